Background: an optimization exercise with open tools, aiming at small area, a short achievable clock period and few clock cycles per item. Do not read the settings as production practice.
Where RTL was checked, it was by simulation tests only, not by an equivalence proof against the original.
Order is by start time. A run may have started before the one above it ended, and the first run may already hold edits.
Some runs may be left out. An edit can pass the tests and still lose a function that they never use.
No functional check of the RTL was part of runs 3 to 5, 8 to 15, 23 and 24.

### design/flow/design.v
package sobel_pkg;
    typedef logic [11:0] rgb_t;
    typedef logic [3:0] luma_t;
    typedef logic signed [7:0] grad_t;
    typedef logic [12:0] mag_t;
    typedef logic [3:0] margin_t;
    typedef logic [7:0] apb_addr_t;
    typedef logic [31:0] apb_data_t;
    localparam apb_addr_t REG_CTRL       = 8'h00;
    localparam apb_addr_t REG_THRESH     = 8'h04;
    localparam apb_addr_t REG_MARGIN     = 8'h08;
    localparam apb_addr_t REG_STATUS     = 8'h0C;
    localparam apb_addr_t REG_EDGE_COUNT = 8'h10;
    localparam mag_t THRESH_RESET = 13'd3000;
endpackage
`timescale 1ns/1ps
import sobel_pkg::*;
module sobel_apb_regs (
    input  logic                 clk,
    input  logic                 rst_n,
    input  logic                 psel,
    input  logic                 penable,
    input  logic                 pwrite,
    input  sobel_pkg::apb_addr_t paddr,
    input  sobel_pkg::apb_data_t pwdata,
    output sobel_pkg::apb_data_t prdata,
    output logic                 pready,
    output logic                 pslverr,
    input  logic                 frame_done,
    input  logic [31:0]          edge_count,
    output logic                 frame_start,
    output sobel_pkg::mag_t      threshold,
    output sobel_pkg::margin_t   margin
);
    logic        busy;
    logic        done;
    logic [31:0] last_count;
    logic        access;
    logic        mapped;
    logic        cfg_addr;
    logic        wr_ok;
    logic        start_req;
    assign access   = psel && penable;
    assign pready   = 1'b1;
    assign mapped   = (paddr == REG_CTRL) || (paddr == REG_THRESH) || (paddr == REG_MARGIN)
                   || (paddr == REG_STATUS) || (paddr == REG_EDGE_COUNT);
    assign cfg_addr = (paddr == REG_CTRL) || (paddr == REG_THRESH) || (paddr == REG_MARGIN);
    assign pslverr = access && (!mapped || (pwrite && busy && cfg_addr));
    assign wr_ok     = access && pwrite && !pslverr;
    assign start_req = wr_ok && (paddr == REG_CTRL) && pwdata[0];
    always_comb begin
        prdata = '0;
        case (paddr)
            REG_THRESH:     prdata = {19'd0, threshold};
            REG_MARGIN:     prdata = {28'd0, margin};
            REG_STATUS:     prdata = {30'd0, done, busy};
            REG_EDGE_COUNT: prdata = last_count;
            default:        prdata = '0;
        endcase
    end
    always_ff @(posedge clk or negedge rst_n) begin
        if (!rst_n) begin
            threshold <= THRESH_RESET;
            margin    <= '0;
        end else if (wr_ok) begin
            if (paddr == REG_THRESH) begin
                threshold <= pwdata[12:0];
            end
            if (paddr == REG_MARGIN) begin
                margin <= pwdata[3:0];
            end
        end
    end
    always_ff @(posedge clk or negedge rst_n) begin
        if (!rst_n) begin
            frame_start <= 1'b0;
            busy        <= 1'b0;
            done        <= 1'b0;
            last_count  <= '0;
        end else begin
            frame_start <= start_req;
            if (start_req) begin
                busy <= 1'b1;
                done <= 1'b0;
            end else if (frame_done) begin
                busy       <= 1'b0;
                done       <= 1'b1;
                last_count <= edge_count;
            end
        end
    end
endmodule
`timescale 1ns/1ps
import sobel_pkg::*;
module sobel_window_fetch #(
    parameter int IMG_WIDTH  = 640,
    parameter int IMG_HEIGHT = 480,
    parameter int ADDR_W     = 19
) (
    input  logic              clk,
    input  logic              rst_n,
    input  logic              frame_start,
    output logic              src_rd_en,
    output logic [ADDR_W-1:0] src_addr,
    input  sobel_pkg::rgb_t   src_data,
    output logic              win_valid,
    output sobel_pkg::luma_t  w0,
    output sobel_pkg::luma_t  w1,
    output sobel_pkg::luma_t  w2,
    output sobel_pkg::luma_t  w3,
    output sobel_pkg::luma_t  w4,
    output sobel_pkg::luma_t  w5,
    output sobel_pkg::luma_t  w6,
    output sobel_pkg::luma_t  w7,
    output sobel_pkg::luma_t  w8,
    output logic [15:0]       win_x,
    output logic [15:0]       win_y
);
    typedef enum logic [1:0] {
        IDLE,
        READ,
        DRAIN
    } fetch_state_e;
    localparam logic [ADDR_W-1:0] ROW    = ADDR_W'(IMG_WIDTH);
    localparam logic [ADDR_W-1:0] ONE    = ADDR_W'(1);
    localparam logic [15:0]       X_LAST = 16'(IMG_WIDTH - 2);
    localparam logic [15:0]       Y_LAST = 16'(IMG_HEIGHT - 2);
    fetch_state_e      state;
    logic [3:0]        tap;
    logic [15:0]       cx;
    logic [15:0]       cy;
    logic [ADDR_W-1:0] ctr_addr;
    logic              rd_vld;
    logic [3:0]        rd_tap;
    logic [15:0]       rd_x;
    logic [15:0]       rd_y;
    sobel_pkg::luma_t             luma;
    sobel_pkg::luma_t             win [0:8];
    always_ff @(posedge clk or negedge rst_n) begin
        if (!rst_n) begin
            state    <= IDLE;
            tap      <= '0;
            cx       <= '0;
            cy       <= '0;
            ctr_addr <= '0;
        end else begin
            case (state)
                IDLE: begin
                    if (frame_start) begin
                        state    <= READ;
                        tap      <= '0;
                        cx       <= 16'd1;
                        cy       <= 16'd1;
                        ctr_addr <= ROW + ONE;
                    end
                end
                READ: begin
                    if (tap == 4'd8) begin
                        tap <= '0;
                        if (cx == X_LAST) begin
                            cx       <= 16'd1;
                            cy       <= cy + 16'd1;
                            ctr_addr <= ctr_addr + ADDR_W'(3);
                            if (cy == Y_LAST) begin
                                state <= DRAIN;
                            end
                        end else begin
                            cx       <= cx + 16'd1;
                            ctr_addr <= ctr_addr + ONE;
                        end
                    end else begin
                        tap <= tap + 4'd1;
                    end
                end
                DRAIN: begin
                    if (rd_vld && rd_tap == 4'd8) begin
                        state <= IDLE;
                    end
                end
                default: state <= IDLE;
            endcase
        end
    end
    assign src_rd_en = (state == READ);
    always_comb begin
        case (tap)
            4'd0:    src_addr = ctr_addr - ROW - ONE;
            4'd1:    src_addr = ctr_addr - ROW;
            4'd2:    src_addr = ctr_addr - ROW + ONE;
            4'd3:    src_addr = ctr_addr - ONE;
            4'd4:    src_addr = ctr_addr;
            4'd5:    src_addr = ctr_addr + ONE;
            4'd6:    src_addr = ctr_addr + ROW - ONE;
            4'd7:    src_addr = ctr_addr + ROW;
            default: src_addr = ctr_addr + ROW + ONE;
        endcase
    end
    assign luma = (src_data[11:8] >> 2) + (src_data[7:4] >> 1)
                + (src_data[7:4] >> 3) + (src_data[3:0] >> 3);
    always_ff @(posedge clk or negedge rst_n) begin
        if (!rst_n) begin
            rd_vld    <= 1'b0;
            rd_tap    <= '0;
            win_valid <= 1'b0;
        end else begin
            rd_vld    <= src_rd_en;
            win_valid <= rd_vld && (rd_tap == 4'd8);
            if (src_rd_en) begin
                rd_tap <= tap;
            end
        end
    end
    always_ff @(posedge clk) begin
        if (src_rd_en) begin
            rd_x <= cx;
            rd_y <= cy;
        end
        if (rd_vld) begin
            win[rd_tap] <= luma;
            if (rd_tap == 4'd8) begin
                win_x <= rd_x;
                win_y <= rd_y;
            end
        end
    end
    assign w0 = win[0];
    assign w1 = win[1];
    assign w2 = win[2];
    assign w3 = win[3];
    assign w4 = win[4];
    assign w5 = win[5];
    assign w6 = win[6];
    assign w7 = win[7];
    assign w8 = win[8];
endmodule
`timescale 1ns/1ps
import sobel_pkg::*;
module sobel_gradient (
    input  logic             clk,
    input  logic             rst_n,
    input  logic             win_valid,
    input  sobel_pkg::luma_t w0,
    input  sobel_pkg::luma_t w1,
    input  sobel_pkg::luma_t w2,
    input  sobel_pkg::luma_t w3,
    input  sobel_pkg::luma_t w4,
    input  sobel_pkg::luma_t w5,
    input  sobel_pkg::luma_t w6,
    input  sobel_pkg::luma_t w7,
    input  sobel_pkg::luma_t w8,
    input  logic [15:0]      win_x,
    input  logic [15:0]      win_y,
    output logic             mag_valid,
    output sobel_pkg::mag_t  mag,
    output logic [15:0]      mag_x,
    output logic [15:0]      mag_y
);
    logic [7:0]         left;
    logic [7:0]         right;
    logic [7:0]         top;
    logic [7:0]         bottom;
    sobel_pkg::grad_t              gx;
    sobel_pkg::grad_t              gy;
    logic               grad_valid;
    logic [15:0]        grad_x;
    logic [15:0]        grad_y;
    logic signed [15:0] gx_sq;
    logic signed [15:0] gy_sq;
    always_comb begin
        left   = {4'd0, w0} + {3'd0, w3, 1'b0} + {4'd0, w6};
        right  = {4'd0, w2} + {3'd0, w5, 1'b0} + {4'd0, w8};
        top    = {4'd0, w0} + {3'd0, w1, 1'b0} + {4'd0, w2};
        bottom = {4'd0, w6} + {3'd0, w7, 1'b0} + {4'd0, w8};
    end
    assign gx_sq = gx * gx;
    assign gy_sq = gy * gy;
    always_ff @(posedge clk or negedge rst_n) begin
        if (!rst_n) begin
            grad_valid <= 1'b0;
            mag_valid  <= 1'b0;
        end else begin
            grad_valid <= win_valid;
            mag_valid  <= grad_valid;
        end
    end
    always_ff @(posedge clk) begin
        gx     <= left - right;
        gy     <= top - bottom;
        grad_x <= win_x;
        grad_y <= win_y;
        mag    <= gx_sq[12:0] + gy_sq[12:0];
        mag_x  <= grad_x;
        mag_y  <= grad_y;
    end
endmodule
`timescale 1ns/1ps
import sobel_pkg::*;
module sobel_edge_writer #(
    parameter int IMG_WIDTH  = 640,
    parameter int IMG_HEIGHT = 480,
    parameter int ADDR_W     = 19
) (
    input  logic               clk,
    input  logic               rst_n,
    input  logic               frame_start,
    input  logic               mag_valid,
    input  sobel_pkg::mag_t    mag,
    input  logic [15:0]        mag_x,
    input  logic [15:0]        mag_y,
    input  sobel_pkg::mag_t    threshold,
    input  sobel_pkg::margin_t margin,
    output logic               edge_we,
    output logic [ADDR_W-1:0]  edge_addr,
    output logic               edge_bit,
    output logic               frame_done,
    output logic [31:0]        edge_count
);
    localparam logic [15:0] X_MAX  = 16'(IMG_WIDTH - 1);
    localparam logic [15:0] Y_MAX  = 16'(IMG_HEIGHT - 1);
    localparam logic [15:0] X_LAST = 16'(IMG_WIDTH - 2);
    localparam logic [15:0] Y_LAST = 16'(IMG_HEIGHT - 2);
    logic [15:0] m16;
    logic [15:0] x_hi;
    logic [15:0] y_hi;
    logic        in_margin;
    logic        is_edge;
    logic        is_last;
    logic        last_wr;
    logic [31:0] lin_addr;
    assign m16  = {12'd0, margin};
    assign x_hi = X_MAX - m16;
    assign y_hi = Y_MAX - m16;
    assign in_margin = (mag_x < m16) || (mag_x > x_hi)
                    || (mag_y < m16) || (mag_y > y_hi);
    assign is_edge   = (mag > threshold) && !in_margin;
    assign is_last   = (mag_x == X_LAST) && (mag_y == Y_LAST);
    assign lin_addr = mag_y * IMG_WIDTH + mag_x;
    always_ff @(posedge clk) begin
        if (mag_valid) begin
            edge_addr <= lin_addr[ADDR_W-1:0];
            edge_bit  <= is_edge;
        end
    end
    always_ff @(posedge clk or negedge rst_n) begin
        if (!rst_n) begin
            edge_we    <= 1'b0;
            last_wr    <= 1'b0;
            frame_done <= 1'b0;
            edge_count <= '0;
        end else begin
            edge_we    <= mag_valid;
            last_wr    <= mag_valid && is_last;
            frame_done <= last_wr;
            if (frame_start) begin
                edge_count <= '0;
            end else if (edge_we && edge_bit) begin
                edge_count <= edge_count + 32'd1;
            end
        end
    end
endmodule
`timescale 1ns/1ps
import sobel_pkg::*;
module sobel_top #(
    parameter int IMG_WIDTH  = 160,
    parameter int IMG_HEIGHT = 120,
    parameter int ADDR_W     = 15
) (
    input  logic                 clk,
    input  logic                 rst_n,
    input  logic                 psel,
    input  logic                 penable,
    input  logic                 pwrite,
    input  sobel_pkg::apb_addr_t paddr,
    input  sobel_pkg::apb_data_t pwdata,
    output sobel_pkg::apb_data_t prdata,
    output logic                 pready,
    output logic                 pslverr,
    output logic                 src_rd_en,
    output logic [ADDR_W-1:0]    src_addr,
    input  sobel_pkg::rgb_t      src_data,
    output logic                 edge_we,
    output logic [ADDR_W-1:0]    edge_addr,
    output logic                 edge_bit
);
    logic        frame_start;
    logic        frame_done;
    logic [31:0] edge_count;
    sobel_pkg::mag_t        threshold;
    sobel_pkg::margin_t     margin;
    logic        win_valid;
    sobel_pkg::luma_t       w0, w1, w2, w3, w4, w5, w6, w7, w8;
    logic [15:0] win_x;
    logic [15:0] win_y;
    logic        mag_valid;
    sobel_pkg::mag_t        mag;
    logic [15:0] mag_x;
    logic [15:0] mag_y;
    sobel_apb_regs u_apb_regs (
        .clk         (clk),
        .rst_n       (rst_n),
        .psel        (psel),
        .penable     (penable),
        .pwrite      (pwrite),
        .paddr       (paddr),
        .pwdata      (pwdata),
        .prdata      (prdata),
        .pready      (pready),
        .pslverr     (pslverr),
        .frame_done  (frame_done),
        .edge_count  (edge_count),
        .frame_start (frame_start),
        .threshold   (threshold),
        .margin      (margin)
    );
    sobel_window_fetch #(
        .IMG_WIDTH  (IMG_WIDTH),
        .IMG_HEIGHT (IMG_HEIGHT),
        .ADDR_W     (ADDR_W)
    ) u_window_fetch (
        .clk         (clk),
        .rst_n       (rst_n),
        .frame_start (frame_start),
        .src_rd_en   (src_rd_en),
        .src_addr    (src_addr),
        .src_data    (src_data),
        .win_valid   (win_valid),
        .w0          (w0),
        .w1          (w1),
        .w2          (w2),
        .w3          (w3),
        .w4          (w4),
        .w5          (w5),
        .w6          (w6),
        .w7          (w7),
        .w8          (w8),
        .win_x       (win_x),
        .win_y       (win_y)
    );
    sobel_gradient u_gradient (
        .clk       (clk),
        .rst_n     (rst_n),
        .win_valid (win_valid),
        .w0        (w0),
        .w1        (w1),
        .w2        (w2),
        .w3        (w3),
        .w4        (w4),
        .w5        (w5),
        .w6        (w6),
        .w7        (w7),
        .w8        (w8),
        .win_x     (win_x),
        .win_y     (win_y),
        .mag_valid (mag_valid),
        .mag       (mag),
        .mag_x     (mag_x),
        .mag_y     (mag_y)
    );
    sobel_edge_writer #(
        .IMG_WIDTH  (IMG_WIDTH),
        .IMG_HEIGHT (IMG_HEIGHT),
        .ADDR_W     (ADDR_W)
    ) u_edge_writer (
        .clk         (clk),
        .rst_n       (rst_n),
        .frame_start (frame_start),
        .mag_valid   (mag_valid),
        .mag         (mag),
        .mag_x       (mag_x),
        .mag_y       (mag_y),
        .threshold   (threshold),
        .margin      (margin),
        .edge_we     (edge_we),
        .edge_addr   (edge_addr),
        .edge_bit    (edge_bit),
        .frame_done  (frame_done),
        .edge_count  (edge_count)
    );
endmodule
### design/flow/run.sh
#!/bin/bash
# synth_recipe.tcl (not shown) runs the flow's synth.tcl, then flattens the netlist and writes it again
# the make line also repeats each setting of config.mk as NAME=value (left out here)
make -C /OpenROAD-flow-scripts/flow DESIGN_CONFIG=/design/flow/config.mk WORK_HOME=/design/flow/orfs CLKGATE_MAP_FILE= SYNTH_SCRIPT=/design/flow/synth_recipe.tcl finish
### design/flow/config.mk
export PLATFORM = sky130hd
export DESIGN_NAME = sobel_top
export DESIGN_NICKNAME = sobel_top
export VERILOG_FILES = /design/flow/design.v
export SDC_FILE = /design/flow/constraint.sdc
export NUM_CORES = 4
export LEC_CHECK = 0
export CAP_MARGIN = 20
export CORE_MARGIN = 2
export CORE_UTILIZATION = 40
export SLEW_MARGIN = 20
### design/flow/constraint.sdc
create_clock -name core_clock -period 5.5 [get_ports {clk}]
set_input_delay 1.1000 -clock core_clock [delete_from_list [all_inputs] [get_ports {clk}]]
set_output_delay 1.1000 -clock core_clock [all_outputs]
set_load 0.01 [all_outputs]
==> summary.txt, run 1 <==
Setup path
  • Largest stage delay on the critical path: 520 ps
  • Max Fanout on Critical Path: 6
  • Crit. End Element: primary output
  • Slowest cell on crit path: clkdlybuf4s50_1
  • CP bufs+invs: 5
  • Critical-path cell list: inv_1 -> ha_1 -> nand2_2 -> clkinvlp_4 -> buf_4 -> buf_4 -> ha_1 -> mux2_2 -> a222oi_1 -> o221ai_1 -> a21oi_1 -> o211ai_1 -> clkdlybuf4s50_1
  • Crit path launch type: flop
  • Crit path kind: flop to primary output
  • Top delay family on crit path: buffers and inverters
  • CP startpoint: u_window_fetch.tap[0]
  • Arrival @ worst endpoint: between 4000 and 5000 ps
  • Required @ worst endpoint: ~4400 ps
  • RR Startpoint: u_gradient.gx[0]

Global route
  • Largest net degree at the start of global routing: 64
  • Vias in the first global route: 14.80k
  • GRT overflow: 0
  • First-pass GRT wire length: 77340 µm
  • Gr usage total: 16.90%
  • Initial antenna violation count: 0

Routing
  • Final ANT Viol Nets: 0
  • Via count: 14.71k
  • DR iter-0 viols: 841
  • Residual DRC: 0
  • Vias/cell: between 5 and 6
  • WL final: 46700 µm
  • DRT Pass-1 Iters: 8
  • Avg WL per Cell: between 15 and 20 µm

Clocking
  • Worst-skew pair later-pin latency: 540 ps
  • CTS buffer count: 37
  • Worst-path clk slew: 60 ps
  • Clock buffer depth: 3
  • CTS tree: built
  • Sinks on Clock Net: 352
  • Hold buffers post-CTS: 0
  • H-tree depth: 2
  • CTS Root Cell: clkbuf_16

STA
  • Hold_ws: roughly 320 ps
  • Setup Total Neg Slack: 0 ps
  • Worst Tran Pin Value: approximately 1100 ps
  • Setup Skew: approximately 21 ps
  • Final Hold Fails: 0
  • RSZ-0062 raised after global routing: no
  • Slew Limit Headroom: 28.57%
  • Fin crit period: 5319 ps
  • Final Max Slew Viols: 0
  • Fmax: 188.0 MHz
  • Fin worst setup slack: 181.2 ps
  • Final setup violation count: 0
  • Crit share post-route: roughly 97%

Final layout
  • Ratio of cells with drive above 1 in the final layout: 8.525%
  • Top flop regs: u_apb_regs.last_count: 32 flops, u_edge_writer.edge_count: 32 flops, u_window_fetch.win: 32 flops
  • Total area of sequential cells: slightly below 9000 µm²
  • Fin util: between 40% and 50%
  • Commonest non-fill, non-tap cell in the layout: inv_1
  • Most frequent cells in the layout: inv_1, ha_1, dfrtp_1
  • Final-layout fill cell count: about 4.8k
  • # nets final: 2468
  • Synthesis-to-finish area growth: 14.84%
  • ANT cells: 0
  • Area taken by multi-input logic gates: around 11000 µm²

Synthesis
  • Number of enable flip-flop cells after synthesis: 112
  • Avg Inst Size Synth: roughly 11 µm²
  • Synthesis warning total: 4
  • Async S/R FF share, synth: 42.05%
  • Synthesized instance count: about 2.0k
  • Seq cells post-synth: 352
  • Distinct cells, synth: 79
  • Sequential fraction of the synthesis area: 41.74%
  • Top FF cell, synth: dfrtp_1
  • Area of the mapped netlist: roughly 21000 µm²

Min path
  • Min-delay src: u_gradient.grad_y[3]
  • Hold WC Path Type: flop to flop

Floorplanning
  • Die width: 235.1 µm
  • Initial Util: approximately 41%
  • Die H: 235.1 µm
  • Rows: 84
  • # IOs: between 100 and 150
  • Core Area: 52660 µm²
  • Die area: 55270 µm²

Placed design
  • Placer congestion estimate: approximately 0.85
  • IO Port Bufs: 97
  • HPWL after DPL: about 36000 µm
  • Post-place setup slack: 110.7 ps

Flow run
  • Max cap viols: 0

Outcome
  • Outcome: complete, no violations
==> per-layer routing <==
layer / track usage [%] / part of all wire (%) / vias up
met2: 28.38 / 47 / 303
met5: 0 / 0 / -
met3: 2.333 / 4.0 / 57
met4: 4.277 / 1.8 / 0
li1: - / - / 7194
met1: 23.04 / 47 / 7154
==> final cells by class <==
type / count / share of cell area (%)
multi-input combinational: 1398 / 46.48
sequential: 352 / 36.37
timing repair buffer: 140 / 5.279
clock buffer: 55 / 4.386
tap: 688 / 3.509
inverter: 212 / 3.275
clock inverter: 13 / 0.6988
==> through the flow <==
step	std cells	instance area [µm²]
floorplan	2030	21360
global placement	2786	23210
detailed placement	2786	23210
CTS	2857	24490
global route	2858	24530
finish	2858	24530
==> worst reg2reg max path: stages, from the launching register on <==
cell     delay (ps)
dfxtp_1         330
buf_4           230
and2_1          180
inv_1            60
fa_1            530
inv_1            50
fa_1            490
fa_1            440
fa_1            530
fa_1            540
inv_1            50
fa_1            520
inv_1            40
ha_1            320
o21a_1          150
o41ai_2         280
o21ai_0         180
xnor2_1         150
==> cells by family after synthesis <==
group           count (synthesis)  share of synthesized area [%]
simple gates                  564                          13.47
flops                         352                          41.74
compound gates                342                          10.42
buf+inv                       280                          5.061
fa+ha+maj                     270                          19.68
xor+xnor                      171                          7.011
mux                            50                          2.595
other cells                     1                        0.01755
==> cells in the mapped netlist, types with 27 or more instances <==
| master | number | area (µm²) |
|---|---|---|
| nand3_1 | 50 | 250.2 |
| xnor2_1 | 107 | 937.2 |
| edfxtp_1 | 112 | 3363 |
| fa_1 | 110 | 2202 |
| a21oi_1 | 77 | 385.4 |
| dfxtp_1 | 92 | 1842 |
| nor3_1 | 34 | 170.2 |
| a21o_1 | 27 | 202.7 |
| dfrtp_1 | 141 | 3528 |
| clkbuf_1 | 41 | 153.9 |
| inv_1 | 211 | 792.0 |
| ha_1 | 160 | 2002 |
| o21ai_0 | 90 | 450.4 |
| mux2_2 | 43 | 484.2 |
| nand2_1 | 138 | 518.0 |
| nor2_1 | 131 | 491.7 |
| xor2_1 | 64 | 560.5 |
| and2_1 | 54 | 337.8 |
==> final timing paths <==
kind	endpoint	slack [ps]	cells after the start
hold / removal	u_gradient.mag_y[3]	320	0
hold reg to reg	u_gradient.mag_y[3]	320	0
min in group asynchronous	u_window_fetch.cx[11]	530	1
setup / recovery	src_addr[13]	180	13
setup reg to reg	u_gradient.mag[12]	310	17
max in group asynchronous	u_edge_writer.edge_count[28]	3730	2
==> repair_timing <==
item	in CTS	in global routing
pin swaps	0	0
setup buffers	3	1
setup endpoints to repair	3	7
gates resized for setup	2	12
Testbench counts, summed over its fixed seeds: cycles 2,685,072, frames 16.
Power of run 1 is not shown: the default activity estimate is doubtful for this run.
==> inputs of run 2 (changes only) <==
==> design/flow/design.v (replaced) <==
package sobel_pkg;
    typedef logic [11:0] rgb_t;
    typedef logic [7:0]  apb_addr_t;
    typedef logic [31:0] apb_data_t;
endpackage
`timescale 1ns/1ps
module sobel_top #(
    parameter int IMG_WIDTH  = 160,
    parameter int IMG_HEIGHT = 120,
    parameter int ADDR_W     = 15
) (
    input  logic                 clk,
    input  logic                 rst_n,
    input  logic                 psel,
    input  logic                 penable,
    input  logic                 pwrite,
    input  sobel_pkg::apb_addr_t paddr,
    input  sobel_pkg::apb_data_t pwdata,
    output sobel_pkg::apb_data_t prdata,
    output logic                 pready,
    output logic                 pslverr,
    output logic                 src_rd_en,
    output logic [ADDR_W-1:0]    src_addr,
    input  sobel_pkg::rgb_t      src_data,
    output logic                 edge_we,
    output logic [ADDR_W-1:0]    edge_addr,
    output logic                 edge_bit
);
    localparam int L      = 12;
    localparam int K      = L - 2;
    localparam int NSTRIP = (IMG_HEIGHT - 2 + K - 1) / K;
    localparam int J_LAST = (IMG_HEIGHT - 1) - (NSTRIP - 1) * K;
    localparam int CH     = 2 * L + 3;
    localparam logic [ADDR_W-1:0] STEP_ROW   = ADDR_W'(IMG_WIDTH);
    localparam logic [ADDR_W-1:0] STEP_COL   = ADDR_W'(1 - (L - 1) * IMG_WIDTH);
    localparam logic [ADDR_W-1:0] STEP_STRIP = ADDR_W'(-IMG_WIDTH - (IMG_WIDTH - 1));
    localparam logic [ADDR_W-1:0] EDGE_INIT  = ADDR_W'(-3 * IMG_WIDTH + (IMG_WIDTH - 1) - IMG_WIDTH - 1);
    logic [12:0] thresh;
    logic [3:0]  margin;
    logic        busy;
    logic        done;
    logic [14:0] last_count;
    logic [14:0] cnt;
    logic [14:0] cnt_next;
    logic sel_th, sel_mg, sel_st, sel_cn, unmapped, cfg_wr;
    always_ff @(posedge clk) begin
        sel_th   <= (paddr == 8'h04);
        sel_mg   <= (paddr == 8'h08);
        sel_st   <= (paddr == 8'h0C);
        sel_cn   <= (paddr == 8'h10);
        unmapped <= !((paddr == 8'h00) || (paddr == 8'h04) || (paddr == 8'h08)
                      || (paddr == 8'h0C) || (paddr == 8'h10));
        cfg_wr   <= pwrite && ((paddr == 8'h00) || (paddr == 8'h04) || (paddr == 8'h08));
    end
    logic access_wr;
    logic start;
    assign pready    = 1'b1;
    assign pslverr   = unmapped || (cfg_wr && busy);
    assign access_wr = psel && penable && pwrite && !busy;
    assign start     = access_wr && (paddr == 8'h00) && pwdata[0];
    always_comb begin
        prdata = '0;
        if (sel_th) prdata[12:0] = thresh;
        if (sel_mg) prdata[3:0]  = margin;
        if (sel_st) prdata[1:0]  = {done, busy};
        if (sel_cn) prdata[14:0] = last_count;
    end
    always_ff @(posedge clk or negedge rst_n) begin
        if (!rst_n) begin
            thresh <= 13'd3000;
            margin <= 4'd0;
        end else begin
            if (access_wr && sel_th) thresh <= pwdata[12:0];
            if (access_wr && sel_mg) margin <= pwdata[3:0];
        end
    end
    logic [3:0]  j;       
    logic [7:0]  x;       
    logic [6:0]  ry;      
    logic        rd_done;
    logic        col_end;
    logic        strip_end;
    logic        final_rd;
    assign col_end   = (j == 4'(L - 1));
    assign strip_end = (x == 8'(IMG_WIDTH - 1));
    assign src_rd_en = busy && !rd_done && (ry < 7'(IMG_HEIGHT));
    assign final_rd  = strip_end && (ry == 7'(IMG_HEIGHT - 1)) && (j == 4'(J_LAST));
    always_ff @(posedge clk) begin
        if (start) begin
            j         <= '0;
            x         <= '0;
            ry        <= '0;
            src_addr  <= '0;
            edge_addr <= EDGE_INIT;
            rd_done   <= 1'b0;
        end else begin
            if (col_end) begin
                j <= '0;
                if (strip_end) begin
                    x        <= '0;
                    ry       <= ry - 7'd1;
                    src_addr <= src_addr + STEP_STRIP;
                end else begin
                    x        <= x + 8'd1;
                    ry       <= ry - 7'(L - 1);
                    src_addr <= src_addr + STEP_COL;
                end
            end else begin
                j        <= j + 4'd1;
                ry       <= ry + 7'd1;
                src_addr <= src_addr + STEP_ROW;
            end
            if (j == 4'd4) begin
                edge_addr <= edge_addr + ((x == 8'd0) ? STEP_STRIP : STEP_COL);
            end else begin
                edge_addr <= edge_addr + STEP_ROW;
            end
            if (src_rd_en && final_rd) rd_done <= 1'b1;
        end
    end
    logic [3:0] luma;
    logic [3:0] ch [0:CH-1];
    assign luma = 4'(src_data[11:10]) + 4'(src_data[7:5]) + 4'(src_data[7]) + 4'(src_data[3]);
    always_ff @(posedge clk) begin
        ch[0] <= luma;
        for (int i = 1; i < CH; i++) ch[i] <= ch[i-1];
    end
    logic [5:0]        sum_l, sum_r, sum_t, sum_b;
    logic signed [6:0] gx, gy;
    logic [5:0]        ax, ay;
    logic [11:0]       sqx, sqy;
    logic [12:0]       mag;
    assign ax  = gx[6] ? 6'(-gx) : 6'(gx);
    assign ay  = gy[6] ? 6'(-gy) : 6'(gy);
    assign sqx = ax * ax;
    assign sqy = ay * ay;
    assign sum_l = 6'(ch[2*L+2]) + {1'b0, ch[2*L+1], 1'b0} + 6'(ch[2*L]);
    assign sum_r = 6'(ch[2])     + {1'b0, ch[1], 1'b0}     + 6'(ch[0]);
    assign sum_t = 6'(ch[2*L+2]) + {1'b0, ch[L+2], 1'b0}   + 6'(ch[2]);
    assign sum_b = 6'(ch[2*L])   + {1'b0, ch[L], 1'b0}     + 6'(ch[0]);
    always_ff @(posedge clk) begin
        gx  <= {1'b0, sum_l} - {1'b0, sum_r};
        gy  <= {1'b0, sum_t} - {1'b0, sum_b};
        mag <= 13'(sqx) + 13'(sqy);
    end
    logic v0, m0;
    logic [4:1] v;
    logic [4:1] m;
    assign v0 = src_rd_en && (j >= 4'd2) && (x >= 8'd2);
    assign m0 = (x <= 8'(margin)) || ((9'(x) + 9'(margin)) > 9'(IMG_WIDTH))
             || (ry <= 7'(margin)) || ((8'(ry) + 8'(margin)) > 8'(IMG_HEIGHT));
    always_ff @(posedge clk or negedge rst_n) begin
        if (!rst_n) begin
            v       <= '0;
            edge_we <= 1'b0;
        end else begin
            v       <= {v[3:1], v0};
            edge_we <= v[4];
        end
    end
    always_ff @(posedge clk) begin
        m        <= {m[3:1], m0};
        edge_bit <= (mag > thresh) && !m[4];
    end
    assign cnt_next = cnt + 15'(edge_we && edge_bit);
    always_ff @(posedge clk) begin
        if (start) cnt <= '0;
        else       cnt <= cnt_next;
    end
    always_ff @(posedge clk or negedge rst_n) begin
        if (!rst_n) begin
            busy       <= 1'b0;
            done       <= 1'b0;
            last_count <= '0;
        end else if (start) begin
            busy <= 1'b1;
            done <= 1'b0;
        end else if (busy && rd_done && (v == 4'd0)) begin
            busy       <= 1'b0;
            done       <= 1'b1;
            last_count <= cnt_next;
        end
    end
endmodule
==> summary.txt, run 2 <==
Synthesis
  • Synthesis warning total: 2 (was 4)
  • Simple-gate share of the synthesized area: 13.10% (was 13.47%)
  • Mux cell area share after synthesis: 1.939% (was 2.595%)
  • Seq cells post-synth: 250 (was 352)
  • Avg Inst Size Synth: 10.25 µm² (was 10.52 µm²)
  • Number of enable flip-flop cells after synthesis: 0 (was 112)
  • Adder-Cell Fraction of Synth Area: 21.81% (was 19.68%)
  • Area of the mapped netlist: 12580 µm² (was 21360 µm²)
  • Cell with the most instances after synthesis: dfxtp_1 (was inv_1)
  • Async S/R FF share, synth: 15.60% (was 42.05%)
  • Post-synthesis xor/xnor area fraction: 5.558% (was 7.011%)
  • Synth area leader: dfxtp_1 (was dfrtp_1)
  • Distinct cells, synth: 80 (was 79)
  • Synth top area share: 33.57% (was 16.52%)
  • Synth cell count leaders: dfxtp_1, inv_1, ha_1 (was inv_1, ha_1, dfrtp_1)
  • Synthesized instance count: 1228 (was 2030)
  • Sequential fraction of the synthesis area: 41.39% (was 41.74%)
  • Compound-Gate Fraction of Synth Area: 9.555% (was 10.42%)
  • Top FF cell, synth: dfxtp_1 (was dfrtp_1)
  • Main combinational cell family by area after synthesis: adder cells (unchanged)
  • Synth top area cells: dfxtp_1, fa_1, ha_1, dfrtp_1, inv_1 (was dfrtp_1, edfxtp_1, fa_1, ha_1, dfxtp_1)

Setup path
  • Crit. End Element: flop (was primary output)
  • CP most frequent cell: fa_1
  • Critical-path cell list: or3_4 -> nand2_2 -> xnor2_2 -> inv_2 -> or2_4 -> fa_1 -> fa_1 -> inv_1 -> fa_1 -> inv_1 -> fa_1 -> fa_1 -> inv_1 -> fa_2 -> a21o_1 -> a21oi_2 -> o21ai_2 -> o41ai_2 -> xnor2_1 (was inv_1 -> ha_1 -> nand2_2 -> clkinvlp_4 -> buf_4 -> buf_4 -> ha_1 -> mux2_2 -> a222oi_1 -> o221ai_1 -> a21oi_1 -> o211ai_1 -> clkdlybuf4s50_1)
  • Crit path launch type: flop (unchanged)
  • R2R Setup Slk: 230 ps (was 310 ps)
  • Crit path kind: flop to flop (was flop to primary output)
  • Max Fanout on Critical Path: 3 (was 6)
  • Arrival @ worst endpoint: 5730 ps (was 4220 ps)
  • Largest stage delay on the critical path: 560 ps (was 520 ps)
  • Slowest cell on crit path: fa_1 (was clkdlybuf4s50_1)
  • Required @ worst endpoint: 5960 ps (was 4400 ps)

STA
  • RSZ-0062 raised after global routing: no (unchanged)
  • Final setup violation count: 0 (unchanged)
  • Setup Skew: 21.14 ps (was 20.71 ps)
  • Fin crit period: 5270 ps (was 5319 ps)
  • Final Hold Fails: 0 (unchanged)
  • Final Max Slew Viols: 0 (unchanged)
  • Slew Limit Headroom: 40.57% (was 28.57%)
  • Crit share post-route: 95.83% (was 96.71%)
  • Fmax: 189.7 MHz (was 188.0 MHz)
  • Worst Tran Pin Value: 891.5 ps (was 1063 ps)
  • Setup Total Neg Slack: 0 ps (unchanged)

Final layout
  • Most flop-heavy register: ch
  • Final-layout fill cell count: 2877 (was 4805)
  • Commonest non-fill, non-tap cell in the layout: dfxtp_1 (was inv_1)
  • ANT cells: 0 (unchanged)
  • # nets final: 1573 (was 2468)
  • Total area of sequential cells: 5214 µm² (was 8922 µm²)
  • Ratio of cells with drive above 1 in the final layout: 12.06% (was 8.525%)
  • Area taken by multi-input logic gates: 6706 µm² (was 11400 µm²)
  • Fin util: 48.58% (was 46.59%)
  • Synthesis-to-finish area growth: 18.70% (was 14.84%)
  • Most frequent cells in the layout: dfxtp_1, inv_1, ha_1 (was inv_1, ha_1, dfrtp_1)
  • Largest register FFs: 108

Routing
  • DRT Pass-1 Iters: 4 (was 8)
  • Vias/cell: 4.714 (was 5.146)
  • Avg WL per Cell: 13.06 µm (was 16.34 µm)
  • WL final: 22940 µm (was 46700 µm)
  • Residual DRC: 0 (unchanged)
  • DR iter-0 viols: 237 (was 841)
  • Final ANT Viol Nets: 0 (unchanged)
  • Via count: 8278 (was 14.71k)

Placed design
  • HPWL after DPL: 17310 µm (was 35760 µm)
  • Placer congestion estimate: 0.8097 (was 0.8513)
  • IO Port Bufs: 80 (was 97)

Clocking
  • Worst-skew pair later-pin latency: 530 ps (was 540 ps)
  • Clock buffer depth: 3 (unchanged)
  • Worst-path clk slew: 60 ps (about the same)
  • CTS buffer count: 28 (was 37)
  • CTS tree: built (unchanged)
  • Sinks on Clock Net: 250 (was 352)
  • H-tree depth: 1 (was 2)
  • CTS Root Cell: clkbuf_16 (unchanged)

Min path
  • Hold WC Path Type: flop to flop (unchanged)

Global route
  • First-pass GRT wire length: 39540 µm (was 77340 µm)
  • GRT overflow: 0 (unchanged)
  • Vias in the first global route: 8447 (was 14.80k)
  • Largest net degree at the start of global routing: 46 (was 64)
  • Gr usage total: 14.16% (was 16.90%)
  • Initial antenna violation count: 0 (unchanged)

Floorplanning
  • Die area: 32900 µm² (was 55270 µm²)
  • Initial Util: 40.93% (was 40.57%)
  • Die width: 181.4 µm (was 235.1 µm)
  • Rows: 64 (was 84)
  • Die H: 181.4 µm (was 235.1 µm)
  • # IOs: 124 (unchanged)
  • Core Area: 30750 µm² (was 52660 µm²)

Flow run
  • Max cap viols: 0 (unchanged)

Outcome
  • Outcome: complete, no violations (unchanged)
-- run 2: changes by cell type after synthesis, moves of 35 or more --
| cell | delta |
|---|---|
| edfxtp_1 | -112 |
| nor2_1 | -41 |
| o21ai_0 | -41 |
| a21oi_1 | -35 |
| dfrtp_1 | -109 |
| fa_1 | -41 |
| and2_1 | -47 |
| nand2_1 | -37 |
| inv_1 | -63 |
| xnor2_1 | -64 |
| ha_1 | -51 |
| dfxtp_1 | +119 |
-- run 2: layer usage --
metal	vias to the layer above	wire, µm	track usage (%)
met5	-	0	0
met4	0	457	3.220
met3	34	767	2.206
met2	122	10790	24.66
met1	3884	10930	18.55
li1	4238	-	-
-- run 2: path summary, 6_finish.rpt --
check,startpoint,endpoint,depth (start not counted)
min reg2reg,m[1],m[2],0
max in group asynchronous,rst_n,edge_we,1
min in group asynchronous,rst_n,last_count[14],1
min,m[1],m[2],0
max reg2reg,gy[1],mag[12],19
max,gy[1],mag[12],19
-- run 2: kinds of logic (layout without fill, tap and decap cells) --
kind of cell | Yosys count | in the layout
and+or+nand+nor | 330 | 330
DFF | 250 | 250
buffers and inverters | 187 | 303
AOI/OAI and AO/OA | 180 | 180
adders and majority gates | 178 | 178
xor gates and xnor gates | 79 | 79
muxes | 22 | 22
other | 2 | 18
-- run 2: metrics by stage --
step,area [µm²],worst slack [ps],hold slack [ps],instances
finish,14940,229.6,310.9,1756
global route,14940,13.18,330.6,1756
CTS,14860,68.43,308.4,1755
detailed placement,13860,-22.08,312.1,1703
global placement,13860,21.52,309.9,1703
floorplan,12670,14.94,309.6,1244
-- run 2: repair_timing --
action	in CTS	in global routing
hold buffers	0	0
endpoints found under the setup margin	2	3
setup buffers	0	1
pin swaps	1	25
gates resized for setup	1	21
-- run 2: critical path: cells and delay by family (launching register included) --
family / cells / cell delay [ps]
xor+xnor: 2 / 270
fa+ha+maj: 6 / 2890
buf+inv: 4 / 220
simple gates: 3 / 730
flops: 1 / 330
compound gates: 4 / 770
-- run 2: final cells by class --
cell class                      instances  share of cell area (%)
Sequential cell                       250                   34.90
Inverter                              149                   3.761
Clock buffer                           37                   5.528
Multi-Input combinational cell        807                   44.89
Clock inverter                         15                   1.164
Timing Repair Buffer                  102                   6.433
Tap cell                              396                   3.317
Testbench counts for the RTL of run 2, summed over its fixed seeds: cycles 368,928, frames 16.
Power of run 2 is not shown: default switching activity piles up to over one toggle a cycle in this logic, so the estimate is an artifact.
==> inputs of run 3 (changes only) <==
--- a/design/flow/design.v
+++ b/design/flow/design.v
@@ -3,6 +3,279 @@
     typedef logic [7:0]  apb_addr_t;
     typedef logic [31:0] apb_data_t;
 endpackage
+module sobel_mag_rows (
+    input  logic [6:0]  gx,
+    input  logic [6:0]  gy,
+    input  logic [12:0] thresh,
+    output logic [13:4] r1,
+    output logic [13:4] r2,
+    output logic        c_lo
+);
+    logic [5:0]  bx, by;
+    logic        sx, sy;
+    logic [12:0] nt;
+    logic m_1;
+    logic m_2;
+    logic m_3;
+    logic m_4;
+    logic m_5;
+    logic m_6;
+    logic m_7;
+    logic m_8;
+    logic m_9;
+    logic m_10;
+    logic m_11;
+    logic m_12;
+    logic m_13;
+    logic m_14;
+    logic m_15;
+    logic m_16;
+    logic m_17;
+    logic m_18;
+    logic m_19;
+    logic m_20;
+    logic m_21;
+    logic m_22;
+    logic m_23;
+    logic m_24;
+    logic m_25;
+    logic m_26;
+    logic m_27;
+    logic m_28;
+    logic m_29;
+    logic m_30;
+    logic m_31;
+    logic m_32;
+    logic m_33;
+    logic m_34;
+    logic m_35;
+    logic m_36;
+    logic m_37;
+    logic m_38;
+    logic m_39;
+    logic m_40;
+    logic m_41;
+    logic m_42;
+    logic m_43;
+    logic m_44;
+    logic m_45;
+    logic m_46;
+    logic m_47;
+    logic m_48;
+    logic m_49;
+    logic m_50;
+    logic m_51;
+    logic m_52;
+    logic m_53;
+    logic m_54;
+    logic m_55;
+    logic m_56;
+    logic m_57;
+    logic m_58;
+    logic m_59;
+    logic m_60;
+    logic m_61;
+    logic m_62;
+    logic m_63;
+    logic m_64;
+    logic m_65;
+    logic m_66;
+    logic m_67;
+    logic m_68;
+    logic m_69;
+    logic m_70;
+    logic m_71;
+    logic m_72;
+    logic m_73;
+    logic m_74;
+    logic m_75;
+    logic m_76;
+    logic m_77;
+    logic m_78;
+    logic m_79;
+    logic m_80;
+    logic m_81;
+    logic m_82;
+    logic m_83;
+    logic m_84;
+    logic m_85;
+    logic m_86;
+    logic m_87;
+    logic m_88;
+    logic m_89;
+    logic m_90;
+    logic m_91;
+    logic m_92;
+    logic m_93;
+    logic m_94;
+    logic m_95;
+    logic m_96;
+    logic m_97;
+    logic m_98;
+    logic m_99;
+    logic m_100;
+    logic m_101;
+    logic m_102;
+    logic m_103;
+    logic m_104;
+    logic [4:0] lc;
+    logic [3:0] l1, l2;
+    assign sx = gx[6];
+    assign sy = gy[6];
+    assign bx = gx[5:0] ^ {6{sx}};
+    assign by = gy[5:0] ^ {6{sy}};
+    assign nt = ~thresh;
+    assign m_1 = (bx[0] & bx[2]) ^ (bx[1] & bx[0]);
+    assign m_2 = (bx[0] & bx[2]) & (bx[1] & bx[0]);
+    assign m_3 = (bx[0] & bx[3]) ^ (bx[2] & ~bx[1]) ^ (sx & bx[3]);
+    assign m_4 = ((bx[0] & bx[3]) & (bx[2] & ~bx[1])) | ((bx[0] & bx[3]) & (sx & bx[3])) | ((bx[2] & ~bx[1]) & (sx & bx[3]));
+    assign m_5 = (bx[0] & bx[4]) ^ (bx[1] & bx[3]) ^ (bx[2] & bx[1]);
+    assign m_6 = ((bx[0] & bx[4]) & (bx[1] & bx[3])) | ((bx[0] & bx[4]) & (bx[2] & bx[1])) | ((bx[1] & bx[3]) & (bx[2] & bx[1]));
+    assign m_7 = (sx & bx[4]) ^ (by[0] & by[4]) ^ (by[1] & by[3]);
+    assign m_8 = ((sx & bx[4]) & (by[0] & by[4])) | ((sx & bx[4]) & (by[1] & by[3])) | ((by[0] & by[4]) & (by[1] & by[3]));
+    assign m_9 = (bx[0] & bx[5]) ^ (bx[1] & bx[4]) ^ (bx[3] & ~bx[2]);
+    assign m_10 = ((bx[0] & bx[5]) & (bx[1] & bx[4])) | ((bx[0] & bx[5]) & (bx[3] & ~bx[2])) | ((bx[1] & bx[4]) & (bx[3] & ~bx[2]));
+    assign m_11 = (sx & bx[5]) ^ (by[0] & by[5]) ^ (by[1] & by[4]);
+    assign m_12 = ((sx & bx[5]) & (by[0] & by[5])) | ((sx & bx[5]) & (by[1] & by[4])) | ((by[0] & by[5]) & (by[1] & by[4]));
+    assign m_13 = (by[3] & ~by[2]) ^ (sy & by[5]);
+    assign m_14 = (by[3] & ~by[2]) & (sy & by[5]);
+    assign m_15 = (bx[1] & bx[5]) ^ (bx[2] & bx[4]) ^ (bx[3] & bx[2]);
+    assign m_16 = ((bx[1] & bx[5]) & (bx[2] & bx[4])) | ((bx[1] & bx[5]) & (bx[3] & bx[2])) | ((bx[2] & bx[4]) & (bx[3] & bx[2]));
+    assign m_17 = (by[1] & by[5]) ^ (by[2] & by[4]) ^ (by[3] & by[2]);
+    assign m_18 = ((by[1] & by[5]) & (by[2] & by[4])) | ((by[1] & by[5]) & (by[3] & by[2])) | ((by[2] & by[4]) & (by[3] & by[2]));
+    assign m_19 = (bx[2] & bx[5]) ^ (bx[4] & ~bx[3]);
+    assign m_20 = (bx[2] & bx[5]) & (bx[4] & ~bx[3]);
+    assign m_21 = bx[0] ^ sx;
+    assign m_22 = bx[0] & sx;
+    assign m_23 = (bx[1] & ~bx[0]) ^ (sx & bx[1]);
+    assign m_24 = (bx[1] & ~bx[0]) & (sx & bx[1]);
+    assign m_25 = m_1 ^ (sx & bx[2]) ^ (by[0] & by[2]);
+    assign m_26 = (m_1 & (sx & bx[2])) | (m_1 & (by[0] & by[2])) | ((sx & bx[2]) & (by[0] & by[2]));
+    assign m_27 = (by[1] & by[0]) ^ (sy & by[2]);
+    assign m_28 = (by[1] & by[0]) & (sy & by[2]);
+    assign m_29 = m_3 ^ (by[0] & by[3]) ^ (by[2] & ~by[1]);
+    assign m_30 = (m_3 & (by[0] & by[3])) | (m_3 & (by[2] & ~by[1])) | ((by[0] & by[3]) & (by[2] & ~by[1]));
+    assign m_31 = (sy & by[3]) ^ nt[4] ^ m_2;
+    assign m_32 = ((sy & by[3]) & nt[4]) | ((sy & by[3]) & m_2) | (nt[4] & m_2);
+    assign m_33 = m_5 ^ m_7 ^ (by[2] & by[1]);
+    assign m_34 = (m_5 & m_7) | (m_5 & (by[2] & by[1])) | (m_7 & (by[2] & by[1]));
+    assign m_35 = (sy & by[4]) ^ nt[5] ^ m_4;
+    assign m_36 = ((sy & by[4]) & nt[5]) | ((sy & by[4]) & m_4) | (nt[5] & m_4);
+    assign m_37 = m_9 ^ m_11 ^ m_13;
+    assign m_38 = (m_9 & m_11) | (m_9 & m_13) | (m_11 & m_13);
+    assign m_39 = nt[6] ^ m_6 ^ m_8;
+    assign m_40 = (nt[6] & m_6) | (nt[6] & m_8) | (m_6 & m_8);
+    assign m_41 = m_15 ^ m_17 ^ nt[7];
+    assign m_42 = (m_15 & m_17) | (m_15 & nt[7]) | (m_17 & nt[7]);
+    assign m_43 = m_10 ^ m_12 ^ m_14;
+    assign m_44 = (m_10 & m_12) | (m_10 & m_14) | (m_12 & m_14);
+    assign m_45 = m_19 ^ (by[2] & by[5]) ^ (by[4] & ~by[3]);
+    assign m_46 = (m_19 & (by[2] & by[5])) | (m_19 & (by[4] & ~by[3])) | ((by[2] & by[5]) & (by[4] & ~by[3]));
+    assign m_47 = nt[8] ^ m_16 ^ m_18;
+    assign m_48 = (nt[8] & m_16) | (nt[8] & m_18) | (m_16 & m_18);
+    assign m_49 = (bx[3] & bx[5]) ^ (bx[4] & bx[3]) ^ (by[3] & by[5]);
+    assign m_50 = ((bx[3] & bx[5]) & (bx[4] & bx[3])) | ((bx[3] & bx[5]) & (by[3] & by[5])) | ((bx[4] & bx[3]) & (by[3] & by[5]));
+    assign m_51 = (by[4] & by[3]) ^ nt[9] ^ m_20;
+    assign m_52 = ((by[4] & by[3]) & nt[9]) | ((by[4] & by[3]) & m_20) | (nt[9] & m_20);
+    assign m_53 = (bx[5] & ~bx[4]) ^ (by[5] & ~by[4]);
+    assign m_54 = (bx[5] & ~bx[4]) & (by[5] & ~by[4]);
+    assign m_55 = m_21 ^ by[0];
+    assign m_56 = m_21 & by[0];
+    assign m_57 = (sx & bx[0]) ^ (sy & by[0]) ^ nt[1];
+    assign m_58 = ((sx & bx[0]) & (sy & by[0])) | ((sx & bx[0]) & nt[1]) | ((sy & by[0]) & nt[1]);
+    assign m_59 = m_23 ^ (by[1] & ~by[0]) ^ (sy & by[1]);
+    assign m_60 = (m_23 & (by[1] & ~by[0])) | (m_23 & (sy & by[1])) | ((by[1] & ~by[0]) & (sy & by[1]));
+    assign m_61 = m_25 ^ m_27 ^ nt[3];
+    assign m_62 = (m_25 & m_27) | (m_25 & nt[3]) | (m_27 & nt[3]);
+    assign m_63 = m_29 ^ m_31 ^ m_26;
+    assign m_64 = (m_29 & m_31) | (m_29 & m_26) | (m_31 & m_26);
+    assign m_65 = m_33 ^ m_35 ^ m_30;
+    assign m_66 = (m_33 & m_35) | (m_33 & m_30) | (m_35 & m_30);
+    assign m_67 = m_37 ^ m_39 ^ m_34;
+    assign m_68 = (m_37 & m_39) | (m_37 & m_34) | (m_39 & m_34);
+    assign m_69 = m_41 ^ m_43 ^ m_38;
+    assign m_70 = (m_41 & m_43) | (m_41 & m_38) | (m_43 & m_38);
+    assign m_71 = m_45 ^ m_47 ^ m_42;
+    assign m_72 = (m_45 & m_47) | (m_45 & m_42) | (m_47 & m_42);
+    assign m_73 = m_49 ^ m_51 ^ m_46;
+    assign m_74 = (m_49 & m_51) | (m_49 & m_46) | (m_51 & m_46);
+    assign m_75 = m_53 ^ nt[10] ^ m_50;
+    assign m_76 = (m_53 & nt[10]) | (m_53 & m_50) | (nt[10] & m_50);
+    assign m_77 = (bx[5] & bx[4]) ^ (by[5] & by[4]) ^ nt[11];
+    assign m_78 = ((bx[5] & bx[4]) & (by[5] & by[4])) | ((bx[5] & bx[4]) & nt[11]) | ((by[5] & by[4]) & nt[11]);
+    assign m_79 = m_55 ^ sy;
+    assign m_80 = m_55 & sy;
+    assign m_81 = m_57 ^ m_22 ^ m_56;
+    assign m_82 = (m_57 & m_22) | (m_57 & m_56) | (m_22 & m_56);
+    assign m_83 = m_59 ^ nt[2] ^ m_58;
+    assign m_84 = (m_59 & nt[2]) | (m_59 & m_58) | (nt[2] & m_58);
+    assign m_85 = m_61 ^ m_24 ^ m_60;
+    assign m_86 = (m_61 & m_24) | (m_61 & m_60) | (m_24 & m_60);
+    assign m_87 = m_63 ^ m_28 ^ m_62;
+    assign m_88 = (m_63 & m_28) | (m_63 & m_62) | (m_28 & m_62);
+    assign m_89 = m_65 ^ m_32 ^ m_64;
+    assign m_90 = (m_65 & m_32) | (m_65 & m_64) | (m_32 & m_64);
+    assign m_91 = m_67 ^ m_36 ^ m_66;
+    assign m_92 = (m_67 & m_36) | (m_67 & m_66) | (m_36 & m_66);
+    assign m_93 = m_69 ^ m_40 ^ m_68;
+    assign m_94 = (m_69 & m_40) | (m_69 & m_68) | (m_40 & m_68);
+    assign m_95 = m_71 ^ m_44 ^ m_70;
+    assign m_96 = (m_71 & m_44) | (m_71 & m_70) | (m_44 & m_70);
+    assign m_97 = m_73 ^ m_48 ^ m_72;
+    assign m_98 = (m_73 & m_48) | (m_73 & m_72) | (m_48 & m_72);
+    assign m_99 = m_75 ^ m_52 ^ m_74;
+    assign m_100 = (m_75 & m_52) | (m_75 & m_74) | (m_52 & m_74);
+    assign m_101 = m_77 ^ m_54 ^ m_76;
+    assign m_102 = (m_77 & m_54) | (m_77 & m_76) | (m_54 & m_76);
+    assign m_103 = nt[12] ^ m_78;
+    assign m_104 = nt[12] & m_78;
+    assign l1[0] = m_79;
+    assign l2[0] = nt[0];
+    assign l1[1] = m_81;
+    assign l2[1] = m_80;
+    assign l1[2] = m_83;
+    assign l2[2] = m_82;
+    assign l1[3] = m_85;
+    assign l2[3] = m_84;
+    assign r1[4] = m_87;
+    assign r2[4] = m_86;
+    assign r1[5] = m_89;
+    assign r2[5] = m_88;
+    assign r1[6] = m_91;
+    assign r2[6] = m_90;
+    assign r1[7] = m_93;
+    assign r2[7] = m_92;
+    assign r1[8] = m_95;
+    assign r2[8] = m_94;
+    assign r1[9] = m_97;
+    assign r2[9] = m_96;
+    assign r1[10] = m_99;
+    assign r2[10] = m_98;
+    assign r1[11] = m_101;
+    assign r2[11] = m_100;
+    assign r1[12] = m_103;
+    assign r2[12] = m_102;
+    assign r1[13] = m_104;
+    assign r2[13] = 1'b0;
+    assign lc[0] = 1'b0;
+    for (genvar i = 0; i < 4; i++) begin : g_lc
+        assign lc[i+1] = (l1[i] & l2[i]) | ((l1[i] | l2[i]) & lc[i]);
+    end
+    assign c_lo = lc[4];
+endmodule
+module sobel_mag_carry (
+    input  logic [13:4] r1,
+    input  logic [13:4] r2,
+    input  logic        c_lo,
+    output logic        is_edge
+);
+    logic [13:4] cc;
+    assign cc[4] = c_lo;
+    for (genvar i = 4; i < 13; i++) begin : g_cc
+        assign cc[i+1] = (r1[i] & r2[i]) | ((r1[i] | r2[i]) & cc[i]);
+    end
+    assign is_edge = r1[13] ^ r2[13] ^ cc[13];
+endmodule
 `timescale 1ns/1ps
 module sobel_top #(
     parameter int IMG_WIDTH  = 160,
@@ -86,7 +359,7 @@
     assign src_rd_en = busy && !rd_done && (ry < 7'(IMG_HEIGHT));
     assign final_rd  = strip_end && (ry == 7'(IMG_HEIGHT - 1)) && (j == 4'(J_LAST));
     always_ff @(posedge clk) begin
-        if (start) begin
+        if (!busy) begin
             j         <= '0;
             x         <= '0;
             ry        <= '0;
@@ -125,23 +398,35 @@
         ch[0] <= luma;
         for (int i = 1; i < CH; i++) ch[i] <= ch[i-1];
     end
-    logic [5:0]        sum_l, sum_r, sum_t, sum_b;
-    logic signed [6:0] gx, gy;
-    logic [5:0]        ax, ay;
-    logic [11:0]       sqx, sqy;
-    logic [12:0]       mag;
-    assign ax  = gx[6] ? 6'(-gx) : 6'(gx);
-    assign ay  = gy[6] ? 6'(-gy) : 6'(gy);
-    assign sqx = ax * ax;
-    assign sqy = ay * ay;
+    logic [5:0]  sum_l, sum_r, sum_t, sum_b;
+    logic [6:0]  gx, gy;
+    logic [13:4] r1_d, r2_d, r1, r2;
+    logic        c_lo_d, c_lo;
+    logic        is_edge;
     assign sum_l = 6'(ch[2*L+2]) + {1'b0, ch[2*L+1], 1'b0} + 6'(ch[2*L]);
     assign sum_r = 6'(ch[2])     + {1'b0, ch[1], 1'b0}     + 6'(ch[0]);
     assign sum_t = 6'(ch[2*L+2]) + {1'b0, ch[L+2], 1'b0}   + 6'(ch[2]);
     assign sum_b = 6'(ch[2*L])   + {1'b0, ch[L], 1'b0}     + 6'(ch[0]);
+    sobel_mag_rows u_rows (
+        .gx     (gx),
+        .gy     (gy),
+        .thresh (thresh),
+        .r1     (r1_d),
+        .r2     (r2_d),
+        .c_lo   (c_lo_d)
+    );
+    sobel_mag_carry u_carry (
+        .r1      (r1),
+        .r2      (r2),
+        .c_lo    (c_lo),
+        .is_edge (is_edge)
+    );
     always_ff @(posedge clk) begin
-        gx  <= {1'b0, sum_l} - {1'b0, sum_r};
-        gy  <= {1'b0, sum_t} - {1'b0, sum_b};
-        mag <= 13'(sqx) + 13'(sqy);
+        gx   <= {1'b0, sum_l} - {1'b0, sum_r};
+        gy   <= {1'b0, sum_t} - {1'b0, sum_b};
+        r1   <= r1_d;
+        r2   <= r2_d;
+        c_lo <= c_lo_d;
     end
     logic v0, m0;
     logic [4:1] v;
@@ -160,11 +445,11 @@
     end
     always_ff @(posedge clk) begin
         m        <= {m[3:1], m0};
-        edge_bit <= (mag > thresh) && !m[4];
+        edge_bit <= is_edge && !m[4];
     end
     assign cnt_next = cnt + 15'(edge_we && edge_bit);
     always_ff @(posedge clk) begin
-        if (start) cnt <= '0;
+        if (!busy) cnt <= '0;
         else       cnt <= cnt_next;
     end
     always_ff @(posedge clk or negedge rst_n) begin
==> summary.txt, run 3 <==
Setup path
  • Top delay family on crit path: buffers and inverters (was adder cells)
  • Max Fanout on Critical Path: 5 (was 3)
  • Critical-path cell list: nor2b_1 -> a22oi_1 -> nor2_1 -> a21oi_1 -> o21ai_0 -> clkdlybuf4s50_1 (was or3_4 -> nand2_2 -> xnor2_2 -> inv_2 -> or2_4 -> fa_1 -> fa_1 -> inv_1 -> fa_1 -> inv_1 -> fa_1 -> fa_1 -> inv_1 -> fa_2 -> a21o_1 -> a21oi_2 -> o21ai_2 -> o41ai_2 -> xnor2_1)
  • Crit. End Element: primary output (was flop)
  • CP bufs+invs: 1 (was 4)
  • Crit path launch type: flop (unchanged)
  • Critical path depth: 6 (was 19)
  • Required @ worst endpoint: 4400 ps (was 5960 ps)
  • Slowest cell on crit path: clkdlybuf4s50_1 (was fa_1)
  • Length in cells of the worst reg-to-reg path: 7 (was 19)
  • Arrival @ worst endpoint: 2420 ps (was 5730 ps)
  • Crit path kind: flop to primary output (was flop to flop)
  • Largest stage delay on the critical path: 620 ps (was 560 ps)

Placed design
  • Post-place setup slack: 1994 ps (was -22.08 ps)
  • HPWL after DPL: 17280 µm (was 17310 µm)
  • IO Port Bufs: 80 (unchanged)
  • Placer congestion estimate: 0.7579 (was 0.8097)

Synthesis
  • Synthesized instance count: 1154 (was 1228)
  • Async S/R FF share, synth: 15.18% (was 15.60%)
  • Avg Inst Size Synth: 10.45 µm² (was 10.25 µm²)
  • Area of the mapped netlist: 12060 µm² (was 12580 µm²)
  • Synth cell count leaders: dfxtp_1, inv_1, nor2_1 (was dfxtp_1, inv_1, ha_1)
  • Seq cells post-synth: 257 (was 250)
  • Number of enable flip-flop cells after synthesis: 0 (unchanged)
  • Synth top area share: 36.20% (was 33.57%)
  • Synth top area cells: dfxtp_1, fa_1, ha_1, dfrtp_1, inv_1 (unchanged)
  • Sequential fraction of the synthesis area: 44.37% (was 41.39%)
  • Synth area leader: dfxtp_1 (unchanged)
  • Distinct cells, synth: 66 (was 80)
  • Top FF cell, synth: dfxtp_1 (unchanged)
  • Synthesis warning total: 2 (unchanged)
  • Cell with the most instances after synthesis: dfxtp_1 (unchanged)

Floorplanning
  • Core Area: 29640 µm² (was 30750 µm²)
  • Die width: 177.6 µm (was 181.4 µm)
  • Rows: 63 (was 64)
  • Die area: 31540 µm² (was 32900 µm²)
  • Initial Util: 40.67% (was 40.93%)
  • # IOs: 124 (unchanged)
  • Die H: 177.6 µm (was 181.4 µm)

Clocking
  • CTS buffer count: 27 (was 28)
  • Setup Buffers After CTS: 0 (unchanged)
  • Worst-skew pair later-pin latency: 540 ps (was 530 ps)
  • Sinks on Clock Net: 257 (was 250)
  • Clock buffer depth: 3 (unchanged)
  • CTS tree: built (unchanged)
  • H-tree depth: 1 (unchanged)
  • CTS Root Cell: clkbuf_16 (unchanged)
  • Hold buffers post-CTS: 0 (unchanged)
  • Worst-path clk slew: 60 ps (about the same)
  • Post-CTS resize count: 0 (was 1)

STA
  • RSZ-0062 raised after global routing: no (unchanged)
  • Slew Limit Headroom: 32.60% (was 40.57%)
  • Setup Total Neg Slack: 0 ps (unchanged)
  • Crit share post-route: 63.92% (was 95.83%)
  • Final Hold Fails: 0 (unchanged)
  • Fmax: 284.5 MHz (was 189.7 MHz)
  • Fin crit period: 3515 ps (was 5270 ps)
  • Final setup violation count: 0 (unchanged)
  • Worst Tran Pin Value: 1011 ps (was 891.5 ps)
  • Hold_ws: 323.7 ps (was 310.9 ps)
  • Fin worst setup slack: 1985 ps (was 229.6 ps)
  • Final Max Slew Viols: 0 (unchanged)
  • Setup Skew: 16.54 ps (was 21.14 ps)

Routing
  • DRT Pass-1 Iters: 4 (unchanged)
  • Via count: 7843 (was 8278)
  • DR iter-0 viols: 282 (was 237)
  • Avg WL per Cell: 13.99 µm (was 13.06 µm)
  • Vias/cell: 4.748 (was 4.714)
  • WL final: 23110 µm (was 22940 µm)
  • Final ANT Viol Nets: 0 (unchanged)
  • Residual DRC: 0 (unchanged)

Final layout
  • Fin util: 47.59% (was 48.58%)
  • Total area of sequential cells: 5349 µm² (was 5214 µm²)
  • Final-layout fill cell count: 2805 (was 2877)
  • Most flop-heavy register: ch (unchanged)
  • ANT cells: 0 (unchanged)
  • # nets final: 1463 (was 1573)
  • Synthesis-to-finish area growth: 16.99% (was 18.70%)
  • Ratio of cells with drive above 1 in the final layout: 7.369% (was 12.06%)
  • Area taken by multi-input logic gates: 6003 µm² (was 6706 µm²)
  • Most frequent cells in the layout: dfxtp_1, inv_1, nor2_1 (was dfxtp_1, inv_1, ha_1)
  • Largest register FFs: 108 (unchanged)
  • Commonest non-fill, non-tap cell in the layout: dfxtp_1 (unchanged)

Global route
  • GRT overflow: 0 (unchanged)
  • Gr usage total: 14.80% (was 14.16%)
  • Initial antenna violation count: 0 (unchanged)
  • First-pass GRT wire length: 37870 µm (was 39540 µm)
  • Vias in the first global route: 7765 (was 8447)
  • Largest net degree at the start of global routing: 49 (was 46)

Min path
  • Hold WC Path Type: flop to flop (unchanged)
  • Hold depth: 0 (unchanged)

Flow run
  • Max cap viols: 0 (unchanged)

Outcome
  • Outcome: complete, no violations (unchanged)
-- run 3: changes by cell type in the layout (fill, tap and decap cells not counted), sizes merged, moves of 12 or more --
cell	delta
nand2	-35
ha	-22
o21ai	-19
buf	-18
a21oi	+13
xor2	-13
nor2	+12
-- run 3: cell families (layout without fill, tap and decap cells) --
| family | after synthesis | after routing | share of synthesized area, % |
|---|---|---|---|
| mux | 24 | 24 | 2.200 |
| other cells | 2 | 18 | 0.06230 |
| fa+ha+maj | 166 | 166 | 21.98 |
| buf+inv | 183 | 275 | 6.331 |
| xor+xnor | 60 | 60 | 4.359 |
| flops | 257 | 257 | 44.37 |
| simple gates | 300 | 300 | 12.24 |
| compound gates | 162 | 162 | 8.459 |
-- run 3: through the flow --
| step | instance area, µm² | std cells |
|---|---|---|
| final | 14100 | 1652 |
| after floorplan | 12120 | 1170 |
| after detailed placement | 13200 | 1603 |
| after global routing | 14100 | 1652 |
| after CTS | 14100 | 1652 |
| after global placement | 13200 | 1603 |
-- run 3: final cells by class --
| cell class | count | area share [%] |
|---|---|---|
| multi-input cells | 730 | 42.57 |
| flip-flops and latches | 257 | 37.93 |
| repair buffers | 84 | 5.855 |
| clock buffers | 36 | 5.243 |
| inverters | 142 | 3.779 |
| well taps | 390 | 3.460 |
| clock inverters | 13 | 1.171 |
-- run 3: path summary, 6_finish.rpt --
path	from	endpoint	slack [ps]
worst max register to register	gx[6]	r1[6]	2040
max in group asynchronous	rst_n	margin[0]	4250
min in group asynchronous	rst_n	thresh[6]	690
worst min-delay path	ch[17][3]	ch[18][3]	320
worst min register to register	ch[17][3]	ch[18][3]	320
worst max-delay path	sel_th	prdata[1]	1980
-- run 3: worst reg2reg max path: stages (launching register included) --
cell and delay [ps]:
dfxtp_1 530, ha_1 400, or2_2 330, fa_1 510, fa_1 550, inv_1 60, fa_1 500, fa_1 480
-- run 3: per-layer routing --
metal,wire length (µm),vias to the layer above,GRT usage (%)
met4,397,0,3.723
met5,0,-,0
met2,10140,158,23.68
met3,1166,29,2.506
met1,11410,3722,20.82
li1,-,3934,-
Power of run 3 is not shown: the default activity estimate is doubtful for this run.
==> inputs of run 4 (changes only) <==
==> design/flow/flow/run.sh (new file) <==
#!/bin/bash
# The standard flow, with Yosys's adder-cell mapping turned off (adders are left as
# plain gates for ABC) and ABC's area script. Everything else is the standard flow.
set -euo pipefail
bash standard.sh ADDER_MAP_FILE= ABC_AREA=1 finish > flow_standard.log 2>&1
==> design/flow/standard.sh (new file) <==
#!/bin/bash
# synth_recipe.tcl (not shown) runs the flow's synth.tcl, then flattens the netlist and writes it again
# the make line also repeats each setting of config.mk as NAME=value (left out here)
make -C /OpenROAD-flow-scripts/flow DESIGN_CONFIG=/design/flow/config.mk WORK_HOME=/design/flow/orfs CLKGATE_MAP_FILE= SYNTH_SCRIPT=/design/flow/synth_recipe.tcl "${@:-finish}"
removed: design/flow/run.sh
==> summary.txt, run 4 <==
Global route
  • Initial antenna violation count: 0 (unchanged)
  • First-pass GRT wire length: 47640 µm (was 37870 µm)
  • GRT overflow: 0 (unchanged)
  • Largest net degree at the start of global routing: 40 (was 49)
  • Vias in the first global route: 10.46k (was 7765)
  • Gr usage total: 16.62% (was 14.80%)

Clocking
  • CTS tree: built (unchanged)
  • Setup Buffers After CTS: 0 (unchanged)
  • Worst-path clk slew: 60 ps (about the same)
  • Worst-skew pair later-pin latency: 540 ps (about the same)
  • Clock buffer depth: 3 (unchanged)
  • CTS buffer count: 27 (unchanged)
  • Hold buffers post-CTS: 0 (unchanged)
  • Sinks on Clock Net: 257 (unchanged)
  • H-tree depth: 1 (unchanged)
  • CTS Root Cell: clkbuf_16 (unchanged)
  • Post-CTS resize count: 0 (unchanged)

STA
  • Slew Limit Headroom: 40.01% (was 32.60%)
  • Fin crit period: 3503 ps (was 3515 ps)
  • Fmax: 285.4 MHz (was 284.5 MHz)
  • RSZ-0062 raised after global routing: no (unchanged)
  • Final Max Slew Viols: 0 (unchanged)
  • Worst Tran Pin Value: 899.9 ps (was 1011 ps)
  • Crit share post-route: 63.70% (was 63.92%)
  • Final setup violation count: 0 (unchanged)
  • Fin worst setup slack: 1997 ps (was 1985 ps)
  • Setup Skew: 9.929 ps (was 16.54 ps)
  • Final Hold Fails: 0 (unchanged)
  • Setup Total Neg Slack: 0 ps (unchanged)

Final layout
  • Ratio of cells with drive above 1 in the final layout: 7.460% (was 7.369%)
  • Largest register FFs: 108 (unchanged)
  • Commonest non-fill, non-tap cell in the layout: nand2_1 (was dfxtp_1)
  • Synthesis-to-finish area growth: 16.01% (was 16.99%)
  • Most flop-heavy register: ch (unchanged)
  • Fin util: 47.00% (was 47.59%)
  • # nets final: 2087 (was 1463)
  • Final-layout fill cell count: 3248 (was 2805)
  • Most frequent cells in the layout: nand2_1, inv_1, dfxtp_1 (was dfxtp_1, inv_1, nor2_1)
  • ANT cells: 0 (unchanged)

Placed design
  • Post-place setup slack: 2538 ps (was 1994 ps)
  • HPWL after DPL: 21470 µm (was 17280 µm)
  • IO Port Bufs: 80 (unchanged)
  • Placer congestion estimate: 0.8623 (was 0.7579)

Synthesis
  • Main combinational cell family by area after synthesis: simple AND/OR/NAND/NOR gates (was adder cells)
  • Distinct cells, synth: 58 (was 66)
  • Top FF cell, synth: dfxtp_1 (unchanged)
  • Async S/R FF share, synth: 15.18% (unchanged)
  • Area of the mapped netlist: 13150 µm² (was 12060 µm²)
  • Synthesis warning total: 2 (unchanged)
  • Adder-Cell Fraction of Synth Area: 0% (was 21.98%)
  • Synth top area share: 33.19% (was 36.20%)
  • Number of enable flip-flop cells after synthesis: 0 (unchanged)
  • Synth cell count leaders: nand2_1, inv_1, dfxtp_1 (was dfxtp_1, inv_1, nor2_1)
  • Synthesized instance count: 1942 (was 1154)
  • Avg Inst Size Synth: 6.771 µm² (was 10.45 µm²)
  • Compound-Gate Fraction of Synth Area: 9.325% (was 8.459%)
  • Post-synthesis xor/xnor area fraction: 3.987% (was 4.359%)
  • Mux cell area share after synthesis: 0% (was 2.200%)
  • Synth top area cells: dfxtp_1, nand2_1, inv_1, dfrtp_1, nand3_1 (was dfxtp_1, fa_1, ha_1, dfrtp_1, inv_1)
  • Synth area leader: dfxtp_1 (unchanged)
  • Cell with the most instances after synthesis: nand2_1 (was dfxtp_1)
  • Sequential fraction of the synthesis area: 40.68% (was 44.37%)
  • Seq cells post-synth: 257 (unchanged)
  • Simple-gate share of the synthesized area: 35.96% (was 12.24%)

Floorplanning
  • Core Area: 32450 µm² (was 29640 µm²)
  • Initial Util: 40.52% (was 40.67%)
  • # IOs: 124 (unchanged)
  • Rows: 66 (was 63)
  • Die area: 34340 µm² (was 31540 µm²)
  • Die width: 185.3 µm (was 177.6 µm)
  • Die H: 185.3 µm (was 177.6 µm)

Setup path
  • Length in cells of the worst reg-to-reg path: 19 (was 7)
  • Arrival @ worst endpoint: 2400 ps (was 2420 ps)
  • Crit path launch type: flop (unchanged)
  • R2R Setup Slk: 2860 ps (was 2040 ps)
  • Crit path kind: flop to primary output (unchanged)
  • Crit. End Element: primary output (unchanged)
  • R2r endpoint: r1[6] (unchanged)
  • Required @ worst endpoint: 4400 ps (about the same)
  • RR Startpoint: gx[6] (unchanged)
  • Max Fanout on Critical Path: 15 (was 5)

Routing
  • Final ANT Viol Nets: 0 (unchanged)
  • Max layer used: met4 (unchanged)
  • DR WL met3: 1069 µm (was 1166 µm)
  • M1 WL: 13630 µm (was 11410 µm)
  • Residual DRC: 0 (unchanged)
  • Avg WL per Cell: 11.28 µm (was 13.99 µm)
  • WL final: 28120 µm (was 23110 µm)
  • Via count: 11.51k (was 7843)
  • Vias/cell: 4.615 (was 4.748)
  • Detail Route met2 WL: 12960 µm (was 10140 µm)
  • DR iter-0 viols: 500 (was 282)
  • DRT Pass-1 Iters: 7 (was 4)

Min path
  • Min-delay src: ch[11][2] (was ch[17][3])
  • Hold depth: 0 (unchanged)
  • Hold WC Path Type: flop to flop (unchanged)
  • Hold EP: ch[12][2] (was ch[18][3])

Outcome
  • Outcome: complete, no violations (unchanged)

Flow run
  • Max cap viols: 0 (unchanged)
-- run 4: changes by cell type in the layout (fill, tap and decap cells not counted), moves of 27 or more --
cell and change:
inv_1 +126, nand2_2 +37, ha_1 -87, o21ai_0 +60
nor2_1 +63, fa_1 -77, nand3_1 +109, xnor2_1 -27
nand2_1 +582
-- run 4: critical path, stage by stage, from the launching register on --
cell and delay (ps):
dfxtp_1 480, inv_1 230, nand2_1 220, o21ai_0 320
clkdlybuf4s50_1 600
-- run 4: layer usage --
layer	track usage, %	vias up
met4	3.365	0
met5	0	-
li1	-	6231
met3	2.399	30
met2	28.75	163
met1	22.04	5081
-- run 4: final cells by class --
cell class / instances / area [µm²] / share of cell area [%]
Multi-Input combinational cell: 1379 / 6546 / 42.92
Sequential cell: 257 / 5349 / 35.07
Inverter: 281 / 1057 / 6.931
Timing Repair Buffer: 84 / 825.8 / 5.414
Clock buffer: 33 / 718.2 / 4.708
Tap cell: 442 / 553.0 / 3.626
Clock inverter: 17 / 203.9 / 1.337
-- run 4: worst max path at each step --
stage                     slack, ps  depth (start not counted)        end  startpoint
after floorplan                3250                          4  prdata[0]        busy
after global placement         2520                          4  prdata[4]      sel_cn
after detailed placement       2540                          4  prdata[4]      sel_cn
after CTS                      1930                          4  prdata[4]      sel_cn
after global routing           1780                          4  prdata[4]      sel_cn
final                          2000                          4  prdata[4]      sel_cn
-- run 4: logic make-up after synthesis --
kind of cell,count (synthesis)
AND/OR/NAND/NOR,1086
buffers and inverters,322
flip-flops,257
AO/OA/AOI/OAI,220
XOR/XNOR,55
other,2
-- run 4: through the flow --
step	area [µm²]	hold WS, ps	std cells
after floorplan	13210	309.6	1958
final	15250	323.7	2493
after global placement	14330	310.3	2443
after detailed placement	14330	312.1	2443
after global routing	15250	331.5	2493
after CTS	15250	326.2	2493
Power of run 4 is not shown: the default activity estimate is doubtful for this run.
==> inputs of run 5 (changes only) <==
--- a/design/flow/design.v
+++ b/design/flow/design.v
@@ -315,36 +315,40 @@
     logic [14:0] last_count;
     logic [14:0] cnt;
     logic [14:0] cnt_next;
-    logic sel_th, sel_mg, sel_st, sel_cn, unmapped, cfg_wr;
+    logic [14:0] rd_q;
+    logic        err_q;
+    logic        wr_th_q, wr_mg_q, wr_ct_q;
+    logic        a_ct, a_th, a_mg, a_st, a_cn;
+    assign a_ct = (paddr == 8'h00);
+    assign a_th = (paddr == 8'h04);
+    assign a_mg = (paddr == 8'h08);
+    assign a_st = (paddr == 8'h0C);
+    assign a_cn = (paddr == 8'h10);
     always_ff @(posedge clk) begin
-        sel_th   <= (paddr == 8'h04);
-        sel_mg   <= (paddr == 8'h08);
-        sel_st   <= (paddr == 8'h0C);
-        sel_cn   <= (paddr == 8'h10);
-        unmapped <= !((paddr == 8'h00) || (paddr == 8'h04) || (paddr == 8'h08)
-                      || (paddr == 8'h0C) || (paddr == 8'h10));
-        cfg_wr   <= pwrite && ((paddr == 8'h00) || (paddr == 8'h04) || (paddr == 8'h08));
+        rd_q <= '0;
+        if (a_th) rd_q[12:0] <= thresh;
+        if (a_mg) rd_q[3:0]  <= margin;
+        if (a_st) rd_q[1:0]  <= {done, busy};
+        if (a_cn) rd_q       <= last_count;
+        err_q   <= !(a_ct || a_th || a_mg || a_st || a_cn) || (pwrite && busy && (a_ct || a_th || a_mg));
+        wr_th_q <= pwrite && !busy && a_th;
+        wr_mg_q <= pwrite && !busy && a_mg;
+        wr_ct_q <= pwrite && !busy && a_ct;
     end
-    logic access_wr;
+    logic access;
     logic start;
-    assign pready    = 1'b1;
-    assign pslverr   = unmapped || (cfg_wr && busy);
-    assign access_wr = psel && penable && pwrite && !busy;
-    assign start     = access_wr && (paddr == 8'h00) && pwdata[0];
-    always_comb begin
-        prdata = '0;
-        if (sel_th) prdata[12:0] = thresh;
-        if (sel_mg) prdata[3:0]  = margin;
-        if (sel_st) prdata[1:0]  = {done, busy};
-        if (sel_cn) prdata[14:0] = last_count;
-    end
+    assign pready  = 1'b1;
+    assign pslverr = err_q;
+    assign prdata  = {17'd0, rd_q};
+    assign access  = psel && penable;
+    assign start   = access && wr_ct_q && pwdata[0];
     always_ff @(posedge clk or negedge rst_n) begin
         if (!rst_n) begin
             thresh <= 13'd3000;
             margin <= 4'd0;
         end else begin
-            if (access_wr && sel_th) thresh <= pwdata[12:0];
-            if (access_wr && sel_mg) margin <= pwdata[3:0];
+            if (access && wr_th_q) thresh <= pwdata[12:0];
+            if (access && wr_mg_q) margin <= pwdata[3:0];
         end
     end
     logic [3:0]  j;       
==> summary.txt, run 5 <==
Routing
  • DRT Pass-1 Iters: 4 (was 7)
  • Final ANT Viol Nets: 0 (unchanged)
  • Residual DRC: 0 (unchanged)
  • Vias/cell: 4.623 (was 4.615)
  • WL final: 28570 µm (was 28120 µm)
  • Avg WL per Cell: 11.53 µm (was 11.28 µm)
  • DR iter-0 viols: 476 (was 500)
  • Via count: 11.46k (was 11.51k)

Floorplanning
  • Die H: 186.2 µm (was 185.3 µm)
  • Rows: 66 (unchanged)
  • Initial Util: 40.69% (was 40.52%)
  • # IOs: 124 (unchanged)
  • Die width: 186.2 µm (was 185.3 µm)
  • Die area: 34660 µm² (was 34340 µm²)
  • Core Area: 32620 µm² (was 32450 µm²)

Setup path
  • Critical-path cell list: buf_4 -> inv_1 -> buf_4 -> a21oi_1 -> inv_1 -> nor2_1 -> clkdlybuf4s50_1 (was inv_1 -> nand2_1 -> o21ai_0 -> clkdlybuf4s50_1)
  • Max Fanout on Critical Path: 36 (was 15)
  • Largest stage delay on the critical path: 560 ps (was 600 ps)
  • Arrival @ worst endpoint: 2550 ps (was 2400 ps)
  • Crit. End Element: primary output (unchanged)
  • Slowest cell on crit path: clkdlybuf4s50_1 (unchanged)
  • Required @ worst endpoint: 4400 ps (about the same)
  • Crit path launch type: flop (unchanged)
  • Crit path kind: flop to primary output (unchanged)
  • R2R Setup Slk: 2900 ps (was 2860 ps)

Synthesis
  • Top FF cell, synth: dfxtp_1 (unchanged)
  • Area of the mapped netlist: 13270 µm² (was 13150 µm²)
  • Sequential fraction of the synthesis area: 42.26% (was 40.68%)
  • Async S/R FF share, synth: 14.44% (was 15.18%)
  • Synthesized instance count: 1925 (was 1942)
  • Synthesis warning total: 2 (unchanged)
  • Synth top area cells: dfxtp_1, nand2_1, inv_1, dfrtp_1, nand3_1 (unchanged)
  • Synth top area share: 34.84% (was 33.19%)
  • Avg Inst Size Synth: 6.896 µm² (was 6.771 µm²)
  • Synth area leader: dfxtp_1 (unchanged)
  • Distinct cells, synth: 64 (was 58)
  • Synth cell count leaders: nand2_1, inv_1, dfxtp_1 (unchanged)
  • Number of enable flip-flop cells after synthesis: 0 (unchanged)
  • Cell with the most instances after synthesis: nand2_1 (unchanged)
  • Seq cells post-synth: 270 (was 257)

Clocking
  • Hold buffers post-CTS: 0 (unchanged)
  • H-tree depth: 1 (unchanged)
  • CTS Root Cell: clkbuf_16 (unchanged)
  • Clock buffer depth: 3 (unchanged)
  • Worst-path clk slew: 60 ps (about the same)
  • Sinks on Clock Net: 270 (was 257)
  • Post-CTS resize count: 0 (unchanged)
  • CTS tree: built (unchanged)
  • Worst-skew pair later-pin latency: 560 ps (was 540 ps)
  • Setup Buffers After CTS: 0 (unchanged)
  • CTS buffer count: 30 (was 27)

Final layout
  • Final-layout fill cell count: 3290 (was 3248)
  • Ratio of cells with drive above 1 in the final layout: 7.515% (was 7.460%)
  • ANT cells: 0 (unchanged)
  • Synthesis-to-finish area growth: 16.40% (was 16.01%)
  • Largest register FFs: 108 (unchanged)
  • Commonest non-fill, non-tap cell in the layout: nand2_1 (unchanged)
  • # nets final: 2069 (was 2087)
  • Most frequent cells in the layout: nand2_1, inv_1, dfxtp_1 (unchanged)
  • Most flop-heavy register: ch (unchanged)

Placed design
  • Placer congestion estimate: 0.8694 (was 0.8623)
  • IO Port Bufs: 80 (unchanged)
  • HPWL after DPL: 21650 µm (was 21470 µm)

Global route
  • Grt met3 use: 2.492% (was 2.399%)
  • GRT overflow: 0 (unchanged)
  • Met1 GRT Util: 22.36% (was 22.04%)
  • First-pass GRT wire length: 48440 µm (was 47640 µm)
  • Gr usage total: 16.80% (was 16.62%)
  • Vias in the first global route: 10.63k (was 10.46k)
  • Initial antenna violation count: 0 (unchanged)
  • GR peak layer: met2 (unchanged)
  • Largest net degree at the start of global routing: 40 (unchanged)
  • GR Util met2: 28.46% (was 28.75%)

STA
  • Final Hold Fails: 0 (unchanged)
  • Final Max Slew Viols: 0 (unchanged)
  • Worst Tran Pin Value: 909.1 ps (was 899.9 ps)
  • Fin crit period: 3650 ps (was 3503 ps)
  • Setup Total Neg Slack: 0 ps (unchanged)
  • Crit share post-route: 66.37% (was 63.70%)
  • Slew Limit Headroom: 39.39% (was 40.01%)
  • Setup Skew: 10.34 ps (was 9.929 ps)
  • Fmax: 274.0 MHz (was 285.4 MHz)
  • RSZ-0062 raised after global routing: no (unchanged)
  • Final setup violation count: 0 (unchanged)

Outcome
  • Outcome: complete, no violations (unchanged)

Min path
  • Hold WC Path Type: flop to flop (unchanged)

Flow run
  • Max cap viols: 0 (unchanged)
## run 5: changes by cell type after synthesis, moves of 6 or more
cell,previous run,this run
a21oi_1,80,65
dfxtp_1,218,231
o21ai_0,87,76
nand2_4,14,5
nand4_1,17,25
nand2_2,37,31
## run 5: logic make-up after synthesis
group	count (synthesis)	share of synthesized area, %
buf+inv	321	9.812
mux	1	0.08483
compound gates	201	8.710
flops	270	42.26
other cells	2	0.05658
simple gates	1072	34.99
xor+xnor	58	4.091
## run 5: through the flow
stage          std cells  instance area [µm²]  hold WS (ps)  util, %  setup WS (ps)
6_report            2478                15450         317.2    47.37           1850
5_1_grt             2478                15450         320.6    47.37           1597
4_1_cts             2478                15450         319.0    47.37           1791
3_5_place_dp        2422                14440         312.1    44.28           2087
3_3_place_gp        2422                14440         310.1    44.28           2124
2_1_floorplan       1941                13330         309.6        -           3160
## run 5: final cells by class
type / count / area, µm² / area share (%)
multi-input combinational: 1350 / 6422 / 41.57
sequential: 270 / 5609 / 36.30
inverter: 277 / 1040 / 6.729
timing repair buffer: 83 / 818.3 / 5.296
clock buffer: 36 / 803.3 / 5.199
tap: 442 / 553.0 / 3.579
clock inverter: 20 / 205.2 / 1.328
## run 5: routing by layer
| layer | wire length (µm) | vias to the layer above |
|---|---|---|
| li1 | - | 6192 |
| met1 | 13990 | 5025 |
| met2 | 12730 | 194 |
| met3 | 1137 | 46 |
| met4 | 714 | 0 |
| met5 | 0 | - |
## run 5: path summary, 6_finish.rpt
path	startpoint	end	depth (start not counted)
worst max-delay path	busy	src_rd_en	7
worst min-delay path	ch[10][3]	ch[11][3]	0
worst max register to register	gx[6]	r1[7]	19
worst min register to register	ch[10][3]	ch[11][3]	0
max in group asynchronous	rst_n	last_count[2]	1
min in group asynchronous	rst_n	thresh[6]	1
## run 5: critical path: cells and delay by family (launching register included)
kind                   cells  cell delay (ps)
DFF                        1              330
buffers and inverters      5             1350
AOI/OAI and AO/OA          1              160
and+or+nand+nor            1              140
Power of run 5 is not shown: the default activity estimate is doubtful for this run.
==> inputs of run 6 (changes only) <==
--- a/design/flow/design.v
+++ b/design/flow/design.v
@@ -360,7 +360,7 @@
     logic        final_rd;
     assign col_end   = (j == 4'(L - 1));
     assign strip_end = (x == 8'(IMG_WIDTH - 1));
-    assign src_rd_en = busy && !rd_done && (ry < 7'(IMG_HEIGHT));
+    logic        rd_next;
     assign final_rd  = strip_end && (ry == 7'(IMG_HEIGHT - 1)) && (j == 4'(J_LAST));
     always_ff @(posedge clk) begin
         if (!busy) begin
@@ -395,6 +395,21 @@
             if (src_rd_en && final_rd) rd_done <= 1'b1;
         end
     end
+    always_comb begin
+        if (!busy) begin
+            rd_next = start;
+        end else if (rd_done || final_rd) begin
+            rd_next = 1'b0;
+        end else if (col_end) begin
+            rd_next = !strip_end || (ry <= 7'(IMG_HEIGHT));
+        end else begin
+            rd_next = (ry <= 7'(IMG_HEIGHT - 2));
+        end
+    end
+    always_ff @(posedge clk or negedge rst_n) begin
+        if (!rst_n) src_rd_en <= 1'b0;
+        else        src_rd_en <= rd_next;
+    end
     logic [3:0] luma;
     logic [3:0] ch [0:CH-1];
     assign luma = 4'(src_data[11:10]) + 4'(src_data[7:5]) + 4'(src_data[7]) + 4'(src_data[3]);
@@ -464,10 +479,10 @@
         end else if (start) begin
             busy <= 1'b1;
             done <= 1'b0;
-        end else if (busy && rd_done && (v == 4'd0)) begin
+        end else if (busy && rd_done && (v == 4'd0) && !edge_we) begin
             busy       <= 1'b0;
             done       <= 1'b1;
-            last_count <= cnt_next;
+            last_count <= cnt;
         end
     end
 endmodule
==> design/flow/flow/run.sh (replaced) <==
#!/bin/bash
# The standard flow, with three changes to how the layout is made:
#  - Yosys's adder-cell mapping is off (adders are left as plain gates for ABC),
#  - ABC uses its area script,
#  - the port buffers are buf_2 cells instead of the slow delay-buffer cell that
#    buffer_ports picks by default.
set -euo pipefail
bash standard.sh ADDER_MAP_FILE= ABC_AREA=1 "BUFFER_PORTS_ARGS=-buffer_cell sky130_fd_sc_hd__buf_2" finish > flow_standard.log 2>&1
==> summary.txt, run 6 <==
Global route
  • Vias in the first global route: 10.65k (was 10.63k)
  • GRT overflow: 0 (unchanged)
  • First-pass GRT wire length: 49470 µm (was 48440 µm)
  • Initial antenna violation count: 0 (unchanged)
  • Gr usage total: 16.68% (was 16.80%)
  • Largest net degree at the start of global routing: 42 (was 40)

Setup path
  • Max Fanout on Critical Path: 12 (was 36)
  • RR Startpoint: gx[6] (unchanged)
  • Crit path kind: flop to flop (was flop to primary output)
  • Crit. End Element: flop (was primary output)
  • Arrival @ worst endpoint: 2980 ps (was 2550 ps)
  • Crit path launch type: flop (unchanged)
  • CP startpoint: gx[6] (was busy)
  • Required @ worst endpoint: 5950 ps (was 4400 ps)
  • R2R Setup Slk: 2970 ps (was 2900 ps)

Floorplanning
  • # IOs: 124 (unchanged)
  • Initial Util: 40.84% (was 40.69%)
  • Die area: 34860 µm² (was 34660 µm²)
  • Die width: 186.7 µm (was 186.2 µm)
  • Core Area: 32700 µm² (was 32620 µm²)
  • Rows: 66 (unchanged)
  • Die H: 186.7 µm (was 186.2 µm)

Synthesis
  • Number of enable flip-flop cells after synthesis: 0 (unchanged)
  • Seq cells post-synth: 271 (was 270)
  • Synth area leader: dfxtp_1 (unchanged)
  • Async S/R FF share, synth: 14.76% (was 14.44%)
  • Synth top area share: 34.63% (was 34.84%)
  • Avg Inst Size Synth: 6.955 µm² (was 6.896 µm²)
  • Synth cell count leaders: nand2_1, inv_1, dfxtp_1 (unchanged)
  • Synth top area cells: dfxtp_1, nand2_1, inv_1, dfrtp_1, nand3_1 (unchanged)
  • Sequential fraction of the synthesis area: 42.19% (was 42.26%)
  • Area of the mapped netlist: 13350 µm² (was 13270 µm²)
  • Synthesized instance count: 1920 (was 1925)
  • Distinct cells, synth: 60 (was 64)
  • Top FF cell, synth: dfxtp_1 (unchanged)
  • Cell with the most instances after synthesis: nand2_1 (unchanged)
  • Synthesis warning total: 2 (unchanged)

STA
  • Setup Total Neg Slack: 0 ps (unchanged)
  • Slew Limit Headroom: 39.33% (was 39.39%)
  • Crit share post-route: 46.01% (was 66.37%)
  • Final Hold Fails: 0 (unchanged)
  • RSZ-0062 raised after global routing: no (unchanged)
  • Final setup violation count: 0 (unchanged)
  • Fin crit period: 2531 ps (was 3650 ps)
  • Worst Tran Pin Value: 910.0 ps (was 909.1 ps)
  • Final Max Slew Viols: 0 (unchanged)
  • Fmax: 395.2 MHz (was 274.0 MHz)
  • Setup Skew: 16.89 ps (was 10.34 ps)
  • Hold_ws: 324.2 ps (was 317.2 ps)

Routing
  • Detail Route met2 WL: 12840 µm (was 12730 µm)
  • Final ANT Viol Nets: 0 (unchanged)
  • Avg WL per Cell: 11.75 µm (was 11.53 µm)
  • Residual DRC: 0 (unchanged)
  • M1 WL: 14490 µm (was 13990 µm)
  • Max layer used: met4 (unchanged)
  • WL final: 29100 µm (was 28570 µm)
  • DRT Pass-1 Iters: 5 (was 4)
  • DR iter-0 viols: 609 (was 476)
  • Via count: 11.61k (was 11.46k)
  • DR WL met3: 1067 µm (was 1137 µm)
  • Vias/cell: 4.688 (was 4.623)

Placed design
  • HPWL after DPL: 21840 µm (was 21650 µm)
  • Placer congestion estimate: 0.8873 (was 0.8694)
  • IO Port Bufs: 80 (unchanged)

Final layout
  • Most flop-heavy register: ch (unchanged)
  • Most frequent cells in the layout: nand2_1, inv_1, dfxtp_1 (unchanged)
  • # nets final: 2068 (was 2069)
  • Fin util: 46.58% (was 47.37%)
  • Final-layout fill cell count: 3359 (was 3290)
  • Synthesis-to-finish area growth: 14.07% (was 16.40%)
  • Largest register FFs: 108 (unchanged)
  • ANT cells: 0 (unchanged)
  • Commonest non-fill, non-tap cell in the layout: nand2_1 (unchanged)
  • Ratio of cells with drive above 1 in the final layout: 12.58% (was 7.515%)

Clocking
  • CTS tree: built (unchanged)
  • Worst-skew pair later-pin latency: 550 ps (was 560 ps)
  • Setup Buffers After CTS: 0 (unchanged)
  • Worst-path clk slew: 60 ps (about the same)
  • Clock buffer depth: 3 (unchanged)
  • Hold buffers post-CTS: 0 (unchanged)
  • Sinks on Clock Net: 271 (was 270)
  • H-tree depth: 1 (unchanged)
  • CTS buffer count: 30 (unchanged)
  • CTS Root Cell: clkbuf_16 (unchanged)
  • Post-CTS resize count: 0 (unchanged)

Flow run
  • Max cap viols: 0 (unchanged)

Min path
  • Min-delay src: ch[18][1] (was ch[10][3])
  • Hold WC Path Type: flop to flop (unchanged)

Outcome
  • Outcome: complete, no violations (unchanged)
-- run 6: cell count changes after synthesis, sizes merged, moves of 4 or more --
cell    change
nand4       -8
nand3       -7
xor2        -4
o221ai      +4
nor2        -6
a21oi      +10
inv        +13
nor3        +8
o22ai       -4
o21ai      +19
nand2      -28
-- run 6: area by class of cell --
type / count / area, µm² / share of cell area (%)
sequential: 271 / 5634 / 36.99
clock inverter: 14 / 217.7 / 1.429
inverter: 289 / 1085 / 7.121
tap: 442 / 553.0 / 3.630
clock buffer: 42 / 857.1 / 5.626
multi-input combinational: 1336 / 6464 / 42.43
timing repair buffer: 83 / 422.9 / 2.776
-- run 6: cell families (layout without fill, tap and decap cells) --
family	count (synthesis)	in the layout	synth area share, %
AO/OA/AOI/OAI	230	230	9.847
flip-flops	271	271	42.19
multiplexers	2	2	0.1686
AND/OR/NAND/NOR	1033	1033	34.15
buffers and inverters	329	428	9.904
XOR/XNOR	53	53	3.682
other	2	18	0.05624
-- run 6: through the flow --
| step | cells | area, µm² | setup WS [ps] |
|---|---|---|---|
| 2_1_floorplan | 1936 | 13410 | 2997 |
| 3_3_place_gp | 2421 | 14160 | 2632 |
| 3_5_place_dp | 2421 | 14160 | 2567 |
| 4_1_cts | 2477 | 15230 | 2969 |
| 5_1_grt | 2477 | 15230 | 2607 |
| 6_report | 2477 | 15230 | 2969 |
-- run 6: worst paths after layout --
kind / to / depth (start not counted)
setup reg to reg: r1[8] / 17
setup / recovery: r1[8] / 17
max in group asynchronous: margin[2] / 1
min in group asynchronous: last_count[9] / 1
hold reg to reg: ch[19][1] / 0
hold / removal: ch[19][1] / 0
-- run 6: per-layer routing --
| layer | track usage (%) | vias up |
|---|---|---|
| li1 | - | 6192 |
| met1 | 22.79 | 5191 |
| met2 | 27.75 | 182 |
| met3 | 2.295 | 47 |
| met4 | 4.274 | 0 |
| met5 | 0 | - |
-- run 6: critical path, cell delays in order (launching register included) --
cell and delay, ps:
dfxtp_1 730, inv_2 210, nand2_1 140, nand2_2 90
inv_2 130, nand2_2 80, nand2_1 70, inv_1 50
o21bai_1 200, nand2_1 70, nand3_1 90, nand4_1 140
nand2_1 90, nand2_1 60, nand3b_1 140, nand2_1 70
nand2_1 50, nand2_1 40
Testbench counts for the RTL of run 6, summed over its fixed seeds: cycles 368,928, frames 16.
Power of run 6 is not shown: the default activity estimate is doubtful for this run.
==> inputs of run 7 (changes only) <==
--- a/design/flow/config.mk
+++ b/design/flow/config.mk
@@ -8,4 +8,5 @@
 export CAP_MARGIN = 20
 export CORE_MARGIN = 2
 export CORE_UTILIZATION = 40
+export SETUP_SLACK_MARGIN = 3.1
 export SLEW_MARGIN = 20
==> summary.txt, run 7 <==
Routing
  • Final ANT Viol Nets: 0 (unchanged)
  • Vias/cell: 4.666 (was 4.688)
  • WL final: 29040 µm (was 29100 µm)
  • Via count: 11.57k (was 11.61k)
  • DRT Pass-1 Iters: 5 (unchanged)
  • Residual DRC: 0 (unchanged)
  • DR iter-0 viols: 651 (was 609)
  • Avg WL per Cell: 11.71 µm (was 11.75 µm)

Flow run
  • Max cap viols: 0 (unchanged)

Setup path
  • Largest stage delay on the critical path: 480 ps (was 730 ps)
  • CP bufs+invs: 1 (was 3)
  • Critical-path cell list: buf_2 (was inv_2 -> nand2_1 -> nand2_2 -> inv_2 -> nand2_2 -> nand2_1 -> inv_1 -> o21bai_1 -> nand2_1 -> nand3_1 -> nand4_1 -> nand2_1 -> nand2_1 -> nand3b_1 -> nand2_1 -> nand2_1 -> nand2_1)
  • Crit path kind: flop to primary output (was flop to flop)
  • RR Startpoint: x[6] (was gx[6])
  • Top delay family on crit path: flip-flops (was simple AND/OR/NAND/NOR gates)
  • Crit path launch type: flop (unchanged)
  • Required @ worst endpoint: 4400 ps (was 5950 ps)
  • CP startpoint: src_addr[10] (was gx[6])
  • Slowest cell on crit path: dfxtp_1 (unchanged)
  • Max Fanout on Critical Path: 7 (was 12)
  • Arrival @ worst endpoint: 1230 ps (was 2980 ps)
  • Critical path depth: 1 (was 17)
  • Length in cells of the worst reg-to-reg path: 14 (was 17)
  • Crit. End Element: primary output (was flop)

Final layout
  • Post-route insts no fill: 2480 (was 2477)
  • Commonest non-fill, non-tap cell in the layout: nand2_1 (unchanged)
  • Ratio of cells with drive above 1 in the final layout: 13.85% (was 12.58%)
  • Most frequent cells in the layout: nand2_1, inv_1, dfxtp_1 (unchanged)
  • # nets final: 2071 (was 2068)
  • Largest register FFs: 108 (unchanged)
  • Most flop-heavy register: ch (unchanged)
  • Synthesis-to-finish area growth: 14.46% (was 14.07%)
  • Fin util: 46.74% (was 46.58%)
  • Final-layout fill cell count: 3318 (was 3359)

STA
  • Fmax: 429.5 MHz (was 395.2 MHz)
  • Setup Total Neg Slack: 0 ps (unchanged)
  • Final setup violation count: 0 (unchanged)
  • Final Max Slew Viols: 0 (unchanged)
  • Slew Limit Headroom: 36.92% (was 39.33%)
  • Fin worst setup slack: 3172 ps (was 2969 ps)
  • Fin crit period: 2328 ps (was 2531 ps)
  • Setup Skew: 8.338 ps (was 16.89 ps)
  • RSZ-0062 raised after global routing: yes (was no)
  • Crit share post-route: 42.33% (was 46.01%)
  • Worst Tran Pin Value: 946.2 ps (was 910.0 ps)
  • Final Hold Fails: 0 (unchanged)

Outcome
  • Outcome: complete, no violations (unchanged)

Clocking
  • Hold buffers post-CTS: 0 (unchanged)
  • Sinks on Clock Net: 271 (unchanged)
  • CTS buffer count: 28 (was 30)
  • CTS Root Cell: clkbuf_16 (unchanged)
  • CTS tree: built (unchanged)
  • Clock buffer depth: 3 (unchanged)
  • Worst-skew pair later-pin latency: 550 ps (about the same)
  • Worst-path clk slew: 70 ps (was 60 ps)
  • H-tree depth: 1 (unchanged)

Synthesis
  • Synth top area cells: dfxtp_1, nand2_1, inv_1, dfrtp_1, nand3_1 (unchanged)
  • Synth area leader: dfxtp_1 (unchanged)
  • Cell with the most instances after synthesis: nand2_1 (unchanged)
  • Synth top area share: 34.63% (unchanged)
  • Area of the mapped netlist: 13350 µm² (unchanged)
  • Synthesis warning total: 2 (unchanged)
  • Synth cell count leaders: nand2_1, inv_1, dfxtp_1 (unchanged)
  • Sequential fraction of the synthesis area: 42.19% (unchanged)
  • Synthesized instance count: 1920 (unchanged)
  • Distinct cells, synth: 60 (unchanged)
  • Seq cells post-synth: 271 (unchanged)
  • Top FF cell, synth: dfxtp_1 (unchanged)
  • Number of enable flip-flop cells after synthesis: 0 (unchanged)
  • Async S/R FF share, synth: 14.76% (unchanged)
  • Avg Inst Size Synth: 6.955 µm² (unchanged)

Min path
  • Hold depth: 0 (unchanged)
  • Min-delay src: ch[22][3] (was ch[18][1])
  • Hold WC Path Type: flop to flop (unchanged)

Placed design
  • HPWL after DPL: 21810 µm (was 21840 µm)
  • Placer congestion estimate: 0.8649 (was 0.8873)
  • Post-place setup slack: 2312 ps (was 2567 ps)
  • IO Port Bufs: 80 (unchanged)
  • Placed Cells incl. Taps: 2421 (unchanged)

Floorplanning
  • # IOs: 124 (unchanged)
  • Rows: 66 (unchanged)
  • Initial Util: 40.84% (unchanged)
  • Die width: 186.7 µm (unchanged)
  • Die area: 34860 µm² (unchanged)
  • Die H: 186.7 µm (unchanged)
  • Core Area: 32700 µm² (unchanged)

Global route
  • Vias in the first global route: 10.64k (was 10.65k)
  • First-pass GRT wire length: 49490 µm (was 49470 µm)
  • Initial antenna violation count: 2 (was 0)
  • Gr usage total: 16.72% (was 16.68%)
  • GRT overflow: 0 (unchanged)
  • Largest net degree at the start of global routing: 42 (unchanged)
-- run 7: cell counts after synthesis --
Identical to the previous run, type by type.
-- run 7: logic make-up after synthesis --
| logic type | after synthesis | synth area share, % |
|---|---|---|
| AND/OR/NAND/NOR | 1033 | 34.15 |
| buffers and inverters | 329 | 9.904 |
| flip-flops | 271 | 42.19 |
| AO/OA/AOI/OAI | 230 | 9.847 |
| XOR/XNOR | 53 | 3.682 |
| multiplexers | 2 | 0.1686 |
| other | 2 | 0.05624 |
-- run 7: timing repair --
action / 4_1_cts / 5_1_grt
gates resized for setup: 3 / 34
gates cloned: 0 / 0
pin swaps: 0 / 4
setup buffers: 0 / 5
endpoints found under the setup margin: 25 / 39
-- run 7: layout make-up --
class	instances	area (µm²)	share of cell area (%)
clock inverter	12	161.4	1.056
antenna	2	5.005	0.03274
clock buffer	40	808.3	5.288
timing repair buffer	88	473.0	3.094
sequential	271	5648	36.95
multi-input combinational	1336	6549	42.85
tap	442	553.0	3.618
inverter	289	1087	7.114
-- run 7: routing by layer --
metal | GRT usage (%) | vias to the layer above | wire (µm)
met5 | 0 | - | 0
li1 | - | 6206 | -
met4 | 5.220 | 0 | 748
met1 | 22.59 | 5150 | 14230
met2 | 27.52 | 164 | 13020
met3 | 2.483 | 51 | 1038
-- run 7: path summary, 6_finish.rpt --
check / endpoint / slack (ps)
setup / recovery: src_addr[10] / 3170
hold / removal: ch[23][3] / 320
setup reg to reg: edge_addr[10] / 3330
hold reg to reg: ch[23][3] / 320
max in group asynchronous: src_rd_en / 4210
min in group asynchronous: thresh[6] / 690
-- run 7: per-stage QoR --
stage / instance area, µm² / hold WS (ps)
2_1_floorplan: 13420 / 309.6
3_3_place_gp: 14160 / 310.8
3_5_place_dp: 14160 / 312.1
4_1_cts: 15140 / 319.5
5_1_grt: 15280 / 323.9
6_report: 15280 / 320.3
Power of run 7 is not shown: the default activity estimate is doubtful for this run.
==> inputs of run 8 (changes only) <==
--- a/design/flow/design.v
+++ b/design/flow/design.v
@@ -4,15 +4,15 @@
     typedef logic [31:0] apb_data_t;
 endpackage
 module sobel_mag_rows (
-    input  logic [6:0]  gx,
-    input  logic [6:0]  gy,
+    input  logic [5:0]  bx,
+    input  logic        sx,
+    input  logic [5:0]  by,
+    input  logic        sy,
     input  logic [12:0] thresh,
     output logic [13:4] r1,
     output logic [13:4] r2,
     output logic        c_lo
 );
-    logic [5:0]  bx, by;
-    logic        sx, sy;
     logic [12:0] nt;
     logic m_1;
     logic m_2;
@@ -120,10 +120,6 @@
     logic m_104;
     logic [4:0] lc;
     logic [3:0] l1, l2;
-    assign sx = gx[6];
-    assign sy = gy[6];
-    assign bx = gx[5:0] ^ {6{sx}};
-    assign by = gy[5:0] ^ {6{sy}};
     assign nt = ~thresh;
     assign m_1 = (bx[0] & bx[2]) ^ (bx[1] & bx[0]);
     assign m_2 = (bx[0] & bx[2]) & (bx[1] & bx[0]);
@@ -324,12 +320,20 @@
     assign a_mg = (paddr == 8'h08);
     assign a_st = (paddr == 8'h0C);
     assign a_cn = (paddr == 8'h10);
+    logic        a_ok;
+    logic [14:0] rd_sel;
+    assign a_ok = (paddr[7:5] == 3'd0) && (paddr[1:0] == 2'd0);
+    always_comb begin
+        case (paddr[4:2])
+            3'd1:    rd_sel = {2'd0, thresh};
+            3'd2:    rd_sel = {11'd0, margin};
+            3'd3:    rd_sel = {13'd0, done, busy};
+            3'd4:    rd_sel = last_count;
+            default: rd_sel = '0;
+        endcase
+    end
     always_ff @(posedge clk) begin
-        rd_q <= '0;
-        if (a_th) rd_q[12:0] <= thresh;
-        if (a_mg) rd_q[3:0]  <= margin;
-        if (a_st) rd_q[1:0]  <= {done, busy};
-        if (a_cn) rd_q       <= last_count;
+        rd_q    <= a_ok ? rd_sel : 15'd0;
         err_q   <= !(a_ct || a_th || a_mg || a_st || a_cn) || (pwrite && busy && (a_ct || a_th || a_mg));
         wr_th_q <= pwrite && !busy && a_th;
         wr_mg_q <= pwrite && !busy && a_mg;
@@ -358,8 +362,10 @@
     logic        col_end;
     logic        strip_end;
     logic        final_rd;
-    assign col_end   = (j == 4'(L - 1));
-    assign strip_end = (x == 8'(IMG_WIDTH - 1));
+    always_ff @(posedge clk) begin
+        col_end   <= busy && !col_end && (j == 4'(L - 2));
+        strip_end <= busy && (col_end ? (!strip_end && (x == 8'(IMG_WIDTH - 2))) : strip_end);
+    end
     logic        rd_next;
     assign final_rd  = strip_end && (ry == 7'(IMG_HEIGHT - 1)) && (j == 4'(J_LAST));
     always_ff @(posedge clk) begin
@@ -418,7 +424,9 @@
         for (int i = 1; i < CH; i++) ch[i] <= ch[i-1];
     end
     logic [5:0]  sum_l, sum_r, sum_t, sum_b;
-    logic [6:0]  gx, gy;
+    logic [6:0]  dx, dy;
+    logic [5:0]  bx, by;
+    logic        sx, sy;
     logic [13:4] r1_d, r2_d, r1, r2;
     logic        c_lo_d, c_lo;
     logic        is_edge;
@@ -426,9 +434,13 @@
     assign sum_r = 6'(ch[2])     + {1'b0, ch[1], 1'b0}     + 6'(ch[0]);
     assign sum_t = 6'(ch[2*L+2]) + {1'b0, ch[L+2], 1'b0}   + 6'(ch[2]);
     assign sum_b = 6'(ch[2*L])   + {1'b0, ch[L], 1'b0}     + 6'(ch[0]);
+    assign dx = {1'b0, sum_l} - {1'b0, sum_r};
+    assign dy = {1'b0, sum_t} - {1'b0, sum_b};
     sobel_mag_rows u_rows (
-        .gx     (gx),
-        .gy     (gy),
+        .bx     (bx),
+        .sx     (sx),
+        .by     (by),
+        .sy     (sy),
         .thresh (thresh),
         .r1     (r1_d),
         .r2     (r2_d),
@@ -441,8 +453,10 @@
         .is_edge (is_edge)
     );
     always_ff @(posedge clk) begin
-        gx   <= {1'b0, sum_l} - {1'b0, sum_r};
-        gy   <= {1'b0, sum_t} - {1'b0, sum_b};
+        sx   <= dx[6];
+        bx   <= dx[5:0] ^ {6{dx[6]}};
+        sy   <= dy[6];
+        by   <= dy[5:0] ^ {6{dy[6]}};
         r1   <= r1_d;
         r2   <= r2_d;
         c_lo <= c_lo_d;
--- a/design/flow/config.mk
+++ b/design/flow/config.mk
@@ -8,5 +8,4 @@
 export CAP_MARGIN = 20
 export CORE_MARGIN = 2
 export CORE_UTILIZATION = 40
-export SETUP_SLACK_MARGIN = 3.1
 export SLEW_MARGIN = 20
==> summary.txt, run 8 <==
Floorplanning
  • Die width: 185.2 µm (was 186.7 µm)
  • Core Area: 32450 µm² (was 32700 µm²)
  • Die area: 34290 µm² (was 34860 µm²)
  • Initial Util: 40.46% (was 40.84%)
  • Die H: 185.2 µm (was 186.7 µm)
  • # IOs: 124 (unchanged)
  • Rows: 66 (unchanged)

Final layout
  • Commonest non-fill, non-tap cell in the layout: nand2_1 (unchanged)
  • Post-route insts no fill: 2409 (was 2480)
  • Ratio of cells with drive above 1 in the final layout: 12.25% (was 13.85%)
  • Largest register FFs: 108 (unchanged)
  • Most flop-heavy register: ch (unchanged)
  • ANT cells: 0 (was 2)
  • Most frequent cells in the layout: nand2_1, inv_1, dfxtp_1 (unchanged)
  • Synthesis-to-finish area growth: 13.57% (was 14.46%)
  • Final-layout fill cell count: 3245 (was 3318)
  • # nets final: 2001 (was 2071)

Clocking
  • Setup Buffers After CTS: 0 (unchanged)
  • CTS buffer count: 30 (was 28)
  • Clock buffer depth: 3 (unchanged)
  • H-tree depth: 1 (unchanged)
  • Worst-skew pair later-pin latency: 550 ps (about the same)
  • Hold buffers post-CTS: 0 (unchanged)
  • Post-CTS resize count: 0 (was 3)
  • Worst-path clk slew: 60 ps (was 70 ps)
  • CTS tree: built (unchanged)
  • Sinks on Clock Net: 273 (was 271)
  • CTS Root Cell: clkbuf_16 (unchanged)

Global route
  • Met1 GRT Util: 21.86% (was 22.59%)
  • First-pass GRT wire length: 46280 µm (was 49490 µm)
  • GR Util met2: 27.15% (was 27.52%)
  • Grt met3 use: 2.143% (was 2.483%)
  • Initial antenna violation count: 0 (was 2)
  • GRT overflow: 0 (unchanged)
  • Largest net degree at the start of global routing: 41 (was 42)
  • Gr usage total: 16.15% (was 16.72%)
  • GR peak layer: met2 (unchanged)
  • Vias in the first global route: 10.15k (was 10.64k)

Routing
  • WL final: 27200 µm (was 29040 µm)
  • DR iter-0 viols: 578 (was 651)
  • Residual DRC: 0 (unchanged)
  • Final ANT Viol Nets: 0 (unchanged)
  • Via count: 11.08k (was 11.57k)
  • DRT Pass-1 Iters: 5 (unchanged)
  • Avg WL per Cell: 11.29 µm (was 11.71 µm)
  • Vias/cell: 4.600 (was 4.666)

Setup path
  • Required @ worst endpoint: 5930 ps (was 4400 ps)
  • Arrival @ worst endpoint: 2880 ps (was 1230 ps)
  • Crit path launch type: flop (unchanged)
  • Crit. End Element: flop (was primary output)
  • Critical-path cell list: inv_1 -> nor2_1 -> nor2_1 -> nand2_1 -> nand2_1 -> nand3_1 -> nand3_1 -> a21oi_1 -> nor2_1 -> nand2_1 -> nand2_1 -> o21ai_0 -> nand3_1 -> nand2_1 -> nor2_1 (was buf_2)
  • Largest stage delay on the critical path: 660 ps (was 480 ps)
  • CP most frequent cell: nand2_1
  • Crit path kind: flop to flop (was flop to primary output)
  • Max Fanout on Critical Path: 13 (was 7)
  • Slowest cell on crit path: dfxtp_1 (unchanged)
  • R2R Setup Slk: 3050 ps (was 3330 ps)

STA
  • Setup Total Neg Slack: 0 ps (unchanged)
  • Fin worst setup slack: 3050 ps (was 3172 ps)
  • Crit share post-route: 44.55% (was 42.33%)
  • Final Max Slew Viols: 0 (unchanged)
  • Final setup violation count: 0 (unchanged)
  • RSZ-0062 raised after global routing: no (was yes)
  • Fin crit period: 2450 ps (was 2328 ps)
  • Slew Limit Headroom: 35.36% (was 36.92%)
  • Setup Skew: 14.07 ps (was 8.338 ps)
  • Worst Tran Pin Value: 966.0 ps (was 946.2 ps)
  • Final Hold Fails: 0 (unchanged)
  • Fmax: 408.1 MHz (was 429.5 MHz)

Synthesis
  • Area of the mapped netlist: 13130 µm² (was 13350 µm²)
  • Synth top area share: 35.52% (was 34.63%)
  • Distinct cells, synth: 61 (was 60)
  • Avg Inst Size Synth: 7.060 µm² (was 6.955 µm²)
  • Synth top area cells: dfxtp_1, nand2_1, inv_1, dfrtp_1, nor2_1 (was dfxtp_1, nand2_1, inv_1, dfrtp_1, nand3_1)
  • Synth cell count leaders: nand2_1, inv_1, dfxtp_1 (unchanged)
  • Number of enable flip-flop cells after synthesis: 0 (unchanged)
  • Synthesis warning total: 2 (unchanged)
  • Seq cells post-synth: 273 (was 271)
  • Synth area leader: dfxtp_1 (unchanged)
  • Cell with the most instances after synthesis: nand2_1 (unchanged)
  • Sequential fraction of the synthesis area: 43.21% (was 42.19%)
  • Async S/R FF share, synth: 14.65% (was 14.76%)
  • Top FF cell, synth: dfxtp_1 (unchanged)
  • Synthesized instance count: 1860 (was 1920)

Flow run
  • Max cap viols: 0 (unchanged)

Placed design
  • Placed Cells incl. Taps: 2354 (was 2421)
  • IO Port Bufs: 80 (unchanged)
  • Placer congestion estimate: 0.8252 (was 0.8649)
  • HPWL after DPL: 20340 µm (was 21810 µm)
  • Post-place setup slack: 2776 ps (was 2312 ps)

Outcome
  • Outcome: complete, no violations (unchanged)

Min path
  • Hold WC Path Type: flop to flop (unchanged)
run 8: changes by cell type after synthesis, moves of 8 or more:
| cell | change |
|---|---|
| nand3_1 | -33 |
| nand2_1 | -20 |
| nor2_1 | +16 |
| inv_2 | -13 |
| nand2_4 | -11 |
| a21oi_1 | -10 |
| buf_2 | +10 |
| inv_1 | -9 |
| nand3_2 | +9 |
| o22ai_1 | +8 |
run 8: worst max-delay path: cells and delay by family (launching register included):
kind,cells,cell delay [ps]
buffers and inverters,1,240
and+or+nand+nor,12,1030
AOI/OAI and AO/OA,2,400
DFF,1,660
run 8: worst paths after layout:
path | from | endpoint | cells past startpoint
hold / removal | ch[9][1] | ch[10][1] | 0
setup reg to reg | strip_end | src_addr[13] | 15
min in group asynchronous | rst_n | last_count[8] | 1
setup / recovery | strip_end | src_addr[13] | 15
hold reg to reg | ch[9][1] | ch[10][1] | 0
max in group asynchronous | rst_n | v[1] | 1
run 8: logic make-up (layout without fill, tap and decap cells):
logic type | after synthesis | in the layout | share of synthesized area (%)
buffers and inverters | 316 | 407 | 9.709
and+or+nand+nor | 979 | 979 | 32.36
xor gates and xnor gates | 61 | 61 | 4.450
other | 2 | 18 | 0.05719
DFF | 273 | 273 | 43.21
AOI/OAI and AO/OA | 224 | 224 | 9.795
muxes | 5 | 5 | 0.4192
run 8: final cells by class:
class	instances	area (µm²)	share of cell area (%)
multi-input combinational	1287	6242	41.86
sequential	273	5674	38.05
inverter	269	1010	6.771
clock buffer	42	847.1	5.680
tap	442	553.0	3.708
timing repair buffer	83	422.9	2.836
clock inverter	13	163.9	1.099
run 8: routing by layer:
layer  share of wire (%)  up-vias
li1                    -     5960
met1                  50     4927
met2                  45      155
met3                 3.4       39
met4                 2.0        0
met5                   0        -
run 8: through the flow:
stage	hold WS (ps)	cell area, µm²	utilization [%]
after floorplan	309.6	13190	-
after global placement	310.8	13900	42.84
after detailed placement	312.1	13900	42.84
after CTS	321.8	14910	45.95
after global routing	328.3	14910	45.95
final	320.1	14910	45.95
Power of run 8 is not shown: the default activity estimate is doubtful for this run.
==> inputs of run 9 (changes only) <==
--- a/design/flow/config.mk
+++ b/design/flow/config.mk
@@ -8,4 +8,5 @@
 export CAP_MARGIN = 20
 export CORE_MARGIN = 2
 export CORE_UTILIZATION = 40
+export SETUP_SLACK_MARGIN = 3.35
 export SLEW_MARGIN = 20
==> summary.txt, run 9 <==
Outcome
  • Outcome: complete, no violations (unchanged)

Synthesis
  • Synthesized instance count: 1860 (unchanged)
  • Synth top area cells: dfxtp_1, nand2_1, inv_1, dfrtp_1, nor2_1 (unchanged)
  • Synthesis warning total: 2 (unchanged)
  • Synth top area share: 35.52% (unchanged)
  • Number of enable flip-flop cells after synthesis: 0 (unchanged)
  • Async S/R FF share, synth: 14.65% (unchanged)
  • Synth cell count leaders: nand2_1, inv_1, dfxtp_1 (unchanged)
  • Area of the mapped netlist: 13130 µm² (unchanged)
  • Sequential fraction of the synthesis area: 43.21% (unchanged)
  • Avg Inst Size Synth: 7.060 µm² (unchanged)
  • Cell with the most instances after synthesis: nand2_1 (unchanged)
  • Synth area leader: dfxtp_1 (unchanged)
  • Distinct cells, synth: 61 (unchanged)
  • Top FF cell, synth: dfxtp_1 (unchanged)
  • Seq cells post-synth: 273 (unchanged)

Global route
  • Largest net degree at the start of global routing: 41 (unchanged)
  • First-pass GRT wire length: 46200 µm (was 46280 µm)
  • Gr usage total: 16.10% (was 16.15%)
  • Vias in the first global route: 10.16k (was 10.15k)
  • GRT overflow: 0 (unchanged)
  • Initial antenna violation count: 1 (was 0)

Final layout
  • Ratio of cells with drive above 1 in the final layout: 27.80% (was 12.25%)
  • Largest register FFs: 108 (unchanged)
  • Most flop-heavy register: ch (unchanged)
  • Most frequent cells in the layout: nand2_1, inv_1, dfxtp_1 (unchanged)
  • Synthesis-to-finish area growth: 27.82% (was 13.57%)
  • # nets final: 2062 (was 2001)
  • Commonest non-fill, non-tap cell in the layout: nand2_1 (unchanged)

Clocking
  • Hold buffers post-CTS: 0 (unchanged)
  • Sinks on Clock Net: 273 (unchanged)
  • CTS Root Cell: clkbuf_16 (unchanged)
  • CTS tree: built (unchanged)
  • H-tree depth: 1 (unchanged)
  • Worst-path clk slew: 60 ps (about the same)
  • Clock buffer depth: 3 (unchanged)
  • CTS buffer count: 30 (unchanged)
  • Worst-skew pair later-pin latency: 550 ps (about the same)

Setup path
  • Crit path launch type: flop (unchanged)
  • Required @ worst endpoint: 4400 ps (was 5930 ps)
  • CP most frequent cell: buf_6 (was nand2_1)
  • CP bufs+invs: 2 (was 1)
  • Crit path kind: flop to primary output (was flop to flop)
  • Arrival @ worst endpoint: 1230 ps (was 2880 ps)
  • Critical-path cell list: buf_6 -> buf_6 (was inv_1 -> nor2_1 -> nor2_1 -> nand2_1 -> nand2_1 -> nand3_1 -> nand3_1 -> a21oi_1 -> nor2_1 -> nand2_1 -> nand2_1 -> o21ai_0 -> nand3_1 -> nand2_1 -> nor2_1)
  • Crit. End Element: primary output (was flop)
  • Slowest cell on crit path: dfrtp_1 (was dfxtp_1)
  • R2R Setup Slk: 3330 ps (was 3050 ps)
  • Max Fanout on Critical Path: 3 (was 13)
  • Top delay family on crit path: flip-flops (was simple AND/OR/NAND/NOR gates)
  • Largest stage delay on the critical path: 430 ps (was 660 ps)

Placed design
  • IO Port Bufs: 80 (unchanged)
  • Placer congestion estimate: 0.8274 (was 0.8252)
  • HPWL after DPL: 20290 µm (was 20340 µm)
  • Post-place setup slack: 2827 ps (was 2776 ps)

Floorplanning
  • Die area: 34290 µm² (unchanged)
  • # IOs: 124 (unchanged)
  • Core Area: 32450 µm² (unchanged)
  • Die H: 185.2 µm (unchanged)
  • Rows: 66 (unchanged)
  • Initial Util: 40.46% (unchanged)
  • Die width: 185.2 µm (unchanged)

STA
  • Fin crit period: 2330 ps (was 2450 ps)
  • Fin worst setup slack: 3170 ps (was 3050 ps)
  • Setup Total Neg Slack: 0 ps (unchanged)
  • Worst Tran Pin Value: 932.8 ps (was 966.0 ps)
  • Final Max Slew Viols: 0 (unchanged)
  • Final Hold Fails: 0 (unchanged)
  • Final setup violation count: 0 (unchanged)
  • Fmax: 429.2 MHz (was 408.1 MHz)
  • Setup Skew: 9.518 ps (was 14.07 ps)
  • Slew Limit Headroom: 37.82% (was 35.36%)
  • RSZ-0062 raised after global routing: yes (was no)
  • Crit share post-route: 42.36% (was 44.55%)
  • Hold_ws: 320.6 ps (was 320.1 ps)

Routing
  • Residual DRC: 0 (unchanged)
  • WL final: 29130 µm (was 27200 µm)
  • Final ANT Viol Nets: 0 (unchanged)
  • DR iter-0 viols: 469 (was 578)
  • Vias/cell: 4.642 (was 4.600)
  • Avg WL per Cell: 11.78 µm (was 11.29 µm)
  • DRT Pass-1 Iters: 5 (unchanged)
  • Via count: 11.47k (was 11.08k)

Min path
  • Hold WC Path Type: flop to flop (unchanged)

Flow run
  • Max cap viols: 0 (unchanged)
==> run 9: cell counts after synthesis <==
Identical to the previous run, type by type.
==> run 9: final cells by class <==
cell class              instances  area, µm²
fillers                      3045      15670
repair buffers                144       1033
diodes                          1      2.502
well taps                     442      553.0
multi-input cells            1287       7199
flip-flops and latches        273       5858
clock inverters                21      302.8
clock buffers                  35      810.8
inverters                     269       1025
==> run 9: stage by stage <==
step                area, µm²  utilization (%)  instances
floorplan               13200                -       1876
global placement        13910            42.85       2354
detailed placement      13910            42.85       2354
CTS                     15350            47.29       2428
global route            16780            51.71       2471
finish                  16780            51.72       2472
==> run 9: final timing paths <==
path,depth (start not counted),endpoint,startpoint
worst max-delay path,2,edge_we,edge_we
worst min-delay path,0,ch[12][1],ch[11][1]
worst max register to register,17,bx[5],ch[24][2]
worst min register to register,0,ch[12][1],ch[11][1]
max in group asynchronous,1,v[4],rst_n
min in group asynchronous,1,thresh[12],rst_n
==> run 9: metal layers <==
| layer | part of all wire [%] | track usage, % | vias to the layer above |
|---|---|---|---|
| li1 | - | - | 6098 |
| met1 | 48 | 21.47 | 5173 |
| met2 | 47 | 27.22 | 162 |
| met3 | 3.7 | 2.438 | 41 |
| met4 | 1.9 | 4.190 | 0 |
| met5 | 0 | 0 | - |
==> run 9: worst register-to-register path, cell delays in order, from the launching register on <==
cell and delay (ps):
dfxtp_4 370, inv_1 120, nand2_1 90, nand3_1 90, nand2_1 100, inv_2 80, nand3_2 140, nand2_2 110
nand3_4 90, a21boi_2 160, nand2_1 130, nand2_4 80, nor2_4 130, nand2_2 70, nor2_4 130, nor2_4 60
nand2_1 70, nand2_1 50
==> run 9: kinds of logic after synthesis <==
family                 synth area share (%)
flip-flops                            43.21
AND/OR/NAND/NOR                       32.36
buffers and inverters                 9.709
XOR/XNOR                              4.450
multiplexers                         0.4192
other                               0.05719
AO/OA/AOI/OAI                         9.795
==> run 9: what timing repair did <==
| item | CTS | global route |
|---|---|---|
| gates cloned | 0 | 0 |
| gates resized for setup | 84 | 323 |
| setup buffers | 18 | 43 |
| pin swaps | 3 | 97 |
| setup endpoints to repair | 73 | 84 |
Power of run 9 is not shown: the default activity estimate is doubtful for this run.
==> inputs of run 10 (changes only) <==
--- a/design/flow/config.mk
+++ b/design/flow/config.mk
@@ -8,5 +8,5 @@
 export CAP_MARGIN = 20
 export CORE_MARGIN = 2
 export CORE_UTILIZATION = 40
-export SETUP_SLACK_MARGIN = 3.35
+export SETUP_SLACK_MARGIN = 3.1
 export SLEW_MARGIN = 20
==> summary.txt, run 10 <==
Outcome
  • Outcome: complete, no violations (unchanged)

STA
  • Fmax: 444.8 MHz (was 429.2 MHz)
  • Final Max Slew Viols: 0 (unchanged)
  • Slew Limit Headroom: 34.84% (was 37.82%)
  • Fin crit period: 2248 ps (was 2330 ps)
  • RSZ-0062 raised after global routing: yes (unchanged)
  • Final setup violation count: 0 (unchanged)
  • Worst Tran Pin Value: 973.7 ps (was 932.8 ps)
  • Crit share post-route: 40.87% (was 42.36%)
  • Setup Total Neg Slack: 0 ps (unchanged)
  • Setup Skew: 14.84 ps (was 9.518 ps)
  • Final Hold Fails: 0 (unchanged)

Routing
  • Via count: 11.19k (was 11.47k)
  • DR iter-0 viols: 626 (was 469)
  • Vias/cell: 4.636 (was 4.642)
  • DRT Pass-1 Iters: 5 (unchanged)
  • WL final: 27420 µm (was 29130 µm)
  • Final ANT Viol Nets: 0 (unchanged)
  • Avg WL per Cell: 11.36 µm (was 11.78 µm)
  • Residual DRC: 0 (unchanged)

Synthesis
  • Sequential fraction of the synthesis area: 43.21% (unchanged)
  • Cell with the most instances after synthesis: nand2_1 (unchanged)
  • Synth area leader: dfxtp_1 (unchanged)
  • Synth cell count leaders: nand2_1, inv_1, dfxtp_1 (unchanged)
  • Seq cells post-synth: 273 (unchanged)
  • Async S/R FF share, synth: 14.65% (unchanged)
  • Top FF cell, synth: dfxtp_1 (unchanged)
  • Avg Inst Size Synth: 7.060 µm² (unchanged)
  • Area of the mapped netlist: 13130 µm² (unchanged)
  • Synthesis warning total: 2 (unchanged)
  • Number of enable flip-flop cells after synthesis: 0 (unchanged)
  • Distinct cells, synth: 61 (unchanged)
  • Synthesized instance count: 1860 (unchanged)
  • Synth top area share: 35.52% (unchanged)
  • Synth top area cells: dfxtp_1, nand2_1, inv_1, dfrtp_1, nor2_1 (unchanged)

Global route
  • Initial antenna violation count: 0 (was 1)
  • First-pass GRT wire length: 46280 µm (was 46200 µm)
  • Gr usage total: 16.15% (was 16.10%)
  • GRT overflow: 0 (unchanged)
  • Vias in the first global route: 10.15k (was 10.16k)
  • Largest net degree at the start of global routing: 41 (unchanged)

Clocking
  • H-tree depth: 1 (unchanged)
  • Sinks on Clock Net: 273 (unchanged)
  • Worst-skew pair later-pin latency: 550 ps (about the same)
  • Worst-path clk slew: 60 ps (about the same)
  • Hold buffers post-CTS: 0 (unchanged)
  • CTS buffer count: 30 (unchanged)
  • CTS tree: built (unchanged)
  • CTS Root Cell: clkbuf_16 (unchanged)
  • Clock buffer depth: 3 (unchanged)

Setup path
  • Max Fanout on Critical Path: 7 (was 3)
  • Crit path launch type: flop (unchanged)
  • Largest stage delay on the critical path: 440 ps (was 430 ps)
  • Arrival @ worst endpoint: 1150 ps (was 1230 ps)
  • Crit path kind: flop to primary output (unchanged)
  • Required @ worst endpoint: 4400 ps (about the same)
  • Crit. End Element: primary output (unchanged)
  • Slowest cell on crit path: dfxtp_1 (was dfrtp_1)
  • Critical-path cell list: buf_2 (was buf_6 -> buf_6)
  • CP bufs+invs: 1 (was 2)
  • Top delay family on crit path: flip-flops (unchanged)

Final layout
  • ANT cells: 0 (was 1)
  • Final-layout fill cell count: 3217 (was 3045)
  • Most frequent cells in the layout: nand2_1, inv_1, dfxtp_1 (unchanged)
  • Synthesis-to-finish area growth: 15.52% (was 27.82%)
  • Most flop-heavy register: ch (unchanged)
  • Commonest non-fill, non-tap cell in the layout: nand2_1 (unchanged)
  • Largest register FFs: 108 (unchanged)
  • Fin util: 46.74% (was 51.72%)
  • # nets final: 2006 (was 2062)
  • Ratio of cells with drive above 1 in the final layout: 15.87% (was 27.80%)

Floorplanning
  • Initial Util: 40.46% (unchanged)
  • Die H: 185.2 µm (unchanged)
  • Die area: 34290 µm² (unchanged)
  • Core Area: 32450 µm² (unchanged)
  • # IOs: 124 (unchanged)
  • Die width: 185.2 µm (unchanged)
  • Rows: 66 (unchanged)

Min path
  • Hold WC Path Type: flop to flop (unchanged)

Placed design
  • HPWL after DPL: 20340 µm (was 20290 µm)
  • IO Port Bufs: 80 (unchanged)
  • Placer congestion estimate: 0.8252 (was 0.8274)

Flow run
  • Max cap viols: 0 (unchanged)
==> run 10: what timing repair did <==
item                                    in CTS  in global routing
setup buffers                                0                  5
endpoints found under the setup margin       5                 43
gates resized for setup                      2                 86
pin swaps                                    0                 16
==> run 10: final timing paths <==
check / startpoint / endpoint / slack (ps) / cells past startpoint
setup / recovery: src_addr[10] / src_addr[10] / 3250 / 1
hold / removal: ch[9][1] / ch[10][1] / 320 / 0
setup reg to reg: edge_bit / cnt[14] / 3330 / 14
hold reg to reg: ch[9][1] / ch[10][1] / 320 / 0
max in group asynchronous: rst_n / edge_we / 4150 / 1
min in group asynchronous: rst_n / last_count[8] / 700 / 1
==> run 10: kinds of logic after synthesis <==
logic type	share of synthesized area [%]
simple gates	32.36
buf+inv	9.709
flops	43.21
compound gates	9.795
xor+xnor	4.450
mux	0.4192
other cells	0.05719
==> run 10: through the flow <==
step,cell area [µm²],setup slack (ps),cells,hold WS (ps)
finish,15170,3252,2414,320.1
global placement,13900,2746,2354,310.8
detailed placement,13900,2776,2354,312.1
global route,15170,3077,2414,328.3
floorplan,13190,3282,1876,309.6
CTS,14920,3161,2409,321.8
==> run 10: layer usage <==
metal,share of wire [%],GRT usage [%]
met1,49,21.86
met2,46,27.15
met3,3.4,2.143
met4,2.0,4.190
met5,0,0
==> run 10: final cells by class <==
| type | instances | area, µm² | share of cell area, % |
|---|---|---|---|
| multi-input combinational | 1287 | 6406 | 42.23 |
| sequential | 273 | 5725 | 37.74 |
| inverter | 269 | 1010 | 6.656 |
| clock buffer | 42 | 847.1 | 5.584 |
| tap | 442 | 553.0 | 3.646 |
| timing repair buffer | 88 | 464.2 | 3.060 |
| clock inverter | 13 | 163.9 | 1.081 |
Power of run 10 is not shown: the default activity estimate is doubtful for this run.
==> inputs of run 11 (changes only) <==
--- a/design/flow/config.mk
+++ b/design/flow/config.mk
@@ -8,5 +8,5 @@
 export CAP_MARGIN = 20
 export CORE_MARGIN = 2
 export CORE_UTILIZATION = 40
-export SETUP_SLACK_MARGIN = 3.1
+export SETUP_SLACK_MARGIN = 3.2
 export SLEW_MARGIN = 20
==> summary.txt, run 11 <==
Setup path
  • Crit path kind: flop to primary output (unchanged)
  • Largest stage delay on the critical path: 400 ps (was 440 ps)
  • RR Startpoint: ch[0][2] (was edge_bit)
  • Crit path launch type: flop (unchanged)
  • Top delay family on crit path: flip-flops (unchanged)
  • Max Fanout on Critical Path: 3 (was 7)
  • CP startpoint: edge_we (was src_addr[10])
  • Arrival @ worst endpoint: 1230 ps (was 1150 ps)
  • Crit. End Element: primary output (unchanged)
  • Critical-path cell list: buf_4 -> buf_2 (was buf_2)
  • CP bufs+invs: 2 (was 1)
  • Required @ worst endpoint: 4400 ps (about the same)
  • Slowest cell on crit path: dfrtp_1 (was dfxtp_1)

Global route
  • Gr usage total: 16.15% (unchanged)
  • Largest net degree at the start of global routing: 41 (unchanged)
  • Initial antenna violation count: 0 (unchanged)
  • First-pass GRT wire length: 46280 µm (unchanged)
  • GRT overflow: 0 (unchanged)
  • Vias in the first global route: 10.15k (unchanged)

Clocking
  • Worst-skew pair later-pin latency: 550 ps (about the same)
  • CTS Root Cell: clkbuf_16 (unchanged)
  • CTS buffer count: 30 (unchanged)
  • Worst-path clk slew: 60 ps (about the same)
  • Sinks on Clock Net: 273 (unchanged)
  • Clock buffer depth: 3 (unchanged)
  • H-tree depth: 1 (unchanged)
  • CTS tree: built (unchanged)

STA
  • Slew Limit Headroom: 35.18% (was 34.84%)
  • Fin crit period: 2326 ps (was 2248 ps)
  • Fin worst setup slack: 3175 ps (was 3252 ps)
  • Final Max Slew Viols: 0 (unchanged)
  • RSZ-0062 raised after global routing: yes (unchanged)
  • Worst Tran Pin Value: 968.8 ps (was 973.7 ps)
  • Final setup violation count: 0 (unchanged)
  • Fmax: 430.0 MHz (was 444.8 MHz)
  • Crit share post-route: 42.28% (was 40.87%)
  • Setup Total Neg Slack: 0 ps (unchanged)
  • Setup Skew: 13.50 ps (was 14.84 ps)
  • Final Hold Fails: 0 (unchanged)

Synthesis
  • Top FF cell, synth: dfxtp_1 (unchanged)
  • Cell with the most instances after synthesis: nand2_1 (unchanged)
  • Compound-Gate Fraction of Synth Area: 9.795% (unchanged)
  • Synth cell count leaders: nand2_1, inv_1, dfxtp_1 (unchanged)
  • Avg Inst Size Synth: 7.060 µm² (unchanged)
  • Async S/R FF share, synth: 14.65% (unchanged)
  • Sequential fraction of the synthesis area: 43.21% (unchanged)
  • Area of the mapped netlist: 13130 µm² (unchanged)
  • Number of enable flip-flop cells after synthesis: 0 (unchanged)
  • Post-synthesis xor/xnor area fraction: 4.450% (unchanged)
  • Synthesis warning total: 2 (unchanged)
  • Adder-Cell Fraction of Synth Area: 0% (unchanged)
  • Mux cell area share after synthesis: 0.4192% (unchanged)
  • Synthesized instance count: 1860 (unchanged)
  • Synth top area share: 35.52% (unchanged)
  • Seq cells post-synth: 273 (unchanged)
  • Synth top area cells: dfxtp_1, nand2_1, inv_1, dfrtp_1, nor2_1 (unchanged)
  • Distinct cells, synth: 61 (unchanged)
  • Synth area leader: dfxtp_1 (unchanged)
  • Main combinational cell family by area after synthesis: simple AND/OR/NAND/NOR gates (unchanged)
  • Simple-gate share of the synthesized area: 32.36% (unchanged)

Floorplanning
  • Core Area: 32450 µm² (unchanged)
  • Die area: 34290 µm² (unchanged)
  • # IOs: 124 (unchanged)
  • Die H: 185.2 µm (unchanged)
  • Rows: 66 (unchanged)
  • Die width: 185.2 µm (unchanged)
  • Initial Util: 40.46% (unchanged)

Final layout
  • Largest register FFs: 108 (unchanged)
  • Synthesis-to-finish area growth: 21.07% (was 15.52%)
  • Ratio of cells with drive above 1 in the final layout: 22.26% (was 15.87%)
  • Commonest non-fill, non-tap cell in the layout: nand2_1 (unchanged)
  • Final-layout fill cell count: 3138 (was 3217)
  • Most flop-heavy register: ch (unchanged)
  • # nets final: 2024 (was 2006)
  • ANT cells: 0 (unchanged)
  • Most frequent cells in the layout: nand2_1, inv_1, dfxtp_1 (unchanged)

Routing
  • Vias/cell: 4.676 (was 4.636)
  • Residual DRC: 0 (unchanged)
  • Avg WL per Cell: 11.66 µm (was 11.36 µm)
  • Via count: 11.37k (was 11.19k)
  • WL final: 28360 µm (was 27420 µm)
  • DRT Pass-1 Iters: 5 (unchanged)
  • Final ANT Viol Nets: 0 (unchanged)
  • DR iter-0 viols: 623 (was 626)

Placed design
  • Placer congestion estimate: 0.8252 (unchanged)
  • Post-place setup slack: 2776 ps (unchanged)
  • HPWL after DPL: 20340 µm (unchanged)
  • IO Port Bufs: 80 (unchanged)

Flow run
  • Max cap viols: 0 (unchanged)

Min path
  • Hold WC Path Type: flop to flop (unchanged)
  • Min-delay src: ch[9][1] (unchanged)

Outcome
  • Outcome: complete, no violations (unchanged)
==> run 11: cell counts after synthesis <==
Identical to the previous run, type by type.
==> run 11: worst paths after layout <==
check / end / slack (ps) / cells past startpoint
min in group asynchronous: last_count[8] / 700 / 1
worst max-delay path: edge_we / 3170 / 2
worst min register to register: ch[10][1] / 320 / 0
max in group asynchronous: v[1] / 4210 / 1
worst max register to register: bx[4] / 3320 / 20
worst min-delay path: ch[10][1] / 320 / 0
==> run 11: kinds of logic after synthesis <==
logic type	after synthesis
and+or+nand+nor	979
buffers and inverters	316
DFF	273
AOI/OAI and AO/OA	224
xor gates and xnor gates	61
muxes	5
other	2
==> run 11: through the flow <==
| stage | area [µm²] | hold slack [ps] | utilization (%) | instances |
|---|---|---|---|---|
| final | 15900 | 320.2 | 48.99 | 2432 |
| after global routing | 15900 | 328.3 | 48.99 | 2432 |
| after CTS | 14920 | 321.8 | 45.98 | 2409 |
| after detailed placement | 13900 | 312.1 | 42.84 | 2354 |
| after global placement | 13900 | 310.8 | 42.84 | 2354 |
| after floorplan | 13190 | 309.6 | - | 1876 |
==> run 11: cell type report <==
cell class,count,area (µm²),share of cell area (%)
sequential,273,5764,36.26
inverter,269,1016,6.391
multi-input combinational,1287,6954,43.74
clock inverter,13,163.9,1.031
clock buffer,42,847.1,5.328
timing repair buffer,106,599.3,3.770
tap,442,553.0,3.479
==> run 11: what timing repair did <==
| item | 4_1_cts | 5_1_grt |
|---|---|---|
| gates resized for setup | 5 | 259 |
| setup endpoints to repair | 10 | 63 |
| pin swaps | 0 | 69 |
| hold buffers | 0 | 0 |
| setup buffers | 0 | 23 |
==> run 11: worst reg2reg max path, delay by kind of cell (launching register included) <==
kind | cells | cell delay, ps
compound gates | 1 | 170
flops | 1 | 400
buf+inv | 2 | 190
simple gates | 17 | 1360
==> run 11: metal layers <==
metal | vias up | wire, µm | global-route usage, %
met4 | 0 | 526 | 4.190
li1 | 6016 | - | -
met1 | 5153 | 13660 | 21.86
met3 | 37 | 907 | 2.143
met5 | - | 0 | 0
met2 | 166 | 13260 | 27.15
Power of run 11 is not shown: the default activity estimate is doubtful for this run.
==> inputs of run 12 (changes only) <==
--- a/design/flow/config.mk
+++ b/design/flow/config.mk
@@ -8,5 +8,7 @@
 export CAP_MARGIN = 20
 export CORE_MARGIN = 2
 export CORE_UTILIZATION = 40
-export SETUP_SLACK_MARGIN = 3.2
+export CTS_BUF_LIST = sky130_fd_sc_hd__clkbuf_4 sky130_fd_sc_hd__clkbuf_8
+export CTS_CLUSTER_SIZE = 16
+export SETUP_SLACK_MARGIN = 3.1
 export SLEW_MARGIN = 20
==> summary.txt, run 12 <==
Final layout
  • Commonest non-fill, non-tap cell in the layout: nand2_1 (unchanged)
  • ANT cells: 0 (unchanged)
  • Most flop-heavy register: ch (unchanged)
  • Largest register FFs: 108 (unchanged)
  • Ratio of cells with drive above 1 in the final layout: 17.15% (was 22.26%)
  • Final-layout fill cell count: 3229 (was 3138)
  • # nets final: 2020 (was 2024)
  • Most frequent cells in the layout: nand2_1, inv_1, dfxtp_1 (unchanged)
  • Synthesis-to-finish area growth: 15.46% (was 21.07%)
  • Post-route insts no fill: 2442 (was 2432)
  • Final Instance Area: 15160 µm² (was 15900 µm²)

Placed design
  • HPWL after DPL: 20340 µm (unchanged)
  • Placer congestion estimate: 0.8252 (unchanged)
  • Area after DPL: 13900 µm² (unchanged)
  • IO Port Bufs: 80 (unchanged)
  • Placed Cells incl. Taps: 2354 (unchanged)

Setup path
  • Largest stage delay on the critical path: 440 ps (was 400 ps)
  • CP bufs+invs: 1 (was 2)
  • Length in cells of the worst reg-to-reg path: 14 (was 20)
  • Arrival @ worst endpoint: 1160 ps (was 1230 ps)
  • Required @ worst endpoint: 4400 ps (about the same)
  • Crit path kind: flop to primary output (unchanged)
  • Slowest cell on crit path: dfrtp_2 (was dfrtp_1)
  • Max Fanout on Critical Path: 4 (was 3)
  • Top delay family on crit path: flip-flops (unchanged)
  • Critical-path cell list: buf_2 (was buf_4 -> buf_2)
  • Critical path depth: 1 (was 2)
  • Crit path launch type: flop (unchanged)
  • Crit. End Element: primary output (unchanged)

STA
  • Worst Tran Pin Value: 936.8 ps (was 968.8 ps)
  • Fmax: 442.4 MHz (was 430.0 MHz)
  • Hold_ws: 310.8 ps (was 320.2 ps)
  • Slew Limit Headroom: 37.32% (was 35.18%)
  • RSZ-0062 raised after global routing: yes (unchanged)
  • Final Hold Fails: 0 (unchanged)
  • Setup Skew: 27.70 ps (was 13.50 ps)
  • Setup Total Neg Slack: 0 ps (unchanged)
  • Fin crit period: 2260 ps (was 2326 ps)
  • Crit share post-route: 41.10% (was 42.28%)
  • Final Max Slew Viols: 0 (unchanged)
  • Final setup violation count: 0 (unchanged)

Global route
  • GRT overflow: 0 (unchanged)
  • Initial antenna violation count: 0 (unchanged)
  • Vias in the first global route: 10.28k (was 10.15k)
  • First-pass GRT wire length: 46640 µm (was 46280 µm)
  • Gr usage total: 16.43% (was 16.15%)
  • Largest net degree at the start of global routing: 41 (unchanged)

Routing
  • Detail Route met2 WL: 12600 µm (was 13260 µm)
  • WL final: 27750 µm (was 28360 µm)
  • Final ANT Viol Nets: 0 (unchanged)
  • DRT Pass-1 Iters: 5 (unchanged)
  • Max layer used: met4 (unchanged)
  • Residual DRC: 0 (unchanged)
  • DR WL met3: 1095 µm (was 907 µm)
  • Vias/cell: 4.599 (was 4.676)
  • M1 WL: 13520 µm (was 13660 µm)
  • Via count: 11.23k (was 11.37k)
  • DR iter-0 viols: 534 (was 623)
  • Avg WL per Cell: 11.36 µm (was 11.66 µm)

Synthesis
  • Synthesized instance count: 1860 (unchanged)
  • Seq cells post-synth: 273 (unchanged)
  • Area of the mapped netlist: 13130 µm² (unchanged)
  • Synth area leader: dfxtp_1 (unchanged)
  • Distinct cells, synth: 61 (unchanged)
  • Synth cell count leaders: nand2_1, inv_1, dfxtp_1 (unchanged)
  • Synthesis warning total: 2 (unchanged)
  • Avg Inst Size Synth: 7.060 µm² (unchanged)
  • Async S/R FF share, synth: 14.65% (unchanged)
  • Sequential fraction of the synthesis area: 43.21% (unchanged)
  • Cell with the most instances after synthesis: nand2_1 (unchanged)
  • Synth top area share: 35.52% (unchanged)
  • Number of enable flip-flop cells after synthesis: 0 (unchanged)
  • Synth top area cells: dfxtp_1, nand2_1, inv_1, dfrtp_1, nor2_1 (unchanged)
  • Top FF cell, synth: dfxtp_1 (unchanged)

Clocking
  • Worst-skew pair later-pin latency: 590 ps (was 550 ps)
  • Hold buffers post-CTS: 0 (unchanged)
  • Sinks on Clock Net: 273 (unchanged)
  • Clock buffer depth: 3 (unchanged)
  • Worst-path clk slew: 60 ps (about the same)
  • CTS Root Cell: clkbuf_8 (was clkbuf_16)
  • H-tree depth: 2 (was 1)
  • CTS tree: built (unchanged)
  • CTS buffer count: 46 (was 30)

Floorplanning
  • Initial Util: 40.46% (unchanged)
  • # IOs: 124 (unchanged)
  • Die width: 185.2 µm (unchanged)
  • Rows: 66 (unchanged)
  • Die area: 34290 µm² (unchanged)
  • Core Area: 32450 µm² (unchanged)
  • Die H: 185.2 µm (unchanged)

Outcome
  • Outcome: complete, no violations (unchanged)

Min path
  • Hold WC Path Type: flop to flop (unchanged)
  • Hold depth: 0 (unchanged)

Flow run
  • Max cap viols: 0 (unchanged)
## run 12: final timing paths
kind                            startpoint          to  slack, ps
worst min-delay path             ch[11][3]   ch[12][3]        310
worst max register to register    edge_bit     cnt[14]       3320
worst max-delay path               edge_we     edge_we       3240
min in group asynchronous            rst_n  thresh[12]        680
max in group asynchronous            rst_n     edge_we       4190
worst min register to register   ch[11][3]   ch[12][3]        310
## run 12: area by class of cell
cell class	count	area (µm²)	area share, %
multi-input combinational	1287	6370	42.02
sequential	273	5727	37.77
inverter	269	1010	6.660
clock buffer	74	930.9	6.140
tap	442	553.0	3.648
timing repair buffer	86	449.2	2.963
clock inverter	11	121.4	0.8005
## run 12: per-layer routing
metal	up-vias	track usage (%)
li1	6007	-
met1	5009	21.75
met2	172	27.34
met3	43	3.028
met4	0	4.698
met5	-	0
## run 12: logic make-up after synthesis
group	after synthesis	share of synthesized area (%)
flip-flops	273	43.21
multiplexers	5	0.4192
AO/OA/AOI/OAI	224	9.795
other	2	0.05719
XOR/XNOR	61	4.450
buffers and inverters	316	9.709
AND/OR/NAND/NOR	979	32.36
## run 12: timing repair
action	4_1_cts	5_1_grt
setup buffers	0	3
pin swaps	0	9
endpoints found under the setup margin	5	44
gates resized for setup	2	75
endpoints found under the hold margin	0	0
## run 12: per-stage QoR
step	setup WS [ps]	util (%)
global route	3064	46.72
finish	3240	46.72
floorplan	3282	-
detailed placement	2776	42.84
global placement	2746	42.84
CTS	3139	46.10
Power of run 12 is not shown: the default activity estimate is doubtful for this run.
==> inputs of run 13 (changes only) <==
--- a/design/flow/config.mk
+++ b/design/flow/config.mk
@@ -8,7 +8,6 @@
 export CAP_MARGIN = 20
 export CORE_MARGIN = 2
 export CORE_UTILIZATION = 40
-export CTS_BUF_LIST = sky130_fd_sc_hd__clkbuf_4 sky130_fd_sc_hd__clkbuf_8
-export CTS_CLUSTER_SIZE = 16
+export CTS_BUF_LIST = sky130_fd_sc_hd__clkbuf_8
 export SETUP_SLACK_MARGIN = 3.1
 export SLEW_MARGIN = 20
==> summary.txt, run 13 <==
Outcome
  • Outcome: complete, no violations (unchanged)

Flow run
  • Max cap viols: 0 (unchanged)

Final layout
  • Commonest non-fill, non-tap cell in the layout: nand2_1 (unchanged)
  • Most frequent cells in the layout: nand2_1, inv_1, dfxtp_1 (unchanged)
  • Final Instance Area: 15120 µm² (was 15160 µm²)
  • Fin util: 46.59% (was 46.72%)
  • # nets final: 2021 (was 2020)
  • Largest register FFs: 108 (unchanged)
  • Ratio of cells with drive above 1 in the final layout: 16.59% (was 17.15%)
  • ANT cells: 0 (unchanged)
  • Most flop-heavy register: ch (unchanged)
  • Synthesis-to-finish area growth: 15.14% (was 15.46%)

Clocking
  • CTS tree: built (unchanged)
  • H-tree depth: 2 (unchanged)
  • Clock buffer depth: 3 (unchanged)
  • Sinks on Clock Net: 273 (unchanged)
  • CTS buffer count: 46 (unchanged)
  • CTS Root Cell: clkbuf_8 (unchanged)
  • Worst-skew pair later-pin latency: 590 ps (about the same)
  • Worst-path clk slew: 60 ps (about the same)

Setup path
  • CP startpoint: edge_we (unchanged)
  • Crit. End Element: primary output (unchanged)
  • Worst setup path end: edge_we (unchanged)
  • Max Fanout on Critical Path: 3 (was 4)
  • R2r endpoint: cnt[14] (unchanged)
  • Crit path kind: flop to primary output (unchanged)
  • R2R Setup Slk: 3290 ps (was 3320 ps)
  • Crit path launch type: flop (unchanged)
  • RR Startpoint: edge_we (was edge_bit)
  • Critical-path cell list: buf_4 -> buf_2 (was buf_2)
  • Largest stage delay on the critical path: 420 ps (was 440 ps)
  • Slowest cell on crit path: dfrtp_1 (was dfrtp_2)
  • Critical path depth: 2 (was 1)
  • Arrival @ worst endpoint: 1280 ps (was 1160 ps)
  • Required @ worst endpoint: 4400 ps (about the same)
  • Top delay family on crit path: flip-flops (unchanged)
  • Length in cells of the worst reg-to-reg path: 14 (unchanged)
  • CP bufs+invs: 2 (was 1)

Global route
  • GRT overflow: 0 (unchanged)
  • Largest net degree at the start of global routing: 41 (unchanged)
  • Gr usage total: 16.43% (about the same)
  • First-pass GRT wire length: 46640 µm (unchanged)
  • Initial antenna violation count: 0 (unchanged)
  • Vias in the first global route: 10.27k (was 10.28k)

Routing
  • Final ANT Viol Nets: 0 (unchanged)
  • Avg WL per Cell: 11.36 µm (about the same)
  • Vias/cell: 4.601 (was 4.599)
  • Residual DRC: 0 (unchanged)
  • Via count: 11.24k (was 11.23k)
  • WL final: 27760 µm (was 27750 µm)
  • DRT Pass-1 Iters: 5 (unchanged)
  • DR iter-0 viols: 514 (was 534)

STA
  • RSZ-0062 raised after global routing: yes (unchanged)
  • Fin crit period: 2376 ps (was 2260 ps)
  • Crit share post-route: 43.19% (was 41.10%)
  • Setup Skew: 27.55 ps (was 27.70 ps)
  • Final setup violation count: 0 (unchanged)
  • Final Hold Fails: 0 (unchanged)
  • Slew Limit Headroom: 37.35% (was 37.32%)
  • Hold_ws: 310.7 ps (was 310.8 ps)
  • Fmax: 420.9 MHz (was 442.4 MHz)
  • Setup Total Neg Slack: 0 ps (unchanged)
  • Worst Tran Pin Value: 936.3 ps (was 936.8 ps)
  • Final Max Slew Viols: 0 (unchanged)

Synthesis
  • Top FF cell, synth: dfxtp_1 (unchanged)
  • Synthesized instance count: 1860 (unchanged)
  • Number of enable flip-flop cells after synthesis: 0 (unchanged)
  • Avg Inst Size Synth: 7.060 µm² (unchanged)
  • Synth cell count leaders: nand2_1, inv_1, dfxtp_1 (unchanged)
  • Distinct cells, synth: 61 (unchanged)
  • Synth top area cells: dfxtp_1, nand2_1, inv_1, dfrtp_1, nor2_1 (unchanged)
  • Async S/R FF share, synth: 14.65% (unchanged)
  • Synth area leader: dfxtp_1 (unchanged)
  • Synthesis warning total: 2 (unchanged)
  • Area of the mapped netlist: 13130 µm² (unchanged)
  • Cell with the most instances after synthesis: nand2_1 (unchanged)
  • Synth top area share: 35.52% (unchanged)
  • Seq cells post-synth: 273 (unchanged)
  • Sequential fraction of the synthesis area: 43.21% (unchanged)

Floorplanning
  • Rows: 66 (unchanged)
  • Die H: 185.2 µm (unchanged)
  • Core Area: 32450 µm² (unchanged)
  • Initial Util: 40.46% (unchanged)
  • # IOs: 124 (unchanged)
  • Die area: 34290 µm² (unchanged)
  • Die width: 185.2 µm (unchanged)

Placed design
  • HPWL after DPL: 20340 µm (unchanged)
  • Area after DPL: 13900 µm² (unchanged)
  • IO Port Bufs: 80 (unchanged)
  • Placer congestion estimate: 0.8252 (unchanged)

Min path
  • Min-delay src: ch[11][3] (unchanged)
  • Hold WC Path Type: flop to flop (unchanged)
==> run 13: cell types whose count changed in the layout (fill, tap and decap cells not counted), sizes merged <==
cell | before | now
clkbuf | 74 | 60
buf | 86 | 87
inv | 270 | 284
==> run 13: worst reg2reg max path, stage by stage, from the launching register on <==
cell	delay, ps
dfrtp_1	410
nand3_4	120
nor3_4	230
nand2_2	110
nor3_4	200
nand2_2	80
nor2_2	120
inv_2	60
nor2_4	110
nand2_2	100
nor3_4	170
nand2_2	100
nor2_4	110
o21ai_0	80
a21oi_1	130
==> run 13: area by class of cell <==
cell class / instances / area (µm²)
clock buffer: 60 / 825.8
clock inverter: 25 / 173.9
fill: 3245 / 17330
inverter: 269 / 1010
multi-input combinational: 1287 / 6374
sequential: 273 / 5727
tap: 442 / 553.0
timing repair buffer: 87 / 456.7
==> run 13: per-layer routing <==
layer  track usage (%)  part of all wire [%]
met1             21.75                    49
met3             3.028                   4.1
met4             4.698                   1.8
met5                 0                     0
met2             27.36                    45
==> run 13: what timing repair did <==
action	4_1_cts	5_1_grt
hold buffers	0	0
setup buffers	0	4
resized for setup	2	78
endpoints found under the setup margin	5	44
pin swaps	0	10
==> run 13: kinds of logic after synthesis <==
kind of cell | synth area share (%)
xor+xnor | 4.450
simple gates | 32.36
buf+inv | 9.709
flops | 43.21
mux | 0.4192
compound gates | 9.795
other cells | 0.05719
==> run 13: worst min path at each step <==
stage	to	slack, ps	depth (start not counted)
after detailed placement	ch[5][1]	310	0
after CTS	ch[12][3]	300	0
after floorplan	ch[10][0]	310	0
final	ch[12][3]	310	0
after global placement	ch[12][2]	310	0
after global routing	ch[12][3]	320	0
==> run 13: metrics by stage <==
step	setup WS, ps	instances
after floorplan	3282	1876
after global placement	2746	2354
after detailed placement	2776	2354
after CTS	3139	2439
after global routing	3064	2443
final	3124	2443
Power of run 13 is not shown: the default activity estimate is doubtful for this run.
==> inputs of run 14 (changes only) <==
==> design/flow/flow/run.sh (replaced) <==
#!/bin/bash
# The standard flow, with these changes to how the layout is made:
#  - Yosys's adder-cell mapping is off (adders are left as plain gates for ABC),
#  - ABC uses its area script, with ABC's area-oriented mapper (amap) in place of map,
#  - the port buffers are buf_2 cells instead of the slow delay-buffer cell that
#    buffer_ports picks by default.
set -euo pipefail
ARGS=(ADDER_MAP_FILE= ABC_AREA=1 "BUFFER_PORTS_ARGS=-buffer_cell sky130_fd_sc_hd__buf_2")
# Synthesis reads the ORFS scripts from a copy whose ABC area script uses amap
cp -r "$FLOW_HOME/scripts" synth_scripts
sed -i 's/^map -B 0.9$/amap/' synth_scripts/abc_area.script
cat synth_scripts/abc_area.script > abc_script_used.log
bash standard.sh "${ARGS[@]}" SCRIPTS_DIR="$PWD/synth_scripts" synth > flow_synth.log 2>&1
bash standard.sh "${ARGS[@]}" finish > flow_standard.log 2>&1
--- a/design/flow/config.mk
+++ b/design/flow/config.mk
@@ -8,6 +8,5 @@
 export CAP_MARGIN = 20
 export CORE_MARGIN = 2
 export CORE_UTILIZATION = 40
-export CTS_BUF_LIST = sky130_fd_sc_hd__clkbuf_8
 export SETUP_SLACK_MARGIN = 3.1
 export SLEW_MARGIN = 20
==> summary.txt, run 14 <==
Outcome
  • Outcome: complete, no violations (unchanged)

Synthesis
  • Synth top area cells: dfxtp_1, nor2_1, dfrtp_1, a21oi_1, o21ai_0 (was dfxtp_1, nand2_1, inv_1, dfrtp_1, nor2_1)
  • Avg Inst Size Synth: 7.793 µm² (was 7.060 µm²)
  • Async S/R FF share, synth: 14.65% (unchanged)
  • Distinct cells, synth: 66 (was 61)
  • Cell with the most instances after synthesis: nor2_1 (was nand2_1)
  • Seq cells post-synth: 273 (unchanged)
  • Synthesis warning total: 2 (unchanged)
  • Area of the mapped netlist: 11540 µm² (was 13130 µm²)
  • Synthesized instance count: 1481 (was 1860)
  • Synth top area share: 40.42% (was 35.52%)
  • Number of enable flip-flop cells after synthesis: 0 (unchanged)
  • Synth area leader: dfxtp_1 (unchanged)
  • Top FF cell, synth: dfxtp_1 (unchanged)
  • Synth cell count leaders: nor2_1, dfxtp_1, a21oi_1, nand2_1, inv_1 (was nand2_1, inv_1, dfxtp_1)
  • Sequential fraction of the synthesis area: 49.17% (was 43.21%)

Global route
  • Largest net degree at the start of global routing: 47 (was 41)
  • First-pass GRT wire length: 43620 µm (was 46640 µm)
  • Gr usage total: 17.01% (was 16.43%)
  • GRT overflow: 0 (unchanged)
  • Initial antenna violation count: 1 (was 0)
  • Vias in the first global route: 9219 (was 10.27k)

STA
  • Setup Total Neg Slack: 0 ps (unchanged)
  • Final Hold Fails: 0 (unchanged)
  • Final setup violation count: 0 (unchanged)
  • Fin crit period: 2794 ps (was 2376 ps)
  • Worst Tran Pin Value: 923.1 ps (was 936.3 ps)
  • Crit share post-route: 50.80% (was 43.19%)
  • Setup Skew: 12.65 ps (was 27.55 ps)
  • RSZ-0062 raised after global routing: yes (unchanged)
  • Final Max Slew Viols: 0 (unchanged)
  • Fmax: 357.9 MHz (was 420.9 MHz)
  • Slew Limit Headroom: 38.46% (was 37.35%)

Setup path
  • Top delay family on crit path: simple AND/OR/NAND/NOR gates (was flip-flops)
  • Crit path launch type: flop (unchanged)
  • Largest stage delay on the critical path: 320 ps (was 420 ps)
  • R2R Setup Slk: 2710 ps (was 3290 ps)
  • Arrival @ worst endpoint: 3240 ps (was 1280 ps)
  • Slowest cell on crit path: dfxtp_2 (was dfrtp_1)
  • Crit path kind: flop to flop (was flop to primary output)
  • Required @ worst endpoint: 5940 ps (was 4400 ps)
  • Crit. End Element: flop (was primary output)
  • Max Fanout on Critical Path: 4 (was 3)
  • Critical-path cell list: or2_4 -> nor3_4 -> nand4_4 -> nor2_8 -> a21oi_2 -> and2_4 -> a211o_1 -> o21ai_2 -> o21ai_2 -> a311oi_2 -> nand2b_1 -> nor3_2 -> o22ai_2 -> a21oi_2 -> o21ai_1 (was buf_4 -> buf_2)
  • CP bufs+invs: 0 (was 2)

Clocking
  • Worst-path clk slew: 60 ps (about the same)
  • CTS tree: built (unchanged)
  • CTS Root Cell: clkbuf_16 (was clkbuf_8)
  • CTS buffer count: 30 (was 46)
  • H-tree depth: 1 (was 2)
  • Sinks on Clock Net: 273 (unchanged)
  • Worst-skew pair later-pin latency: 550 ps (was 590 ps)
  • Clock buffer depth: 3 (unchanged)

Routing
  • Vias/cell: 5.033 (was 4.601)
  • DR iter-0 viols: 620 (was 514)
  • Final ANT Viol Nets: 0 (unchanged)
  • Via count: 10.53k (was 11.24k)
  • Residual DRC: 0 (unchanged)
  • DRT Pass-1 Iters: 8 (was 5)
  • WL final: 28600 µm (was 27760 µm)
  • Avg WL per Cell: 13.66 µm (was 11.36 µm)

Floorplanning
  • Core Area: 28550 µm² (was 32450 µm²)
  • Die width: 173.9 µm (was 185.2 µm)
  • Rows: 62 (was 66)
  • Die H: 173.9 µm (was 185.2 µm)
  • # IOs: 124 (unchanged)
  • Initial Util: 40.43% (was 40.46%)
  • Die area: 30230 µm² (was 34290 µm²)

Final layout
  • Final-layout fill cell count: 2664 (was 3245)
  • Synthesis-to-finish area growth: 33.94% (was 15.14%)
  • Largest register FFs: 108 (unchanged)
  • Ratio of cells with drive above 1 in the final layout: 33.02% (was 16.59%)
  • Commonest non-fill, non-tap cell in the layout: nor2_1 (was nand2_1)
  • Most flop-heavy register: ch (unchanged)
  • Total area of sequential cells: 5739 µm² (was 5727 µm²)
  • # nets final: 1741 (was 2021)
  • Area taken by multi-input logic gates: 6267 µm² (was 6374 µm²)
  • Most frequent cells in the layout: nor2_1, dfxtp_1, inv_1 (was nand2_1, inv_1, dfxtp_1)

Placed design
  • HPWL after DPL: 18190 µm (was 20340 µm)
  • IO Port Bufs: 80 (unchanged)
  • Placer congestion estimate: 0.8655 (was 0.8252)

Flow run
  • Max cap viols: 0 (unchanged)

Min path
  • Hold WC Path Type: flop to flop (unchanged)
-- run 14: changes by cell type in the layout (fill, tap and decap cells not counted), sizes merged, moves of 15 or more --
cell | before | now
nand2 | 616 | 143
nor2 | 190 | 332
inv | 284 | 143
buf | 87 | 191
nand3 | 112 | 14
a21oi | 69 | 147
o21ai | 98 | 150
xor2 | 39 | 1
o22ai | 11 | 44
a211oi | 5 | 29
clkbuf | 60 | 37
xnor2 | 20 | 0
o21a | 1 | 16
-- run 14: per-stage QoR --
stage	utilization [%]	instance area (µm²)	setup WS [ps]	hold slack, ps	cells
final	54.15	15460	2706	323.3	2093
after global routing	54.15	15460	2501	328.5	2093
after CTS	49.45	14120	2774	325.4	2025
after detailed placement	43.36	12380	2639	312.1	1926
after global placement	43.36	12380	2656	310.1	1926
after floorplan	-	11680	2955	309.5	1497
-- run 14: layer usage --
layer	GRT usage, %	share of wire [%]
met5	0	0
met4	4.342	2.7
met3	2.412	3.7
met2	27.77	47
met1	23.70	47
-- run 14: kinds of logic after synthesis --
kind of cell | count (synthesis) | share of synthesized area (%)
buf+inv | 185 | 6.635
flops | 273 | 49.17
xor+xnor | 1 | 0.07590
other cells | 2 | 0.06507
simple gates | 563 | 20.24
compound gates | 457 | 23.82
-- run 14: what timing repair did --
item,4_1_cts,5_1_grt
setup buffers,43,64
cloned,0,3
pin swaps,60,114
resized for setup,160,249
hold buffers,0,0
endpoints found under the setup margin,56,64
-- run 14: worst reg2reg max path, stage by stage, from the launching register on --
cell      delay [ps]
dfxtp_2          320
or2_4            250
nor3_4           220
nand4_4          150
nor2_8           200
a21oi_2           90
and2_4           160
a211o_1          290
o21ai_2           80
o21ai_2           90
a311oi_2         240
nand2b_1         130
nor3_2           140
o22ai_2          120
a21oi_2          130
o21ai_1           70
-- run 14: path summary, 6_finish.rpt --
path | startpoint | endpoint | cells past startpoint
max in group asynchronous | rst_n | busy | 1
min in group asynchronous | rst_n | last_count[12] | 1
setup reg to reg | x[6] | edge_addr[14] | 15
setup / recovery | x[6] | edge_addr[14] | 15
hold reg to reg | ch[13][0] | ch[14][0] | 0
hold / removal | ch[13][0] | ch[14][0] | 0
-- run 14: layout make-up --
cell class / count / share of cell area, %
clock buffer: 35 / 5.172
timing repair inverter: 1 / 0.04856
timing repair buffer: 193 / 8.725
multi-input combinational: 1039 / 40.54
sequential: 273 / 37.13
clock inverter: 21 / 1.255
inverter: 146 / 4.006
antenna: 1 / 0.01619
tap: 384 / 3.108
Power of run 14 is not shown: the default activity estimate is doubtful for this run.
==> inputs of run 15 (changes only) <==
==> design/flow/flow/run.sh (replaced) <==
#!/bin/bash
# The standard flow, with three changes to how the layout is made:
#  - Yosys's adder-cell mapping is off (adders are left as plain gates for ABC),
#  - ABC uses its area script,
#  - the port buffers are buf_2 cells instead of the slow delay-buffer cell that
#    buffer_ports picks by default.
set -euo pipefail
bash standard.sh ADDER_MAP_FILE= ABC_AREA=1 "BUFFER_PORTS_ARGS=-buffer_cell sky130_fd_sc_hd__buf_2" finish > flow_standard.log 2>&1
--- a/design/flow/config.mk
+++ b/design/flow/config.mk
@@ -8,5 +8,7 @@
 export CAP_MARGIN = 20
 export CORE_MARGIN = 2
 export CORE_UTILIZATION = 40
+export CTS_CLUSTER_DIAMETER = 100
+export CTS_CLUSTER_SIZE = 30
 export SETUP_SLACK_MARGIN = 3.1
 export SLEW_MARGIN = 20
==> summary.txt, run 15 <==
Synthesis
  • Async S/R FF share, synth: 14.65% (unchanged)
  • Synthesized instance count: 1860 (was 1481)
  • Top FF cell, synth: dfxtp_1 (unchanged)
  • Sequential fraction of the synthesis area: 43.21% (was 49.17%)
  • Synth top area share: 35.52% (was 40.42%)
  • Synth top area cells: dfxtp_1, nand2_1, inv_1, dfrtp_1, nor2_1 (was dfxtp_1, nor2_1, dfrtp_1, a21oi_1, o21ai_0)
  • Number of enable flip-flop cells after synthesis: 0 (unchanged)
  • Cell with the most instances after synthesis: nand2_1 (was nor2_1)
  • Synth area leader: dfxtp_1 (unchanged)
  • Area of the mapped netlist: 13130 µm² (was 11540 µm²)
  • Avg Inst Size Synth: 7.060 µm² (was 7.793 µm²)
  • Distinct cells, synth: 61 (was 66)
  • Seq cells post-synth: 273 (unchanged)
  • Synth cell count leaders: nand2_1, inv_1, dfxtp_1 (was nor2_1, dfxtp_1, a21oi_1, nand2_1, inv_1)
  • Synthesis warning total: 2 (unchanged)

Global route
  • Gr usage total: 15.80% (was 17.01%)
  • First-pass GRT wire length: 45300 µm (was 43620 µm)
  • Vias in the first global route: 9927 (was 9219)
  • Initial antenna violation count: 0 (was 1)
  • GRT overflow: 0 (unchanged)
  • Largest net degree at the start of global routing: 41 (was 47)

Setup path
  • Max Fanout on Critical Path: 3 (was 4)
  • Arrival @ worst endpoint: 1200 ps (was 3240 ps)
  • Crit. End Element: primary output (was flop)
  • RR Startpoint: edge_bit (was x[6])
  • Crit path launch type: flop (unchanged)
  • R2R Setup Slk: 3300 ps (was 2710 ps)
  • Required @ worst endpoint: 4400 ps (was 5940 ps)
  • Length in cells of the worst reg-to-reg path: 14 (was 15)
  • R2r endpoint: cnt[14] (was edge_addr[14])
  • Crit path kind: flop to primary output (was flop to flop)
  • CP startpoint: edge_we (was x[6])

Clocking
  • CTS Root Cell: clkbuf_16 (unchanged)
  • CTS buffer count: 13 (was 30)
  • Worst-path clk slew: 120 ps (was 60 ps)
  • Worst-skew pair later-pin latency: 510 ps (was 550 ps)
  • Hold buffers post-CTS: 0 (unchanged)
  • CTS tree: built (unchanged)
  • Clock buffer depth: 3 (unchanged)
  • H-tree depth: 1 (unchanged)
  • Sinks on Clock Net: 273 (unchanged)

Routing
  • DR iter-0 viols: 512 (was 620)
  • Via count: 10.98k (was 10.53k)
  • Avg WL per Cell: 11.32 µm (was 13.66 µm)
  • Vias/cell: 4.615 (was 5.033)
  • DRT Pass-1 Iters: 5 (was 8)
  • Residual DRC: 0 (unchanged)
  • WL final: 26930 µm (was 28600 µm)
  • Final ANT Viol Nets: 0 (unchanged)

STA
  • Final Max Slew Viols: 0 (unchanged)
  • Fin crit period: 2295 ps (was 2794 ps)
  • Setup Skew: 23.96 ps (was 12.65 ps)
  • Fmax: 435.7 MHz (was 357.9 MHz)
  • Hold_ws: 328.0 ps (was 323.3 ps)
  • Final setup violation count: 0 (unchanged)
  • Final Hold Fails: 0 (unchanged)
  • RSZ-0062 raised after global routing: yes (unchanged)
  • Worst Tran Pin Value: 931.2 ps (was 923.1 ps)
  • Crit share post-route: 41.73% (was 50.80%)
  • Setup Total Neg Slack: 0 ps (unchanged)
  • Slew Limit Headroom: 37.92% (was 38.46%)

Final layout
  • Fin util: 44.80% (was 54.15%)
  • Most flop-heavy register: ch (unchanged)
  • Largest register FFs: 108 (unchanged)
  • ANT cells: 0 (was 1)
  • Final-layout fill cell count: 3265 (was 2664)
  • Most frequent cells in the layout: nand2_1, inv_1, dfxtp_1 (was nor2_1, dfxtp_1, inv_1)
  • Ratio of cells with drive above 1 in the final layout: 14.46% (was 33.02%)
  • # nets final: 1989 (was 1741)
  • Commonest non-fill, non-tap cell in the layout: nand2_1 (was nor2_1)
  • Final Instance Area: 14540 µm² (was 15460 µm²)
  • Synthesis-to-finish area growth: 10.71% (was 33.94%)

Min path
  • Hold WC Path Type: flop to flop (unchanged)
  • Hold depth: 0 (unchanged)
  • Min-delay src: ch[22][0] (was ch[13][0])
  • Hold EP: ch[23][0] (was ch[14][0])

Flow run
  • Max cap viols: 0 (unchanged)

Placed design
  • IO Port Bufs: 80 (unchanged)
  • HPWL after DPL: 20340 µm (was 18190 µm)
  • Area after DPL: 13900 µm² (was 12380 µm²)
  • Placer congestion estimate: 0.8252 (was 0.8655)

Floorplanning
  • Core Area: 32450 µm² (was 28550 µm²)
  • Die area: 34290 µm² (was 30230 µm²)
  • # IOs: 124 (unchanged)
  • Die width: 185.2 µm (was 173.9 µm)
  • Rows: 66 (was 62)
  • Initial Util: 40.46% (was 40.43%)
  • Die H: 185.2 µm (was 173.9 µm)

Outcome
  • Outcome: complete, no violations (unchanged)
run 15: cell types whose count changed after synthesis, sizes merged, moves of 52 or more:
| cell | delta |
|---|---|
| inv | +121 |
| nor2 | -142 |
| a21oi | -78 |
| o21ai | -52 |
| nand3 | +98 |
| nand2 | +473 |
run 15: how the worst max path moves through the flow:
stage | endpoint | slack [ps] | cells past startpoint
2_1_floorplan | rd_q[2] | 3280 | 5
5_1_grt | r1[5] | 3070 | 15
3_5_place_dp | rd_q[0] | 2780 | 6
4_1_cts | r1[7] | 3120 | 19
3_3_place_gp | rd_q[0] | 2750 | 6
6_report | edge_we | 3200 | 2
run 15: logic make-up after synthesis:
group	Yosys count	share of synthesized area (%)
AND/OR/NAND/NOR	979	32.36
buffers and inverters	316	9.709
flip-flops	273	43.21
AO/OA/AOI/OAI	224	9.795
XOR/XNOR	61	4.450
multiplexers	5	0.4192
other	2	0.05719
run 15: timing repair:
action,in CTS,in global routing
setup buffers,0,5
pin swaps,0,12
resized for setup,2,78
endpoints found under the setup margin,5,47
run 15: layout make-up:
cell class                 count  area (µm²)  area share [%]
tap                          442       553.0           3.804
inverter                     269        1010           6.946
multi-input combinational   1287        6377           43.87
sequential                   273        5725           39.38
clock inverter                 4       71.32          0.4906
timing repair buffer          88       464.2           3.193
clock buffer                  16       336.6           2.315
run 15: per-layer routing:
metal | global-route usage, % | routed length, µm | up-vias
li1 | - | - | 5920
met1 | 21.74 | 13350 | 4889
met2 | 26.77 | 12310 | 144
met3 | 1.730 | 862 | 26
met4 | 3.333 | 417 | 0
met5 | 0 | 0 | -
run 15: worst max-delay path: stages (launching register included):
cell and delay (ps):
dfrtp_1 420, buf_4 150, buf_2 140
run 15: metrics by stage:
step | instances | worst slack (ps)
after floorplan | 1876 | 3282
after global placement | 2354 | 2746
after detailed placement | 2354 | 2776
after CTS | 2374 | 3124
after global routing | 2379 | 3073
final | 2379 | 3205
Power of run 15 is not shown: the default activity estimate is doubtful for this run.
==> inputs of run 16 (changes only) <==
==> design/flow/design.v (replaced) <==
package sobel_pkg;
    typedef logic [11:0] rgb_t;
    typedef logic [7:0]  apb_addr_t;
    typedef logic [31:0] apb_data_t;
endpackage
module sobel_grad (
    input  logic [3:0] tl, ml, bl,
    input  logic [3:0] tc, bc,
    input  logic [3:0] tr, mr, br,
    output logic [6:0] dx,
    output logic [6:0] dy
);
    logic gx_1;
    logic gx_2;
    logic gx_3;
    logic gx_4;
    logic gx_5;
    logic gx_6;
    logic gx_7;
    logic gx_8;
    logic gx_9;
    logic gx_10;
    logic gx_11;
    logic gx_12;
    logic gx_13;
    logic gx_14;
    logic gx_15;
    logic gx_16;
    logic gx_17;
    logic gx_18;
    logic gx_19;
    logic gx_20;
    logic gx_21;
    logic gx_22;
    logic gx_23;
    logic gx_24;
    logic gx_25;
    logic gx_26;
    logic gx_27;
    logic gx_28;
    logic gx_29;
    logic gx_30;
    logic gx_31;
    logic gx_32;
    logic gx_33;
    logic gx_34;
    logic gx_35;
    logic gx_36;
    logic gx_37;
    logic gx_38;
    logic gy_1;
    logic gy_2;
    logic gy_3;
    logic gy_4;
    logic gy_5;
    logic gy_6;
    logic gy_7;
    logic gy_8;
    logic gy_9;
    logic gy_10;
    logic gy_11;
    logic gy_12;
    logic gy_13;
    logic gy_14;
    logic gy_15;
    logic gy_16;
    logic gy_17;
    logic gy_18;
    logic gy_19;
    logic gy_20;
    logic gy_21;
    logic gy_22;
    logic gy_23;
    logic gy_24;
    logic gy_25;
    logic gy_26;
    logic gy_27;
    logic gy_28;
    logic gy_29;
    logic gy_30;
    logic gy_31;
    logic gy_32;
    logic gy_33;
    logic gy_34;
    logic gy_35;
    logic gy_36;
    logic gy_37;
    logic gy_38;
    assign gx_1 = tl[2] ^ bl[2];
    assign gx_2 = tl[2] & bl[2];
    assign gx_3 = tl[3] ^ bl[3];
    assign gx_4 = tl[3] & bl[3];
    assign gx_5 = tl[1] ^ bl[1] ^ ml[0];
    assign gx_6 = (tl[1] & bl[1]) | (tl[1] & ml[0]) | (bl[1] & ml[0]);
    assign gx_7 = gx_1 ^ ml[1] ^ ~tr[2];
    assign gx_8 = (gx_1 & ml[1]) | (gx_1 & ~tr[2]) | (ml[1] & ~tr[2]);
    assign gx_9 = ~br[2] ^ ~mr[1];
    assign gx_10 = ~br[2] & ~mr[1];
    assign gx_11 = gx_3 ^ ml[2] ^ ~tr[3];
    assign gx_12 = (gx_3 & ml[2]) | (gx_3 & ~tr[3]) | (ml[2] & ~tr[3]);
    assign gx_13 = ~br[3] ^ ~mr[2] ^ gx_2;
    assign gx_14 = (~br[3] & ~mr[2]) | (~br[3] & gx_2) | (~mr[2] & gx_2);
    assign gx_15 = ml[3] ^ ~mr[3];
    assign gx_16 = ml[3] & ~mr[3];
    assign gx_17 = tl[0] ^ bl[0];
    assign gx_18 = tl[0] & bl[0];
    assign gx_19 = gx_5 ^ ~tr[1] ^ ~br[1];
    assign gx_20 = (gx_5 & ~tr[1]) | (gx_5 & ~br[1]) | (~tr[1] & ~br[1]);
    assign gx_21 = gx_7 ^ gx_9 ^ 1'b1;
    assign gx_22 = (gx_7 & gx_9) | (gx_7 & 1'b1) | (gx_9 & 1'b1);
    assign gx_23 = gx_11 ^ gx_13 ^ gx_8;
    assign gx_24 = (gx_11 & gx_13) | (gx_11 & gx_8) | (gx_13 & gx_8);
    assign gx_25 = gx_15 ^ gx_4 ^ gx_12;
    assign gx_26 = (gx_15 & gx_4) | (gx_15 & gx_12) | (gx_4 & gx_12);
    assign gx_27 = gx_17 ^ ~tr[0];
    assign gx_28 = gx_17 & ~tr[0];
    assign gx_29 = gx_19 ^ ~mr[0] ^ gx_18;
    assign gx_30 = (gx_19 & ~mr[0]) | (gx_19 & gx_18) | (~mr[0] & gx_18);
    assign gx_31 = gx_21 ^ gx_6 ^ gx_20;
    assign gx_32 = (gx_21 & gx_6) | (gx_21 & gx_20) | (gx_6 & gx_20);
    assign gx_33 = gx_23 ^ gx_10 ^ gx_22;
    assign gx_34 = (gx_23 & gx_10) | (gx_23 & gx_22) | (gx_10 & gx_22);
    assign gx_35 = gx_25 ^ gx_14 ^ gx_24;
    assign gx_36 = (gx_25 & gx_14) | (gx_25 & gx_24) | (gx_14 & gx_24);
    assign gx_37 = gx_16 ^ gx_26;
    assign gx_38 = gx_16 & gx_26;
    assign gy_1 = tl[2] ^ tr[2];
    assign gy_2 = tl[2] & tr[2];
    assign gy_3 = tl[3] ^ tr[3];
    assign gy_4 = tl[3] & tr[3];
    assign gy_5 = tl[1] ^ tr[1] ^ tc[0];
    assign gy_6 = (tl[1] & tr[1]) | (tl[1] & tc[0]) | (tr[1] & tc[0]);
    assign gy_7 = gy_1 ^ tc[1] ^ ~bl[2];
    assign gy_8 = (gy_1 & tc[1]) | (gy_1 & ~bl[2]) | (tc[1] & ~bl[2]);
    assign gy_9 = ~br[2] ^ ~bc[1];
    assign gy_10 = ~br[2] & ~bc[1];
    assign gy_11 = gy_3 ^ tc[2] ^ ~bl[3];
    assign gy_12 = (gy_3 & tc[2]) | (gy_3 & ~bl[3]) | (tc[2] & ~bl[3]);
    assign gy_13 = ~br[3] ^ ~bc[2] ^ gy_2;
    assign gy_14 = (~br[3] & ~bc[2]) | (~br[3] & gy_2) | (~bc[2] & gy_2);
    assign gy_15 = tc[3] ^ ~bc[3];
    assign gy_16 = tc[3] & ~bc[3];
    assign gy_17 = tl[0] ^ tr[0];
    assign gy_18 = tl[0] & tr[0];
    assign gy_19 = gy_5 ^ ~bl[1] ^ ~br[1];
    assign gy_20 = (gy_5 & ~bl[1]) | (gy_5 & ~br[1]) | (~bl[1] & ~br[1]);
    assign gy_21 = gy_7 ^ gy_9 ^ 1'b1;
    assign gy_22 = (gy_7 & gy_9) | (gy_7 & 1'b1) | (gy_9 & 1'b1);
    assign gy_23 = gy_11 ^ gy_13 ^ gy_8;
    assign gy_24 = (gy_11 & gy_13) | (gy_11 & gy_8) | (gy_13 & gy_8);
    assign gy_25 = gy_15 ^ gy_4 ^ gy_12;
    assign gy_26 = (gy_15 & gy_4) | (gy_15 & gy_12) | (gy_4 & gy_12);
    assign gy_27 = gy_17 ^ ~bl[0];
    assign gy_28 = gy_17 & ~bl[0];
    assign gy_29 = gy_19 ^ ~bc[0] ^ gy_18;
    assign gy_30 = (gy_19 & ~bc[0]) | (gy_19 & gy_18) | (~bc[0] & gy_18);
    assign gy_31 = gy_21 ^ gy_6 ^ gy_20;
    assign gy_32 = (gy_21 & gy_6) | (gy_21 & gy_20) | (gy_6 & gy_20);
    assign gy_33 = gy_23 ^ gy_10 ^ gy_22;
    assign gy_34 = (gy_23 & gy_10) | (gy_23 & gy_22) | (gy_10 & gy_22);
    assign gy_35 = gy_25 ^ gy_14 ^ gy_24;
    assign gy_36 = (gy_25 & gy_14) | (gy_25 & gy_24) | (gy_14 & gy_24);
    assign gy_37 = gy_16 ^ gy_26;
    assign gy_38 = gy_16 & gy_26;
    logic [6:0] dx_a, dx_b, dx_s;
    logic [7:0] dx_c;
    assign dx_a[0] = gx_27;
    assign dx_b[0] = ~br[0];
    assign dx_a[1] = gx_29;
    assign dx_b[1] = gx_28;
    assign dx_a[2] = gx_31;
    assign dx_b[2] = gx_30;
    assign dx_a[3] = gx_33;
    assign dx_b[3] = gx_32;
    assign dx_a[4] = gx_35;
    assign dx_b[4] = gx_34;
    assign dx_a[5] = gx_37;
    assign dx_b[5] = gx_36;
    assign dx_a[6] = 1'b1;
    assign dx_b[6] = gx_38;
    assign dx_c[0] = 1'b0;
    for (genvar i = 0; i < 7; i++) begin : g_dx
        assign dx_s[i]   = dx_a[i] ^ dx_b[i] ^ dx_c[i];
        assign dx_c[i+1] = (dx_a[i] & dx_b[i]) | (dx_c[i] & (dx_a[i] ^ dx_b[i]));
    end
    logic [6:0] dy_a, dy_b, dy_s;
    logic [7:0] dy_c;
    assign dy_a[0] = gy_27;
    assign dy_b[0] = ~br[0];
    assign dy_a[1] = gy_29;
    assign dy_b[1] = gy_28;
    assign dy_a[2] = gy_31;
    assign dy_b[2] = gy_30;
    assign dy_a[3] = gy_33;
    assign dy_b[3] = gy_32;
    assign dy_a[4] = gy_35;
    assign dy_b[4] = gy_34;
    assign dy_a[5] = gy_37;
    assign dy_b[5] = gy_36;
    assign dy_a[6] = 1'b1;
    assign dy_b[6] = gy_38;
    assign dy_c[0] = 1'b0;
    for (genvar i = 0; i < 7; i++) begin : g_dy
        assign dy_s[i]   = dy_a[i] ^ dy_b[i] ^ dy_c[i];
        assign dy_c[i+1] = (dy_a[i] & dy_b[i]) | (dy_c[i] & (dy_a[i] ^ dy_b[i]));
    end
    assign dx = dx_s;
    assign dy = dy_s;
endmodule
module sobel_sq (
    input  logic [6:0]  d,
    output logic [11:0] q
);
    always_comb begin
        case (d)
            7'd80: q = 12'd2304;
            7'd81: q = 12'd2209;
            7'd82: q = 12'd2116;
            7'd83: q = 12'd2025;
            7'd84: q = 12'd1936;
            7'd85: q = 12'd1849;
            7'd86: q = 12'd1764;
            7'd87: q = 12'd1681;
            7'd88: q = 12'd1600;
            7'd89: q = 12'd1521;
            7'd90: q = 12'd1444;
            7'd91: q = 12'd1369;
            7'd92: q = 12'd1296;
            7'd93: q = 12'd1225;
            7'd94: q = 12'd1156;
            7'd95: q = 12'd1089;
            7'd96: q = 12'd1024;
            7'd97: q = 12'd961;
            7'd98: q = 12'd900;
            7'd99: q = 12'd841;
            7'd100: q = 12'd784;
            7'd101: q = 12'd729;
            7'd102: q = 12'd676;
            7'd103: q = 12'd625;
            7'd104: q = 12'd576;
            7'd105: q = 12'd529;
            7'd106: q = 12'd484;
            7'd107: q = 12'd441;
            7'd108: q = 12'd400;
            7'd109: q = 12'd361;
            7'd110: q = 12'd324;
            7'd111: q = 12'd289;
            7'd112: q = 12'd256;
            7'd113: q = 12'd225;
            7'd114: q = 12'd196;
            7'd115: q = 12'd169;
            7'd116: q = 12'd144;
            7'd117: q = 12'd121;
            7'd118: q = 12'd100;
            7'd119: q = 12'd81;
            7'd120: q = 12'd64;
            7'd121: q = 12'd49;
            7'd122: q = 12'd36;
            7'd123: q = 12'd25;
            7'd124: q = 12'd16;
            7'd125: q = 12'd9;
            7'd126: q = 12'd4;
            7'd127: q = 12'd1;
            7'd0: q = 12'd0;
            7'd1: q = 12'd1;
            7'd2: q = 12'd4;
            7'd3: q = 12'd9;
            7'd4: q = 12'd16;
            7'd5: q = 12'd25;
            7'd6: q = 12'd36;
            7'd7: q = 12'd49;
            7'd8: q = 12'd64;
            7'd9: q = 12'd81;
            7'd10: q = 12'd100;
            7'd11: q = 12'd121;
            7'd12: q = 12'd144;
            7'd13: q = 12'd169;
            7'd14: q = 12'd196;
            7'd15: q = 12'd225;
            7'd16: q = 12'd256;
            7'd17: q = 12'd289;
            7'd18: q = 12'd324;
            7'd19: q = 12'd361;
            7'd20: q = 12'd400;
            7'd21: q = 12'd441;
            7'd22: q = 12'd484;
            7'd23: q = 12'd529;
            7'd24: q = 12'd576;
            7'd25: q = 12'd625;
            7'd26: q = 12'd676;
            7'd27: q = 12'd729;
            7'd28: q = 12'd784;
            7'd29: q = 12'd841;
            7'd30: q = 12'd900;
            7'd31: q = 12'd961;
            7'd32: q = 12'd1024;
            7'd33: q = 12'd1089;
            7'd34: q = 12'd1156;
            7'd35: q = 12'd1225;
            7'd36: q = 12'd1296;
            7'd37: q = 12'd1369;
            7'd38: q = 12'd1444;
            7'd39: q = 12'd1521;
            7'd40: q = 12'd1600;
            7'd41: q = 12'd1681;
            7'd42: q = 12'd1764;
            7'd43: q = 12'd1849;
            7'd44: q = 12'd1936;
            7'd45: q = 12'd2025;
            7'd46: q = 12'd2116;
            7'd47: q = 12'd2209;
            7'd48: q = 12'd2304;
            default: q = 12'd0;
        endcase
    end
endmodule
module sobel_edge_test (
    input  logic [11:0] qx,
    input  logic [11:0] qy,
    input  logic [12:0] thresh,
    output logic        is_edge
);
    logic [12:0] nt, a, b, x, y;
    logic [13:0] c;
    assign nt = ~thresh;
    assign x  = {1'b0, qx};
    assign y  = {1'b0, qy};
    for (genvar i = 0; i < 13; i++) begin : g_csa
        assign a[i] = x[i] ^ y[i] ^ nt[i];
        assign b[i] = (x[i] & y[i]) | (x[i] & nt[i]) | (y[i] & nt[i]);
    end
    assign c[0] = 1'b0;
    assign c[1] = 1'b0;
    for (genvar i = 1; i < 13; i++) begin : g_carry
        assign c[i+1] = (a[i] & b[i-1]) | (c[i] & (a[i] | b[i-1]));
    end
    assign is_edge = b[12] ^ c[13];
endmodule
`timescale 1ns/1ps
module sobel_top #(
    parameter int IMG_WIDTH  = 160,
    parameter int IMG_HEIGHT = 120,
    parameter int ADDR_W     = 15
) (
    input  logic                 clk,
    input  logic                 rst_n,
    input  logic                 psel,
    input  logic                 penable,
    input  logic                 pwrite,
    input  sobel_pkg::apb_addr_t paddr,
    input  sobel_pkg::apb_data_t pwdata,
    output sobel_pkg::apb_data_t prdata,
    output logic                 pready,
    output logic                 pslverr,
    output logic                 src_rd_en,
    output logic [ADDR_W-1:0]    src_addr,
    input  sobel_pkg::rgb_t      src_data,
    output logic                 edge_we,
    output logic [ADDR_W-1:0]    edge_addr,
    output logic                 edge_bit
);
    localparam int L      = 12;
    localparam int K      = L - 2;
    localparam int NSTRIP = (IMG_HEIGHT - 2 + K - 1) / K;
    localparam int J_LAST = (IMG_HEIGHT - 1) - (NSTRIP - 1) * K;
    localparam int CH     = 2 * L + 3;
    localparam logic [ADDR_W-1:0] STEP_ROW   = ADDR_W'(IMG_WIDTH);
    localparam logic [ADDR_W-1:0] STEP_COL   = ADDR_W'(1 - (L - 1) * IMG_WIDTH);
    localparam logic [ADDR_W-1:0] STEP_STRIP = ADDR_W'(-IMG_WIDTH - (IMG_WIDTH - 1));
    localparam logic [ADDR_W-1:0] EDGE_INIT  = ADDR_W'(-3 * IMG_WIDTH + (IMG_WIDTH - 1) - IMG_WIDTH - 1);
    logic [12:0] thresh;
    logic [3:0]  margin;
    logic        busy;
    logic        done;
    logic [14:0] last_count;
    logic [14:0] cnt;
    logic [14:0] cnt_next;
    logic [14:0] rd_q;
    logic        err_q;
    logic        wr_th_q, wr_mg_q, wr_ct_q;
    logic        a_ct, a_th, a_mg, a_st, a_cn;
    assign a_ct = (paddr == 8'h00);
    assign a_th = (paddr == 8'h04);
    assign a_mg = (paddr == 8'h08);
    assign a_st = (paddr == 8'h0C);
    assign a_cn = (paddr == 8'h10);
    logic        a_ok;
    logic [14:0] rd_sel;
    assign a_ok = (paddr[7:5] == 3'd0) && (paddr[1:0] == 2'd0);
    always_comb begin
        case (paddr[4:2])
            3'd1:    rd_sel = {2'd0, thresh};
            3'd2:    rd_sel = {11'd0, margin};
            3'd3:    rd_sel = {13'd0, done, busy};
            3'd4:    rd_sel = last_count;
            default: rd_sel = '0;
        endcase
    end
    always_ff @(posedge clk) begin
        rd_q    <= a_ok ? rd_sel : 15'd0;
        err_q   <= !(a_ct || a_th || a_mg || a_st || a_cn) || (pwrite && busy && (a_ct || a_th || a_mg));
        wr_th_q <= pwrite && !busy && a_th;
        wr_mg_q <= pwrite && !busy && a_mg;
        wr_ct_q <= pwrite && !busy && a_ct;
    end
    logic access;
    logic start;
    assign pready  = 1'b1;
    assign pslverr = err_q;
    assign prdata  = {17'd0, rd_q};
    assign access  = psel && penable;
    assign start   = access && wr_ct_q && pwdata[0];
    always_ff @(posedge clk or negedge rst_n) begin
        if (!rst_n) begin
            thresh <= 13'd3000;
            margin <= 4'd0;
        end else begin
            if (access && wr_th_q) thresh <= pwdata[12:0];
            if (access && wr_mg_q) margin <= pwdata[3:0];
        end
    end
    logic [3:0]  j;       
    logic [7:0]  x;       
    logic [6:0]  ry;      
    logic        rd_done;
    logic        col_end;
    logic        strip_end;
    logic        final_rd;
    always_ff @(posedge clk) begin
        col_end   <= busy && !col_end && (j == 4'(L - 2));
        strip_end <= busy && (col_end ? (!strip_end && (x == 8'(IMG_WIDTH - 2))) : strip_end);
    end
    logic        rd_next;
    assign final_rd  = strip_end && (ry == 7'(IMG_HEIGHT - 1)) && (j == 4'(J_LAST));
    always_ff @(posedge clk) begin
        if (!busy) begin
            j         <= '0;
            x         <= '0;
            ry        <= '0;
            src_addr  <= '0;
            edge_addr <= EDGE_INIT;
            rd_done   <= 1'b0;
        end else begin
            if (col_end) begin
                j <= '0;
                if (strip_end) begin
                    x        <= '0;
                    ry       <= ry - 7'd1;
                    src_addr <= src_addr + STEP_STRIP;
                end else begin
                    x        <= x + 8'd1;
                    ry       <= ry - 7'(L - 1);
                    src_addr <= src_addr + STEP_COL;
                end
            end else begin
                j        <= j + 4'd1;
                ry       <= ry + 7'd1;
                src_addr <= src_addr + STEP_ROW;
            end
            if (j == 4'd4) begin
                edge_addr <= edge_addr + ((x == 8'd0) ? STEP_STRIP : STEP_COL);
            end else begin
                edge_addr <= edge_addr + STEP_ROW;
            end
            if (src_rd_en && final_rd) rd_done <= 1'b1;
        end
    end
    always_comb begin
        if (!busy) begin
            rd_next = start;
        end else if (rd_done || final_rd) begin
            rd_next = 1'b0;
        end else if (col_end) begin
            rd_next = !strip_end || (ry <= 7'(IMG_HEIGHT));
        end else begin
            rd_next = (ry <= 7'(IMG_HEIGHT - 2));
        end
    end
    always_ff @(posedge clk or negedge rst_n) begin
        if (!rst_n) src_rd_en <= 1'b0;
        else        src_rd_en <= rd_next;
    end
    logic [3:0] luma;
    logic [3:0] ch [0:CH-1];
    assign luma = 4'(src_data[11:10]) + 4'(src_data[7:5]) + 4'(src_data[7]) + 4'(src_data[3]);
    always_ff @(posedge clk) begin
        ch[0] <= luma;
        for (int i = 1; i < CH; i++) ch[i] <= ch[i-1];
    end
    logic [6:0]  dx_d, dy_d, dx, dy;
    logic [11:0] qx_d, qy_d, qx, qy;
    logic        is_edge;
    sobel_grad u_grad (
        .tl (ch[2*L+2]),
        .ml (ch[2*L+1]),
        .bl (ch[2*L]),
        .tc (ch[L+2]),
        .bc (ch[L]),
        .tr (ch[2]),
        .mr (ch[1]),
        .br (ch[0]),
        .dx (dx_d),
        .dy (dy_d)
    );
    sobel_sq u_sqx (.d(dx), .q(qx_d));
    sobel_sq u_sqy (.d(dy), .q(qy_d));
    sobel_edge_test u_test (
        .qx      (qx),
        .qy      (qy),
        .thresh  (thresh),
        .is_edge (is_edge)
    );
    always_ff @(posedge clk) begin
        dx <= dx_d;
        dy <= dy_d;
        qx <= qx_d;
        qy <= qy_d;
    end
    logic v0, m0;
    logic [4:1] v;
    logic [4:1] m;
    assign v0 = src_rd_en && (j >= 4'd2) && (x >= 8'd2);
    assign m0 = (x <= 8'(margin)) || ((9'(x) + 9'(margin)) > 9'(IMG_WIDTH))
             || (ry <= 7'(margin)) || ((8'(ry) + 8'(margin)) > 8'(IMG_HEIGHT));
    always_ff @(posedge clk or negedge rst_n) begin
        if (!rst_n) begin
            v       <= '0;
            edge_we <= 1'b0;
        end else begin
            v       <= {v[3:1], v0};
            edge_we <= v[4];
        end
    end
    always_ff @(posedge clk) begin
        m        <= {m[3:1], m0};
        edge_bit <= is_edge && !m[4];
    end
    assign cnt_next = cnt + 15'(edge_we && edge_bit);
    always_ff @(posedge clk) begin
        if (!busy) cnt <= '0;
        else       cnt <= cnt_next;
    end
    always_ff @(posedge clk or negedge rst_n) begin
        if (!rst_n) begin
            busy       <= 1'b0;
            done       <= 1'b0;
            last_count <= '0;
        end else if (start) begin
            busy <= 1'b1;
            done <= 1'b0;
        end else if (busy && rd_done && (v == 4'd0) && !edge_we) begin
            busy       <= 1'b0;
            done       <= 1'b1;
            last_count <= cnt;
        end
    end
endmodule
--- a/design/flow/config.mk
+++ b/design/flow/config.mk
@@ -8,7 +8,5 @@
 export CAP_MARGIN = 20
 export CORE_MARGIN = 2
 export CORE_UTILIZATION = 40
-export CTS_CLUSTER_DIAMETER = 100
-export CTS_CLUSTER_SIZE = 30
 export SETUP_SLACK_MARGIN = 3.1
 export SLEW_MARGIN = 20
==> summary.txt, run 16 <==
Global route
  • Largest net degree at the start of global routing: 41 (unchanged)
  • Gr usage total: 16.73% (was 15.80%)
  • Initial antenna violation count: 4 (was 0)
  • GRT overflow: 0 (unchanged)
  • Vias in the first global route: 9715 (was 9927)
  • First-pass GRT wire length: 46140 µm (was 45300 µm)

Synthesis
  • Sequential fraction of the synthesis area: 46.01% (was 43.21%)
  • Synth top area share: 37.88% (was 35.52%)
  • Cell with the most instances after synthesis: nand2_1 (unchanged)
  • Synth area leader: dfxtp_1 (unchanged)
  • Async S/R FF share, synth: 14.55% (was 14.65%)
  • Synth top area cells: dfxtp_1, nand2_1, dfrtp_1, inv_1, nor2_1 (was dfxtp_1, nand2_1, inv_1, dfrtp_1, nor2_1)
  • Number of enable flip-flop cells after synthesis: 0 (unchanged)
  • Top FF cell, synth: dfxtp_1 (unchanged)
  • Avg Inst Size Synth: 7.519 µm² (was 7.060 µm²)
  • Area of the mapped netlist: 12420 µm² (was 13130 µm²)
  • Synthesis warning total: 4 (was 2)
  • Synthesized instance count: 1652 (was 1860)
  • Seq cells post-synth: 275 (was 273)
  • Synth cell count leaders: nand2_1, dfxtp_1, inv_1 (was nand2_1, inv_1, dfxtp_1)
  • Distinct cells, synth: 61 (unchanged)

Placed design
  • Area after DPL: 13150 µm² (was 13900 µm²)
  • IO Port Bufs: 80 (unchanged)
  • Placer congestion estimate: 0.8870 (was 0.8252)
  • Placed Cells incl. Taps: 2099 (was 2354)
  • HPWL after DPL: 20510 µm (was 20340 µm)

Clocking
  • Hold buffers post-CTS: 0 (unchanged)
  • Sinks on Clock Net: 275 (was 273)
  • H-tree depth: 1 (unchanged)
  • CTS tree: built (unchanged)
  • CTS Root Cell: clkbuf_16 (unchanged)
  • Worst-path clk slew: 60 ps (was 120 ps)
  • CTS buffer count: 30 (was 13)
  • Worst-skew pair later-pin latency: 550 ps (was 510 ps)
  • Clock buffer depth: 3 (unchanged)

Routing
  • Detail Route met2 WL: 12400 µm (was 12310 µm)
  • Final ANT Viol Nets: 0 (unchanged)
  • Max layer used: met5 (was met4)
  • Residual DRC: 0 (unchanged)
  • Via count: 10.52k (was 10.98k)
  • M1 WL: 13080 µm (was 13350 µm)
  • WL final: 27610 µm (was 26930 µm)
  • Avg WL per Cell: 12.76 µm (was 11.32 µm)
  • Vias/cell: 4.860 (was 4.615)
  • DRT Pass-1 Iters: 5 (unchanged)
  • DR iter-0 viols: 837 (was 512)
  • DR WL met3: 1380 µm (was 862 µm)

Setup path
  • RR Startpoint: x[5] (was edge_bit)
  • Required @ worst endpoint: 4400 ps (about the same)
  • R2r endpoint: edge_addr[13] (was cnt[14])
  • Slowest cell on crit path: dfrtp_2 (was dfrtp_1)
  • Length in cells of the worst reg-to-reg path: 14 (unchanged)
  • Crit. End Element: primary output (unchanged)
  • R2R Setup Slk: 3280 ps (was 3300 ps)
  • Largest stage delay on the critical path: 440 ps (was 420 ps)
  • Crit path launch type: flop (unchanged)
  • Critical-path cell list: buf_4 -> buf_2 (unchanged)
  • Arrival @ worst endpoint: 1260 ps (was 1200 ps)
  • Max Fanout on Critical Path: 4 (was 3)
  • Crit path kind: flop to primary output (unchanged)

STA
  • RSZ-0062 raised after global routing: yes (unchanged)
  • Setup Total Neg Slack: 0 ps (unchanged)
  • Final Hold Fails: 0 (unchanged)
  • Worst Tran Pin Value: 942.3 ps (was 931.2 ps)
  • Slew Limit Headroom: 37.18% (was 37.92%)
  • Fin crit period: 2363 ps (was 2295 ps)
  • Final setup violation count: 0 (unchanged)
  • Final Max Slew Viols: 0 (unchanged)
  • Setup Skew: 14.07 ps (was 23.96 ps)
  • Crit share post-route: 42.96% (was 41.73%)
  • Fmax: 423.2 MHz (was 435.7 MHz)

Floorplanning
  • Initial Util: 40.60% (was 40.46%)
  • Die area: 32480 µm² (was 34290 µm²)
  • Rows: 64 (was 66)
  • Die width: 180.2 µm (was 185.2 µm)
  • # IOs: 124 (unchanged)
  • Core Area: 30590 µm² (was 32450 µm²)
  • Die H: 180.2 µm (was 185.2 µm)

Min path
  • Hold WC Path Type: flop to flop (unchanged)
  • Hold EP: m[4] (was ch[23][0])
  • Hold depth: 0 (unchanged)
  • Min-delay src: m[3] (was ch[22][0])

Final layout
  • Final Instance Area: 14310 µm² (was 14540 µm²)
  • Final-layout fill cell count: 3021 (was 3265)
  • Fin util: 46.78% (was 44.80%)
  • Post-route insts no fill: 2164 (was 2379)
  • Largest register FFs: 108 (unchanged)
  • Most frequent cells in the layout: nand2_1, dfxtp_1, inv_1 (was nand2_1, inv_1, dfxtp_1)
  • Ratio of cells with drive above 1 in the final layout: 16.77% (was 14.46%)
  • Area taken by multi-input logic gates: 5694 µm² (was 6377 µm²)
  • # nets final: 1802 (was 1989)
  • Synthesis-to-finish area growth: 15.20% (was 10.71%)
  • Most flop-heavy register: ch (unchanged)
  • Commonest non-fill, non-tap cell in the layout: nand2_1 (unchanged)
  • Total area of sequential cells: 5729 µm² (was 5725 µm²)

Outcome
  • Outcome: complete, no violations (unchanged)

Flow run
  • Max cap viols: 0 (unchanged)
run 16: cell count changes in the layout (fill, tap and decap cells not counted), sizes merged, moves of 6 or more:
| cell | previous run | this run |
|---|---|---|
| a21oi | 69 | 78 |
| clkbuf | 16 | 38 |
| clkinv | 4 | 11 |
| inv | 268 | 226 |
| nand2 | 616 | 430 |
| nor3 | 29 | 23 |
| o21ai | 98 | 116 |
| o22ai | 11 | 4 |
| or2 | 6 | 14 |
| xnor2 | 20 | 12 |
| xor2 | 39 | 23 |
run 16: timing repair:
item | CTS | global route
setup buffers | 0 | 10
setup endpoints to repair | 7 | 15
pin swaps | 0 | 1
gates resized for setup | 2 | 20
run 16: routing by layer:
metal	track usage (%)	up-vias
met3	3.052	46
li1	-	5450
met4	5.161	2
met1	22.32	4766
met5	0	-
met2	27.57	252
run 16: stage by stage:
step,setup WS [ps],hold slack (ps)
2_1_floorplan,3391,309.6
3_3_place_gp,2651,311.1
3_5_place_dp,2620,312.1
4_1_cts,3122,323.5
5_1_grt,3077,327.1
6_report,3137,319.4
run 16: logic make-up (layout without fill, tap and decap cells):
| group | count (synthesis) | count (layout) | synth area share [%] |
|---|---|---|---|
| other | 2 | 21 | 0.06046 |
| and+or+nand+nor | 791 | 791 | 29.17 |
| xor gates and xnor gates | 35 | 35 | 2.710 |
| muxes | 9 | 9 | 0.8160 |
| DFF | 275 | 275 | 46.01 |
| AOI/OAI and AO/OA | 262 | 262 | 12.26 |
| buffers and inverters | 278 | 375 | 8.975 |
run 16: worst max-delay path by stage:
| stage | startpoint | end | cells past startpoint |
|---|---|---|---|
| 2_1_floorplan | src_data[5] | ch[0][2] | 5 |
| 3_3_place_gp | psel | last_count[3] | 6 |
| 5_1_grt | strip_end | src_addr[13] | 15 |
| 6_report | edge_we | edge_we | 2 |
| 4_1_cts | strip_end | src_addr[13] | 15 |
| 3_5_place_dp | psel | last_count[3] | 6 |
run 16: layout make-up:
type | instances | share of cell area, %
clock inverter | 14 | 1.355
timing repair buffer | 93 | 3.568
sequential | 275 | 40.04
tap | 396 | 3.463
multi-input combinational | 1115 | 39.80
clock buffer | 38 | 5.666
inverter | 230 | 6.060
antenna | 3 | 0.05247
run 16: critical path: cells and delay by family, from the launching register on:
| kind | cells | cell delay (ps) |
|---|---|---|
| flops | 1 | 440 |
| buf+inv | 2 | 280 |
Testbench counts for the RTL of run 16, summed over its fixed seeds: cycles 368,928, frames 16.
Power of run 16 is not shown: the default activity estimate is doubtful for this run.
==> inputs of run 17 (changes only) <==
--- a/design/flow/config.mk
+++ b/design/flow/config.mk
@@ -8,5 +8,7 @@
 export CAP_MARGIN = 20
 export CORE_MARGIN = 2
 export CORE_UTILIZATION = 40
+export CTS_CLUSTER_DIAMETER = 80
+export CTS_CLUSTER_SIZE = 24
 export SETUP_SLACK_MARGIN = 3.1
 export SLEW_MARGIN = 20
==> summary.txt, run 17 <==
STA
  • Final Max Slew Viols: 0 (unchanged)
  • Fin crit period: 2328 ps (was 2363 ps)
  • Slew Limit Headroom: 36.11% (was 37.18%)
  • Hold_ws: 318.9 ps (was 319.4 ps)
  • Worst Tran Pin Value: 958.4 ps (was 942.3 ps)
  • Setup Total Neg Slack: 0 ps (unchanged)
  • RSZ-0062 raised after global routing: yes (unchanged)
  • Final setup violation count: 0 (unchanged)
  • Final Hold Fails: 0 (unchanged)
  • Setup Skew: 18.32 ps (was 14.07 ps)
  • Crit share post-route: 42.32% (was 42.96%)
  • Fmax: 429.6 MHz (was 423.2 MHz)

Routing
  • Avg WL per Cell: 12.72 µm (was 12.76 µm)
  • Vias/cell: 4.857 (was 4.860)
  • WL final: 27170 µm (was 27610 µm)
  • Final ANT Viol Nets: 0 (unchanged)
  • Residual DRC: 0 (unchanged)
  • DRT Pass-1 Iters: 5 (unchanged)
  • Via count: 10.38k (was 10.52k)
  • DR iter-0 viols: 788 (was 837)

Final layout
  • # nets final: 1787 (was 1802)
  • Post-route insts no fill: 2137 (was 2164)
  • Area taken by multi-input logic gates: 5687 µm² (was 5694 µm²)
  • Final-layout fill cell count: 3074 (was 3021)
  • Most frequent cells in the layout: nand2_1, dfxtp_1, inv_1 (unchanged)
  • Total area of sequential cells: 5731 µm² (was 5729 µm²)
  • Final Instance Area: 13810 µm² (was 14310 µm²)
  • Largest register FFs: 108 (unchanged)
  • Most flop-heavy register: ch (unchanged)
  • Ratio of cells with drive above 1 in the final layout: 15.54% (was 16.77%)
  • Synthesis-to-finish area growth: 11.15% (was 15.20%)
  • Commonest non-fill, non-tap cell in the layout: nand2_1 (unchanged)

Synthesis
  • Async S/R FF share, synth: 14.55% (unchanged)
  • Distinct cells, synth: 61 (unchanged)
  • Synthesized instance count: 1652 (unchanged)
  • Number of enable flip-flop cells after synthesis: 0 (unchanged)
  • Avg Inst Size Synth: 7.519 µm² (unchanged)
  • Synth top area cells: dfxtp_1, nand2_1, dfrtp_1, inv_1, nor2_1 (unchanged)
  • Synthesis warning total: 4 (unchanged)
  • Synth area leader: dfxtp_1 (unchanged)
  • Sequential fraction of the synthesis area: 46.01% (unchanged)
  • Cell with the most instances after synthesis: nand2_1 (unchanged)
  • Synth top area share: 37.88% (unchanged)
  • Seq cells post-synth: 275 (unchanged)
  • Synth cell count leaders: nand2_1, dfxtp_1, inv_1 (unchanged)
  • Area of the mapped netlist: 12420 µm² (unchanged)
  • Top FF cell, synth: dfxtp_1 (unchanged)

Global route
  • Largest net degree at the start of global routing: 41 (unchanged)
  • Gr usage total: 16.47% (was 16.73%)
  • Initial antenna violation count: 4 (unchanged)
  • First-pass GRT wire length: 45360 µm (was 46140 µm)
  • GRT overflow: 0 (unchanged)
  • Vias in the first global route: 9505 (was 9715)

Floorplanning
  • Die width: 180.2 µm (unchanged)
  • # IOs: 124 (unchanged)
  • Rows: 64 (unchanged)
  • Die area: 32480 µm² (unchanged)
  • Initial Util: 40.60% (unchanged)
  • Die H: 180.2 µm (unchanged)
  • Core Area: 30590 µm² (unchanged)

Placed design
  • Area after DPL: 13150 µm² (unchanged)
  • HPWL after DPL: 20510 µm (unchanged)
  • IO Port Bufs: 80 (unchanged)
  • Placer congestion estimate: 0.8870 (unchanged)
  • Placed Cells incl. Taps: 2099 (unchanged)

Min path
  • Hold depth: 0 (unchanged)
  • Hold EP: ch[22][3] (was m[4])
  • Hold WC Path Type: flop to flop (unchanged)
  • Min-delay src: ch[21][3] (was m[3])

Setup path
  • Max Fanout on Critical Path: 4 (unchanged)
  • Required @ worst endpoint: 4400 ps (about the same)
  • Critical-path cell list: buf_4 -> buf_2 (unchanged)
  • Crit path kind: flop to primary output (unchanged)
  • CP startpoint: edge_we (unchanged)
  • Largest stage delay on the critical path: 450 ps (was 440 ps)
  • R2r endpoint: edge_addr[13] (unchanged)
  • Arrival @ worst endpoint: 1230 ps (was 1260 ps)
  • Slowest cell on crit path: dfrtp_2 (unchanged)
  • Length in cells of the worst reg-to-reg path: 14 (unchanged)
  • Crit path launch type: flop (unchanged)
  • R2R Setup Slk: 3270 ps (was 3280 ps)
  • Crit. End Element: primary output (unchanged)
  • RR Startpoint: x[5] (unchanged)

Clocking
  • CTS tree: built (unchanged)
  • Sinks on Clock Net: 275 (unchanged)
  • Hold buffers post-CTS: 0 (unchanged)
  • Worst-path clk slew: 100 ps (was 60 ps)
  • CTS Root Cell: clkbuf_16 (unchanged)
  • Worst-skew pair later-pin latency: 510 ps (was 550 ps)
  • Clock buffer depth: 3 (unchanged)
  • H-tree depth: 1 (unchanged)
  • CTS buffer count: 16 (was 30)

Outcome
  • Outcome: complete, no violations (unchanged)

Flow run
  • Max cap viols: 0 (unchanged)
==> run 17: through the flow <==
step	util, %	worst slack, ps
after detailed placement	42.98	2620
after global routing	45.12	3068
final	45.13	3172
after floorplan	-	3391
after global placement	42.98	2651
after CTS	44.68	3115
==> run 17: layer usage <==
metal,part of all wire (%),track usage [%]
met1,47,22.34
met2,45,27.22
met5,0.048,0
met3,5.4,2.749
met4,2.4,4.387
==> run 17: critical path, delay by kind of cell, from the launching register on <==
family                 cells  cell delay, ps
DFF                        1             450
buffers and inverters      2             280
==> run 17: area by class of cell <==
cell class,count,share of cell area [%]
diodes,3,0.05438
clock buffers,21,3.190
clock inverters,5,0.5438
inverters,230,6.281
multi-input cells,1115,41.19
flip-flops and latches,275,41.51
well taps,396,3.589
repair buffers,92,3.643
==> run 17: cells by family (layout without fill, tap and decap cells) <==
group | Yosys count | after routing | share of synthesized area (%)
AO/OA/AOI/OAI | 262 | 262 | 12.26
AND/OR/NAND/NOR | 791 | 791 | 29.17
other | 2 | 21 | 0.06046
XOR/XNOR | 35 | 35 | 2.710
flip-flops | 275 | 275 | 46.01
buffers and inverters | 278 | 348 | 8.975
multiplexers | 9 | 9 | 0.8160
==> run 17: worst max path at each step <==
stage	end	slack [ps]
6_report	edge_we	3170
5_1_grt	dy[5]	3070
4_1_cts	src_addr[13]	3120
3_5_place_dp	last_count[3]	2620
3_3_place_gp	last_count[3]	2650
2_1_floorplan	ch[0][2]	3390
==> run 17: what timing repair did <==
action	CTS	global route
setup endpoints to repair	7	15
setup buffers	0	9
pin swaps	0	1
resized for setup	2	20
endpoints found under the hold margin	0	0
Power of run 17 is not shown: the default activity estimate is doubtful for this run.
==> inputs of run 18 (changes only) <==
--- a/design/flow/design.v
+++ b/design/flow/design.v
@@ -531,11 +531,13 @@
             edge_we <= v[4];
         end
     end
+    logic cnt_inc;
     always_ff @(posedge clk) begin
         m        <= {m[3:1], m0};
         edge_bit <= is_edge && !m[4];
+        cnt_inc  <= v[4] && is_edge && !m[4];
     end
-    assign cnt_next = cnt + 15'(edge_we && edge_bit);
+    assign cnt_next = cnt + 15'(cnt_inc);
     always_ff @(posedge clk) begin
         if (!busy) cnt <= '0;
         else       cnt <= cnt_next;
@@ -548,10 +550,10 @@
         end else if (start) begin
             busy <= 1'b1;
             done <= 1'b0;
-        end else if (busy && rd_done && (v == 4'd0) && !edge_we) begin
+        end else if (busy && rd_done && (v == 4'd0)) begin
             busy       <= 1'b0;
             done       <= 1'b1;
-            last_count <= cnt;
+            last_count <= cnt_next;
         end
     end
 endmodule
--- a/design/flow/config.mk
+++ b/design/flow/config.mk
@@ -10,5 +10,5 @@
 export CORE_UTILIZATION = 40
 export CTS_CLUSTER_DIAMETER = 80
 export CTS_CLUSTER_SIZE = 24
-export SETUP_SLACK_MARGIN = 3.1
+export SETUP_SLACK_MARGIN = 3.25
 export SLEW_MARGIN = 20
==> summary.txt, run 18 <==
STA
  • Setup Skew: 20.94 ps (was 18.32 ps)
  • Final Hold Fails: 0 (unchanged)
  • Fmax: 455.4 MHz (was 429.6 MHz)
  • Slew Limit Headroom: 38.32% (was 36.11%)
  • Fin worst setup slack: 3304 ps (was 3172 ps)
  • Crit share post-route: 39.93% (was 42.32%)
  • Setup Total Neg Slack: 0 ps (unchanged)
  • RSZ-0062 raised after global routing: yes (unchanged)
  • Worst Tran Pin Value: 925.3 ps (was 958.4 ps)
  • Fin crit period: 2196 ps (was 2328 ps)
  • Hold_ws: 316.8 ps (was 318.9 ps)
  • Final setup violation count: 0 (unchanged)
  • Final Max Slew Viols: 0 (unchanged)

Synthesis
  • Synth top area cells: dfxtp_1, nand2_1, inv_1, dfrtp_1, nor2_1 (was dfxtp_1, nand2_1, dfrtp_1, inv_1, nor2_1)
  • Synth area leader: dfxtp_1 (unchanged)
  • Distinct cells, synth: 61 (unchanged)
  • Cell with the most instances after synthesis: nand2_1 (unchanged)
  • Synthesized instance count: 1661 (was 1652)
  • Async S/R FF share, synth: 14.49% (was 14.55%)
  • Number of enable flip-flop cells after synthesis: 0 (unchanged)
  • Area of the mapped netlist: 12200 µm² (was 12420 µm²)
  • Seq cells post-synth: 276 (was 275)
  • Sequential fraction of the synthesis area: 47.00% (was 46.01%)
  • Synth top area share: 38.72% (was 37.88%)
  • Synth cell count leaders: nand2_1, dfxtp_1, inv_1 (unchanged)
  • Avg Inst Size Synth: 7.346 µm² (was 7.519 µm²)
  • Synthesis warning total: 4 (unchanged)
  • Top FF cell, synth: dfxtp_1 (unchanged)

Min path
  • Hold EP: ch[16][1] (was ch[22][3])
  • Hold WC Path Type: flop to flop (unchanged)
  • Min-delay src: ch[15][1] (was ch[21][3])
  • Hold depth: 0 (unchanged)

Setup path
  • RR Startpoint: cnt_inc (was x[5])
  • Length in cells of the worst reg-to-reg path: 18 (was 14)
  • Slowest cell on crit path: dfxtp_1 (was dfrtp_2)
  • R2r endpoint: last_count[14] (was edge_addr[13])
  • Critical-path cell list: buf_2 (was buf_4 -> buf_2)
  • CP bufs+invs: 1 (was 2)
  • Crit path launch type: flop (unchanged)
  • Max Fanout on Critical Path: 6 (was 4)
  • Arrival @ worst endpoint: 1100 ps (was 1230 ps)
  • Largest stage delay on the critical path: 420 ps (was 450 ps)
  • Top delay family on crit path: flip-flops (unchanged)
  • R2R Setup Slk: 3330 ps (was 3270 ps)
  • Crit. End Element: primary output (unchanged)
  • Required @ worst endpoint: 4400 ps (about the same)
  • Crit path kind: flop to primary output (unchanged)

Clocking
  • Clock buffer depth: 3 (unchanged)
  • CTS buffer count: 17 (was 16)
  • Sinks on Clock Net: 276 (was 275)
  • CTS Root Cell: clkbuf_16 (unchanged)
  • Worst-path clk slew: 100 ps (about the same)
  • H-tree depth: 1 (unchanged)
  • CTS tree: built (unchanged)
  • Worst-skew pair later-pin latency: 510 ps (about the same)

Floorplanning
  • Die width: 178.7 µm (was 180.2 µm)
  • # IOs: 124 (unchanged)
  • Initial Util: 40.84% (was 40.60%)
  • Die area: 31920 µm² (was 32480 µm²)
  • Die H: 178.7 µm (was 180.2 µm)
  • Core Area: 29870 µm² (was 30590 µm²)
  • Rows: 63 (was 64)

Routing
  • Avg WL per Cell: 12.16 µm (was 12.72 µm)
  • DRT Pass-1 Iters: 5 (unchanged)
  • Final ANT Viol Nets: 0 (unchanged)
  • Residual DRC: 0 (unchanged)
  • Vias/cell: 4.842 (was 4.857)
  • DR iter-0 viols: 641 (was 788)
  • WL final: 26320 µm (was 27170 µm)
  • Via count: 10.48k (was 10.38k)

Global route
  • Largest net degree at the start of global routing: 41 (unchanged)
  • GRT overflow: 0 (unchanged)
  • First-pass GRT wire length: 43060 µm (was 45360 µm)
  • Vias in the first global route: 9477 (was 9505)
  • Gr usage total: 16.03% (was 16.47%)
  • Initial antenna violation count: 0 (was 4)

Placed design
  • Placer congestion estimate: 0.8867 (was 0.8870)
  • IO Port Bufs: 80 (unchanged)
  • Post-place setup slack: 2755 ps (was 2620 ps)
  • HPWL after DPL: 18230 µm (was 20510 µm)
  • Area after DPL: 12920 µm² (was 13150 µm²)

Outcome
  • Outcome: complete, no violations (unchanged)

Final layout
  • Total area of sequential cells: 5792 µm² (was 5731 µm²)
  • Most frequent cells in the layout: nand2_1, inv_1, dfxtp_1 (was nand2_1, dfxtp_1, inv_1)
  • Ratio of cells with drive above 1 in the final layout: 18.59% (was 15.54%)
  • Synthesis-to-finish area growth: 17.17% (was 11.15%)
  • Final-layout fill cell count: 2918 (was 3074)
  • Commonest non-fill, non-tap cell in the layout: nand2_1 (unchanged)
  • Area taken by multi-input logic gates: 5894 µm² (was 5687 µm²)
  • Final Instance Area: 14300 µm² (was 13810 µm²)
  • # nets final: 1823 (was 1787)
  • ANT cells: 0 (was 3)
  • Most flop-heavy register: ch (unchanged)
  • Largest register FFs: 108 (unchanged)

Flow run
  • Max cap viols: 0 (unchanged)
-- run 18: cells by family after synthesis --
kind of cell / after synthesis / share of synthesized area, %
and+or+nand+nor: 788 / 27.12
DFF: 276 / 47.00
buffers and inverters: 274 / 9.013
AOI/OAI and AO/OA: 271 / 12.98
xor gates and xnor gates: 41 / 3.004
muxes: 9 / 0.8204
other: 2 / 0.06155
-- run 18: how the worst max path moves through the flow --
stage,startpoint,slack [ps],endpoint,cells past startpoint
CTS,x[5],3250,edge_addr[13],16
finish,src_addr[5],3300,src_addr[5],1
global route,ch[26][2],3130,dy[5],20
detailed placement,paddr[2],2750,rd_q[2],8
global placement,paddr[2],2770,rd_q[2],8
floorplan,src_data[5],3390,ch[0][2],5
-- run 18: metal layers --
metal | global-route usage (%) | routed length [µm]
met2 | 27.56 | 12350
met1 | 21.36 | 12390
met4 | 3.963 | 425
met3 | 2.036 | 1146
met5 | 0 | 0
-- run 18: worst reg2reg max path, stage by stage, from the launching register on --
cell	delay [ps]
dfxtp_2	350
nand2_2	80
nor2_4	100
inv_2	60
nor2_4	90
nand2_2	80
nor2_4	100
nand2_2	80
nor2_4	120
nand2_2	70
nor2_4	170
nand2_4	80
nor2_4	100
nand2_2	80
nor2_4	150
nand2_2	90
xnor2_2	130
inv_1	80
o21ai_2	50
-- run 18: cell type report --
type | count | area share (%)
clock buffer | 22 | 3.177
clock inverter | 6 | 0.7002
inverter | 226 | 5.978
multi-input combinational | 1127 | 41.23
sequential | 276 | 40.51
tap | 390 | 3.413
timing repair buffer | 118 | 4.989
-- run 18: what timing repair did --
action / 4_1_cts / 5_1_grt
pin swaps: 1 / 53
cloned: 0 / 0
setup buffers: 4 / 31
hold buffers: 0 / 0
resized for setup: 8 / 166
endpoints found under the setup margin: 15 / 41
-- run 18: metrics by stage --
stage / instances / utilization (%)
5_1_grt: 2165 / 47.85
3_5_place_dp: 2102 / 43.25
2_1_floorplan: 1677 / -
6_report: 2165 / 47.85
3_3_place_gp: 2102 / 43.25
4_1_cts: 2134 / 45.27
Testbench counts for the RTL of run 18, summed over its fixed seeds: cycles 368,928, frames 16.
Power of run 18 is not shown: the default activity estimate is doubtful for this run.
==> inputs of run 19 (changes only) <==
--- a/design/flow/config.mk
+++ b/design/flow/config.mk
@@ -7,8 +7,9 @@
 export LEC_CHECK = 0
 export CAP_MARGIN = 20
 export CORE_MARGIN = 2
-export CORE_UTILIZATION = 40
+export CORE_UTILIZATION = 65
 export CTS_CLUSTER_DIAMETER = 80
 export CTS_CLUSTER_SIZE = 24
-export SETUP_SLACK_MARGIN = 3.25
+export PLACE_DENSITY = 0.75
+export SETUP_SLACK_MARGIN = 3.1
 export SLEW_MARGIN = 20
==> summary.txt, run 19 <==
Global route
  • Initial antenna violation count: 0 (unchanged)
  • Largest net degree at the start of global routing: 41 (unchanged)
  • Gr usage total: 24.68% (was 16.03%)
  • GRT overflow: 0 (unchanged)
  • Vias in the first global route: 9589 (was 9477)
  • First-pass GRT wire length: 41880 µm (was 43060 µm)

Routing
  • Via count: 10.52k (was 10.48k)
  • WL final: 25320 µm (was 26320 µm)
  • DR iter-0 viols: 492 (was 641)
  • Final ANT Viol Nets: 0 (unchanged)
  • Avg WL per Cell: 12.75 µm (was 12.16 µm)
  • Residual DRC: 0 (unchanged)
  • DRT Pass-1 Iters: 6 (was 5)
  • Vias/cell: 5.296 (was 4.842)

Final layout
  • Most frequent cells in the layout: nand2_1, dfxtp_1, inv_1 (was nand2_1, inv_1, dfxtp_1)
  • Largest register FFs: 108 (unchanged)
  • Final-layout fill cell count: 1469 (was 2918)
  • Most flop-heavy register: ch (unchanged)
  • Commonest non-fill, non-tap cell in the layout: nand2_1 (unchanged)
  • Post-route insts no fill: 1986 (was 2165)
  • # nets final: 1801 (was 1823)
  • ANT cells: 0 (unchanged)
  • Synthesis-to-finish area growth: 10.78% (was 17.17%)
  • Ratio of cells with drive above 1 in the final layout: 13.13% (was 18.59%)
  • Total area of sequential cells: 5762 µm² (was 5792 µm²)
  • Area taken by multi-input logic gates: 5590 µm² (was 5894 µm²)

Synthesis
  • Cell with the most instances after synthesis: nand2_1 (unchanged)
  • Async S/R FF share, synth: 14.49% (unchanged)
  • Sequential fraction of the synthesis area: 47.00% (unchanged)
  • Synth area leader: dfxtp_1 (unchanged)
  • Synthesis warning total: 4 (unchanged)
  • Synth top area cells: dfxtp_1, nand2_1, inv_1, dfrtp_1, nor2_1 (unchanged)
  • Area of the mapped netlist: 12200 µm² (unchanged)
  • Synthesized instance count: 1661 (unchanged)
  • Synth cell count leaders: nand2_1, dfxtp_1, inv_1 (unchanged)
  • Synth top area share: 38.72% (unchanged)
  • Number of enable flip-flop cells after synthesis: 0 (unchanged)
  • Distinct cells, synth: 61 (unchanged)
  • Top FF cell, synth: dfxtp_1 (unchanged)
  • Avg Inst Size Synth: 7.346 µm² (unchanged)
  • Seq cells post-synth: 276 (unchanged)

STA
  • Slew Limit Headroom: 35.91% (was 38.32%)
  • Final Hold Fails: 0 (unchanged)
  • Setup Skew: 17.12 ps (was 20.94 ps)
  • Crit share post-route: 40.40% (was 39.93%)
  • Fin worst setup slack: 3278 ps (was 3304 ps)
  • Setup Total Neg Slack: 0 ps (unchanged)
  • Worst Tran Pin Value: 959.0 ps (was 925.3 ps)
  • Final Max Slew Viols: 0 (unchanged)
  • Final setup violation count: 0 (unchanged)
  • Fmax: 450.0 MHz (was 455.4 MHz)
  • Fin crit period: 2222 ps (was 2196 ps)
  • RSZ-0062 raised after global routing: yes (unchanged)

Floorplanning
  • Rows: 50 (was 63)
  • Core Area: 18580 µm² (was 29870 µm²)
  • Die H: 141.0 µm (was 178.7 µm)
  • Die area: 19880 µm² (was 31920 µm²)
  • # IOs: 124 (unchanged)
  • Initial Util: 65.67% (was 40.84%)
  • Die width: 141.0 µm (was 178.7 µm)

Setup path
  • Required @ worst endpoint: 5900 ps (was 4400 ps)
  • Crit path launch type: flop (unchanged)
  • Arrival @ worst endpoint: 2620 ps (was 1100 ps)
  • RR Startpoint: x[5] (was cnt_inc)
  • Max Fanout on Critical Path: 5 (was 6)
  • Length in cells of the worst reg-to-reg path: 17 (was 18)
  • Crit path kind: flop to flop (was flop to primary output)
  • CP startpoint: x[5] (was src_addr[5])
  • Crit. End Element: flop (was primary output)
  • R2R Setup Slk: 3280 ps (was 3330 ps)

Clocking
  • Sinks on Clock Net: 276 (unchanged)
  • Worst-path clk slew: 100 ps (about the same)
  • CTS buffer count: 16 (was 17)
  • Clock buffer depth: 3 (unchanged)
  • Worst-skew pair later-pin latency: 490 ps (was 510 ps)
  • H-tree depth: 1 (unchanged)
  • CTS tree: built (unchanged)
  • CTS Root Cell: clkbuf_16 (unchanged)

Min path
  • Hold WC Path Type: flop to flop (unchanged)
  • Hold depth: 0 (unchanged)
  • Min-delay src: ch[23][2] (was ch[15][1])

Placed design
  • Post-place setup slack: 2802 ps (was 2755 ps)
  • IO Port Bufs: 80 (unchanged)
  • Placed Cells incl. Taps: 1946 (was 2102)
  • Placer congestion estimate: 0.8753 (was 0.8867)
  • HPWL after DPL: 18030 µm (was 18230 µm)

Flow run
  • Max cap viols: 0 (unchanged)

Outcome
  • Outcome: complete, no violations (unchanged)
[run 19: cell counts after synthesis]
Identical to the previous run, type by type.
[run 19: final timing paths]
check	end
max	edge_addr[14]
min	ch[24][2]
max reg2reg	edge_addr[14]
min reg2reg	ch[24][2]
max in group asynchronous	last_count[5]
min in group asynchronous	last_count[11]
[run 19: worst max-delay path: stages (launching register included)]
cell and delay [ps]:
dfxtp_2 340, nor2_2 130, nand3_2 130, nor2_4 190, buf_6 150, nor2_1 50, a21oi_2 140, nor2_1 80
nand2_1 110, o21ai_2 80, nand2_1 70, nand3b_1 130, nor2_2 160, nand2_1 60, nand2_1 50, nand2_1 70
a21oi_1 120, o21ai_1 70
[run 19: layer usage]
| metal | share of wire [%] | global-route usage, % | routed length, µm |
|---|---|---|---|
| met5 | 0 | 0 | 0 |
| met4 | 1.5 | 5.526 | 382 |
| met3 | 4.4 | 2.751 | 1124 |
| met2 | 49 | 44.65 | 12450 |
| met1 | 45 | 31.90 | 11370 |
[run 19: stage by stage]
stage          util (%)  cell area, µm²  hold slack, ps
2_1_floorplan         -           12260           309.6
3_3_place_gp      68.49           12730           310.3
3_5_place_dp      68.49           12730           312.1
4_1_cts           71.21           13230           325.5
5_1_grt           72.75           13520           325.7
6_report          72.75           13520           319.6
[run 19: cells by family (layout without fill, tap and decap cells)]
| family | count (synthesis) | in the layout | share of synthesized area (%) |
|---|---|---|---|
| other | 2 | 18 | 0.06155 |
| AND/OR/NAND/NOR | 788 | 788 | 27.12 |
| XOR/XNOR | 41 | 41 | 3.004 |
| AO/OA/AOI/OAI | 271 | 271 | 12.98 |
| multiplexers | 9 | 9 | 0.8204 |
| buffers and inverters | 274 | 349 | 9.013 |
| flip-flops | 276 | 276 | 47.00 |
[run 19: area by class of cell]
cell class              count  share of cell area [%]
flip-flops and latches    276                   42.63
multi-input cells        1127                   41.36
inverters                 226                   6.304
repair buffers             97                   3.934
clock buffers              22                   3.286
well taps                 234                   2.166
clock inverters             4                  0.3240
[run 19: timing repair]
action                                  CTS  global route
endpoints found under the setup margin    4            18
setup buffers                             2            11
pin swaps                                 1             8
gates resized for setup                   1            65
hold buffers                              0             0
Power of run 19 is not shown: the default activity estimate is doubtful for this run.
==> inputs of run 20 (changes only) <==
--- a/design/flow/config.mk
+++ b/design/flow/config.mk
@@ -7,9 +7,8 @@
 export LEC_CHECK = 0
 export CAP_MARGIN = 20
 export CORE_MARGIN = 2
-export CORE_UTILIZATION = 65
+export CORE_UTILIZATION = 40
 export CTS_CLUSTER_DIAMETER = 80
 export CTS_CLUSTER_SIZE = 24
-export PLACE_DENSITY = 0.75
 export SETUP_SLACK_MARGIN = 3.1
 export SLEW_MARGIN = 20
==> summary.txt, run 20 <==
Setup path
  • Arrival @ worst endpoint: 1130 ps (was 2620 ps)
  • Largest stage delay on the critical path: 460 ps (was 340 ps)
  • CP bufs+invs: 1 (unchanged)
  • Crit path launch type: flop (unchanged)
  • Top delay family on crit path: flip-flops (was simple AND/OR/NAND/NOR gates)
  • Crit. End Element: primary output (was flop)
  • Max Fanout on Critical Path: 6 (was 5)
  • Required @ worst endpoint: 4400 ps (was 5900 ps)
  • CP startpoint: edge_addr[5] (was x[5])
  • Slowest cell on crit path: dfxtp_1 (was dfxtp_2)
  • Crit path kind: flop to primary output (was flop to flop)
  • Critical-path cell list: buf_2 (was nor2_2 -> nand3_2 -> nor2_4 -> buf_6 -> nor2_1 -> a21oi_2 -> nor2_1 -> nand2_1 -> o21ai_2 -> nand2_1 -> nand3b_1 -> nor2_2 -> nand2_1 -> nand2_1 -> nand2_1 -> a21oi_1 -> o21ai_1)
  • RR Startpoint: x[2] (was x[5])

Routing
  • WL final: 25230 µm (was 25320 µm)
  • Avg WL per Cell: 11.79 µm (was 12.75 µm)
  • DR iter-0 viols: 703 (was 492)
  • DRT Pass-1 Iters: 6 (unchanged)
  • Vias/cell: 4.809 (was 5.296)
  • Final ANT Viol Nets: 0 (unchanged)
  • Residual DRC: 0 (unchanged)
  • Via count: 10.30k (was 10.52k)

Final layout
  • Largest register FFs: 108 (unchanged)
  • Final-layout fill cell count: 2959 (was 1469)
  • Synthesis-to-finish area growth: 12.19% (was 10.78%)
  • Commonest non-fill, non-tap cell in the layout: nand2_1 (unchanged)
  • # nets final: 1799 (was 1801)
  • Ratio of cells with drive above 1 in the final layout: 12.16% (was 13.13%)
  • Most frequent cells in the layout: nand2_1, inv_1, dfxtp_1 (was nand2_1, dfxtp_1, inv_1)
  • Most flop-heavy register: ch (unchanged)
  • Post-route insts no fill: 2141 (was 1986)
  • ANT cells: 0 (unchanged)

Floorplanning
  • Initial Util: 40.84% (was 65.67%)
  • Rows: 63 (was 50)
  • # IOs: 124 (unchanged)
  • Core Area: 29870 µm² (was 18580 µm²)
  • Die width: 178.7 µm (was 141.0 µm)
  • Die area: 31920 µm² (was 19880 µm²)
  • Die H: 178.7 µm (was 141.0 µm)

Global route
  • Initial antenna violation count: 0 (unchanged)
  • GRT overflow: 0 (unchanged)
  • Largest net degree at the start of global routing: 41 (unchanged)
  • Vias in the first global route: 9480 (was 9589)
  • Gr usage total: 16.01% (was 24.68%)
  • Met1 GRT Util: 21.32% (was 31.90%)
  • Grt met3 use: 2.036% (was 2.751%)
  • GR peak layer: met2 (unchanged)
  • First-pass GRT wire length: 43020 µm (was 41880 µm)
  • GR Util met2: 27.51% (was 44.65%)

Clocking
  • CTS Root Cell: clkbuf_16 (unchanged)
  • Worst-path clk slew: 100 ps (about the same)
  • Clock buffer depth: 3 (unchanged)
  • Sinks on Clock Net: 276 (unchanged)
  • H-tree depth: 1 (unchanged)
  • CTS buffer count: 17 (was 16)
  • Hold buffers post-CTS: 0 (unchanged)
  • CTS tree: built (unchanged)
  • Worst-skew pair later-pin latency: 510 ps (was 490 ps)

STA
  • RSZ-0062 raised after global routing: yes (unchanged)
  • Setup Skew: 29.06 ps (was 17.12 ps)
  • Crit share post-route: 40.56% (was 40.40%)
  • Slew Limit Headroom: 35.16% (was 35.91%)
  • Fmax: 448.3 MHz (was 450.0 MHz)
  • Worst Tran Pin Value: 970.3 ps (was 959.0 ps)
  • Fin crit period: 2231 ps (was 2222 ps)
  • Final setup violation count: 0 (unchanged)
  • Setup Total Neg Slack: 0 ps (unchanged)
  • Final Hold Fails: 0 (unchanged)
  • Hold_ws: 317.7 ps (was 319.6 ps)
  • Final Max Slew Viols: 0 (unchanged)

Synthesis
  • Synthesized instance count: 1661 (unchanged)
  • Number of enable flip-flop cells after synthesis: 0 (unchanged)
  • Synth area leader: dfxtp_1 (unchanged)
  • Sequential fraction of the synthesis area: 47.00% (unchanged)
  • Seq cells post-synth: 276 (unchanged)
  • Distinct cells, synth: 61 (unchanged)
  • Top FF cell, synth: dfxtp_1 (unchanged)
  • Synth top area share: 38.72% (unchanged)
  • Synth cell count leaders: nand2_1, dfxtp_1, inv_1 (unchanged)
  • Async S/R FF share, synth: 14.49% (unchanged)
  • Cell with the most instances after synthesis: nand2_1 (unchanged)
  • Synthesis warning total: 4 (unchanged)
  • Avg Inst Size Synth: 7.346 µm² (unchanged)
  • Area of the mapped netlist: 12200 µm² (unchanged)
  • Synth top area cells: dfxtp_1, nand2_1, inv_1, dfrtp_1, nor2_1 (unchanged)

Placed design
  • Placed Cells incl. Taps: 2102 (was 1946)
  • IO Port Bufs: 80 (unchanged)
  • Placer congestion estimate: 0.8867 (was 0.8753)
  • HPWL after DPL: 18230 µm (was 18030 µm)

Min path
  • Min-delay src: ch[15][1] (was ch[23][2])
  • Hold WC Path Type: flop to flop (unchanged)

Flow run
  • Max cap viols: 0 (unchanged)

Outcome
  • Outcome: complete, no violations (unchanged)
[run 20: cell counts after synthesis]
Identical to the previous run, type by type.
[run 20: cells by family (layout without fill, tap and decap cells)]
kind of cell           after synthesis  count (layout)  share of synthesized area, %
AND/OR/NAND/NOR                    788             788                         27.12
flip-flops                         276             276                         47.00
buffers and inverters              274             348                         9.013
AO/OA/AOI/OAI                      271             271                         12.98
XOR/XNOR                            41              41                         3.004
multiplexers                         9               9                        0.8204
other                                2              18                       0.06155
[run 20: through the flow]
step	util (%)	area (µm²)	worst slack, ps
4_1_cts	45.20	13500	3100
5_1_grt	45.82	13690	3016
6_report	45.82	13690	3269
3_3_place_gp	43.25	12920	2773
2_1_floorplan	-	12260	3391
3_5_place_dp	43.25	12920	2755
[run 20: metal layers]
metal,up-vias,wire [µm]
met5,-,0
met2,203,11520
met3,36,1125
li1,5442,-
met4,0,432
met1,4616,12160
[run 20: timing repair]
item                       4_1_cts  5_1_grt
gates resized for setup          2       51
setup endpoints to repair        4       18
gates cloned                     0        0
pin swaps                        1       11
setup buffers                    3        8
[run 20: path summary, 6_finish.rpt]
kind / cells after the start / endpoint / slack, ps
hold / removal: 0 / ch[16][1] / 320
min in group asynchronous: 1 / src_rd_en / 720
max in group asynchronous: 1 / thresh[6] / 4210
hold reg to reg: 0 / ch[16][1] / 320
setup / recovery: 1 / edge_addr[5] / 3270
setup reg to reg: 18 / edge_addr[14] / 3310
[run 20: area by class of cell]
| type | instances | area (µm²) | area share (%) |
|---|---|---|---|
| clock buffer | 22 | 454.2 | 3.318 |
| clock inverter | 6 | 100.1 | 0.7312 |
| inverter | 226 | 852.1 | 6.224 |
| multi-input combinational | 1127 | 5522 | 40.33 |
| sequential | 276 | 5764 | 42.11 |
| tap | 390 | 488.0 | 3.565 |
| timing repair buffer | 94 | 509.2 | 3.720 |
[run 20: worst register-to-register path, delay by kind of cell, from the launching register on]
kind	cells	cell delay, ps
AO/OA/AOI/OAI	3	260
buffers and inverters	2	170
flip-flops	1	360
AND/OR/NAND/NOR	13	1280
Power of run 20 is not shown: the default activity estimate is doubtful for this run.
==> inputs of run 21 (changes only) <==
==> design/flow/flow/run.sh (replaced) <==
#!/bin/bash
# The standard flow, with these changes to how the layout is made:
#  - Yosys's adder-cell mapping is off (adders are left as plain gates for ABC),
#  - ABC uses its area script, with a delay target for its mapper,
#  - the port buffers are buf_2 cells instead of the slow delay-buffer cell that
#    buffer_ports picks by default.
set -euo pipefail
ARGS=(ADDER_MAP_FILE= ABC_AREA=1 "BUFFER_PORTS_ARGS=-buffer_cell sky130_fd_sc_hd__buf_2")
# Synthesis reads the ORFS scripts from a copy whose ABC area script maps with -D 1700
cp -r "$FLOW_HOME/scripts" synth_scripts
sed -i 's/^map -B 0.9$/map -B 0.9 -D 1700/' synth_scripts/abc_area.script
cat synth_scripts/abc_area.script > abc_script_used.log
bash standard.sh "${ARGS[@]}" SCRIPTS_DIR="$PWD/synth_scripts" synth > flow_synth.log 2>&1
bash standard.sh "${ARGS[@]}" finish > flow_standard.log 2>&1
==> summary.txt, run 21 <==
Flow run
  • Max cap viols: 0 (unchanged)

Synthesis
  • Sequential fraction of the synthesis area: 47.00% (unchanged)
  • Adder-Cell Fraction of Synth Area: 0% (unchanged)
  • Synthesized instance count: 1661 (unchanged)
  • Synthesis warning total: 4 (unchanged)
  • Synth cell count leaders: nand2_1, dfxtp_1, inv_1 (unchanged)
  • Simple-gate share of the synthesized area: 27.12% (unchanged)
  • Seq cells post-synth: 276 (unchanged)
  • Cell with the most instances after synthesis: nand2_1 (unchanged)
  • Distinct cells, synth: 61 (unchanged)
  • Synth top area share: 38.72% (unchanged)
  • Async S/R FF share, synth: 14.49% (unchanged)
  • Main combinational cell family by area after synthesis: simple AND/OR/NAND/NOR gates (unchanged)
  • Mux cell area share after synthesis: 0.8203% (unchanged)
  • Number of enable flip-flop cells after synthesis: 0 (unchanged)
  • Compound-Gate Fraction of Synth Area: 12.98% (unchanged)
  • Synth top area cells: dfxtp_1, nand2_1, inv_1, dfrtp_1, nor2_1 (unchanged)
  • Area of the mapped netlist: 12200 µm² (unchanged)
  • Avg Inst Size Synth: 7.346 µm² (unchanged)
  • Top FF cell, synth: dfxtp_1 (unchanged)
  • Post-synthesis xor/xnor area fraction: 3.005% (unchanged)
  • Synth area leader: dfxtp_1 (unchanged)

Clocking
  • Clock buffer depth: 3 (unchanged)
  • Worst-path clk slew: 100 ps (about the same)
  • Worst-skew pair later-pin latency: 510 ps (about the same)
  • H-tree depth: 1 (unchanged)
  • CTS tree: built (unchanged)
  • CTS Root Cell: clkbuf_16 (unchanged)
  • Sinks on Clock Net: 276 (unchanged)
  • CTS buffer count: 17 (unchanged)

STA
  • Final Hold Fails: 0 (unchanged)
  • Hold_ws: 317.7 ps (unchanged)
  • Final setup violation count: 0 (unchanged)
  • Fin crit period: 2231 ps (unchanged)
  • Setup Skew: 29.06 ps (unchanged)
  • Setup Total Neg Slack: 0 ps (unchanged)
  • Fmax: 448.3 MHz (unchanged)
  • RSZ-0062 raised after global routing: yes (unchanged)
  • Worst Tran Pin Value: 970.3 ps (unchanged)
  • Final Max Slew Viols: 0 (unchanged)
  • Slew Limit Headroom: 35.16% (unchanged)
  • Crit share post-route: 40.56% (unchanged)

Global route
  • Gr usage total: 16.01% (unchanged)
  • Vias in the first global route: 9480 (unchanged)
  • GRT overflow: 0 (unchanged)
  • Initial antenna violation count: 0 (unchanged)
  • Largest net degree at the start of global routing: 41 (unchanged)
  • First-pass GRT wire length: 43020 µm (unchanged)

Setup path
  • Required @ worst endpoint: 4400 ps (about the same)
  • Crit. End Element: primary output (unchanged)
  • Crit path kind: flop to primary output (unchanged)
  • Length in cells of the worst reg-to-reg path: 18 (unchanged)
  • Arrival @ worst endpoint: 1130 ps (about the same)
  • Top delay family on crit path: flip-flops (unchanged)
  • Critical path depth: 1 (unchanged)
  • Slowest cell on crit path: dfxtp_1 (unchanged)
  • CP bufs+invs: 1 (unchanged)
  • Largest stage delay on the critical path: 460 ps (about the same)
  • Max Fanout on Critical Path: 6 (unchanged)
  • Crit path launch type: flop (unchanged)
  • Critical-path cell list: buf_2 (unchanged)

Final layout
  • Fin util: 45.82% (unchanged)
  • ANT cells: 0 (unchanged)
  • Commonest non-fill, non-tap cell in the layout: nand2_1 (unchanged)
  • Most frequent cells in the layout: nand2_1, inv_1, dfxtp_1 (unchanged)
  • Final Instance Area: 13690 µm² (unchanged)
  • # nets final: 1799 (unchanged)
  • Largest register FFs: 108 (unchanged)
  • Most flop-heavy register: ch (unchanged)
  • Synthesis-to-finish area growth: 12.19% (unchanged)
  • Ratio of cells with drive above 1 in the final layout: 12.16% (unchanged)

Floorplanning
  • Rows: 63 (unchanged)
  • Core Area: 29870 µm² (unchanged)
  • Initial Util: 40.84% (unchanged)
  • # IOs: 124 (unchanged)
  • Die width: 178.7 µm (unchanged)
  • Die H: 178.7 µm (unchanged)
  • Die area: 31920 µm² (unchanged)

Routing
  • WL final: 25230 µm (unchanged)
  • Final ANT Viol Nets: 0 (unchanged)
  • DRT Pass-1 Iters: 6 (unchanged)
  • Vias/cell: 4.809 (unchanged)
  • Residual DRC: 0 (unchanged)
  • Avg WL per Cell: 11.79 µm (unchanged)
  • DR iter-0 viols: 703 (unchanged)
  • Via count: 10.30k (unchanged)

Min path
  • Hold WC Path Type: flop to flop (unchanged)
  • Hold depth: 0 (unchanged)

Outcome
  • Outcome: complete, no violations (unchanged)

Placed design
  • HPWL after DPL: 18230 µm (unchanged)
  • IO Port Bufs: 80 (unchanged)
  • Placer congestion estimate: 0.8867 (unchanged)
  • Area after DPL: 12920 µm² (unchanged)
==> run 21: what timing repair did <==
item                       4_1_cts  5_1_grt
resized for setup                2       51
pin swaps                        1       11
setup endpoints to repair        4       18
hold buffers                     0        0
setup buffers                    3        8
hold endpoints to repair         0        0
cloned                           0        0
==> run 21: metrics by stage <==
step                instances  worst slack, ps
floorplan                1677             3391
global placement         2102             2773
detailed placement       2102             2755
CTS                      2133             3100
global route             2141             3016
finish                   2141             3269
==> run 21: cell type report <==
class                   count  area, µm²
fillers                  2959      16190
multi-input cells        1127       5522
inverters                 226      852.1
flip-flops and latches    276       5764
clock buffers              22      454.2
clock inverters             6      100.1
well taps                 390      488.0
repair buffers             94      509.2
==> run 21: final timing paths <==
kind / from / endpoint / slack [ps]
min in group asynchronous: rst_n / src_rd_en / 720
max in group asynchronous: rst_n / thresh[6] / 4210
setup reg to reg: x[2] / edge_addr[14] / 3310
setup / recovery: edge_addr[5] / edge_addr[5] / 3270
hold / removal: ch[15][1] / ch[16][1] / 320
hold reg to reg: ch[15][1] / ch[16][1] / 320
==> run 21: kinds of logic after synthesis <==
family / Yosys count
flip-flops: 276
AO/OA/AOI/OAI: 271
buffers and inverters: 274
multiplexers: 9
AND/OR/NAND/NOR: 788
other: 2
XOR/XNOR: 41
==> run 21: layer usage <==
metal | track usage [%] | part of all wire [%] | routed length (µm)
met5 | 0 | 0 | 0
met4 | 4.031 | 1.7 | 432
met1 | 21.32 | 48 | 12160
met3 | 2.036 | 4.5 | 1125
met2 | 27.51 | 46 | 11520
Power of run 21 is not shown: the default activity estimate is doubtful for this run.
==> inputs of run 22 (changes only) <==
--- a/design/flow/flow/run.sh
+++ b/design/flow/flow/run.sh
@@ -6,9 +6,9 @@
 #    buffer_ports picks by default.
 set -euo pipefail
 ARGS=(ADDER_MAP_FILE= ABC_AREA=1 "BUFFER_PORTS_ARGS=-buffer_cell sky130_fd_sc_hd__buf_2")
-# Synthesis reads the ORFS scripts from a copy whose ABC area script maps with -D 1700
+# Synthesis reads the ORFS scripts from a copy whose ABC area script maps with -D 2100
 cp -r "$FLOW_HOME/scripts" synth_scripts
-sed -i 's/^map -B 0.9$/map -B 0.9 -D 1700/' synth_scripts/abc_area.script
+sed -i 's/^map -B 0.9$/map -B 0.9 -D 2100/' synth_scripts/abc_area.script
 cat synth_scripts/abc_area.script > abc_script_used.log
 bash standard.sh "${ARGS[@]}" SCRIPTS_DIR="$PWD/synth_scripts" synth > flow_synth.log 2>&1
 bash standard.sh "${ARGS[@]}" finish > flow_standard.log 2>&1
==> summary.txt, run 22 <==
STA
  • Hold_ws: 317.7 ps (unchanged)
  • Worst Tran Pin Value: 970.3 ps (unchanged)
  • RSZ-0062 raised after global routing: yes (unchanged)
  • Setup Skew: 29.06 ps (unchanged)
  • Final setup violation count: 0 (unchanged)
  • Final Max Slew Viols: 0 (unchanged)
  • Fin crit period: 2231 ps (unchanged)
  • Crit share post-route: 40.56% (unchanged)
  • Fmax: 448.3 MHz (unchanged)
  • Slew Limit Headroom: 35.16% (unchanged)
  • Final Hold Fails: 0 (unchanged)
  • Setup Total Neg Slack: 0 ps (unchanged)

Floorplanning
  • Die H: 178.7 µm (unchanged)
  • Core Area: 29870 µm² (unchanged)
  • # IOs: 124 (unchanged)
  • Die area: 31920 µm² (unchanged)
  • Die width: 178.7 µm (unchanged)
  • Initial Util: 40.84% (unchanged)
  • Rows: 63 (unchanged)

Global route
  • Initial antenna violation count: 0 (unchanged)
  • Vias in the first global route: 9480 (unchanged)
  • First-pass GRT wire length: 43020 µm (unchanged)
  • Gr usage total: 16.01% (unchanged)
  • GRT overflow: 0 (unchanged)
  • Largest net degree at the start of global routing: 41 (unchanged)

Setup path
  • Length in cells of the worst reg-to-reg path: 18 (unchanged)
  • Largest stage delay on the critical path: 460 ps (about the same)
  • Max Fanout on Critical Path: 6 (unchanged)
  • Crit path kind: flop to primary output (unchanged)
  • CP bufs+invs: 1 (unchanged)
  • Arrival @ worst endpoint: 1130 ps (about the same)
  • Slowest cell on crit path: dfxtp_1 (unchanged)
  • Critical path depth: 1 (unchanged)
  • R2r endpoint: edge_addr[14] (unchanged)
  • Required @ worst endpoint: 4400 ps (about the same)
  • CP startpoint: edge_addr[5] (unchanged)
  • Top delay family on crit path: flip-flops (unchanged)
  • R2R Setup Slk: 3310 ps (about the same)
  • Crit. End Element: primary output (unchanged)
  • Crit path launch type: flop (unchanged)
  • Critical-path cell list: buf_2 (unchanged)
  • RR Startpoint: x[2] (unchanged)
  • Worst setup path end: edge_addr[5] (unchanged)

Synthesis
  • Avg Inst Size Synth: 7.346 µm² (unchanged)
  • Distinct cells, synth: 61 (unchanged)
  • Synth cell count leaders: nand2_1, dfxtp_1, inv_1 (unchanged)
  • Async S/R FF share, synth: 14.49% (unchanged)
  • Number of enable flip-flop cells after synthesis: 0 (unchanged)
  • Synth top area cells: dfxtp_1, nand2_1, inv_1, dfrtp_1, nor2_1 (unchanged)
  • Cell with the most instances after synthesis: nand2_1 (unchanged)
  • Synth area leader: dfxtp_1 (unchanged)
  • Area of the mapped netlist: 12200 µm² (unchanged)
  • Synth top area share: 38.72% (unchanged)
  • Synthesized instance count: 1661 (unchanged)
  • Synthesis warning total: 4 (unchanged)
  • Sequential fraction of the synthesis area: 47.00% (unchanged)
  • Top FF cell, synth: dfxtp_1 (unchanged)
  • Seq cells post-synth: 276 (unchanged)

Clocking
  • CTS tree: built (unchanged)
  • CTS Root Cell: clkbuf_16 (unchanged)
  • Hold buffers post-CTS: 0 (unchanged)
  • Worst-path clk slew: 100 ps (about the same)
  • Clock buffer depth: 3 (unchanged)
  • CTS buffer count: 17 (unchanged)
  • Sinks on Clock Net: 276 (unchanged)
  • H-tree depth: 1 (unchanged)
  • Worst-skew pair later-pin latency: 510 ps (about the same)

Final layout
  • # nets final: 1799 (unchanged)
  • Commonest non-fill, non-tap cell in the layout: nand2_1 (unchanged)
  • Synthesis-to-finish area growth: 12.19% (unchanged)
  • ANT cells: 0 (unchanged)
  • Most flop-heavy register: ch (unchanged)
  • Largest register FFs: 108 (unchanged)
  • Most frequent cells in the layout: nand2_1, inv_1, dfxtp_1 (unchanged)
  • Ratio of cells with drive above 1 in the final layout: 12.16% (unchanged)
  • Final Instance Area: 13690 µm² (unchanged)

Routing
  • Residual DRC: 0 (unchanged)
  • Avg WL per Cell: 11.79 µm (unchanged)
  • Vias/cell: 4.809 (unchanged)
  • Final ANT Viol Nets: 0 (unchanged)
  • DR iter-0 viols: 703 (unchanged)
  • WL final: 25230 µm (unchanged)
  • DRT Pass-1 Iters: 6 (unchanged)
  • Via count: 10.30k (unchanged)

Min path
  • Hold depth: 0 (unchanged)
  • Hold WC Path Type: flop to flop (unchanged)

Placed design
  • IO Port Bufs: 80 (unchanged)
  • Placer congestion estimate: 0.8867 (unchanged)
  • HPWL after DPL: 18230 µm (unchanged)
  • Area after DPL: 12920 µm² (unchanged)

Outcome
  • Outcome: complete, no violations (unchanged)

Flow run
  • Max cap viols: 0 (unchanged)
==> run 22: logic make-up (layout without fill, tap and decap cells) <==
group / after synthesis / count (layout) / synth area share, %
other cells: 2 / 18 / 0.06155
simple gates: 788 / 788 / 27.12
flops: 276 / 276 / 47.00
mux: 9 / 9 / 0.8204
xor+xnor: 41 / 41 / 3.004
buf+inv: 274 / 348 / 9.013
compound gates: 271 / 271 / 12.98
==> run 22: worst min path at each step <==
| stage | startpoint | end | slack, ps |
|---|---|---|---|
| floorplan | ch[9][0] | ch[10][0] | 310 |
| global placement | ch[22][0] | ch[23][0] | 310 |
| detailed placement | ch[21][3] | ch[22][3] | 310 |
| CTS | ch[15][1] | ch[16][1] | 320 |
| global route | ch[22][3] | ch[23][3] | 320 |
| finish | ch[15][1] | ch[16][1] | 320 |
==> run 22: final cells by class <==
type | instances | area [µm²]
repair buffers | 94 | 509.2
fillers | 2959 | 16190
multi-input cells | 1127 | 5522
clock buffers | 22 | 454.2
flip-flops and latches | 276 | 5764
well taps | 390 | 488.0
clock inverters | 6 | 100.1
inverters | 226 | 852.1
==> run 22: per-layer routing <==
layer / vias up / GRT usage, % / wire (µm)
met5: - / 0 / 0
met4: 0 / 4.031 / 432
met3: 36 / 2.036 / 1125
met2: 203 / 27.51 / 11520
met1: 4616 / 21.32 / 12160
li1: 5442 / - / -
==> run 22: repair_timing <==
item | CTS | global route
setup buffers | 3 | 8
cloned | 0 | 0
gates resized for setup | 2 | 51
setup endpoints to repair | 4 | 18
pin swaps | 1 | 11
==> run 22: metrics by stage <==
stage                     cells  worst slack, ps  utilization [%]
after floorplan            1677             3391                -
after global placement     2102             2773            43.25
after detailed placement   2102             2755            43.25
after CTS                  2133             3100            45.20
after global routing       2141             3016            45.82
final                      2141             3269            45.82
Power of run 22 is not shown: the default activity estimate is doubtful for this run.
==> inputs of run 23 (changes only) <==
--- a/design/flow/design.v
+++ b/design/flow/design.v
@@ -359,7 +359,7 @@
     output logic [ADDR_W-1:0]    edge_addr,
     output logic                 edge_bit
 );
-    localparam int L      = 12;
+    localparam int L      = 14;
     localparam int K      = L - 2;
     localparam int NSTRIP = (IMG_HEIGHT - 2 + K - 1) / K;
     localparam int J_LAST = (IMG_HEIGHT - 1) - (NSTRIP - 1) * K;
==> design/flow/flow/run.sh (replaced) <==
#!/bin/bash
# The standard flow, with three changes to how the layout is made:
#  - Yosys's adder-cell mapping is off (adders are left as plain gates for ABC),
#  - ABC uses its area script,
#  - the port buffers are buf_2 cells instead of the slow delay-buffer cell that
#    buffer_ports picks by default.
set -euo pipefail
bash standard.sh ADDER_MAP_FILE= ABC_AREA=1 "BUFFER_PORTS_ARGS=-buffer_cell sky130_fd_sc_hd__buf_2" finish > flow_standard.log 2>&1
==> summary.txt, run 23 <==
Floorplanning
  • Die width: 178.5 µm (was 178.7 µm)
  • # IOs: 124 (unchanged)
  • Core Area: 29800 µm² (was 29870 µm²)
  • Die H: 178.5 µm (was 178.7 µm)
  • Initial Util: 40.89% (was 40.84%)
  • Die area: 31870 µm² (was 31920 µm²)
  • Rows: 63 (unchanged)

Routing
  • Avg WL per Cell: 11.87 µm (was 11.79 µm)
  • Vias/cell: 4.804 (was 4.809)
  • DRT Pass-1 Iters: 5 (was 6)
  • WL final: 24880 µm (was 25230 µm)
  • Via count: 10.07k (was 10.30k)
  • Residual DRC: 0 (unchanged)
  • DR iter-0 viols: 537 (was 703)
  • Final ANT Viol Nets: 0 (unchanged)

STA
  • Setup Skew: 18.92 ps (was 29.06 ps)
  • Final setup violation count: 0 (unchanged)
  • Fin crit period: 2255 ps (was 2231 ps)
  • Final Max Slew Viols: 0 (unchanged)
  • Final Hold Fails: 0 (unchanged)
  • Slew Limit Headroom: 26.31% (was 35.16%)
  • Crit share post-route: 41.00% (was 40.56%)
  • RSZ-0062 raised after global routing: yes (unchanged)
  • Worst Tran Pin Value: 1101 ps (was 970.3 ps)
  • Setup Total Neg Slack: 0 ps (unchanged)
  • Fmax: 443.4 MHz (was 448.3 MHz)

Setup path
  • Length in cells of the worst reg-to-reg path: 18 (unchanged)
  • Arrival @ worst endpoint: 2660 ps (was 1130 ps)
  • Crit path kind: flop to flop (was flop to primary output)
  • Crit. End Element: flop (was primary output)
  • Slowest cell on crit path: dfxtp_2 (was dfxtp_1)
  • R2R Setup Slk: 3240 ps (was 3310 ps)
  • R2r endpoint: last_count[14] (was edge_addr[14])
  • RR Startpoint: cnt_inc (was x[2])
  • Critical-path cell list: nand2_2 -> nor2_2 -> inv_2 -> nor2_4 -> nand2_4 -> nor2_4 -> nand2_2 -> nor2_4 -> nand2_2 -> nor2_4 -> nand2_4 -> nor2_4 -> nand2_2 -> nor2_4 -> nand2_2 -> xnor2_2 -> nand2_1 -> o21ai_1 (was buf_2)
  • Max Fanout on Critical Path: 4 (was 6)
  • CP most frequent cell: nor2_4
  • Required @ worst endpoint: 5910 ps (was 4400 ps)
  • Crit path launch type: flop (unchanged)
  • Largest stage delay on the critical path: 340 ps (was 460 ps)
  • CP bufs+invs: 1 (unchanged)
  • Top delay family on crit path: simple AND/OR/NAND/NOR gates (was flip-flops)

Synthesis
  • Number of enable flip-flop cells after synthesis: 0 (unchanged)
  • Avg Inst Size Synth: 7.568 µm² (was 7.346 µm²)
  • Area of the mapped netlist: 12180 µm² (was 12200 µm²)
  • Cell with the most instances after synthesis: nand2_1 (unchanged)
  • Distinct cells, synth: 59 (was 61)
  • Synth top area share: 41.40% (was 38.72%)
  • Async S/R FF share, synth: 13.70% (was 14.49%)
  • Synthesized instance count: 1610 (was 1661)
  • Synthesis warning total: 4 (unchanged)
  • Sequential fraction of the synthesis area: 49.69% (was 47.00%)
  • Synth area leader: dfxtp_1 (unchanged)
  • Synth cell count leaders: nand2_1, dfxtp_1, inv_1 (unchanged)
  • Top FF cell, synth: dfxtp_1 (unchanged)
  • Seq cells post-synth: 292 (was 276)
  • Synth top area cells: dfxtp_1, nand2_1, dfrtp_1, inv_1, nor2_1 (was dfxtp_1, nand2_1, inv_1, dfrtp_1, nor2_1)

Min path
  • Hold depth: 0 (unchanged)
  • Hold EP: ch[16][1] (unchanged)
  • Hold WC Path Type: flop to flop (unchanged)
  • Min-delay src: ch[15][1] (unchanged)

Final layout
  • Ratio of cells with drive above 1 in the final layout: 12.08% (was 12.16%)
  • Most flop-heavy register: ch (unchanged)
  • Largest register FFs: 124 (was 108)
  • Synthesis-to-finish area growth: 12.59% (was 12.19%)
  • Commonest non-fill, non-tap cell in the layout: nand2_1 (unchanged)
  • ANT cells: 0 (unchanged)
  • # nets final: 1753 (was 1799)
  • Most frequent cells in the layout: nand2_1, dfxtp_1, inv_1 (was nand2_1, inv_1, dfxtp_1)

Clocking
  • CTS Root Cell: clkbuf_16 (unchanged)
  • Hold buffers post-CTS: 0 (unchanged)
  • CTS buffer count: 18 (was 17)
  • Clock buffer depth: 3 (unchanged)
  • CTS tree: built (unchanged)
  • H-tree depth: 1 (unchanged)
  • Worst-skew pair later-pin latency: 510 ps (about the same)
  • Sinks on Clock Net: 292 (was 276)
  • Worst-path clk slew: 90 ps (was 100 ps)

Global route
  • Initial antenna violation count: 0 (unchanged)
  • Gr usage total: 15.69% (was 16.01%)
  • GRT overflow: 0 (unchanged)
  • Largest net degree at the start of global routing: 41 (unchanged)
  • Vias in the first global route: 9092 (was 9480)
  • First-pass GRT wire length: 41890 µm (was 43020 µm)

Placed design
  • IO Port Bufs: 80 (unchanged)
  • Placer congestion estimate: 0.8672 (was 0.8867)
  • HPWL after DPL: 17840 µm (was 18230 µm)

Flow run
  • Max cap viols: 0 (unchanged)

Outcome
  • Outcome: complete, no violations (unchanged)
==> run 23: changes by cell type in the layout (fill, tap and decap cells not counted), sizes merged, moves of 5 or more <==
cell / before / now
nand3: 99 / 77
o21ai: 121 / 109
a31oi: 9 / 4
nor2: 205 / 179
inv: 223 / 216
nor3: 20 / 31
dfxtp: 236 / 252
nand4: 10 / 17
==> run 23: cell type report <==
type                            count  area (µm²)
Tap cell                          390       488.0
Sequential cell                   292        6075
Inverter                          216       810.8
Fill cell                        2988       16080
Multi-Input combinational cell   1073        5235
Clock inverter                      9       113.9
Timing Repair Buffer               95       513.0
Clock buffer                       21       483.0
==> run 23: how the worst max path moves through the flow <==
stage | start | endpoint | slack [ps] | cells past startpoint
after floorplan | src_data[5] | ch[0][2] | 3390 | 5
after global placement | paddr[2] | rd_q[2] | 2830 | 8
after detailed placement | paddr[2] | rd_q[2] | 2800 | 8
after CTS | x[1] | edge_addr[12] | 3150 | 14
after global routing | ch[2][1] | dy[6] | 2980 | 23
final | cnt_inc | last_count[14] | 3240 | 18
==> run 23: timing repair <==
item                       in CTS  in global routing
setup endpoints to repair       1                 27
setup buffers                   0                 12
gates resized for setup         1                 41
pin swaps                       0                 12
==> run 23: stage by stage <==
stage | setup WS [ps] | instance area, µm² | util (%) | cells | hold slack [ps]
3_3_place_gp | 2826 | 12920 | 43.36 | 2054 | 310.7
4_1_cts | 3145 | 13520 | 45.36 | 2084 | 328.2
2_1_floorplan | 3391 | 12240 | - | 1626 | 309.6
6_report | 3245 | 13720 | 46.04 | 2096 | 323.2
5_1_grt | 2985 | 13720 | 46.04 | 2096 | 334.6
3_5_place_dp | 2801 | 12920 | 43.36 | 2054 | 312.1
==> run 23: kinds of logic (layout without fill, tap and decap cells) <==
logic type / after synthesis / after routing / synth area share, %
multiplexers: 8 / 8 / 0.7394
AO/OA/AOI/OAI: 255 / 255 / 12.16
XOR/XNOR: 39 / 39 / 2.865
AND/OR/NAND/NOR: 753 / 753 / 25.89
other: 2 / 18 / 0.06164
flip-flops: 292 / 292 / 49.69
buffers and inverters: 261 / 341 / 8.595
==> run 23: routing by layer <==
| layer | up-vias | share of wire (%) | GRT usage, % |
|---|---|---|---|
| met5 | - | 0 | 0 |
| met4 | 0 | 2.4 | 3.896 |
| met3 | 40 | 3.7 | 2.003 |
| met2 | 189 | 47 | 27.24 |
| met1 | 4544 | 47 | 20.64 |
| li1 | 5296 | - | - |
Power of run 23 is not shown: the default activity estimate is doubtful for this run.
==> inputs of run 24 (changes only) <==
--- a/design/flow/design.v
+++ b/design/flow/design.v
@@ -359,7 +359,7 @@
     output logic [ADDR_W-1:0]    edge_addr,
     output logic                 edge_bit
 );
-    localparam int L      = 14;
+    localparam int L      = 12;
     localparam int K      = L - 2;
     localparam int NSTRIP = (IMG_HEIGHT - 2 + K - 1) / K;
     localparam int J_LAST = (IMG_HEIGHT - 1) - (NSTRIP - 1) * K;
@@ -550,10 +550,10 @@
         end else if (start) begin
             busy <= 1'b1;
             done <= 1'b0;
-        end else if (busy && rd_done && (v == 4'd0)) begin
+        end else if (busy && rd_done && (v == 4'd0) && !cnt_inc) begin
             busy       <= 1'b0;
             done       <= 1'b1;
-            last_count <= cnt_next;
+            last_count <= cnt;
         end
     end
 endmodule
==> summary.txt, run 24 <==
Clocking
  • Sinks on Clock Net: 276 (was 292)
  • CTS buffer count: 17 (was 18)
  • Hold buffers post-CTS: 0 (unchanged)
  • CTS tree: built (unchanged)
  • Worst-skew pair later-pin latency: 500 ps (was 510 ps)
  • H-tree depth: 1 (unchanged)
  • Clock buffer depth: 3 (unchanged)
  • Worst-path clk slew: 90 ps (about the same)
  • CTS Root Cell: clkbuf_16 (unchanged)

Synthesis
  • Synth top area share: 38.88% (was 41.40%)
  • Sequential fraction of the synthesis area: 47.19% (was 49.69%)
  • Synthesis warning total: 4 (unchanged)
  • Distinct cells, synth: 56 (was 59)
  • Number of enable flip-flop cells after synthesis: 0 (unchanged)
  • Synth top area cells: dfxtp_1, nand2_1, inv_1, dfrtp_1, nor2_1 (was dfxtp_1, nand2_1, dfrtp_1, inv_1, nor2_1)
  • Synth cell count leaders: nand2_1, dfxtp_1, inv_1 (unchanged)
  • Avg Inst Size Synth: 7.245 µm² (was 7.568 µm²)
  • Seq cells post-synth: 276 (was 292)
  • Top FF cell, synth: dfxtp_1 (unchanged)
  • Cell with the most instances after synthesis: nand2_1 (unchanged)
  • Area of the mapped netlist: 12150 µm² (was 12180 µm²)
  • Async S/R FF share, synth: 14.49% (was 13.70%)
  • Synthesized instance count: 1677 (was 1610)
  • Synth area leader: dfxtp_1 (unchanged)

Floorplanning
  • Rows: 63 (unchanged)
  • Die width: 178.3 µm (was 178.5 µm)
  • Die area: 31790 µm² (was 31870 µm²)
  • Initial Util: 40.78% (was 40.89%)
  • Die H: 178.3 µm (was 178.5 µm)
  • Core Area: 29800 µm² (unchanged)
  • # IOs: 124 (unchanged)

Final layout
  • ANT cells: 0 (unchanged)
  • Final Instance Area: 13720 µm² (about the same)
  • Largest register FFs: 108 (was 124)
  • Commonest non-fill, non-tap cell in the layout: nand2_1 (unchanged)
  • Ratio of cells with drive above 1 in the final layout: 14.18% (was 12.08%)
  • Final-layout fill cell count: 3030 (was 2988)
  • Fin util: 46.06% (was 46.04%)
  • Most flop-heavy register: ch (unchanged)
  • Most frequent cells in the layout: nand2_1, inv_1, dfxtp_1 (was nand2_1, dfxtp_1, inv_1)
  • # nets final: 1818 (was 1753)
  • Synthesis-to-finish area growth: 12.94% (was 12.59%)

Outcome
  • Outcome: complete, no violations (unchanged)

STA
  • Setup Skew: 15.36 ps (was 18.92 ps)
  • Crit share post-route: 40.29% (was 41.00%)
  • Fin crit period: 2216 ps (was 2255 ps)
  • Setup Total Neg Slack: 0 ps (unchanged)
  • Worst Tran Pin Value: 946.4 ps (was 1101 ps)
  • Final Hold Fails: 0 (unchanged)
  • Slew Limit Headroom: 36.90% (was 26.31%)
  • Fmax: 451.3 MHz (was 443.4 MHz)
  • Final Max Slew Viols: 0 (unchanged)
  • Fin worst setup slack: 3284 ps (was 3245 ps)
  • Final setup violation count: 0 (unchanged)
  • RSZ-0062 raised after global routing: yes (unchanged)

Placed design
  • Area after DPL: 12880 µm² (was 12920 µm²)
  • Post-place setup slack: 2723 ps (was 2801 ps)
  • IO Port Bufs: 80 (unchanged)
  • HPWL after DPL: 19350 µm (was 17840 µm)
  • Placer congestion estimate: 0.8379 (was 0.8672)

Routing
  • WL final: 26500 µm (was 24880 µm)
  • DRT Pass-1 Iters: 5 (unchanged)
  • Vias/cell: 4.834 (was 4.804)
  • Residual DRC: 0 (unchanged)
  • Avg WL per Cell: 12.27 µm (was 11.87 µm)
  • Final ANT Viol Nets: 0 (unchanged)
  • Via count: 10.44k (was 10.07k)
  • DR iter-0 viols: 631 (was 537)

Global route
  • First-pass GRT wire length: 44280 µm (was 41890 µm)
  • Largest net degree at the start of global routing: 41 (unchanged)
  • Vias in the first global route: 9616 (was 9092)
  • Gr usage total: 16.73% (was 15.69%)
  • GRT overflow: 0 (unchanged)
  • Initial antenna violation count: 0 (unchanged)

Setup path
  • CP bufs+invs: 3 (was 1)
  • Crit path kind: flop to flop (unchanged)
  • CP most frequent cell: nand2_1 (was nor2_4)
  • Crit path launch type: flop (unchanged)
  • Arrival @ worst endpoint: 2650 ps (was 2660 ps)
  • Slowest cell on crit path: dfxtp_1 (was dfxtp_2)
  • Largest stage delay on the critical path: 330 ps (was 340 ps)
  • Crit. End Element: flop (unchanged)
  • Top delay family on crit path: simple AND/OR/NAND/NOR gates (unchanged)
  • Required @ worst endpoint: 5940 ps (was 5910 ps)
  • Critical-path cell list: inv_1 -> or2_2 -> nand3_1 -> nand2_1 -> xnor2_1 -> nor2_1 -> inv_1 -> nand2_1 -> xor2_1 -> xnor2_1 -> clkinv_1 -> nand2_1 -> nand2_2 -> nand2_1 -> nand2_1 -> nor2_2 (was nand2_2 -> nor2_2 -> inv_2 -> nor2_4 -> nand2_4 -> nor2_4 -> nand2_2 -> nor2_4 -> nand2_2 -> nor2_4 -> nand2_4 -> nor2_4 -> nand2_2 -> nor2_4 -> nand2_2 -> xnor2_2 -> nand2_1 -> o21ai_1)
  • Max Fanout on Critical Path: 3 (was 4)

Min path
  • Hold WC Path Type: flop to flop (unchanged)

Flow run
  • Max cap viols: 0 (unchanged)
run 24: cell types whose count changed in the layout (fill, tap and decap cells not counted), sizes merged, moves of 4 or more:
| cell | previous run | this run |
|---|---|---|
| a211oi | 3 | 7 |
| a21boi | 3 | 7 |
| a21oi | 73 | 66 |
| dfxtp | 252 | 236 |
| inv | 216 | 235 |
| nand2 | 421 | 453 |
| nand3 | 77 | 94 |
| nor2 | 179 | 217 |
| nor3 | 31 | 20 |
| o21ai | 109 | 123 |
| o31ai | 9 | 3 |
| or2 | 14 | 9 |
| xor2 | 25 | 15 |
run 24: worst paths after layout:
path	start	end	slack (ps)	depth (start not counted)
min reg2reg	ch[9][1]	ch[10][1]	320	0
min in group asynchronous	rst_n	last_count[14]	740	1
min	ch[9][1]	ch[10][1]	320	0
max reg2reg	ch[1][3]	dx[6]	3280	16
max	ch[1][3]	dx[6]	3280	16
max in group asynchronous	rst_n	busy	4070	1
run 24: cell type report:
class,count,area (µm²),share of cell area [%]
clock buffers,20,436.7,3.182
clock inverters,8,71.32,0.5197
inverters,236,895.9,6.528
multi-input cells,1137,5559,40.51
flip-flops and latches,276,5774,42.08
well taps,390,488.0,3.556
repair buffers,93,498.0,3.629
run 24: what timing repair did:
item / CTS / global route
resized for setup: 5 / 80
endpoints found under the setup margin: 36 / 44
pin swaps: 0 / 15
setup buffers: 0 / 10
gates cloned: 0 / 1
run 24: per-layer routing:
metal	share of wire, %	vias up	wire [µm]	GRT usage, %
met5	0	-	0	0
met4	1.9	0	492	3.726
li1	-	5466	-	-
met3	4.5	32	1186	2.238
met2	47	205	12530	30.09
met1	46	4738	12290	21.27
run 24: kinds of logic (layout without fill, tap and decap cells):
family | after synthesis | after routing | share of synthesized area, %
AOI/OAI and AO/OA | 254 | 254 | 12.00
xor gates and xnor gates | 29 | 29 | 2.090
adders and majority gates | 1 | 1 | 0.08238
buffers and inverters | 281 | 357 | 9.247
DFF | 276 | 276 | 47.19
muxes | 9 | 9 | 0.8341
other | 2 | 18 | 0.06181
and+or+nand+nor | 825 | 826 | 28.49
run 24: stage by stage:
| stage | hold WS [ps] | instances |
|---|---|---|
| 6_report | 320.6 | 2160 |
| 5_1_grt | 315.9 | 2160 |
| 4_1_cts | 320.7 | 2148 |
| 3_5_place_dp | 312.1 | 2120 |
| 3_3_place_gp | 310.7 | 2120 |
| 2_1_floorplan | 309.6 | 1693 |
run 24: worst register-to-register path: stages (launching register included):
cell	delay, ps
dfxtp_1	330
inv_1	60
or2_2	290
nand3_1	110
nand2_1	80
xnor2_1	140
nor2_1	120
inv_1	50
nand2_1	60
xor2_1	220
xnor2_1	160
clkinv_1	110
nand2_1	90
nand2_2	70
nand2_1	60
nand2_1	60
nor2_2	150
Power of run 24 is not shown: the default activity estimate is doubtful for this run.
==> inputs of run 25 (changes only) <==
--- a/design/flow/design.v
+++ b/design/flow/design.v
@@ -359,7 +359,7 @@
     output logic [ADDR_W-1:0]    edge_addr,
     output logic                 edge_bit
 );
-    localparam int L      = 12;
+    localparam int L      = 14;
     localparam int K      = L - 2;
     localparam int NSTRIP = (IMG_HEIGHT - 2 + K - 1) / K;
     localparam int J_LAST = (IMG_HEIGHT - 1) - (NSTRIP - 1) * K;
==> summary.txt, run 25 <==
Outcome
  • Outcome: complete, no violations (unchanged)

Routing
  • Via count: 10.07k (was 10.44k)
  • WL final: 25290 µm (was 26500 µm)
  • Final ANT Viol Nets: 0 (unchanged)
  • Avg WL per Cell: 11.93 µm (was 12.27 µm)
  • DRT Pass-1 Iters: 5 (unchanged)
  • Residual DRC: 0 (unchanged)
  • DR iter-0 viols: 493 (was 631)
  • Vias/cell: 4.749 (was 4.834)

Setup path
  • Top delay family on crit path: flip-flops (was simple AND/OR/NAND/NOR gates)
  • Crit path launch type: flop (unchanged)
  • Crit path kind: flop to primary output (was flop to flop)
  • Arrival @ worst endpoint: 1140 ps (was 2650 ps)
  • Critical-path cell list: buf_2 (was inv_1 -> or2_2 -> nand3_1 -> nand2_1 -> xnor2_1 -> nor2_1 -> inv_1 -> nand2_1 -> xor2_1 -> xnor2_1 -> clkinv_1 -> nand2_1 -> nand2_2 -> nand2_1 -> nand2_1 -> nor2_2)
  • R2R Setup Slk: 3320 ps (was 3280 ps)
  • Max Fanout on Critical Path: 5 (was 3)
  • CP bufs+invs: 1 (was 3)
  • Crit. End Element: primary output (was flop)
  • Worst setup path end: edge_addr[10] (was dx[6])
  • Slowest cell on crit path: dfxtp_1 (unchanged)
  • Length in cells of the worst reg-to-reg path: 6 (was 16)
  • Required @ worst endpoint: 4400 ps (was 5940 ps)
  • CP startpoint: edge_addr[10] (was ch[1][3])
  • R2r endpoint: qy[7] (was dx[6])
  • Critical path depth: 1 (was 16)
  • Largest stage delay on the critical path: 460 ps (was 330 ps)
  • RR Startpoint: dy[3] (was ch[1][3])

Min path
  • Hold WC Path Type: flop to flop (unchanged)

STA
  • Fmax: 447.0 MHz (was 451.3 MHz)
  • Worst Tran Pin Value: 1029 ps (was 946.4 ps)
  • Fin crit period: 2237 ps (was 2216 ps)
  • Hold_ws: 324.9 ps (was 320.6 ps)
  • Final Max Slew Viols: 0 (unchanged)
  • Setup Skew: 17.16 ps (was 15.36 ps)
  • RSZ-0062 raised after global routing: no (was yes)
  • Setup Total Neg Slack: 0 ps (unchanged)
  • Crit share post-route: 40.68% (was 40.29%)
  • Final setup violation count: 0 (unchanged)
  • Final Hold Fails: 0 (unchanged)
  • Slew Limit Headroom: 31.12% (was 36.90%)

Floorplanning
  • Die area: 32330 µm² (was 31790 µm²)
  • Rows: 64 (was 63)
  • Core Area: 30510 µm² (was 29800 µm²)
  • Die H: 179.8 µm (was 178.3 µm)
  • Die width: 179.8 µm (was 178.3 µm)
  • Initial Util: 40.53% (was 40.78%)
  • # IOs: 124 (unchanged)

Clocking
  • CTS buffer count: 17 (unchanged)
  • Worst-path clk slew: 90 ps (about the same)
  • Sinks on Clock Net: 292 (was 276)
  • CTS tree: built (unchanged)
  • CTS Root Cell: clkbuf_16 (unchanged)
  • Hold buffers post-CTS: 0 (unchanged)
  • Clock buffer depth: 3 (unchanged)
  • Worst-skew pair later-pin latency: 500 ps (about the same)
  • H-tree depth: 1 (unchanged)

Placed design
  • Placer congestion estimate: 0.8570 (was 0.8379)
  • HPWL after DPL: 18770 µm (was 19350 µm)
  • IO Port Bufs: 80 (unchanged)

Final layout
  • Most frequent cells in the layout: nand2_1, dfxtp_1, inv_1 (was nand2_1, inv_1, dfxtp_1)
  • Most flop-heavy register: ch (unchanged)
  • # nets final: 1773 (was 1818)
  • Largest register FFs: 124 (was 108)
  • Ratio of cells with drive above 1 in the final layout: 13.23% (was 14.18%)
  • ANT cells: 0 (unchanged)
  • Commonest non-fill, non-tap cell in the layout: nand2_1 (unchanged)
  • Fin util: 45.00% (was 46.06%)
  • Synthesis-to-finish area growth: 11.03% (was 12.94%)
  • Final-layout fill cell count: 3050 (was 3030)

Synthesis
  • Async S/R FF share, synth: 13.70% (was 14.49%)
  • Cell with the most instances after synthesis: nand2_1 (unchanged)
  • Seq cells post-synth: 292 (was 276)
  • Synth area leader: dfxtp_1 (unchanged)
  • Number of enable flip-flop cells after synthesis: 0 (unchanged)
  • Area of the mapped netlist: 12360 µm² (was 12150 µm²)
  • Synthesis warning total: 4 (unchanged)
  • Avg Inst Size Synth: 7.544 µm² (was 7.245 µm²)
  • Distinct cells, synth: 63 (was 56)
  • Synthesized instance count: 1639 (was 1677)
  • Synth top area cells: dfxtp_1, nand2_1, dfrtp_1, inv_1, nor2_1 (was dfxtp_1, nand2_1, inv_1, dfrtp_1, nor2_1)
  • Synth top area share: 40.80% (was 38.88%)
  • Sequential fraction of the synthesis area: 48.97% (was 47.19%)
  • Top FF cell, synth: dfxtp_1 (unchanged)
  • Synth cell count leaders: nand2_1, dfxtp_1, inv_1 (unchanged)

Global route
  • Gr usage total: 15.65% (was 16.73%)
  • GRT overflow: 0 (unchanged)
  • Largest net degree at the start of global routing: 53 (was 41)
  • Initial antenna violation count: 0 (unchanged)
  • Vias in the first global route: 9393 (was 9616)
  • First-pass GRT wire length: 43450 µm (was 44280 µm)

Flow run
  • Max cap viols: 0 (unchanged)
==> run 25: cell types whose count changed in the layout (fill, tap and decap cells not counted), sizes merged, moves of 9 or more <==
cell   before  now
a21oi      66   82
buf        93   84
dfxtp     236  252
nand2     453  441
nor2      217  177
o21ai     123  109
==> run 25: cells by family after synthesis <==
kind of cell | share of synthesized area, %
other | 0.06074
flip-flops | 48.97
buffers and inverters | 8.774
AND/OR/NAND/NOR | 27.33
XOR/XNOR | 2.115
AO/OA/AOI/OAI | 12.02
multiplexers | 0.7286
==> run 25: layout make-up <==
class / count / area, µm² / area share, %
flip-flops and latches: 292 / 6067 / 44.19
multi-input cells: 1092 / 5341 / 38.91
inverters: 229 / 863.3 / 6.289
well taps: 396 / 495.5 / 3.609
clock buffers: 22 / 454.2 / 3.308
repair buffers: 84 / 430.4 / 3.135
clock inverters: 5 / 76.32 / 0.5560
==> run 25: repair_timing <==
action	CTS	global route
gates resized for setup	0	27
setup endpoints to repair	0	30
hold endpoints to repair	0	0
setup buffers	0	1
==> run 25: how the worst min path moves through the flow <==
stage / depth (start not counted) / to / start / slack, ps
2_1_floorplan: 0 / ch[10][0] / ch[9][0] / 310
3_3_place_gp: 0 / ch[19][2] / ch[18][2] / 310
3_5_place_dp: 0 / ch[26][0] / ch[25][0] / 310
4_1_cts: 0 / ch[10][2] / ch[9][2] / 330
5_1_grt: 0 / ch[10][2] / ch[9][2] / 330
6_report: 0 / ch[10][2] / ch[9][2] / 320
==> run 25: per-layer routing <==
metal,vias up,track usage [%],share of wire [%]
met5,-,0,0
met4,0,4.000,2.3
met3,32,2.147,4.2
met2,183,27.19,46
met1,4500,20.48,47
li1,5353,-,-
==> run 25: stage by stage <==
step                instances  cell area, µm²  setup WS (ps)
finish                   2120           13730           3263
global route             2120           13730           3089
CTS                      2119           13650           3138
detailed placement       2092           13120           2801
global placement         2092           13120           2831
floorplan                1655           12420           3391
Testbench counts for the RTL of run 25, summed over its fixed seeds: cycles 358,704, frames 16.
Power of run 25 is not shown: the default activity estimate is doubtful for this run.

==> what the ideal ports hide <==
Ports are ideal in the flow. The routed layouts listed here were re-timed in OpenROAD. Step 1 (the two cells are an assumption about what drives the block):
set clk [get_ports {clk}]
set_driving_cell -lib_cell sky130_fd_sc_hd__clkbuf_16 $clk
set_driving_cell -lib_cell sky130_fd_sc_hd__buf_2 [delete_from_list [all_inputs] $clk]
Step 2 moves the port delays by t, midway between the first and last clock arrival at a register: inputs arrive t later, outputs are due t later. That takes back most of the time a late clock gives input paths. Three values: ideal, step 1, step 2; two values: the first two.
run | t (ns) | setup WS [ns] | worst hold slack (ns) | worst register clock-pin slew, ns
run 1 | 0.579 | 0.181 / 0.130 / 0.311 | 0.321 / 0.321 / 0.321 | 0.06 / 0.06
run 2 | 0.565 | 0.230 / 0.230 / 0.230 | 0.311 / 0.311 / 0.311 | 0.06 / 0.06
run 3 | 0.579 | 1.985 / 1.937 / 2.043 | 0.324 / 0.324 / 0.324 | 0.06 / 0.06
run 4 | 0.593 | 1.997 / 1.943 / 2.536 | 0.324 / 0.324 / 0.324 | 0.07 / 0.07
run 5 | 0.601 | 1.850 / 1.801 / 1.990 | 0.317 / 0.317 / 0.317 | 0.06 / 0.06
run 6 | 0.591 | 2.969 / 2.969 / 2.526 | 0.324 / 0.324 / 0.324 | 0.07 / 0.07
run 7 | 0.598 | 3.172 / 3.121 / 2.681 | 0.320 / 0.320 / 0.320 | 0.07 / 0.07
run 8 | 0.593 | 3.050 / 3.050 / 2.782 | 0.320 / 0.320 / 0.320 | 0.06 / 0.06
run 9 | 0.599 | 3.170 / 3.118 / 2.946 | 0.321 / 0.321 / 0.321 | 0.06 / 0.06
run 10 | 0.593 | 3.252 / 3.200 / 2.781 | 0.320 / 0.320 / 0.320 | 0.06 / 0.06
run 11 | 0.593 | 3.175 / 3.123 / 2.850 | 0.320 / 0.320 / 0.320 | 0.06 / 0.06
run 12 | 0.615 | 3.240 / 3.193 / 2.765 | 0.311 / 0.311 / 0.311 | 0.07 / 0.07
run 13 | 0.615 | 3.124 / 3.078 / 2.763 | 0.311 / 0.311 / 0.311 | 0.07 / 0.07
run 14 | 0.597 | 2.706 / 2.706 / 2.614 | 0.323 / 0.323 / 0.323 | 0.06 / 0.06
run 15 | 0.544 | 3.205 / 3.152 / 2.845 | 0.328 / 0.328 / 0.328 | 0.12 / 0.12
run 16 | 0.594 | 3.137 / 3.089 / 2.875 | 0.319 / 0.319 / 0.319 | 0.06 / 0.06
run 17 | 0.546 | 3.172 / 3.124 / 2.884 | 0.319 / 0.319 / 0.319 | 0.10 / 0.10
run 18 | 0.549 | 3.304 / 3.254 / 2.941 | 0.317 / 0.317 / 0.317 | 0.10 / 0.10
run 19 | 0.532 | 3.278 / 3.235 / 2.856 | 0.320 / 0.320 / 0.320 | 0.10 / 0.10
run 20 | 0.543 | 3.269 / 3.219 / 2.878 | 0.318 / 0.318 / 0.318 | 0.10 / 0.10
run 21 | 0.543 | 3.269 / 3.219 / 2.878 | 0.318 / 0.318 / 0.318 | 0.10 / 0.10
run 22 | 0.543 | 3.269 / 3.219 / 2.878 | 0.318 / 0.318 / 0.318 | 0.10 / 0.10
run 23 | 0.548 | 3.245 / 3.245 / 2.746 | 0.323 / 0.323 / 0.323 | 0.10 / 0.10
run 24 | 0.540 | 3.284 / 3.243 / 2.778 | 0.321 / 0.321 / 0.321 | 0.09 / 0.09
run 25 | 0.539 | 3.263 / 3.216 / 2.858 | 0.325 / 0.325 / 0.325 | 0.10 / 0.10
After both steps every run listed still meets setup and hold. The setup slack of run 24, which loses most, moves by -0.041 ns with the drivers and by -0.506 ns with both steps.
